From an optimization exercise on the open Yosys and OpenROAD flow, aimed at small area, a short achievable clock period and few clock cycles per item; shortcuts taken in it are not production practice. The RTL was checked by simulation tests, not by an equivalence proof against the original design. The runs stand in the order in which they began. Some may have run side by side, so a run need not build on the results above it, and the first need not be the original design. Not every run is shown, and edits may drop behaviour that the tests do not exercise. Power and IR drop assume default switching activity.

==> design.v <==
package mavg_pkg;
    localparam int WINDOW_MAX  = 32;
    localparam int SAMPLE_BITS = 16;
    localparam int SLOT_BITS   = (WINDOW_MAX > 1) ? $clog2(WINDOW_MAX) : 1;
    localparam int CNT_BITS    = $clog2(WINDOW_MAX + 1);
    localparam int SUM_BITS    = SAMPLE_BITS + SLOT_BITS;
    localparam int DCNT_BITS   = $clog2(SUM_BITS + 1);
    localparam int CFG_BITS    = 6;
    localparam logic [CFG_BITS-1:0] WINDOW_RESET = CFG_BITS'(5);
    typedef enum logic [1:0] {
        ST_IDLE,
        ST_SUM,
        ST_DIV,
        ST_DONE
    } mavg_state_t;
    typedef struct packed {
        logic load;
        logic sum_en;
        logic div_start;
        logic div_en;
        logic out_load;
    } mavg_cmd_t;
    typedef struct packed {
        logic sum_done;
        logic div_done;
    } mavg_stat_t;
endpackage
module mavg_ctrl (
    input  logic                clk,
    input  logic                rst_n,
    input  logic                s_tvalid,
    output logic                s_tready,
    output logic                m_tvalid,
    input  logic                m_tready,
    input  mavg_pkg::mavg_stat_t stat,
    output mavg_pkg::mavg_cmd_t  cmd
);
    mavg_pkg::mavg_state_t state_reg;
    mavg_pkg::mavg_state_t state_next;
    logic        m_tvalid_reg;
    logic        m_tvalid_next;
    logic        out_free;
    assign out_free = !m_tvalid_reg || m_tready;
    always_comb
    begin
        state_next = state_reg;
        unique case (state_reg)
            mavg_pkg::ST_IDLE:
            begin
                if (s_tvalid)
                begin
                    state_next = mavg_pkg::ST_SUM;
                end
            end
            mavg_pkg::ST_SUM:
            begin
                if (stat.sum_done)
                begin
                    state_next = mavg_pkg::ST_DIV;
                end
            end
            mavg_pkg::ST_DIV:
            begin
                if (stat.div_done)
                begin
                    state_next = mavg_pkg::ST_DONE;
                end
            end
            mavg_pkg::ST_DONE:
            begin
                if (out_free)
                begin
                    state_next = mavg_pkg::ST_IDLE;
                end
            end
            default:
            begin
                state_next = mavg_pkg::ST_IDLE;
            end
        endcase
    end
    always_comb
    begin
        s_tready      = 1'b0;
        cmd           = '0;
        unique case (state_reg)
            mavg_pkg::ST_IDLE:
            begin
                s_tready = 1'b1;
                cmd.load = s_tvalid;
            end
            mavg_pkg::ST_SUM:
            begin
                cmd.sum_en    = 1'b1;
                cmd.div_start = stat.sum_done;
            end
            mavg_pkg::ST_DIV:
            begin
                cmd.div_en = 1'b1;
            end
            mavg_pkg::ST_DONE:
            begin
                cmd.out_load = out_free;
            end
            default:
            begin
                cmd = '0;
            end
        endcase
    end
    always_comb
    begin
        m_tvalid_next = m_tvalid_reg;
        if (cmd.out_load)
        begin
            m_tvalid_next = 1'b1;
        end
        else if (m_tready)
        begin
            m_tvalid_next = 1'b0;
        end
    end
    always_ff @(posedge clk or negedge rst_n)
    begin
        if (!rst_n)
        begin
            state_reg    <= mavg_pkg::ST_IDLE;
            m_tvalid_reg <= 1'b0;
        end
        else
        begin
            state_reg    <= state_next;
            m_tvalid_reg <= m_tvalid_next;
        end
    end
    assign m_tvalid = m_tvalid_reg;
endmodule
module mavg_dpath (
    input  logic                                  clk,
    input  logic                                  rst_n,
    input  logic                                  cfg_we,
    input  logic [mavg_pkg::CFG_BITS-1:0]         cfg_wdata,
    input  logic signed [mavg_pkg::SAMPLE_BITS-1:0] sample,
    input  logic                                  first,
    input  mavg_pkg::mavg_cmd_t                   cmd,
    output mavg_pkg::mavg_stat_t                  stat,
    output logic signed [mavg_pkg::SAMPLE_BITS-1:0] average
);
    logic signed [mavg_pkg::SAMPLE_BITS-1:0] ring [mavg_pkg::WINDOW_MAX];
    logic [mavg_pkg::CFG_BITS-1:0]    window_length_reg;
    logic [mavg_pkg::SLOT_BITS-1:0]   write_slot_reg;
    logic [mavg_pkg::CNT_BITS-1:0]    fill_count_reg;
    logic [mavg_pkg::CNT_BITS-1:0]    count_reg;
    logic [mavg_pkg::SLOT_BITS-1:0]   rd_ptr_reg;
    logic [mavg_pkg::SLOT_BITS-1:0]   reads_left_reg;
    logic [mavg_pkg::SLOT_BITS-1:0]   adds_left_reg;
    logic                   rd_vld_reg;
    logic signed [mavg_pkg::SAMPLE_BITS-1:0] rd_data_reg;
    logic signed [mavg_pkg::SUM_BITS-1:0]    window_sum_reg;
    logic [mavg_pkg::SUM_BITS-1:0]    quo_reg;
    logic [mavg_pkg::CNT_BITS-1:0]    rem_reg;
    logic [mavg_pkg::DCNT_BITS-1:0]   div_cnt_reg;
    logic                   neg_reg;
    logic signed [mavg_pkg::SAMPLE_BITS-1:0] average_reg;
    logic [mavg_pkg::SLOT_BITS-1:0]   slot;
    logic [mavg_pkg::CNT_BITS-1:0]    fill_next;
    logic [mavg_pkg::CNT_BITS-1:0]    eff_win;
    logic [mavg_pkg::CNT_BITS-1:0]    count_next;
    logic [mavg_pkg::CNT_BITS:0]      trial;
    logic [mavg_pkg::CNT_BITS:0]      diff;
    logic                   ge;
    logic [mavg_pkg::SUM_BITS-1:0]    result;
    always_comb
    begin
        slot = first ? '0 : write_slot_reg;
        if (first)
        begin
            fill_next = mavg_pkg::CNT_BITS'(1);
        end
        else if (fill_count_reg == mavg_pkg::CNT_BITS'(mavg_pkg::WINDOW_MAX))
        begin
            fill_next = fill_count_reg;
        end
        else
        begin
            fill_next = fill_count_reg + mavg_pkg::CNT_BITS'(1);
        end
        priority if (window_length_reg == '0)
        begin
            eff_win = mavg_pkg::CNT_BITS'(1);
        end
        else if (int'(window_length_reg) > mavg_pkg::WINDOW_MAX)
        begin
            eff_win = mavg_pkg::CNT_BITS'(mavg_pkg::WINDOW_MAX);
        end
        else
        begin
            eff_win = mavg_pkg::CNT_BITS'(window_length_reg);
        end
        count_next = (eff_win < fill_next) ? eff_win : fill_next;
    end
    assign trial  = {rem_reg, quo_reg[mavg_pkg::SUM_BITS-1]};
    assign diff   = trial - {1'b0, count_reg};
    assign ge     = trial >= {1'b0, count_reg};
    assign result = neg_reg ? -quo_reg : quo_reg;
    assign stat.sum_done = (adds_left_reg == '0);
    assign stat.div_done = (div_cnt_reg == '0);
    always_ff @(posedge clk)
    begin
        if (cmd.load)
        begin
            ring[slot] <= sample;
        end
        rd_data_reg <= ring[rd_ptr_reg];
    end
    always_ff @(posedge clk or negedge rst_n)
    begin
        if (!rst_n)
        begin
            window_length_reg <= mavg_pkg::WINDOW_RESET;
            write_slot_reg    <= '0;
            fill_count_reg    <= '0;
            count_reg         <= mavg_pkg::CNT_BITS'(1);
            rd_ptr_reg        <= '0;
            reads_left_reg    <= '0;
            adds_left_reg     <= '0;
            rd_vld_reg        <= 1'b0;
            window_sum_reg    <= '0;
            div_cnt_reg       <= '0;
        end
        else
        begin
            if (cfg_we)
            begin
                window_length_reg <= cfg_wdata;
            end
            rd_vld_reg <= 1'b0;
            if (cmd.load)
            begin
                write_slot_reg <= slot + mavg_pkg::SLOT_BITS'(1);
                fill_count_reg <= fill_next;
                count_reg      <= count_next;
                rd_ptr_reg     <= slot - mavg_pkg::SLOT_BITS'(1);
                reads_left_reg <= mavg_pkg::SLOT_BITS'(count_next - mavg_pkg::CNT_BITS'(1));
                adds_left_reg  <= mavg_pkg::SLOT_BITS'(count_next - mavg_pkg::CNT_BITS'(1));
                window_sum_reg <= {{mavg_pkg::SLOT_BITS{sample[mavg_pkg::SAMPLE_BITS-1]}}, sample};
            end
            if (cmd.sum_en)
            begin
                if (reads_left_reg != '0)
                begin
                    rd_ptr_reg     <= rd_ptr_reg - mavg_pkg::SLOT_BITS'(1);
                    reads_left_reg <= reads_left_reg - mavg_pkg::SLOT_BITS'(1);
                    rd_vld_reg     <= 1'b1;
                end
                if (rd_vld_reg)
                begin
                    window_sum_reg <= window_sum_reg
                                    + {{mavg_pkg::SLOT_BITS{rd_data_reg[mavg_pkg::SAMPLE_BITS-1]}}, rd_data_reg};
                    adds_left_reg  <= adds_left_reg - mavg_pkg::SLOT_BITS'(1);
                end
            end
            if (cmd.div_start)
            begin
                div_cnt_reg <= mavg_pkg::DCNT_BITS'(mavg_pkg::SUM_BITS);
            end
            else if (cmd.div_en && div_cnt_reg != '0)
            begin
                div_cnt_reg <= div_cnt_reg - mavg_pkg::DCNT_BITS'(1);
            end
        end
    end
    always_ff @(posedge clk)
    begin
        if (cmd.div_start)
        begin
            neg_reg <= window_sum_reg[mavg_pkg::SUM_BITS-1];
            quo_reg <= window_sum_reg[mavg_pkg::SUM_BITS-1] ? -window_sum_reg : window_sum_reg;
            rem_reg <= '0;
        end
        else if (cmd.div_en && div_cnt_reg != '0)
        begin
            rem_reg <= ge ? diff[mavg_pkg::CNT_BITS-1:0] : trial[mavg_pkg::CNT_BITS-1:0];
            quo_reg <= {quo_reg[mavg_pkg::SUM_BITS-2:0], ge};
        end
        if (cmd.out_load)
        begin
            average_reg <= result[mavg_pkg::SAMPLE_BITS-1:0];
        end
    end
    assign average = average_reg;
endmodule
module moving_average_filter_core (
    input  logic                             clk,
    input  logic                             rst_n,
    input  logic                             cfg_we,
    input  logic [mavg_pkg::CFG_BITS-1:0]    cfg_wdata,
    input  logic                             s_tvalid,
    output logic                             s_tready,
    input  logic [mavg_pkg::SAMPLE_BITS-1:0] s_tdata,    
    input  logic                             s_tuser,    
    output logic                             m_tvalid,
    input  logic                             m_tready,
    output logic [mavg_pkg::SAMPLE_BITS-1:0] m_tdata     
);
    mavg_pkg::mavg_cmd_t                     cmd;
    mavg_pkg::mavg_stat_t                    stat;
    logic signed [mavg_pkg::SAMPLE_BITS-1:0] average;
    mavg_ctrl u_ctrl (
        .clk      (clk),
        .rst_n    (rst_n),
        .s_tvalid (s_tvalid),
        .s_tready (s_tready),
        .m_tvalid (m_tvalid),
        .m_tready (m_tready),
        .stat     (stat),
        .cmd      (cmd)
    );
    mavg_dpath u_dpath (
        .clk       (clk),
        .rst_n     (rst_n),
        .cfg_we    (cfg_we),
        .cfg_wdata (cfg_wdata),
        .sample    (s_tdata),
        .first     (s_tuser),
        .cmd       (cmd),
        .stat      (stat),
        .average   (average)
    );
    assign m_tdata = average;
endmodule
==> run.sh <==
#!/bin/bash
# synth_recipe.tcl (not shown) runs the flow's synth.tcl, then flattens the netlist and writes it again
# the make line also repeats each setting of config.mk as NAME=value (left out here)
make -C /OpenROAD-flow-scripts/flow DESIGN_CONFIG=/design/flow/config.mk WORK_HOME=/design/flow/orfs CLKGATE_MAP_FILE= SYNTH_SCRIPT=/design/flow/synth_recipe.tcl finish
==> config.mk <==
export PLATFORM = sky130hd
export DESIGN_NAME = moving_average_filter_core
export DESIGN_NICKNAME = moving_average_filter_core
export VERILOG_FILES = /design/flow/design.v
export SDC_FILE = /design/flow/constraint.sdc
export NUM_CORES = 4
export LEC_CHECK = 0
export CAP_MARGIN = 20
export CORE_MARGIN = 2
export CORE_UTILIZATION = 40
export SLEW_MARGIN = 20
==> constraint.sdc <==
create_clock -name core_clock -period 7.0 [get_ports {clk}]
set_input_delay 1.4000 -clock core_clock [delete_from_list [all_inputs] [get_ports {clk}]]
set_output_delay 1.4000 -clock core_clock [all_outputs]
set_load 0.01 [all_outputs]
==> results of run 1 <==
## tightest hold or removal path: stages (launching register included)
cell and delay, ps:
dfrtp_1 340, nand2_1 40, o21ai_0 60
## area by class of cell
| class | count | share of cell area |
|---|---|---|
| tap | 873 | 0.0353 |
| timing repair buffer | 68 | 0.0203 |
| clock buffer | 91 | 0.0619 |
| sequential | 640 | 0.603 |
| inverter | 40 | 0.00485 |
| clock inverter | 37 | 0.0123 |
| multi-input combinational | 862 | 0.262 |
## cells in the final DEF (no fill, tap or decap), drive strengths merged, types with 8 or more instances in the layout
cell           instances
edfxtp               550
mux4                 160
nand2                137
clkbuf                91
nor2                  87
o21ai                 81
dfrtp                 65
a21oi                 61
ha                    52
clkdlybuf4s50         43
inv                   43
xor2                  34
xnor2                 32
clkinv                26
buf                   25
mux2                  22
dfxtp                 22
nand3                 17
nor3                  17
a31oi                 14
nor2b                 13
a211oi                13
or3                   13
nand2b                11
mux2i                 10
o31ai                  9
and3                   8
or4                    8
## cell families after synthesis
kind of cell,count (synthesis)
AO/OA/AOI/OAI,219
AND/OR/NAND/NOR,331
flip-flops,640
multiplexers,192
XOR/XNOR,66
buffers and inverters,118
adder cells (fa/ha/maj),54
## how the worst max path moves through the flow
stage | from | endpoint | slack, ps | cells after the start
floorplan | s_tuser | u_dpath.adds_left_reg[4] | 2480 | 16
global placement | s_tuser | u_dpath.adds_left_reg[4] | 1190 | 15
detailed placement | s_tuser | u_dpath.adds_left_reg[4] | 1120 | 15
CTS | s_tuser | u_dpath.adds_left_reg[4] | 1740 | 15
global route | s_tuser | u_dpath.adds_left_reg[4] | 1330 | 15
finish | s_tuser | u_dpath.adds_left_reg[4] | 1680 | 15
## per-layer routing
| layer | vias up | global-route usage | wire [µm] |
|---|---|---|---|
| met5 | - | 0 | 0 |
| met4 | 0 | 0.0453 | 1160 |
| met3 | 79 | 0.0350 | 3210 |
| met2 | 376 | 0.263 | 27100 |
| met1 | 7373 | 0.248 | 27100 |
| li1 | 6496 | - | - |
## through the flow
step | utilization | setup WS [ps] | power [µW] | hold slack, ps
detailed placement | 0.427 | 1120 | 9450 | 474
CTS | 0.461 | 1740 | 13100 | 487
floorplan | - | 2480 | 8170 | 449
global placement | 0.427 | 1190 | 9390 | 469
finish | 0.461 | 1680 | 13000 | 477
global route | 0.461 | 1330 | 13700 | 501
## power by group through the flow
| stage | registers, µW | clock network [µW] | logic [µW] |
|---|---|---|---|
| after global placement | 5160 | 0 | 4220 |
| after detailed placement | 5180 | 0 | 4270 |
| final | 5100 | 3660 | 4250 |
| after global routing | 5160 | 3890 | 4680 |
| after CTS | 5100 | 3740 | 4290 |
| after floorplan | 4880 | 0 | 3290 |
==> flow_metrics.env, run 1 <==
export IMPL_status="no timing/DRC/antenna violations"
export IMPL_p_leak_uw=0.0103
export IMPL_power_density_mw_per_mm2=420
export IMPL_reg2reg_slack_ps=2250
export IMPL_synth_most_common_cell="edfxtp_1"
export IMPL_hp_start="u_dpath.count_reg[2]"
export IMPL_pwr_share_comb=0.327
export IMPL_critPathLaunchType="primary input"
export IMPL_rsz0062_at_grt="no"
export IMPL_drv_cap=0
export IMPL_ys_seq_area_frac=0.687
export IMPL_io_buffers=45
export IMPL_grt_first_pass_wirelength_mm=89.7
export IMPL_setup_tns_final_ps=0
export IMPL_cts_buffer_depth=3
export IMPL_cts_sinks=640
export IMPL_worstPathRequired_ps=7480
export IMPL_synth_area_mux_share=0.146
export IMPL_grt_usage=0.171
export IMPL_cts_buffers_inserted=71
export IMPL_cp_num_buf_inv=1
export IMPL_reg2reg_to="u_dpath.adds_left_reg[4]"
export IMPL_dpl_hpwl_mm=36.0
export IMPL_worst_clock_skew_ps=25.5
export IMPL_postCtsSetupRepairBufs=0
export IMPL_pwr_share_clk=0.281
export IMPL_die_area_mm2=0.0700
export IMPL_ant_nets=0
export IMPL_yosys_area_top_type_share=0.608
export IMPL_ff_latch_area_mm2=0.0187
export IMPL_num_fill_cells=5681
export IMPL_fp_dieH_um=265
export IMPL_holdCritPathClass="flip-flop to flip-flop"
export IMPL_cts_tree="built"
export IMPL_synthAdderAreaFrac=0.0254
export IMPL_final_nets=1765
export IMPL_cp_end_kind="flip-flop"
export IMPL_r2r_start="u_dpath.fill_count_reg[0]"
export IMPL_path_delay_family="compound AO/OA/AOI/OAI gates"
export IMPL_hold_depth=2
export IMPL_max_slew_margin=0.311
export IMPL_rows=95
export IMPL_ys_top_cells_by_area="edfxtp_1 61%, mux4_2 13%, dfrtp_1 6.0%, ha_1 2.4%, nand2_1 1.9%"
export IMPL_avgViaCountPerCell=5.49
export IMPL_min_period_ps=5320
export IMPL_synth_ff_type="edfxtp_1"
export IMPL_synth_area_per_cell_um2=16.8
export IMPL_maxSlewViolCount=0
export IMPL_cpPeakStageDelay_ps=770
export IMPL_dp_cells=2483
export IMPL_fin_crit_sh=0.761
export IMPL_async_flop_share=0.106
export IMPL_dr_pass1_iters=5
export IMPL_ff2ff_path_depth=17
export IMPL_antenna_cells=0
export IMPL_max_clock_freq_mhz=188
export IMPL_switching_share=0.325
export IMPL_cp_cell_sequence="clkdlybuf4s50_1 > a21oi_1 > nand2_1 > ha_1 > a211oi_1 > nor2_1 > nor2_1 > o31a_1 > mux2i_1 > ha_1 > nand2_1 > mux2i_1 > a21oi_1 > mux2_2 > a221o_1"
export IMPL_syn_inst=1620
export IMPL_hold_viol=0
export IMPL_place_area_mm2=0.0287
export IMPL_path_class="primary input to flip-flop"
export IMPL_syn_nets=1702
export IMPL_largest_reg_flops=512
export IMPL_first_iter_violations=1303
export IMPL_wirelength_mm=58.6
export IMPL_ctsHoldBuffers=0
export IMPL_power_frac_seq=0.392
export IMPL_grt_antenna_before_repair=0
export IMPL_netlist_area_mm2=0.0271
export IMPL_yosysTopAreaCell="edfxtp_1"
export IMPL_tightest_slew_ps=1030
export IMPL_ys_types=60
export IMPL_io_pins=46
export IMPL_arrival_ps=5800
export IMPL_synth_compound_area_frac=0.0481
export IMPL_multi_input_area_mm2=0.00813
export IMPL_final_area_mm2=0.0310
export IMPL_grt_pass1_vias=14600
export IMPL_synth_commonest_cells="550 x edfxtp_1, 160 x mux4_2, 137 x nand2_1"
export IMPL_start_util=0.404
export IMPL_p_int_uw=8780
export IMPL_synth_xor_area_frac=0.0213
export IMPL_grt_overflow_total=0
export IMPL_setup_viol=0
export IMPL_routedWlPerCell_um=22.4
export IMPL_htreeDepth=3
export IMPL_die_w_um=265
export IMPL_layout_drive_gt1_share=0.203
export IMPL_place_gp_congestion=0.843
export IMPL_vias=14300
export IMPL_synth_seq_cells=640
export IMPL_synth_comb_area_leader="multiplexers"
export IMPL_path_clk_slew_ps=60
export IMPL_holdPathEnd="u_dpath.count_reg[2]"
export IMPL_cts_resized=0
export IMPL_insertion_delay_ps=620
export IMPL_ys_warn_count=2
export IMPL_post_route_drc_count=0
export IMPL_area_growth_syn_to_layout_pct=14.1
export IMPL_grt_max_degree=71
export IMPL_clockRootBuffer="clkbuf_16"
export IMPL_synth_simple_area_share=0.0559
export IMPL_p_switching_uw=4230
export IMPL_synth_edff_count=550
export IMPL_core_mm2=0.0672
export IMPL_fin_cells=2611
export IMPL_crit_fanout=20
export IMPL_cp_slowest_cell="clkdlybuf4s50_1"
export IMPL_ir_drop_mv=0.224
Testbench counts, summed over its fixed seeds: cycles 94,361, items 2,400.
==> inputs of run 2 (changes only) <==
==> design.v (replaced) <==
package mavg_pkg;
    localparam int WINDOW_MAX  = 32;
    localparam int SAMPLE_BITS = 16;
    localparam int SLOT_BITS   = $clog2(WINDOW_MAX);        
    localparam int SUM_BITS    = SAMPLE_BITS + SLOT_BITS;   
    localparam int CFG_BITS    = 6;
    localparam logic [SLOT_BITS-1:0] WKK_RESET = SLOT_BITS'(4);
endpackage
module mavg_div_step (
    input  logic [4:0]  rem_i,    
    input  logic [15:0] d_i,      
    input  logic [4:0]  kk,       
    output logic [4:0]  rem_o,
    output logic [15:0] d_o
);
    logic [5:0] trial;
    logic [6:0] diff;
    logic       ge;
    assign trial = {rem_i, d_i[15]};
    assign diff  = {1'b0, trial} - {2'b00, kk} - 7'd1;
    assign ge    = !diff[6];
    assign rem_o = ge ? diff[4:0] : trial[4:0];
    assign d_o   = {d_i[14:0], ge};
endmodule
module moving_average_filter_core (
    input  logic                             clk,
    input  logic                             rst_n,
    input  logic                             cfg_we,
    input  logic [mavg_pkg::CFG_BITS-1:0]    cfg_wdata,
    input  logic                             s_tvalid,
    output logic                             s_tready,
    input  logic [mavg_pkg::SAMPLE_BITS-1:0] s_tdata,    
    input  logic                             s_tuser,    
    output logic                             m_tvalid,
    input  logic                             m_tready,
    output logic [mavg_pkg::SAMPLE_BITS-1:0] m_tdata     
);
    localparam int SB = mavg_pkg::SUM_BITS;
    localparam logic [16:0] CUT = 17'b0_0100_0100_0100_0101;
    logic        en;
    logic        out_v, skid_v;
    logic [15:0] out_d, skid_d;
    logic        live0, live;
    assign en       = !skid_v;
    assign s_tready = en && live;
    always_ff @(posedge clk or negedge rst_n)
    begin
        if (!rst_n)
        begin
            live0 <= 1'b0;
            live  <= 1'b0;
        end
        else
        begin
            live0 <= 1'b1;
            live  <= live0;
        end
    end
    logic [4:0] wkk;
    always_ff @(posedge clk or negedge rst_n)
    begin
        if (!rst_n)
            wkk <= mavg_pkg::WKK_RESET;
        else if (cfg_we)
        begin
            if (cfg_wdata == 6'd0)
                wkk <= 5'd0;
            else if (cfg_wdata > 6'd32)
                wkk <= 5'd31;
            else
                wkk <= 5'(cfg_wdata - 6'd1);
        end
    end
    logic        v0;
    logic [15:0] x0;
    logic [4:0]  k0;       
    logic [4:0]  c5;
    always_ff @(posedge clk or negedge rst_n)
    begin
        if (!rst_n)
        begin
            v0 <= 1'b0;
            c5 <= 5'd0;
        end
        else if (en)
        begin
            v0 <= s_tvalid && live;
            if (s_tvalid && live)
            begin
                if (s_tuser)
                    c5 <= 5'd1;
                else if (c5 != 5'd31)
                    c5 <= c5 + 5'd1;
            end
        end
    end
    always_ff @(posedge clk)
    begin
        if (en)
        begin
            x0 <= s_tdata;
            k0 <= s_tuser ? 5'd0 : ((c5 < wkk) ? c5 : wkk);
        end
    end
    logic [SB-1:0] acc;
    logic [SB-1:0] h [32];     
    logic [SB-1:0] hv [32];
    logic          v1;
    logic [SB-1:0] m1;
    logic [4:0]    kk1;
    always_ff @(posedge clk or negedge rst_n)
    begin
        if (!rst_n)
            acc <= '0;
        else if (en && v0)
            acc <= acc + {{(SB-16){x0[15]}}, x0};
    end
    always_ff @(posedge clk)
    begin
        if (en && v0)
        begin
            h[1] <= acc;
            for (int j = 2; j < 32; j++)
                h[j] <= h[j-1];
        end
    end
    always_comb
    begin
        hv[0] = acc;
        for (int j = 1; j < 32; j++)
            hv[j] = h[j];
    end
    always_ff @(posedge clk or negedge rst_n)
    begin
        if (!rst_n)
            v1 <= 1'b0;
        else if (en)
            v1 <= v0;
    end
    always_ff @(posedge clk)
    begin
        if (en)
        begin
            m1  <= hv[k0];
            kk1 <= k0;
        end
    end
    logic [4:0]  rem_a [17];
    logic [15:0] d_a   [17];
    logic [4:0]  kk_a  [17];
    logic        v_a   [17];
    logic [4:0]  rem_b [17];
    logic [15:0] d_b   [17];
    logic [4:0]  kk_b  [17];
    logic        v_b   [17];
    logic [SB-1:0] nsum;
    assign nsum = acc - m1 + {(6'({1'b0, kk1}) + 6'd1), 15'd0};
    assign rem_a[0] = nsum[20:16];
    assign d_a[0]   = nsum[15:0];
    assign kk_a[0]  = kk1;
    assign v_a[0]   = v1;
    genvar p;
    generate
        for (p = 0; p < 17; p++)
        begin : g_pos
            if (p > 0)
            begin : g_step
                mavg_div_step u_step (
                    .rem_i (rem_b[p-1]),
                    .d_i   (d_b[p-1]),
                    .kk    (kk_b[p-1]),
                    .rem_o (rem_a[p]),
                    .d_o   (d_a[p])
                );
                assign kk_a[p] = kk_b[p-1];
                assign v_a[p]  = v_b[p-1];
            end
            if (CUT[p])
            begin : g_reg
                always_ff @(posedge clk or negedge rst_n)
                begin
                    if (!rst_n)
                        v_b[p] <= 1'b0;
                    else if (en)
                        v_b[p] <= v_a[p];
                end
                always_ff @(posedge clk)
                begin
                    if (en)
                    begin
                        rem_b[p] <= rem_a[p];
                        d_b[p]   <= d_a[p];
                        kk_b[p]  <= kk_a[p];
                    end
                end
            end
            else
            begin : g_wire
                assign v_b[p]   = v_a[p];
                assign rem_b[p] = rem_a[p];
                assign d_b[p]   = d_a[p];
                assign kk_b[p]  = kk_a[p];
            end
        end
    endgenerate
    logic [15:0] res;
    assign res = {~d_b[16][15], d_b[16][14:0]}
               + {15'd0, (~d_b[16][15] && (rem_b[16] != 5'd0))};
    always_ff @(posedge clk or negedge rst_n)
    begin
        if (!rst_n)
        begin
            out_v  <= 1'b0;
            skid_v <= 1'b0;
        end
        else if (skid_v)
        begin
            if (m_tready)
                skid_v <= 1'b0;
        end
        else if (!out_v || m_tready)
            out_v <= v_b[16];
        else if (v_b[16])
            skid_v <= 1'b1;
    end
    always_ff @(posedge clk)
    begin
        if (skid_v)
        begin
            if (m_tready)
                out_d <= skid_d;
        end
        else if (!out_v || m_tready)
        begin
            if (v_b[16])
                out_d <= res;
        end
        else if (v_b[16])
            skid_d <= res;
    end
    assign m_tvalid = out_v;
    assign m_tdata  = out_d;
endmodule
==> run 2 against run 1 <==
Against the previous run: critical path depth grew 14; clock skew increased by 30 ps; count of clock-buffer cells in the layout is 20 higher; worst hold slack worse by 130 ps; critical endpoint is now rem_b[10][0]; largest cell class unchanged.
==> flow_metrics.env, run 2 <==
export IMPL_status="no timing/DRC/antenna violations"
export IMPL_rows=113
export IMPL_netlist_area_mm2=0.0384
export IMPL_fp_dieH_um=314
export IMPL_synth_area_per_cell_um2=14.9
export IMPL_cpPeakStageDelay_ps=480
export IMPL_min_period_ps=6670
export IMPL_syn_nets=2773
export IMPL_grt_use_met3=0.0387
export IMPL_post_route_drc_count=0
export IMPL_ys_seq_area_frac=0.699
export IMPL_ys_types=73
export IMPL_ys_top_cells_by_area="edfxtp_1 67%, a22oi_1 5.7%, ha_1 4.7%, dfrtp_1 2.7%, nand2_1 1.6%"
export IMPL_htreeDepth=3
export IMPL_worst_clock_skew_ps=55.4
export IMPL_num_fill_cells=8229
export IMPL_ff2ff_path_depth=29
export IMPL_cp_slowest_cell="fa_1"
export IMPL_cp_num_buf_inv=3
export IMPL_async_flop_share=0.0466
export IMPL_hold_depth=0
export IMPL_max_slew_margin=0.208
export IMPL_largest_register="h"
export IMPL_avgViaCountPerCell=5.77
export IMPL_dp_cells=3862
export IMPL_vias=23400
export IMPL_dr_pass1_iters=6
export IMPL_die_w_um=314
export IMPL_cts_sinks=902
export IMPL_core_mm2=0.0952
export IMPL_maxSlewViolCount=0
export IMPL_path_clk_slew_ps=60
export IMPL_grt_usage=0.202
export IMPL_clockRootBuffer="clkbuf_16"
export IMPL_cts_tree="built"
export IMPL_cts_buffer_depth=3
export IMPL_reg2reg_to="rem_b[10][0]"
export IMPL_ys_warn_count=117
export IMPL_path_delay_family="compound AO/OA/AOI/OAI gates"
export IMPL_worst_path_most_repeated_cell="fa_1"
export IMPL_drv_cap=0
export IMPL_crit_fanout=7
export IMPL_layout_drive_gt1_share=0.123
export IMPL_reg2reg_slack_ps=330
export IMPL_synth_edff_count=860
export IMPL_r2r_start="d_b[6][15]"
export IMPL_area_growth_syn_to_layout_pct=15.1
export IMPL_fin_crit_sh=0.953
export IMPL_use_met1=0.284
export IMPL_grt_overflow_total=0
export IMPL_dpl_hpwl_mm=63.3
export IMPL_multi_input_area_mm2=0.0110
export IMPL_arrival_ps=7080
export IMPL_grt_max_degree=187
export IMPL_final_nets=2902
export IMPL_mostFrequentLayoutCell="edfxtp_1"
export IMPL_wirelength_mm=100
export IMPL_synth_most_common_cell="edfxtp_1"
export IMPL_synth_commonest_cells="860 x edfxtp_1, 291 x a22oi_1, 161 x nand2_1"
export IMPL_synth_seq_cells=902
export IMPL_grt_first_pass_wirelength_mm=149
export IMPL_rsz0062_at_grt="yes"
export IMPL_critPathLaunchType="flip-flop"
export IMPL_routedWlPerCell_um=24.8
export IMPL_holdPathEnd="live"
export IMPL_worstPathRequired_ps=7410
export IMPL_max_clock_freq_mhz=150
export IMPL_syn_inst=2577
export IMPL_holdCritPathClass="flip-flop to flip-flop"
export IMPL_die_area_mm2=0.0986
export IMPL_fin_cells=4049
export IMPL_start_util=0.404
export IMPL_first_iter_violations=2662
export IMPL_ff_latch_area_mm2=0.0269
export IMPL_grt_busiest_layer="met2"
export IMPL_ant_nets=0
export IMPL_hp_start="live0"
export IMPL_cts_buffers_inserted=94
export IMPL_place_gp_congestion=0.853
export IMPL_grt_antenna_before_repair=0
export IMPL_tightest_slew_ps=1180
export IMPL_hold_viol=0
export IMPL_antenna_cells=0
export IMPL_grtUsageMet2=0.313
export IMPL_yosysTopAreaCell="edfxtp_1"
export IMPL_grt_pass1_vias=23400
export IMPL_cp_end_kind="flip-flop"
export IMPL_io_pins=46
export IMPL_largest_reg_flops=651
export IMPL_final_cell_mix="860 x edfxtp_1, 291 x a22oi_1, 160 x nand2_1, 145 x ha_1, 118 x inv_1"
export IMPL_insertion_delay_ps=700
export IMPL_io_buffers=45
export IMPL_setup_viol=0
export IMPL_path_class="flip-flop to flip-flop"
export IMPL_synth_ff_type="edfxtp_1"
export IMPL_yosys_area_top_type_share=0.672
==> run 2: cell types whose count changed after synthesis, moves of 24 or more <==
cell,delta
a21oi_1,+44
mux4_2,-160
nand4_1,+27
edfxtp_1,+310
a21o_1,+31
nand2_1,+24
nor3_1,+29
inv_1,+79
mux2i_1,+25
a22oi_1,+291
dfrtp_1,-24
clkbuf_1,+26
ha_1,+93
==> run 2: final cells by class <==
class                           instances  area share
Sequential cell                       902       0.608
Multi-Input combinational cell       1462       0.250
Clock buffer                          111      0.0548
Tap cell                             1265      0.0358
Timing Repair Buffer                  126      0.0250
Clock inverter                         63      0.0165
Inverter                              120      0.0104
==> run 2: per-layer routing <==
metal | up-vias | part of all wire
li1 | 10400 | -
met1 | 11800 | 0.42
met2 | 1051 | 0.46
met3 | 181 | 0.090
met4 | 0 | 0.033
met5 | - | 0
==> run 2: cell families (layout without fill, tap and decap cells) <==
group	Yosys count	after routing	synth area share
mux	83	83	0.0238
flops	902	902	0.699
xor+xnor	85	85	0.0194
buf+inv	213	420	0.0210
compound gates	631	631	0.116
simple gates	490	490	0.0606
other cells	1	1	0.0000975
fa+ha+maj	172	172	0.0602
==> run 2: timing repair <==
| action | in CTS | in global routing |
|---|---|---|
| hold buffers | 0 | 0 |
| setup buffers | 0 | 11 |
| pin swaps | 1 | 10 |
| setup endpoints to repair | 3 | 18 |
| gates cloned | 0 | 1 |
| resized for setup | 1 | 31 |
==> run 2: how the worst max path moves through the flow <==
stage | startpoint | endpoint | slack (ps) | depth (start not counted)
2_1_floorplan | skid_v | acc[18] | -3910 | 6
3_3_place_gp | d_b[6][15] | rem_b[10][0] | 70 | 28
3_5_place_dp | kk_b[2][0] | rem_b[6][0] | -30 | 28
4_1_cts | kk_b[10][0] | rem_b[14][0] | 10 | 30
5_1_grt | d_b[6][15] | rem_b[10][0] | -70 | 29
6_report | d_b[6][15] | rem_b[10][0] | 330 | 29
==> run 2: per-stage QoR <==
step / setup WS (ps) / cell area (µm²) / TNS (ps) / hold slack [ps] / utilization
finish: 331 / 44200 / 0 / 343 / 0.465
CTS: 12.5 / 44000 / 0 / 345 / 0.463
detailed placement: -30.5 / 40900 / -30.5 / 336 / 0.430
floorplan: -3910 / 38500 / -2518270 / 331 / -
global route: -68.7 / 44200 / -160 / 357 / 0.465
global placement: 67.7 / 40900 / 0 / 332 / 0.430
Testbench counts for the RTL of run 2, summed over its fixed seeds: cycles 2,544, items 2,400.
Power of run 2 is left out: the tool's default activity adds up to more than one toggle a clock period on the data nets, which glitch-free logic cannot reach.
==> inputs of run 3 (changes only) <==
--- a/design.v
+++ b/design.v
@@ -14,11 +14,32 @@
     output logic [15:0] d_o
 );
-    logic [5:0] trial;
-    logic [6:0] diff;
+    logic [5:0] t;
+    logic [5:0] g, p;      
+    logic [5:0] c;         
     logic       ge;
-    assign trial = {rem_i, d_i[15]};
-    assign diff  = {1'b0, trial} - {2'b00, kk} - 7'd1;
-    assign ge    = !diff[6];
-    assign rem_o = ge ? diff[4:0] : trial[4:0];
+    assign t = {rem_i, d_i[15]};
+    assign g = {t[5], t[4:0] & ~kk};
+    assign p = {~t[5], ~(t[4:0] ^ kk)};
+    logic g10, p10, g32, p32, g30, p30, g54, p54;
+    assign g10 = g[1] | (p[1] & g[0]);
+    assign p10 = p[1] & p[0];
+    assign g32 = g[3] | (p[3] & g[2]);
+    assign p32 = p[3] & p[2];
+    assign g30 = g32 | (p32 & g10);
+    assign g54 = g[5] | (p[5] & g[4]);
+    assign c[0] = 1'b0;
+    assign c[1] = g[0];
+    assign c[2] = g10;
+    assign c[3] = g[2] | (p[2] & g10);
+    assign c[4] = g30;
+    assign c[5] = g[4] | (p[4] & g30);
+    assign ge   = g54 | (p[5] & p[4] & g30);
+    for (genvar i = 0; i < 5; i++)
+    begin : g_bit
+        logic take_inv, keep;
+        assign take_inv = ge & c[i];
+        assign keep     = ge ? p[i] : t[i];
+        assign rem_o[i] = take_inv ? ~p[i] : keep;
+    end
     assign d_o   = {d_i[14:0], ge};
 endmodule
@@ -37,11 +58,15 @@
 );
     localparam int SB = mavg_pkg::SUM_BITS;
-    localparam logic [16:0] CUT = 17'b0_0100_0100_0100_0101;
+    localparam logic [16:0] CUT = 17'b1_1111_1111_1111_1111;
     logic        en;
     logic        out_v, skid_v;
     logic [15:0] out_d, skid_d;
-    logic        live0, live;
+    logic        live0;
+    logic        rdy_q;      
+    logic        hen_q;      
+    logic        skid_v_nx;
+    logic        v0;
     assign en       = !skid_v;
-    assign s_tready = en && live;
+    assign s_tready = rdy_q;
     always_ff @(posedge clk or negedge rst_n)
     begin
@@ -49,10 +74,12 @@
         begin
             live0 <= 1'b0;
-            live  <= 1'b0;
+            rdy_q <= 1'b0;
+            hen_q <= 1'b0;
         end
         else
         begin
             live0 <= 1'b1;
-            live  <= live0;
+            rdy_q <= !skid_v_nx && live0;
+            hen_q <= !skid_v_nx && (en ? (s_tvalid && rdy_q) : v0);
         end
     end
@@ -72,8 +99,10 @@
         end
     end
-    logic        v0;
     logic [15:0] x0;
     logic [4:0]  k0;       
+    logic [7:0]  k0lo;     
+    logic [3:0]  k0hi;     
     logic [4:0]  c5;
+    logic [4:0]  kn;
     always_ff @(posedge clk or negedge rst_n)
     begin
@@ -85,6 +114,6 @@
         else if (en)
         begin
-            v0 <= s_tvalid && live;
-            if (s_tvalid && live)
+            v0 <= s_tvalid && rdy_q;
+            if (s_tvalid && rdy_q)
             begin
                 if (s_tuser)
@@ -95,10 +124,13 @@
         end
     end
+    assign kn = s_tuser ? 5'd0 : ((c5 < wkk) ? c5 : wkk);
     always_ff @(posedge clk)
     begin
         if (en)
         begin
-            x0 <= s_tdata;
-            k0 <= s_tuser ? 5'd0 : ((c5 < wkk) ? c5 : wkk);
+            x0   <= s_tdata;
+            k0   <= kn;
+            k0lo <= 8'd1 << kn[2:0];
+            k0hi <= 4'd1 << kn[4:3];
         end
     end
@@ -113,10 +145,10 @@
         if (!rst_n)
             acc <= '0;
-        else if (en && v0)
-            acc <= acc + {{(SB-16){x0[15]}}, x0};
-    end
-    always_ff @(posedge clk)
-    begin
-        if (en && v0)
+        else if (hen_q)
+            acc <= acc + {{(SB-16){1'b0}}, ~x0[15], x0[14:0]};
+    end
+    always_ff @(posedge clk)
+    begin
+        if (hen_q)
         begin
             h[1] <= acc;
@@ -131,4 +163,11 @@
             hv[j] = h[j];
     end
+    logic [SB-1:0] msel;
+    always_comb
+    begin
+        msel = '0;
+        for (int j = 0; j < 32; j++)
+            msel = msel | (hv[j] & {SB{k0hi[j/8] & k0lo[j%8]}});
+    end
     always_ff @(posedge clk or negedge rst_n)
     begin
@@ -142,5 +181,5 @@
         if (en)
         begin
-            m1  <= hv[k0];
+            m1  <= msel;
             kk1 <= k0;
         end
@@ -155,5 +194,5 @@
     logic        v_b   [17];
     logic [SB-1:0] nsum;
-    assign nsum = acc - m1 + {(6'({1'b0, kk1}) + 6'd1), 15'd0};
+    assign nsum = acc - m1;
     assign rem_a[0] = nsum[20:16];
     assign d_a[0]   = nsum[15:0];
@@ -207,4 +246,11 @@
     assign res = {~d_b[16][15], d_b[16][14:0]}
                + {15'd0, (~d_b[16][15] && (rem_b[16] != 5'd0))};
+    always_comb
+    begin
+        if (skid_v)
+            skid_v_nx = !m_tready;
+        else
+            skid_v_nx = out_v && !m_tready && v_b[16];
+    end
     always_ff @(posedge clk or negedge rst_n)
     begin
--- a/config.mk
+++ b/config.mk
@@ -9,3 +9,4 @@
 export CORE_MARGIN = 2
 export CORE_UTILIZATION = 40
+export SETUP_SLACK_MARGIN = 4.0
 export SLEW_MARGIN = 20
==> run 3 against run 2 <==
Against the previous run: global-route usage shrank 3.8 points; cell area grew 23%; utilization shrank 1.1 points; via count grew 12%; first-iteration DRC count grew 14%; wire length grew 1.5%; cell count grew 15%; worst hold slack gained 68 ps; fmax grew 130%; die area grew 25%; flip-flop and latch count grew 332.
==> flow_metrics.env, run 3 <==
export IMPL_setup_viol=0
export IMPL_max_slew_margin=0.239
export IMPL_synth_edff_count=1179
export IMPL_grt_usage=0.164
export IMPL_arrival_ps=1520
export IMPL_hp_start="d_b[7][0]"
export IMPL_cts_buffers_inserted=119
export IMPL_status="no timing/DRC/antenna violations"
export IMPL_yosys_area_top_type_share=0.736
export IMPL_avgViaCountPerCell=5.58
export IMPL_vias=26100
export IMPL_first_iter_violations=3040
export IMPL_routedWlPerCell_um=21.8
export IMPL_reg2reg_slack_ps=4130
export IMPL_synth_ff_type="edfxtp_1"
export IMPL_area_growth_syn_to_layout_pct=12.8
export IMPL_place_gp_congestion=0.865
export IMPL_cts_sinks=1234
export IMPL_ys_types=78
export IMPL_reg2reg_to="h[21][13]"
export IMPL_crit_fanout=1
export IMPL_path_delay_family="buffers and inverters"
export IMPL_wirelength_mm=102
export IMPL_netlist_area_mm2=0.0481
export IMPL_die_area_mm2=0.123
export IMPL_hold_slack_ps=412
export IMPL_fp_dieH_um=351
export IMPL_die_w_um=351
export IMPL_cp_slowest_cell="clkdlybuf4s50_1"
export IMPL_htreeDepth=3
export IMPL_drv_cap=0
export IMPL_holdPathEnd="d_b[8][1]"
export IMPL_mostFrequentLayoutCell="edfxtp_1"
export IMPL_fin_crit_sh=0.417
export IMPL_ys_warn_count=21
export IMPL_final_nets=3108
export IMPL_grt_antenna_before_repair=1
export IMPL_final_cell_mix="1179 x edfxtp_1, 172 x a22oi_1, 146 x inv_1, 126 x ha_1, 120 x clkbuf_16"
export IMPL_maxSlewViolCount=0
export IMPL_cpPeakStageDelay_ps=530
export IMPL_insertion_delay_ps=700
export IMPL_max_clock_freq_mhz=342
export IMPL_cp_num_buf_inv=1
export IMPL_grt_overflow_total=0
export IMPL_rows=127
export IMPL_dpl_hpwl_mm=59.0
export IMPL_hold_viol=0
export IMPL_min_period_ps=2920
export IMPL_synth_most_common_cell="edfxtp_1"
export IMPL_hold_depth=0
export IMPL_grt_pass1_vias=26300
export IMPL_antenna_cells=0
export IMPL_r2r_start="hen_q"
export IMPL_worst_clock_skew_ps=30.6
export IMPL_core_mm2=0.120
export IMPL_async_flop_share=0.0446
export IMPL_rsz0062_at_grt="no"
export IMPL_ys_top_cells_by_area="edfxtp_1 74%, ha_1 3.3%, dfrtp_1 2.8%, a22oi_1 2.7%, mux2_2 2.5%"
export IMPL_setup_tns_final_ps=0
export IMPL_synth_commonest_cells="1179 x edfxtp_1, 172 x a22oi_1, 147 x inv_1"
export IMPL_cts_buffer_depth=3
export IMPL_path_clk_slew_ps=60
export IMPL_start_util=0.402
export IMPL_post_route_drc_count=0
export IMPL_largest_reg_flops=651
export IMPL_layout_drive_gt1_share=0.116
export IMPL_cts_tree="built"
export IMPL_yosysTopAreaCell="edfxtp_1"
export IMPL_tightest_slew_ps=1140
export IMPL_postCtsSetupRepairBufs=0
export IMPL_io_buffers=45
export IMPL_clockRootBuffer="clkbuf_16"
export IMPL_power_density_mw_per_mm2=498
export IMPL_ff2ff_path_depth=2
export IMPL_ys_seq_area_frac=0.765
export IMPL_ant_nets=0
export IMPL_totalPowerFinal_uw=27000
export IMPL_synth_seq_cells=1234
export IMPL_largest_register="h"
export IMPL_cp_cell_sequence="clkdlybuf4s50_1"
export IMPL_syn_nets=3018
export IMPL_io_pins=46
export IMPL_synth_area_per_cell_um2=16.8
export IMPL_grt_first_pass_wirelength_mm=156
export IMPL_num_fill_cells=10200
export IMPL_holdCritPathClass="flip-flop to flip-flop"
export IMPL_ir_drop_mv=0.248
export IMPL_worstPathRequired_ps=5600
export IMPL_cp_end_kind="output pin"
export IMPL_dr_pass1_iters=7
export IMPL_critPathLaunchType="flip-flop"
export IMPL_path_class="flip-flop to output pin"
export IMPL_p_leak_uw=0.0187
export IMPL_syn_inst=2862
export IMPL_grt_max_degree=206
==> run 3: changes by cell type in the layout (fill, tap and decap cells not counted), moves of 37 or more <==
cell,change
nor3_1,+37
a222oi_1,+53
a22oi_1,-119
buf_4,-43
edfxtp_1,+319
nand2_1,-96
mux2_2,+57
==> run 3: worst max path at each step <==
stage	from	end	slack (ps)	cells past startpoint
floorplan	hen_q	acc[14]	40	4
global placement	m_tready	skid_d[5]	3820	2
detailed placement	m_tready	skid_d[3]	3730	2
CTS	out_d[8]	m_tdata[8]	4010	1
global route	out_d[11]	m_tdata[11]	4000	1
finish	out_d[5]	m_tdata[5]	4080	1
==> run 3: logic make-up after synthesis <==
kind of cell / synth area share
AOI/OAI and AO/OA: 0.0921
xor gates and xnor gates: 0.0146
adders and majority gates: 0.0344
buffers and inverters: 0.0210
DFF: 0.765
muxes: 0.0262
other: 0.0000780
and+or+nand+nor: 0.0468
==> run 3: metal layers <==
layer | vias up | track usage | wire length, µm
met1 | 13200 | 0.224 | 42800
met4 | 2 | 0.0579 | 3120
met2 | 1084 | 0.262 | 47900
met3 | 207 | 0.0335 | 7910
li1 | 11600 | - | -
met5 | - | 0 | 13
==> run 3: metrics by stage <==
step                std cells  cell area (µm²)  utilization  setup slack (ps)
detailed placement       4443            50500        0.422              3730
global route             4666            54300        0.454              4000
CTS                      4666            54200        0.453              4010
finish                   4666            54300        0.454              4080
floorplan                2862            48100            -              38.7
global placement         4443            50500        0.422              3820
==> run 3: power by group <==
group	internal [µW]	leakage (µW)	switching, µW
sequential	11700	0.0121	1290
clock	3480	0.00184	2680
combinational	3210	0.00476	4730
==> run 3: what timing repair did <==
| action | 4_1_cts | 5_1_grt |
|---|---|---|
| hold buffers | 0 | 0 |
| gates resized for setup | 5 | 10 |
| endpoints found under the setup margin | 5 | 73 |
| hold endpoints to repair | 0 | 0 |
==> run 3: final cells by class <==
type | count | area [µm²] | share of cell area
Clock buffer | 168 | 3280 | 0.0605
Clock inverter | 55 | 444 | 0.00819
Inverter | 152 | 582 | 0.0107
Multi-Input combinational cell | 1362 | 10400 | 0.191
Sequential cell | 1234 | 36800 | 0.678
Tap cell | 1612 | 2020 | 0.0372
Timing Repair Buffer | 83 | 802 | 0.0148
Testbench counts for the RTL of run 3, summed over its fixed seeds: cycles 2,640, items 2,400.
==> inputs of run 4 (changes only) <==
--- a/design.v
+++ b/design.v
@@ -58,5 +58,5 @@
 );
     localparam int SB = mavg_pkg::SUM_BITS;
-    localparam logic [16:0] CUT = 17'b1_1111_1111_1111_1111;
+    localparam logic [16:0] CUT = 17'b1_0101_0101_0101_0101;
     logic        en;
     logic        out_v, skid_v;
--- a/config.mk
+++ b/config.mk
@@ -9,4 +9,4 @@
 export CORE_MARGIN = 2
 export CORE_UTILIZATION = 40
-export SETUP_SLACK_MARGIN = 4.0
+export SETUP_SLACK_MARGIN = 3.3
 export SLEW_MARGIN = 20
==> run 4 against run 3 <==
Against the previous run: critical endpoint is now rem_b[16][0]; cell area fell by 13%; utilization is 1.4 points higher; worst hold slack improved by 1.4 ps; largest cell class unchanged; highest routed layer is now met4; still clean.
==> flow_metrics.env, run 4 <==
export IMPL_ant_nets=0
export IMPL_cts_sinks=1018
export IMPL_place_gp_congestion=0.842
export IMPL_syn_inst=2496
export IMPL_path_clk_slew_ps=60
export IMPL_rsz0062_at_grt="no"
export IMPL_wirelength_mm=99.4
export IMPL_io_pins=46
export IMPL_fin_cells=4104
export IMPL_yosys_area_top_type_share=0.712
export IMPL_synth_edff_count=971
export IMPL_multi_input_area_mm2=0.0102
export IMPL_netlist_area_mm2=0.0409
export IMPL_dp_cells=3854
export IMPL_ys_warn_count=85
export IMPL_htreeDepth=3
export IMPL_drv_cap=0
export IMPL_first_iter_violations=3169
export IMPL_synth_most_common_cell="edfxtp_1"
export IMPL_cts_tree="built"
export IMPL_final_cell_mix="971 x edfxtp_1, 132 x a22oi_1, 112 x ha_1, 105 x inv_1, 105 x clkbuf_16"
export IMPL_routedWlPerCell_um=24.2
export IMPL_grt_first_pass_wirelength_mm=148
export IMPL_hold_viol=0
export IMPL_cp_end_kind="flip-flop"
export IMPL_ff_latch_area_mm2=0.0303
export IMPL_largest_reg_flops=651
export IMPL_grt_overflow_total=0
export IMPL_dpl_hpwl_mm=58.8
export IMPL_maxSlewViolCount=0
export IMPL_cts_buffer_depth=3
export IMPL_setup_tns_final_ps=0
export IMPL_setup_viol=0
export IMPL_die_w_um=324
export IMPL_holdPathEnd="d_b[8][14]"
export IMPL_cpPeakStageDelay_ps=440
export IMPL_ys_top_cells_by_area="edfxtp_1 71%, ha_1 3.9%, dfrtp_1 2.8%, a22oi_1 2.4%, mux2_2 2.1%"
export IMPL_grt_pass1_vias=23500
export IMPL_synth_area_per_cell_um2=16.4
export IMPL_num_fill_cells=8654
export IMPL_vias=23800
export IMPL_largest_register="h"
export IMPL_async_flop_share=0.0462
export IMPL_path_class="flip-flop to flip-flop"
export IMPL_grt_usage=0.186
export IMPL_yosysTopAreaCell="edfxtp_1"
export IMPL_worstPathRequired_ps=7420
export IMPL_hp_start="d_b[6][12]"
export IMPL_ys_seq_area_frac=0.741
export IMPL_io_buffers=45
export IMPL_synth_commonest_cells="971 x edfxtp_1, 132 x a22oi_1, 126 x ha_1"
export IMPL_die_area_mm2=0.105
export IMPL_fin_crit_sh=0.518
export IMPL_syn_nets=2652
export IMPL_max_clock_freq_mhz=276
export IMPL_cp_num_buf_inv=0
export IMPL_cp_slowest_cell="edfxtp_1"
export IMPL_synth_ff_type="edfxtp_1"
export IMPL_r2r_start="rem_b[14][0]"
export IMPL_dr_pass1_iters=8
export IMPL_ys_types=73
export IMPL_rows=117
export IMPL_arrival_ps=4050
export IMPL_path_delay_family="compound AO/OA/AOI/OAI gates"
export IMPL_clockRootBuffer="clkbuf_16"
export IMPL_worst_clock_skew_ps=36.4
export IMPL_tightest_slew_ps=1240
export IMPL_max_slew_margin=0.176
export IMPL_synth_seq_cells=1018
export IMPL_area_growth_syn_to_layout_pct=15.9
export IMPL_reg2reg_to="rem_b[16][0]"
export IMPL_layout_drive_gt1_share=0.153
export IMPL_fp_dieH_um=324
export IMPL_holdCritPathClass="flip-flop to flip-flop"
export IMPL_start_util=0.403
export IMPL_hold_depth=0
export IMPL_final_nets=2803
export IMPL_critPathLaunchType="flip-flop"
export IMPL_cp_cell_sequence="ha_4 > a21o_1 > a21oi_2 > o21bai_2 > a211o_1 > mux2_2 > ha_1 > a21oi_2 > nor2b_1 > o21a_1 > o21ai_2 > and2_4 > mux2_2"
export IMPL_status="no timing/DRC/antenna violations"
export IMPL_min_period_ps=3620
export IMPL_grt_max_degree=192
export IMPL_ff2ff_path_depth=13
export IMPL_mostFrequentLayoutCell="edfxtp_1"
export IMPL_reg2reg_slack_ps=3380
export IMPL_grt_antenna_before_repair=0
export IMPL_antenna_cells=0
export IMPL_cts_buffers_inserted=103
export IMPL_post_route_drc_count=0
export IMPL_insertion_delay_ps=690
export IMPL_crit_fanout=5
export IMPL_core_mm2=0.102
export IMPL_avgViaCountPerCell=5.79
## run 4: cell types whose count changed in the layout (fill, tap and decap cells not counted), sizes merged, moves of 38 or more
| cell | change |
|---|---|
| buf | +63 |
| clkbuf | -41 |
| edfxtp | -208 |
| a22oi | -40 |
| nor3 | -66 |
| nand3 | -38 |
## run 4: worst max-delay path by stage
stage | from | endpoint | slack, ps | cells past startpoint
global placement | kk_b[8][1] | rem_b[10][0] | 2950 | 14
CTS | kk_b[12][1] | rem_b[14][0] | 3290 | 14
finish | rem_b[14][0] | rem_b[16][0] | 3380 | 13
floorplan | hen_q | acc[10] | 1350 | 3
detailed placement | kk_b[12][1] | rem_b[14][0] | 2850 | 14
global route | rem_b[14][0] | rem_b[16][1] | 3180 | 13
## run 4: final cells by class
type,count,share of cell area
Tap cell,1368,0.0361
Timing Repair Buffer,146,0.0263
Multi-Input combinational cell,1261,0.215
Inverter,117,0.00944
Sequential cell,1018,0.639
Clock inverter,67,0.0167
Clock buffer,127,0.0575
## run 4: logic make-up after synthesis
| logic type | share of synthesized area |
|---|---|
| flops | 0.741 |
| compound gates | 0.112 |
| simple gates | 0.0416 |
| buf+inv | 0.0202 |
| fa+ha+maj | 0.0402 |
| mux | 0.0261 |
| xor+xnor | 0.0190 |
| other cells | 0.0000916 |
## run 4: per-layer routing
layer  wire length, µm  share of wire  vias up  track usage
met1             40900           0.41    12000        0.257
met4              3280          0.033        0       0.0675
met2             46600           0.47     1204        0.295
met3              8630          0.087      190       0.0342
met5                 0              0        -            0
li1                  -              -    10400            -
## run 4: through the flow
stage               setup slack [ps]  utilization  hold slack [ps]  area, µm²
global placement                2950        0.425              401      43200
finish                          3380        0.467              413      47500
CTS                             3290        0.462              405      46900
floorplan                       1350            -              400      41000
global route                    3180        0.467              417      47500
detailed placement              2850        0.425              405      43200
## run 4: timing repair
action                                  CTS  global route
setup buffers                            12            43
hold buffers                              0             0
pin swaps                                 7            41
endpoints found under the hold margin     0             0
gates cloned                              0             0
gates resized for setup                  46            36
endpoints found under the setup margin   42            24
Testbench counts for the RTL of run 4, summed over its fixed seeds: cycles 2,576, items 2,400.
Power of run 4 is not shown: the default activity estimate is doubtful for this run.
==> inputs of run 5 (changes only) <==
--- a/design.v
+++ b/design.v
@@ -58,5 +58,5 @@
 );
     localparam int SB = mavg_pkg::SUM_BITS;
-    localparam logic [16:0] CUT = 17'b1_0101_0101_0101_0101;
+    localparam logic [16:0] CUT = 17'b1_1111_1111_1111_1111;
     logic        en;
     logic        out_v, skid_v;
--- a/config.mk
+++ b/config.mk
@@ -9,4 +9,4 @@
 export CORE_MARGIN = 2
 export CORE_UTILIZATION = 40
-export SETUP_SLACK_MARGIN = 3.3
+export SETUP_SLACK_MARGIN = 4.5
 export SLEW_MARGIN = 20
==> run 5 against run 4 <==
Against the previous run: die area grew 17%; flip-flop and latch count grew 216; worst hold slack lost 23 ps; fmax grew 39%; worst setup slack gained 1000 ps; register-to-register slack gained 1100 ps; sequential share of layout area grew 3.2 points; critical path depth shrank 12; largest cell class unchanged; highest routed layer is now met5.
==> flow_metrics.env, run 5 <==
export IMPL_status="no timing/DRC/antenna violations"
export IMPL_grt_max_degree=196
export IMPL_fin_crit_sh=0.373
export IMPL_final_cell_mix="1179 x edfxtp_1, 172 x a22oi_1, 144 x inv_1, 121 x clkbuf_16, 117 x ha_1"
export IMPL_crit_fanout=1
export IMPL_cp_num_buf_inv=1
export IMPL_clockRootBuffer="clkbuf_16"
export IMPL_power_density_mw_per_mm2=504
export IMPL_setup_viol=0
export IMPL_drv_cap=0
export IMPL_start_util=0.402
export IMPL_cpPeakStageDelay_ps=370
export IMPL_io_buffers=45
export IMPL_path_delay_family="flip-flops"
export IMPL_insertion_delay_ps=720
export IMPL_m1WireLength_mm=42.8
export IMPL_dr_wl_met2_mm=48.6
export IMPL_ys_warn_count=21
export IMPL_cts_buffers_inserted=119
export IMPL_final_nets=3129
export IMPL_synth_most_common_cell="edfxtp_1"
export IMPL_post_place_ws_ps=3760
export IMPL_netlist_area_mm2=0.0481
export IMPL_layout_drive_gt1_share=0.143
export IMPL_max_slew_margin=0.247
export IMPL_dr_pass1_iters=9
export IMPL_syn_inst=2862
export IMPL_ys_top_cells_by_area="edfxtp_1 74%, ha_1 3.3%, dfrtp_1 2.8%, a22oi_1 2.7%, mux2_2 2.5%"
export IMPL_syn_nets=3018
export IMPL_hold_slack_ps=390
export IMPL_holdCritPathClass="flip-flop to flip-flop"
export IMPL_routedWlPerCell_um=22.0
export IMPL_area_growth_syn_to_layout_pct=14.0
export IMPL_place_gp_congestion=0.850
export IMPL_ant_nets=0
export IMPL_antenna_cells=0
export IMPL_num_fill_cells=10100
export IMPL_async_flop_share=0.0446
export IMPL_die_area_mm2=0.123
export IMPL_io_pins=46
export IMPL_cts_tree="built"
export IMPL_setup_tns_final_ps=0
export IMPL_synth_area_per_cell_um2=16.8
export IMPL_maxSlewViolCount=0
export IMPL_cts_sinks=1234
export IMPL_htreeDepth=3
export IMPL_dpl_hpwl_mm=59.2
export IMPL_yosys_area_top_type_share=0.736
export IMPL_place_area_mm2=0.0506
export IMPL_post_route_drc_count=0
export IMPL_path_class="flip-flop to output pin"
export IMPL_p_leak_uw=0.0189
export IMPL_grt_usage=0.165
export IMPL_die_w_um=351
export IMPL_synth_edff_count=1179
export IMPL_fp_dieH_um=351
export IMPL_worstPathRequired_ps=5600
export IMPL_ir_drop_mv=0.235
export IMPL_cts_buffer_depth=3
export IMPL_max_clock_freq_mhz=383
export IMPL_grt_antenna_before_repair=3
export IMPL_ys_types=78
export IMPL_hold_viol=0
export IMPL_min_period_ps=2610
export IMPL_first_iter_violations=3202
export IMPL_grt_first_pass_wirelength_mm=158
export IMPL_cp_slowest_cell="edfxtp_1"
export IMPL_grt_pass1_vias=26600
export IMPL_grt_overflow_total=0
export IMPL_worst_clock_skew_ps=34.4
export IMPL_dr_wl_met3_mm=8.14
export IMPL_largest_register="h"
export IMPL_ff_latch_area_mm2=0.0368
export IMPL_yosysTopAreaCell="edfxtp_1"
export IMPL_mostFrequentLayoutCell="edfxtp_1"
export IMPL_avgViaCountPerCell=5.64
export IMPL_synth_commonest_cells="1179 x edfxtp_1, 172 x a22oi_1, 147 x inv_1"
export IMPL_wirelength_mm=103
export IMPL_totalPowerFinal_uw=27600
export IMPL_path_clk_slew_ps=60
export IMPL_vias=26400
export IMPL_synth_ff_type="edfxtp_1"
export IMPL_synth_seq_cells=1234
export IMPL_tightest_slew_ps=1130
export IMPL_cp_cell_sequence="buf_2"
export IMPL_critPathLaunchType="flip-flop"
export IMPL_final_area_mm2=0.0548
export IMPL_ys_seq_area_frac=0.765
export IMPL_multi_input_area_mm2=0.0107
export IMPL_core_mm2=0.120
export IMPL_rows=127
export IMPL_rsz0062_at_grt="yes"
export IMPL_largest_reg_flops=651
export IMPL_cp_end_kind="output pin"
export IMPL_arrival_ps=1210
export IMPL_setup_slack_ps=4390
export IMPL_dr_max_layer_used="met5"
run 5: repair_timing:
item | 4_1_cts | 5_1_grt
hold endpoints to repair | 0 | 0
pin swaps | 1 | 19
hold buffers | 0 | 0
cloned | 1 | 0
setup buffers | 3 | 15
gates resized for setup | 96 | 71
endpoints found under the setup margin | 286 | 233
run 5: final timing paths:
check,endpoint,start,cells after the start,slack [ps]
max in group asynchronous,acc[6],rst_n,2,5500
worst max-delay path,m_tdata[2],out_d[2],1,4390
min in group asynchronous,v_b[10],rst_n,2,860
worst min-delay path,d_b[1][7],d_b[0][6],0,390
worst max register to register,m1[13],k0lo[1],6,4430
worst min register to register,d_b[1][7],d_b[0][6],0,390
run 5: final cells by class:
cell class / count / area share
Sequential cell: 1234 / 0.671
Inverter: 152 / 0.0111
Multi-Input combinational cell: 1362 / 0.195
Clock buffer: 162 / 0.0587
Clock inverter: 57 / 0.00940
Timing Repair Buffer: 104 / 0.0180
Tap cell: 1612 / 0.0368
run 5: where the power goes:
part / leakage [µW] / internal [µW] / switching (µW)
Clock: 0.00182 / 3480 / 2720
Combinational: 0.00491 / 3490 / 4990
Sequential: 0.0121 / 11700 / 1280
run 5: per-layer routing:
| layer | global-route usage | vias up |
|---|---|---|
| li1 | - | 11600 |
| met1 | 0.225 | 13300 |
| met2 | 0.264 | 1215 |
| met3 | 0.0303 | 244 |
| met4 | 0.0646 | 4 |
| met5 | 0 | - |
run 5: logic make-up after synthesis:
group,synth area share
XOR/XNOR,0.0146
AO/OA/AOI/OAI,0.0921
buffers and inverters,0.0210
adder cells (fa/ha/maj),0.0344
other,0.0000780
multiplexers,0.0262
flip-flops,0.765
AND/OR/NAND/NOR,0.0468
run 5: stage by stage:
step                       util  instances
after floorplan               -       2862
after global placement    0.423       4444
after detailed placement  0.423       4445
after CTS                 0.455       4668
after global routing      0.458       4683
final                     0.458       4683
Testbench counts for the RTL of run 5, summed over its fixed seeds: cycles 2,640, items 2,400.
==> inputs of run 6 (changes only) <==
--- a/config.mk
+++ b/config.mk
@@ -9,4 +9,6 @@
 export CORE_MARGIN = 2
 export CORE_UTILIZATION = 40
+export CTS_BUF_LIST = sky130_fd_sc_hd__clkbuf_4 sky130_fd_sc_hd__clkbuf_8
+export CTS_CLUSTER_SIZE = 30
 export SETUP_SLACK_MARGIN = 4.5
 export SLEW_MARGIN = 20
==> run 6 against run 5 <==
Against the previous run: clock power fell by 1%; synthesized area did not move; cell count rose by 3.0%; still clean on timing, DRC and antenna; cell area rose by 0.49%.
==> flow_metrics.env, run 6 <==
export IMPL_cts_sinks=1234
export IMPL_path_delay_family="flip-flops"
export IMPL_drv_cap=0
export IMPL_status="no timing/DRC/antenna violations"
export IMPL_grt_usage=0.168
export IMPL_dr_pass1_iters=9
export IMPL_syn_nets=3018
export IMPL_cts_tree="built"
export IMPL_worstPathRequired_ps=5600
export IMPL_arrival_ps=1350
export IMPL_holdCritPathClass="flip-flop to flip-flop"
export IMPL_insertion_delay_ps=870
export IMPL_worst_clock_skew_ps=52.0
export IMPL_critPathLaunchType="flip-flop"
export IMPL_rsz0062_at_grt="yes"
export IMPL_synth_seq_cells=1234
export IMPL_grt_antenna_before_repair=5
export IMPL_start_util=0.402
export IMPL_ys_warn_count=21
export IMPL_max_clock_freq_mhz=364
export IMPL_ff2ff_path_depth=9
export IMPL_largest_reg_flops=651
export IMPL_path_clk_slew_ps=60
export IMPL_path_class="flip-flop to output pin"
export IMPL_vias=26800
export IMPL_power_density_mw_per_mm2=501
export IMPL_die_w_um=351
export IMPL_setup_tns_final_ps=0
export IMPL_async_flop_share=0.0446
export IMPL_synth_area_per_cell_um2=16.8
export IMPL_hold_depth=0
export IMPL_post_route_drc_count=0
export IMPL_cpPeakStageDelay_ps=370
export IMPL_mostFrequentLayoutCell="edfxtp_1"
export IMPL_grt_overflow_total=0
export IMPL_area_growth_syn_to_layout_pct=14.6
export IMPL_largest_register="h"
export IMPL_synth_ff_type="edfxtp_1"
export IMPL_holdPathEnd="d_b[11][2]"
export IMPL_avgViaCountPerCell=5.56
export IMPL_crit_fanout=1
export IMPL_dpl_hpwl_mm=59.2
export IMPL_hold_viol=0
export IMPL_io_pins=46
export IMPL_ir_drop_mv=0.293
export IMPL_maxSlewViolCount=0
export IMPL_ys_top_cells_by_area="edfxtp_1 74%, ha_1 3.3%, dfrtp_1 2.8%, a22oi_1 2.7%, mux2_2 2.5%"
export IMPL_synth_edff_count=1179
export IMPL_rows=127
export IMPL_cts_buffer_depth=3
export IMPL_yosys_area_top_type_share=0.736
export IMPL_hold_slack_ps=409
export IMPL_r2r_start="m1[0]"
export IMPL_fin_crit_sh=0.393
export IMPL_syn_inst=2862
export IMPL_num_fill_cells=10200
export IMPL_die_area_mm2=0.123
export IMPL_ctsHoldBuffers=0
export IMPL_ant_nets=0
export IMPL_fp_dieH_um=351
export IMPL_synth_commonest_cells="1179 x edfxtp_1, 172 x a22oi_1, 147 x inv_1"
export IMPL_tightest_slew_ps=1070
export IMPL_ys_types=78
export IMPL_grt_first_pass_wirelength_mm=159
export IMPL_io_buffers=45
export IMPL_final_cell_mix="1179 x edfxtp_1, 201 x clkbuf_8, 172 x a22oi_1, 144 x inv_1, 117 x ha_1"
export IMPL_max_slew_margin=0.284
export IMPL_clockRootBuffer="clkbuf_8"
export IMPL_p_leak_uw=0.0192
export IMPL_cp_cell_sequence="buf_2"
export IMPL_yosysTopAreaCell="edfxtp_1"
export IMPL_cp_slowest_cell="edfxtp_1"
export IMPL_reg2reg_to="d_b[0][14]"
export IMPL_finish_utilization=0.461
export IMPL_setup_viol=0
export IMPL_grt_max_degree=196
export IMPL_netlist_area_mm2=0.0481
export IMPL_hp_start="d_b[10][1]"
export IMPL_core_mm2=0.120
export IMPL_layout_drive_gt1_share=0.184
export IMPL_min_period_ps=2750
export IMPL_cp_end_kind="output pin"
export IMPL_ys_seq_area_frac=0.765
export IMPL_synth_most_common_cell="edfxtp_1"
export IMPL_grt_pass1_vias=27400
export IMPL_cp_num_buf_inv=1
export IMPL_htreeDepth=4
export IMPL_path_depth=1
export IMPL_reg2reg_slack_ps=4500
export IMPL_wirelength_mm=104
export IMPL_first_iter_violations=3015
export IMPL_cts_buffers_inserted=191
export IMPL_routedWlPerCell_um=21.6
export IMPL_final_nets=3203
export IMPL_place_gp_congestion=0.850
==> run 6: cell type report <==
class	instances	area, µm²	area share
tap	1612	2020	0.0366
multi-input combinational	1362	10700	0.194
antenna	2	5.00	0.0000908
sequential	1234	36800	0.668
inverter	152	613	0.0111
timing repair buffer	106	1060	0.0192
clock inverter	89	679	0.0123
clock buffer	265	3250	0.0589
==> run 6: power breakdown <==
group / switching (µW) / internal, µW / total [µW]
combinational: 5010 / 3540 / 8540
clock: 2820 / 3320 / 6140
sequential: 1280 / 11700 / 12900
==> run 6: logic make-up after synthesis <==
kind of cell             count (synthesis)  synth area share
flip-flops                            1234             0.765
AO/OA/AOI/OAI                          604            0.0921
AND/OR/NAND/NOR                        433            0.0468
buffers and inverters                  266            0.0210
adder cells (fa/ha/maj)                132            0.0344
multiplexers                           112            0.0262
XOR/XNOR                                80            0.0146
other                                    1         0.0000780
==> run 6: worst max-delay path by stage <==
| stage | startpoint | end | slack [ps] |
|---|---|---|---|
| global placement | m_tready | skid_d[3] | 3810 |
| finish | out_d[6] | m_tdata[6] | 4250 |
| CTS | out_d[6] | m_tdata[6] | 4140 |
| global route | out_d[0] | m_tdata[0] | 4160 |
| detailed placement | m_tready | skid_d[4] | 3760 |
| floorplan | hen_q | acc[14] | 40 |
==> run 6: metrics by stage <==
step                total power (µW)  setup WS [ps]  cells  cell area, µm²
detailed placement             21100           3760   4445           50600
floorplan                      18400           38.7   2862           48200
global route                   29200           4160   4821           55100
global placement               20700           3810   4444           50600
CTS                            27400           4140   4803           54700
finish                         27600           4250   4822           55100
==> run 6: per-layer routing <==
layer / vias to the layer above / GRT usage / wire length, µm
li1: 11800 / - / -
met1: 13500 / 0.223 / 42900
met2: 1254 / 0.265 / 49000
met3: 240 / 0.0391 / 8840
met4: 2 / 0.0716 / 3540
met5: - / 0 / 11
==> run 6: repair_timing <==
action	CTS	global route
resized for setup	105	86
setup endpoints to repair	290	208
gates cloned	1	0
setup buffers	3	17
hold endpoints to repair	0	0
pin swaps	1	18
==> inputs of run 7 (changes only) <==
--- a/config.mk
+++ b/config.mk
@@ -6,9 +6,8 @@
 export NUM_CORES = 4
 export LEC_CHECK = 0
+export ABC_AREA = 1
 export CAP_MARGIN = 20
 export CORE_MARGIN = 2
 export CORE_UTILIZATION = 40
-export CTS_BUF_LIST = sky130_fd_sc_hd__clkbuf_4 sky130_fd_sc_hd__clkbuf_8
-export CTS_CLUSTER_SIZE = 30
 export SETUP_SLACK_MARGIN = 4.5
 export SLEW_MARGIN = 20
==> run 7 against run 6 <==
Against the previous run: still clean; total power down 7.4%; combinational power fell by 24%; critical path depth did not move; critical endpoint is now s_tready; largest cell class unchanged; largest power group unchanged.
==> flow_metrics.env, run 7 <==
export IMPL_antenna_cells=0
export IMPL_ctsHoldBuffers=0
export IMPL_holdPathEnd="d_b[6][12]"
export IMPL_final_nets=3938
export IMPL_insertion_delay_ps=730
export IMPL_cpPeakStageDelay_ps=400
export IMPL_cp_num_buf_inv=1
export IMPL_hold_depth=0
export IMPL_cp_cell_sequence="buf_2"
export IMPL_grt_max_degree=159
export IMPL_die_w_um=354
export IMPL_syn_inst=3651
export IMPL_ant_nets=0
export IMPL_grt_overflow_total=0
export IMPL_synth_area_per_cell_um2=13.4
export IMPL_largest_reg_flops=651
export IMPL_mostFrequentLayoutCell="edfxtp_1"
export IMPL_maxSlewViolCount=0
export IMPL_hold_slack_ps=394
export IMPL_synth_edff_count=1179
export IMPL_dr_pass1_iters=6
export IMPL_avgViaCountPerCell=5.11
export IMPL_cts_tree="built"
export IMPL_fin_crit_sh=0.377
export IMPL_wirelength_mm=113
export IMPL_place_gp_congestion=0.837
export IMPL_start_util=0.403
export IMPL_setup_tns_final_ps=0
export IMPL_synth_most_common_cell="edfxtp_1"
export IMPL_layout_drive_gt1_share=0.0831
export IMPL_rows=128
export IMPL_ys_types=49
export IMPL_yosysTopAreaCell="edfxtp_1"
export IMPL_crit_fanout=2
export IMPL_die_area_mm2=0.125
export IMPL_largest_register="h"
export IMPL_netlist_area_mm2=0.0490
export IMPL_critPathLaunchType="flip-flop"
export IMPL_dpl_hpwl_mm=68.2
export IMPL_io_pins=46
export IMPL_max_slew_margin=0.364
export IMPL_reg2reg_to="m1[0]"
export IMPL_htreeDepth=3
export IMPL_post_route_drc_count=0
export IMPL_totalPowerFinal_uw=25600
export IMPL_cts_sinks=1234
export IMPL_ys_warn_count=21
export IMPL_holdCritPathClass="flip-flop to flip-flop"
export IMPL_p_leak_uw=0.0216
export IMPL_ff2ff_path_depth=8
export IMPL_area_growth_syn_to_layout_pct=12.8
export IMPL_syn_nets=3807
export IMPL_clockRootBuffer="clkbuf_16"
export IMPL_worst_clock_skew_ps=41.8
export IMPL_final_cell_mix="1179 x edfxtp_1, 1126 x nand2_1, 304 x inv_1, 173 x nor2_1, 124 x ha_1"
export IMPL_first_iter_violations=3179
export IMPL_cts_buffer_depth=3
export IMPL_hp_start="d_b[5][11]"
export IMPL_hold_viol=0
export IMPL_synth_commonest_cells="1179 x edfxtp_1, 1130 x nand2_1, 317 x inv_1"
export IMPL_path_delay_family="flip-flops"
export IMPL_grt_first_pass_wirelength_mm=168
export IMPL_max_clock_freq_mhz=379
export IMPL_path_class="flip-flop to output pin"
export IMPL_vias=28200
export IMPL_status="no timing/DRC/antenna violations"
export IMPL_path_clk_slew_ps=60
export IMPL_ys_seq_area_frac=0.750
export IMPL_min_period_ps=2640
export IMPL_grt_usage=0.178
export IMPL_power_density_mw_per_mm2=462
export IMPL_synth_seq_cells=1234
export IMPL_worstPathRequired_ps=5600
export IMPL_yosys_area_top_type_share=0.722
export IMPL_ir_drop_mv=0.241
export IMPL_reg2reg_slack_ps=4530
export IMPL_synth_ff_type="edfxtp_1"
export IMPL_fp_dieH_um=354
export IMPL_cp_end_kind="output pin"
export IMPL_grt_antenna_before_repair=0
export IMPL_r2r_start="k0hi[0]"
export IMPL_num_fill_cells=10900
export IMPL_cts_buffers_inserted=120
export IMPL_io_buffers=45
export IMPL_multi_input_area_mm2=0.0105
export IMPL_tightest_slew_ps=953
export IMPL_cp_slowest_cell="dfrtp_1"
export IMPL_async_flop_share=0.0446
export IMPL_ff_latch_area_mm2=0.0368
export IMPL_arrival_ps=1240
export IMPL_core_mm2=0.122
export IMPL_setup_viol=0
export IMPL_grt_pass1_vias=27100
export IMPL_ys_top_cells_by_area="edfxtp_1 72%, nand2_1 8.6%, ha_1 3.2%, dfrtp_1 2.8%, inv_1 2.4%"
export IMPL_rsz0062_at_grt="yes"
export IMPL_drv_cap=0
export IMPL_routedWlPerCell_um=20.4
## run 7: final cells by class
cell class                 instances  area share
sequential                      1234       0.665
multi-input combinational       2009       0.191
clock buffer                     155      0.0587
tap                             1625      0.0368
inverter                         339      0.0240
timing repair buffer              77      0.0126
clock inverter                    73      0.0123
timing repair inverter             1   0.0000905
## run 7: cells by family after synthesis
group	synth area share
compound gates	0.0454
simple gates	0.121
buf+inv	0.0362
flops	0.750
xor+xnor	0.0143
fa+ha+maj	0.0330
other cells	0.0000765
## run 7: layer usage
| layer | global-route usage | up-vias | share of wire |
|---|---|---|---|
| li1 | - | 13100 | - |
| met1 | 0.246 | 13800 | 0.42 |
| met2 | 0.283 | 1087 | 0.46 |
| met3 | 0.0275 | 221 | 0.074 |
| met4 | 0.0726 | 0 | 0.041 |
| met5 | 0 | - | 0 |
## run 7: power breakdown
part	switching (µW)	leakage (µW)	total, µW	internal (µW)
Clock	2830	0.00191	6420	3590
Sequential	1250	0.0122	12700	11400
Combinational	4180	0.00746	6450	2270
## run 7: how the worst max path moves through the flow
| stage | slack (ps) | endpoint | cells past startpoint | start |
|---|---|---|---|---|
| finish | 4360 | s_tready | 1 | rdy_q |
| global route | 4300 | s_tready | 1 | rdy_q |
| detailed placement | 3830 | h[10][4] | 2 | hen_q |
| CTS | 4310 | s_tready | 1 | rdy_q |
| global placement | 3620 | skid_d[12] | 4 | m_tready |
| floorplan | 840 | acc[20] | 7 | hen_q |
## run 7: what timing repair did
item	4_1_cts	5_1_grt
setup endpoints to repair	535	279
resized for setup	86	28
gates cloned	2	0
setup buffers	2	4
pin swaps	0	2
## run 7: stage by stage
| step | worst slack, ps | cells | area, µm² | util |
|---|---|---|---|---|
| floorplan | 837 | 3651 | 49100 | - |
| global placement | 3620 | 5277 | 51300 | 0.421 |
| detailed placement | 3830 | 5277 | 51300 | 0.421 |
| CTS | 4310 | 5509 | 55200 | 0.454 |
| global route | 4300 | 5513 | 55300 | 0.454 |
| finish | 4360 | 5513 | 55300 | 0.454 |
==> inputs of run 8 (changes only) <==
--- a/config.mk
+++ b/config.mk
@@ -6,8 +6,7 @@
 export NUM_CORES = 4
 export LEC_CHECK = 0
-export ABC_AREA = 1
 export CAP_MARGIN = 20
 export CORE_MARGIN = 2
-export CORE_UTILIZATION = 40
+export CORE_UTILIZATION = 60
 export SETUP_SLACK_MARGIN = 4.5
 export SLEW_MARGIN = 20
==> run 8 against run 7 <==
Against the previous run: total power increased by 9.3%; die area decreased by 34%; count of clock-buffer cells in the layout decreased by 7; clock power decreased by 1%; synthesized cell count decreased by 22%; sequential power about the same; largest cell class unchanged.
==> flow_metrics.env, run 8 <==
export IMPL_status="no timing/DRC/antenna violations"
export IMPL_die_w_um=287
export IMPL_rsz0062_at_grt="yes"
export IMPL_largest_register="h"
export IMPL_fp_dieH_um=287
export IMPL_ys_top_cells_by_area="edfxtp_1 74%, ha_1 3.3%, dfrtp_1 2.8%, a22oi_1 2.7%, mux2_2 2.5%"
export IMPL_synth_area_per_cell_um2=16.8
export IMPL_dr_max_layer_used="met4"
export IMPL_grt_usage=0.250
export IMPL_syn_nets=3018
export IMPL_ys_seq_area_frac=0.765
export IMPL_final_nets=3135
export IMPL_final_cell_mix="1179 x edfxtp_1, 172 x a22oi_1, 142 x inv_1, 121 x clkbuf_16, 118 x ha_1"
export IMPL_setup_slack_ps=4340
export IMPL_setup_tns_final_ps=0
export IMPL_synth_simple_area_share=0.0468
export IMPL_path_clk_slew_ps=60
export IMPL_io_buffers=45
export IMPL_cp_cell_sequence="buf_2"
export IMPL_clockRootBuffer="clkbuf_16"
export IMPL_cts_buffer_depth=3
export IMPL_dr_pass1_iters=8
export IMPL_ctsHoldBuffers=0
export IMPL_min_period_ps=2660
export IMPL_place_area_mm2=0.0499
export IMPL_cp_slowest_cell="edfxtp_1"
export IMPL_synth_ff_type="edfxtp_1"
export IMPL_grt_max_degree=159
export IMPL_ir_drop_mv=0.283
export IMPL_routedWlPerCell_um=24.9
export IMPL_p_leak_uw=0.0190
export IMPL_core_mm2=0.0791
export IMPL_yosysTopAreaCell="edfxtp_1"
export IMPL_start_util=0.608
export IMPL_maxSlewViolCount=0
export IMPL_max_slew_margin=0.328
export IMPL_first_iter_violations=2929
export IMPL_worstPathRequired_ps=5600
export IMPL_syn_inst=2862
export IMPL_largest_reg_flops=651
export IMPL_hold_slack_ps=411
export IMPL_path_class="flip-flop to output pin"
export IMPL_ant_nets=0
export IMPL_power_density_mw_per_mm2=514
export IMPL_cp_num_buf_inv=1
export IMPL_place_gp_congestion=0.902
export IMPL_synth_most_common_cell="edfxtp_1"
export IMPL_rows=103
export IMPL_critPathLaunchType="flip-flop"
export IMPL_synth_comb_area_leader="compound AO/OA/AOI/OAI gates"
export IMPL_post_place_ws_ps=3700
export IMPL_synth_compound_area_frac=0.0921
export IMPL_cpPeakStageDelay_ps=420
export IMPL_synth_seq_cells=1234
export IMPL_cp_end_kind="output pin"
export IMPL_synth_xor_area_frac=0.0146
export IMPL_worst_clock_skew_ps=31.4
export IMPL_mostFrequentLayoutCell="edfxtp_1"
export IMPL_grt_antenna_before_repair=1
export IMPL_post_route_drc_count=0
export IMPL_max_clock_freq_mhz=376
export IMPL_htreeDepth=3
export IMPL_fin_crit_sh=0.380
export IMPL_die_area_mm2=0.0824
export IMPL_io_pins=46
export IMPL_arrival_ps=1260
export IMPL_async_flop_share=0.0446
export IMPL_fin_cells=4123
export IMPL_setup_viol=0
export IMPL_grt_first_pass_wirelength_mm=155
export IMPL_cts_sinks=1234
export IMPL_drv_cap=0
export IMPL_area_growth_syn_to_layout_pct=13.0
export IMPL_cts_tree="built"
export IMPL_grt_pass1_vias=25900
export IMPL_crit_fanout=1
export IMPL_holdCritPathClass="flip-flop to flip-flop"
export IMPL_m1WireLength_mm=43.9
export IMPL_dr_wl_met2_mm=45.1
export IMPL_synth_edff_count=1179
export IMPL_hold_viol=0
export IMPL_synth_commonest_cells="1179 x edfxtp_1, 172 x a22oi_1, 147 x inv_1"
export IMPL_antenna_cells=0
export IMPL_grt_overflow_total=0
export IMPL_wirelength_mm=102
export IMPL_yosys_area_top_type_share=0.736
export IMPL_path_delay_family="flip-flops"
export IMPL_dp_cells=3880
export IMPL_final_area_mm2=0.0544
export IMPL_synthAdderAreaFrac=0.0344
export IMPL_layout_drive_gt1_share=0.145
export IMPL_avgViaCountPerCell=6.39
export IMPL_vias=26300
export IMPL_ys_warn_count=21
export IMPL_dr_wl_met3_mm=9.55
export IMPL_ys_types=78
export IMPL_dpl_hpwl_mm=58.1
export IMPL_insertion_delay_ps=690
export IMPL_synth_area_mux_share=0.0262
export IMPL_tightest_slew_ps=1010
export IMPL_cts_buffers_inserted=120
export IMPL_netlist_area_mm2=0.0481
[run 8: changes by cell type after synthesis, sizes merged, moves of 39 or more]
cell,delta
o21a,+39
nor2,-92
clkbuf,+61
o21ai,-59
a21oi,+69
a222oi,+57
a221oi,-64
nand2,-1079
inv,-191
nor3,+62
a22oi,+172
mux2,+108
[run 8: power breakdown]
group | switching, µW | internal (µW) | total, µW
combinational | 5130 | 3500 | 8630
sequential | 1330 | 11700 | 13000
clock | 2680 | 3640 | 6330
total | 9140 | 18800 | 27900
[run 8: final cells by class]
type,count,area [µm²]
Clock inverter,68,688
Clock buffer,148,3170
Timing Repair Buffer,107,1030
Timing Repair inverter,1,16.3
Inverter,152,617
Multi-Input combinational cell,1363,10700
Tap cell,1050,1310
Fill cell,5326,24800
Sequential cell,1234,36800
[run 8: kinds of logic (layout without fill, tap and decap cells)]
family | after synthesis | count (layout)
AOI/OAI and AO/OA | 604 | 604
xor gates and xnor gates | 80 | 80
adders and majority gates | 132 | 132
buffers and inverters | 266 | 476
DFF | 1234 | 1234
muxes | 112 | 112
other | 1 | 1
and+or+nand+nor | 433 | 434
[run 8: timing repair]
action | CTS | global route
setup buffers | 6 | 17
resized for setup | 99 | 73
cloned | 3 | 1
endpoints found under the setup margin | 373 | 180
pin swaps | 2 | 19
[run 8: path summary, 6_finish.rpt]
check	to	cells after the start	start	slack, ps
min reg2reg	d_b[12][15]	0	d_b[11][14]	410
min	d_b[12][15]	0	d_b[11][14]	410
max in group asynchronous	hen_q	2	rst_n	5470
min in group asynchronous	acc[5]	2	rst_n	900
max reg2reg	kk_b[0][2]	3	skid_v	4530
max	m_tdata[0]	1	out_d[0]	4340
[run 8: per-stage QoR]
step | util | power (µW)
after floorplan | - | 18400
after global placement | 0.630 | 20900
after detailed placement | 0.630 | 21100
after CTS | 0.681 | 27700
after global routing | 0.687 | 29400
final | 0.687 | 27900
[run 8: layer usage]
metal	GRT usage	up-vias
li1	-	11600
met1	0.374	13200
met2	0.362	1300
met3	0.0537	230
met4	0.101	0
met5	0	-
==> inputs of run 9 (changes only) <==
--- a/design.v
+++ b/design.v
@@ -7,19 +7,15 @@
     localparam logic [SLOT_BITS-1:0] WKK_RESET = SLOT_BITS'(4);
 endpackage
-module mavg_div_step (
-    input  logic [4:0]  rem_i,    
-    input  logic [15:0] d_i,      
-    input  logic [4:0]  kk,       
-    output logic [4:0]  rem_o,
-    output logic [15:0] d_o
+module mavg_sub7 (
+    input  logic [6:0] t,
+    input  logic [6:0] x,
+    output logic       ge,      
+    output logic [4:0] d        
 );
-    logic [5:0] t;
-    logic [5:0] g, p;      
-    logic [5:0] c;         
-    logic       ge;
-    assign t = {rem_i, d_i[15]};
-    assign g = {t[5], t[4:0] & ~kk};
-    assign p = {~t[5], ~(t[4:0] ^ kk)};
-    logic g10, p10, g32, p32, g30, p30, g54, p54;
+    logic [6:0] g, p;
+    logic [6:0] c;      
+    assign g = t & ~x;
+    assign p = ~(t ^ x);
+    logic g10, p10, g32, p32, g30, p30, g54, p54, g64;
     assign g10 = g[1] | (p[1] & g[0]);
     assign p10 = p[1] & p[0];
@@ -27,5 +23,7 @@
     assign p32 = p[3] & p[2];
     assign g30 = g32 | (p32 & g10);
+    assign p30 = p32 & p10;
     assign g54 = g[5] | (p[5] & g[4]);
+    assign p54 = p[5] & p[4];
     assign c[0] = 1'b0;
     assign c[1] = g[0];
@@ -34,13 +32,31 @@
     assign c[4] = g30;
     assign c[5] = g[4] | (p[4] & g30);
-    assign ge   = g54 | (p[5] & p[4] & g30);
-    for (genvar i = 0; i < 5; i++)
-    begin : g_bit
-        logic take_inv, keep;
-        assign take_inv = ge & c[i];
-        assign keep     = ge ? p[i] : t[i];
-        assign rem_o[i] = take_inv ? ~p[i] : keep;
-    end
-    assign d_o   = {d_i[14:0], ge};
+    assign c[6] = g54 | (p54 & g30);
+    assign ge   = g[6] | (p[6] & c[6]);
+    assign d    = p[4:0] ^ c[4:0];
+endmodule
+module mavg_div_step4 (
+    input  logic [4:0]  rem_i,    
+    input  logic [15:0] d_i,      
+    input  logic [4:0]  kk,       
+    input  logic [6:0]  k3m,      
+    output logic [4:0]  rem_o,
+    output logic [15:0] d_o
+);
+    logic [6:0] t;
+    logic       ge1, ge2, ge3;
+    logic [4:0] d1, d2, d3;
+    logic [1:0] q;
+    assign t = {rem_i, d_i[15:14]};
+    mavg_sub7 u1 (.t(t), .x({2'b00, kk}),       .ge(ge1), .d(d1));
+    mavg_sub7 u2 (.t(t), .x({1'b0, kk, 1'b1}),  .ge(ge2), .d(d2));
+    mavg_sub7 u3 (.t(t), .x(k3m),               .ge(ge3), .d(d3));
+    assign q[1] = ge2;
+    assign q[0] = ge3 | (ge1 & ~ge2);
+    assign rem_o = ({5{ge3}} & d3)
+                 | ({5{ge2 & ~ge3}} & d2)
+                 | ({5{ge1 & ~ge2}} & d1)
+                 | ({5{~ge1}} & t[4:0]);
+    assign d_o   = {d_i[13:0], q};
 endmodule
 module moving_average_filter_core (
@@ -58,5 +74,4 @@
 );
     localparam int SB = mavg_pkg::SUM_BITS;
-    localparam logic [16:0] CUT = 17'b1_1111_1111_1111_1111;
     logic        en;
     logic        out_v, skid_v;
@@ -185,65 +200,64 @@
         end
     end
-    logic [4:0]  rem_a [17];
-    logic [15:0] d_a   [17];
-    logic [4:0]  kk_a  [17];
-    logic        v_a   [17];
-    logic [4:0]  rem_b [17];
-    logic [15:0] d_b   [17];
-    logic [4:0]  kk_b  [17];
-    logic        v_b   [17];
+    logic [4:0]  rem_a [9];
+    logic [15:0] d_a   [9];
+    logic [4:0]  rem_b [9];
+    logic [15:0] d_b   [9];
+    logic [4:0]  kk_b  [9];
+    logic [6:0]  k3_b  [9];
+    logic        v_b   [9];
     logic [SB-1:0] nsum;
     assign nsum = acc - m1;
     assign rem_a[0] = nsum[20:16];
     assign d_a[0]   = nsum[15:0];
-    assign kk_a[0]  = kk1;
-    assign v_a[0]   = v1;
     genvar p;
     generate
-        for (p = 0; p < 17; p++)
+        for (p = 0; p < 9; p++)
         begin : g_pos
-            if (p > 0)
+            logic [4:0] kk_a;
+            logic [6:0] k3_a;
+            logic       v_a;
+            if (p == 0)
+            begin : g_first
+                assign kk_a = kk1;
+                assign k3_a = 7'({kk1, 1'b0}) + 7'({2'b00, kk1}) + 7'd2;
+                assign v_a  = v1;
+            end
+            else
             begin : g_step
-                mavg_div_step u_step (
+                mavg_div_step4 u_step (
                     .rem_i (rem_b[p-1]),
                     .d_i   (d_b[p-1]),
                     .kk    (kk_b[p-1]),
+                    .k3m   (k3_b[p-1]),
                     .rem_o (rem_a[p]),
                     .d_o   (d_a[p])
                 );
-                assign kk_a[p] = kk_b[p-1];
-                assign v_a[p]  = v_b[p-1];
-            end
-            if (CUT[p])
-            begin : g_reg
-                always_ff @(posedge clk or negedge rst_n)
+                assign kk_a = kk_b[p-1];
+                assign k3_a = k3_b[p-1];
+                assign v_a  = v_b[p-1];
+            end
+            always_ff @(posedge clk or negedge rst_n)
+            begin
+                if (!rst_n)
+                    v_b[p] <= 1'b0;
+                else if (en)
+                    v_b[p] <= v_a;
+            end
+            always_ff @(posedge clk)
+            begin
+                if (en)
                 begin
-                    if (!rst_n)
-                        v_b[p] <= 1'b0;
-                    else if (en)
-                        v_b[p] <= v_a[p];
+                    rem_b[p] <= rem_a[p];
+                    d_b[p]   <= d_a[p];
+                    kk_b[p]  <= kk_a;
+                    k3_b[p]  <= k3_a;
                 end
-                always_ff @(posedge clk)
-                begin
-                    if (en)
-                    begin
-                        rem_b[p] <= rem_a[p];
-                        d_b[p]   <= d_a[p];
-                        kk_b[p]  <= kk_a[p];
-                    end
-                end
-            end
-            else
-            begin : g_wire
-                assign v_b[p]   = v_a[p];
-                assign rem_b[p] = rem_a[p];
-                assign d_b[p]   = d_a[p];
-                assign kk_b[p]  = kk_a[p];
             end
         end
     endgenerate
     logic [15:0] res;
-    assign res = {~d_b[16][15], d_b[16][14:0]}
-               + {15'd0, (~d_b[16][15] && (rem_b[16] != 5'd0))};
+    assign res = {~d_b[8][15], d_b[8][14:0]}
+               + {15'd0, (~d_b[8][15] && (rem_b[8] != 5'd0))};
     always_comb
     begin
@@ -251,5 +265,5 @@
             skid_v_nx = !m_tready;
         else
-            skid_v_nx = out_v && !m_tready && v_b[16];
+            skid_v_nx = out_v && !m_tready && v_b[8];
     end
     always_ff @(posedge clk or negedge rst_n)
@@ -266,6 +280,6 @@
         end
         else if (!out_v || m_tready)
-            out_v <= v_b[16];
-        else if (v_b[16])
+            out_v <= v_b[8];
+        else if (v_b[8])
             skid_v <= 1'b1;
     end
@@ -279,8 +293,8 @@
         else if (!out_v || m_tready)
         begin
-            if (v_b[16])
+            if (v_b[8])
                 out_d <= res;
         end
-        else if (v_b[16])
+        else if (v_b[8])
             skid_d <= res;
     end
--- a/config.mk
+++ b/config.mk
@@ -8,5 +8,5 @@
 export CAP_MARGIN = 20
 export CORE_MARGIN = 2
-export CORE_UTILIZATION = 60
+export CORE_UTILIZATION = 40
 export SETUP_SLACK_MARGIN = 4.5
 export SLEW_MARGIN = 20
==> run 9 against run 8 <==
Against the previous run: utilization is 22 points lower; non-clock buffer count is 18 higher; wire length decreased by 1.6%; die area rose by 39%; fmax up 2.8%; clock skew increased by 3.6 ps.
==> flow_metrics.env, run 9 <==
export IMPL_post_route_drc_count=0
export IMPL_synth_area_per_cell_um2=15.5
export IMPL_ys_top_cells_by_area="edfxtp_1 68%, ha_1 4.6%, a22oi_1 2.7%, dfrtp_1 2.6%, a22o_1 2.0%"
export IMPL_fp_dieH_um=339
export IMPL_grt_pass1_vias=26100
export IMPL_crit_fanout=2
export IMPL_hp_start="d_b[1][4]"
export IMPL_cts_sinks=1066
export IMPL_max_slew_margin=0.465
export IMPL_place_gp_congestion=0.821
export IMPL_min_period_ps=2590
export IMPL_synth_edff_count=1019
export IMPL_synth_seq_cells=1066
export IMPL_largest_register="h"
export IMPL_arrival_ps=1190
export IMPL_dr_max_layer_used="met4"
export IMPL_yosys_area_top_type_share=0.682
export IMPL_worstPathRequired_ps=5600
export IMPL_setup_tns_final_ps=0
export IMPL_fin_crit_sh=0.369
export IMPL_cts_tree="built"
export IMPL_grt_antenna_before_repair=0
export IMPL_antenna_cells=0
export IMPL_grt_first_pass_wirelength_mm=153
export IMPL_critPathLaunchType="flip-flop"
export IMPL_wirelength_mm=101
export IMPL_async_flop_share=0.0441
export IMPL_num_fill_cells=9482
export IMPL_cts_buffer_depth=3
export IMPL_synth_commonest_cells="1019 x edfxtp_1, 205 x inv_1, 166 x ha_1"
export IMPL_tightest_slew_ps=803
export IMPL_clockRootBuffer="clkbuf_16"
export IMPL_ys_warn_count=19
export IMPL_worst_clock_skew_ps=35.1
export IMPL_grt_usage=0.170
export IMPL_dr_pass1_iters=6
export IMPL_netlist_area_mm2=0.0449
export IMPL_io_pins=46
export IMPL_yosysTopAreaCell="edfxtp_1"
export IMPL_largest_reg_flops=651
export IMPL_path_delay_family="flip-flops"
export IMPL_cp_num_buf_inv=1
export IMPL_ys_types=73
export IMPL_dr_wl_met2_mm=49.7
export IMPL_m1WireLength_mm=41.2
export IMPL_vias=25800
export IMPL_ctsHoldBuffers=0
export IMPL_die_area_mm2=0.115
export IMPL_io_buffers=45
export IMPL_path_class="flip-flop to output pin"
export IMPL_drv_cap=0
export IMPL_routedWlPerCell_um=22.0
export IMPL_cts_buffers_inserted=105
export IMPL_hold_viol=0
export IMPL_core_mm2=0.111
export IMPL_rsz0062_at_grt="yes"
export IMPL_first_iter_violations=2965
export IMPL_status="no timing/DRC/antenna violations"
export IMPL_rows=122
export IMPL_final_cell_mix="1019 x edfxtp_1, 201 x inv_1, 162 x ha_1, 159 x a22oi_1, 128 x nand2_1"
export IMPL_critPathLaunch="out_v"
export IMPL_maxSlewViolCount=0
export IMPL_holdCritPathClass="flip-flop to flip-flop"
export IMPL_die_w_um=339
export IMPL_synth_most_common_cell="edfxtp_1"
export IMPL_htreeDepth=3
export IMPL_cp_end_kind="output pin"
export IMPL_synth_ff_type="edfxtp_1"
export IMPL_ant_nets=0
export IMPL_setup_viol=0
export IMPL_mostFrequentLayoutCell="edfxtp_1"
export IMPL_syn_inst=2888
export IMPL_dr_wl_met3_mm=6.71
export IMPL_cp_slowest_cell="dfrtp_1"
export IMPL_area_growth_syn_to_layout_pct=14.4
export IMPL_cp_cell_sequence="buf_6"
export IMPL_r2r_start="k0hi[3]"
export IMPL_path_clk_slew_ps=60
export IMPL_cpPeakStageDelay_ps=400
export IMPL_avgViaCountPerCell=5.64
export IMPL_ys_seq_area_frac=0.708
export IMPL_dpl_hpwl_mm=60.0
export IMPL_syn_nets=3125
export IMPL_grt_overflow_total=0
export IMPL_max_clock_freq_mhz=387
export IMPL_start_util=0.404
export IMPL_layout_drive_gt1_share=0.126
export IMPL_grt_max_degree=138
export IMPL_insertion_delay_ps=680
export IMPL_final_nets=3240
run 9: routing by layer:
| layer | global-route usage | up-vias |
|---|---|---|
| met1 | 0.220 | 13000 |
| li1 | - | 11600 |
| met4 | 0.0652 | 0 |
| met3 | 0.0295 | 183 |
| met2 | 0.285 | 973 |
| met5 | 0 | - |
run 9: worst register-to-register path: cells and delay by family (launching register included):
kind | cells | cell delay (ps)
flops | 1 | 410
compound gates | 2 | 520
buf+inv | 1 | 260
simple gates | 4 | 980
run 9: final cells by class:
class,count,area [µm²],share of cell area
Timing Repair inverter,1,8.76,0.000171
Inverter,206,807,0.0157
Clock inverter,67,633,0.0123
Tap cell,1488,1860,0.0363
Clock buffer,125,2730,0.0532
Sequential cell,1066,31800,0.619
Timing Repair Buffer,125,1270,0.0247
Multi-Input combinational cell,1498,12300,0.239
run 9: worst paths after layout:
check	slack (ps)	endpoint	depth (start not counted)
setup / recovery	4410	m_tvalid	1
hold / removal	400	d_b[2][6]	0
setup reg to reg	4590	m1[17]	7
hold reg to reg	400	d_b[2][6]	0
max in group asynchronous	5480	acc[5]	2
min in group asynchronous	870	v_b[8]	2
run 9: logic make-up after synthesis:
kind of cell,share of synthesized area
flops,0.708
other cells,0.0000835
xor+xnor,0.0160
mux,0.0115
compound gates,0.118
buf+inv,0.0274
simple gates,0.0527
fa+ha+maj,0.0661
run 9: stage by stage:
step,hold slack (ps),utilization,instances,area [µm²],setup WS (ps)
floorplan,400,-,2888,45000,960
global placement,400,0.425,4334,47100,3820
detailed placement,405,0.425,4334,47100,3730
CTS,395,0.458,4545,50800,4350
global route,410,0.463,4576,51400,4360
finish,396,0.463,4576,51400,4410
run 9: repair_timing:
| item | in CTS | in global routing |
|---|---|---|
| pin swaps | 10 | 24 |
| endpoints found under the setup margin | 431 | 573 |
| cloned | 1 | 5 |
| resized for setup | 131 | 92 |
| setup buffers | 18 | 26 |
Testbench counts for the RTL of run 9, summed over its fixed seeds: cycles 2,576, items 2,400.
Power of run 9 is not shown: the default activity estimate is doubtful for this run.
==> inputs of run 10 (changes only) <==
--- a/config.mk
+++ b/config.mk
@@ -9,4 +9,6 @@
 export CORE_MARGIN = 2
 export CORE_UTILIZATION = 40
+export CTS_CLUSTER_DIAMETER = 70
+export CTS_CLUSTER_SIZE = 25
 export SETUP_SLACK_MARGIN = 4.5
 export SLEW_MARGIN = 20
==> run 10 against run 9 <==
Against the previous run: largest cell class unchanged; count of clock-buffer cells in the layout is 47 lower; worst setup slack worse by 20 ps; critical endpoint unchanged; fmax down 0.78%; still clean; utilization shrank 1.4 points; clock skew is 6.5 ps lower; highest routed layer unchanged; critical path depth is the same; flip-flop and latch count did not move; non-clock buffer count is the same; register-to-register slack lost 50 ps; critical path type unchanged; via count down 2.1%; sequential share of layout area increased by 1.9 points.
==> flow_metrics.env, run 10 <==
export IMPL_status="no timing/DRC/antenna violations"
export IMPL_ant_nets=0
export IMPL_clockRootBuffer="clkbuf_16"
export IMPL_htreeDepth=2
export IMPL_setup_viol=0
export IMPL_synth_most_common_cell="edfxtp_1"
export IMPL_synth_ff_type="edfxtp_1"
export IMPL_yosysTopAreaCell="edfxtp_1"
export IMPL_cts_buffers_inserted=55
export IMPL_insertion_delay_ps=670
export IMPL_grt_overflow_total=0
export IMPL_grt_pass1_vias=25600
export IMPL_wirelength_mm=99.4
export IMPL_ys_seq_area_frac=0.708
export IMPL_setup_tns_final_ps=0
export IMPL_area_growth_syn_to_layout_pct=11.0
export IMPL_crit_fanout=2
export IMPL_cts_tree="built"
export IMPL_die_w_um=339
export IMPL_max_clock_freq_mhz=384
export IMPL_cp_num_buf_inv=1
export IMPL_cts_sinks=1066
export IMPL_routedWlPerCell_um=22.2
export IMPL_arrival_ps=1210
export IMPL_grt_max_degree=138
export IMPL_synth_area_per_cell_um2=15.5
export IMPL_cpPeakStageDelay_ps=410
export IMPL_worst_clock_skew_ps=28.6
export IMPL_post_route_drc_count=0
export IMPL_tightest_slew_ps=796
export IMPL_min_period_ps=2610
export IMPL_final_nets=3189
export IMPL_io_pins=46
export IMPL_start_util=0.404
export IMPL_syn_nets=3125
export IMPL_largest_reg_flops=651
export IMPL_mostFrequentLayoutCell="edfxtp_1"
export IMPL_rows=122
export IMPL_dr_pass1_iters=8
export IMPL_avgViaCountPerCell=5.63
export IMPL_grt_antenna_before_repair=0
export IMPL_ys_warn_count=19
export IMPL_fp_dieH_um=339
export IMPL_die_area_mm2=0.115
export IMPL_ys_types=73
export IMPL_cp_cell_sequence="buf_6"
export IMPL_critPathLaunchType="flip-flop"
export IMPL_dpl_hpwl_mm=60.0
export IMPL_first_iter_violations=2850
export IMPL_layout_drive_gt1_share=0.106
export IMPL_grt_first_pass_wirelength_mm=151
export IMPL_vias=25300
export IMPL_rsz0062_at_grt="yes"
export IMPL_ys_top_cells_by_area="edfxtp_1 68%, ha_1 4.6%, a22oi_1 2.7%, dfrtp_1 2.6%, a22o_1 2.0%"
export IMPL_final_cell_mix="1019 x edfxtp_1, 201 x inv_1, 163 x ha_1, 159 x a22oi_1, 128 x nand2_1"
export IMPL_syn_inst=2888
export IMPL_path_delay_family="flip-flops"
export IMPL_fin_crit_sh=0.372
export IMPL_antenna_cells=0
export IMPL_cts_buffer_depth=3
export IMPL_core_mm2=0.111
export IMPL_worstPathRequired_ps=5600
export IMPL_yosys_area_top_type_share=0.682
export IMPL_hold_viol=0
export IMPL_synth_seq_cells=1066
export IMPL_place_gp_congestion=0.821
export IMPL_dp_cells=4334
export IMPL_largest_register="h"
export IMPL_max_slew_margin=0.469
export IMPL_holdCritPathClass="flip-flop to flip-flop"
export IMPL_async_flop_share=0.0441
export IMPL_netlist_area_mm2=0.0449
export IMPL_fin_cells=4484
export IMPL_synth_commonest_cells="1019 x edfxtp_1, 205 x inv_1, 166 x ha_1"
export IMPL_cp_end_kind="output pin"
export IMPL_io_buffers=45
export IMPL_grt_usage=0.167
export IMPL_synth_edff_count=1019
export IMPL_maxSlewViolCount=0
export IMPL_path_class="flip-flop to output pin"
export IMPL_cp_slowest_cell="dfrtp_1"
export IMPL_path_clk_slew_ps=100
export IMPL_drv_cap=0
## run 10: cell counts after synthesis
Identical to the previous run, type by type.
## run 10: area by class of cell
class                           count  area [µm²]
Tap cell                         1488        1860
Multi-Input combinational cell   1497       12300
Timing Repair inverter              1        8.76
Timing Repair Buffer              125        1280
Clock inverter                     23         299
Inverter                          206         807
Fill cell                        9623       61200
Sequential cell                  1066       31800
Clock buffer                       78        1520
## run 10: timing repair
item	4_1_cts	5_1_grt
setup buffers	17	27
pin swaps	10	23
gates cloned	1	4
hold buffers	0	0
resized for setup	133	95
endpoints found under the setup margin	509	547
## run 10: cell families (layout without fill, tap and decap cells)
logic type      count (synthesis)  count (layout)  synth area share
buf+inv                       325             433            0.0274
simple gates                  468             468            0.0527
fa+ha+maj                     212             212            0.0661
compound gates                687             687             0.118
flops                        1066            1066             0.708
mux                            47              47            0.0115
xor+xnor                       82              82            0.0160
other cells                     1               1         0.0000835
## run 10: stage by stage
step | cell area [µm²] | util | hold slack [ps] | setup slack [ps]
finish | 49800 | 0.449 | 419 | 4390
global route | 49800 | 0.449 | 423 | 4330
CTS | 49200 | 0.444 | 412 | 4340
detailed placement | 47100 | 0.425 | 405 | 3730
global placement | 47100 | 0.425 | 400 | 3820
floorplan | 45000 | - | 400 | 960
## run 10: worst paths after layout
kind	start	to	slack [ps]	depth (start not counted)
setup reg to reg	acc[9]	rem_b[0][1]	4540	7
hold reg to reg	d_b[7][4]	d_b[8][6]	420	0
min in group asynchronous	rst_n	v_b[8]	860	2
hold / removal	d_b[7][4]	d_b[8][6]	420	0
max in group asynchronous	rst_n	acc[5]	5510	2
setup / recovery	out_v	m_tvalid	4390	1
## run 10: routing by layer
layer	vias to the layer above	wire length, µm	global-route usage	part of all wire
met5	-	0	0	0
met4	0	3090	0.0566	0.031
met3	166	6150	0.0276	0.062
met2	865	49200	0.282	0.50
met1	12800	40900	0.218	0.41
li1	11400	-	-	-
Power of run 10 is not shown: the default activity estimate is doubtful for this run.
==> inputs of run 11 (changes only) <==
--- a/design.v
+++ b/design.v
@@ -115,7 +115,7 @@
     end
     logic [15:0] x0;
-    logic [4:0]  k0;       
     logic [7:0]  k0lo;     
     logic [3:0]  k0hi;     
+    logic [4:0]  k0;       
     logic [4:0]  c5;
     logic [4:0]  kn;
@@ -145,9 +145,12 @@
         begin
             x0   <= s_tdata;
-            k0   <= kn;
             k0lo <= 8'd1 << kn[2:0];
             k0hi <= 4'd1 << kn[4:3];
         end
     end
+    assign k0 = {k0hi[2] | k0hi[3], k0hi[1] | k0hi[3],
+                 k0lo[4] | k0lo[5] | k0lo[6] | k0lo[7],
+                 k0lo[2] | k0lo[3] | k0lo[6] | k0lo[7],
+                 k0lo[1] | k0lo[3] | k0lo[5] | k0lo[7]};
     logic [SB-1:0] acc;
     logic [SB-1:0] h [32];     
--- a/config.mk
+++ b/config.mk
@@ -9,6 +9,4 @@
 export CORE_MARGIN = 2
 export CORE_UTILIZATION = 40
-export CTS_CLUSTER_DIAMETER = 70
-export CTS_CLUSTER_SIZE = 25
 export SETUP_SLACK_MARGIN = 4.5
 export SLEW_MARGIN = 20
==> run 11 against run 10 <==
Against the previous run: still clean; count of clock-buffer cells in the layout grew 53; sequential share of layout area fell by 2.1 points; cell area up 2.9%; synthesized cell count is 0.14% lower; die area hardly changed; register-to-register slack better by 30 ps; global-route usage rose by 0.36 points; flip-flop and latch count down 5.
==> flow_metrics.env, run 11 <==
export IMPL_status="no timing/DRC/antenna violations"
export IMPL_area_growth_syn_to_layout_pct=14.3
export IMPL_ys_types=70
export IMPL_synth_edff_count=1014
export IMPL_max_slew_margin=0.291
export IMPL_die_area_mm2=0.115
export IMPL_syn_nets=3121
export IMPL_grt_first_pass_wirelength_mm=154
export IMPL_min_period_ps=2640
export IMPL_final_cell_mix="1014 x edfxtp_1, 210 x inv_1, 161 x ha_1, 143 x a22oi_1, 123 x a22o_1"
export IMPL_tightest_slew_ps=1060
export IMPL_io_pins=46
export IMPL_path_depth=1
export IMPL_io_buffers=45
export IMPL_fp_dieH_um=339
export IMPL_r2r_start="m1[5]"
export IMPL_critPathLaunchType="flip-flop"
export IMPL_ant_nets=0
export IMPL_cpPeakStageDelay_ps=420
export IMPL_avgViaCountPerCell=5.66
export IMPL_grt_overflow_total=0
export IMPL_hold_viol=0
export IMPL_first_iter_violations=3042
export IMPL_crit_fanout=1
export IMPL_ctsHoldBuffers=0
export IMPL_yosys_area_top_type_share=0.679
export IMPL_synth_seq_cells=1061
export IMPL_worstPathRequired_ps=5600
export IMPL_grt_usage=0.170
export IMPL_maxSlewViolCount=0
export IMPL_die_w_um=339
export IMPL_path_delay_family="flip-flops"
export IMPL_drv_cap=0
export IMPL_async_flop_share=0.0443
export IMPL_grt_antenna_before_repair=0
export IMPL_core_mm2=0.111
export IMPL_setup_slack_ps=4360
export IMPL_ff2ff_path_depth=8
export IMPL_insertion_delay_ps=710
export IMPL_clockRootBuffer="clkbuf_16"
export IMPL_ys_top_cells_by_area="edfxtp_1 68%, ha_1 4.6%, dfrtp_1 2.6%, a22o_1 2.4%, a22oi_1 2.4%"
export IMPL_finish_utilization=0.462
export IMPL_worst_clock_skew_ps=55.0
export IMPL_cp_cell_sequence="buf_6"
export IMPL_path_class="flip-flop to output pin"
export IMPL_ys_seq_area_frac=0.705
export IMPL_cp_end_kind="output pin"
export IMPL_cts_tree="built"
export IMPL_cts_buffers_inserted=108
export IMPL_final_nets=3206
export IMPL_arrival_ps=1240
export IMPL_final_area_mm2=0.0512
export IMPL_critPathLaunch="out_d[1]"
export IMPL_antenna_cells=0
export IMPL_cts_buffer_depth=3
export IMPL_netlist_area_mm2=0.0448
export IMPL_reg2reg_slack_ps=4570
export IMPL_cp_num_buf_inv=1
export IMPL_setup_viol=0
export IMPL_worstSetupEndpoint="m_tdata[1]"
export IMPL_wirelength_mm=99.4
export IMPL_grt_max_degree=191
export IMPL_cts_sinks=1061
export IMPL_routedWlPerCell_um=21.8
export IMPL_cp_slowest_cell="edfxtp_1"
export IMPL_rsz0062_at_grt="yes"
export IMPL_mostFrequentLayoutCell="edfxtp_1"
export IMPL_holdCritPathClass="flip-flop to flip-flop"
export IMPL_setup_tns_final_ps=0
export IMPL_largest_register="h"
export IMPL_layout_drive_gt1_share=0.125
export IMPL_dpl_hpwl_mm=57.7
export IMPL_reg2reg_to="rem_b[0][0]"
export IMPL_yosysTopAreaCell="edfxtp_1"
export IMPL_vias=25800
export IMPL_dr_pass1_iters=9
export IMPL_max_clock_freq_mhz=379
export IMPL_ys_warn_count=19
export IMPL_synth_most_common_cell="edfxtp_1"
export IMPL_synth_area_per_cell_um2=15.5
export IMPL_place_area_mm2=0.0471
export IMPL_place_gp_congestion=0.834
export IMPL_rows=122
export IMPL_syn_inst=2884
export IMPL_post_place_ws_ps=3710
export IMPL_fin_crit_sh=0.377
export IMPL_start_util=0.404
export IMPL_synth_ff_type="edfxtp_1"
export IMPL_synth_commonest_cells="1014 x edfxtp_1, 215 x inv_1, 166 x ha_1"
export IMPL_grt_pass1_vias=26200
export IMPL_post_route_drc_count=0
export IMPL_htreeDepth=3
export IMPL_largest_reg_flops=651
export IMPL_path_clk_slew_ps=60
-- run 11: cell types whose count changed after synthesis, sizes merged, moves of 6 or more --
cell	delta
nand2b	+6
inv	+10
a32oi	+14
a22oi	-16
a222oi	+6
o211ai	-9
buf	+18
clkbuf	-13
nand4	+8
or4	+7
nand2	-13
a22o	+23
nor2	-11
a21oi	-15
-- run 11: through the flow --
step | hold slack [ps] | instances
2_1_floorplan | 400 | 2884
3_3_place_gp | 400 | 4318
3_5_place_dp | 405 | 4318
4_1_cts | 412 | 4535
5_1_grt | 420 | 4548
6_report | 417 | 4548
-- run 11: routing by layer --
layer	routed length [µm]	global-route usage
met4	2630	0.0526
met2	49000	0.286
met1	41600	0.228
met5	0	0
met3	6180	0.0268
-- run 11: kinds of logic after synthesis --
logic type	count (synthesis)	share of synthesized area
DFF	1061	0.705
AOI/OAI and AO/OA	677	0.119
and+or+nand+nor	467	0.0538
buffers and inverters	340	0.0288
adders and majority gates	212	0.0662
xor gates and xnor gates	82	0.0160
muxes	44	0.0108
other	1	0.0000836
-- run 11: repair_timing --
item | 4_1_cts | 5_1_grt
pin swaps | 15 | 18
setup endpoints to repair | 355 | 330
resized for setup | 127 | 93
cloned | 2 | 0
setup buffers | 14 | 13
-- run 11: worst min path at each step --
stage                    from         end  slack (ps)  cells past startpoint
floorplan           d_b[0][8]  d_b[1][10]         400                      0
global placement    d_b[0][7]   d_b[1][9]         400                      0
detailed placement  d_b[2][9]  d_b[3][11]         400                      0
CTS                 d_b[6][5]   d_b[7][7]         410                      0
global route        d_b[1][8]  d_b[2][10]         420                      0
finish              d_b[7][3]   d_b[8][5]         420                      0
-- run 11: cell type report --
type	count	area (µm²)
Clock buffer	131	2830
Clock inverter	70	776
Fill cell	9502	59700
Inverter	216	837
Multi-Input combinational cell	1483	12300
Sequential cell	1061	31600
Tap cell	1488	1860
Timing Repair Buffer	98	1000
Timing Repair inverter	1	8.76
Testbench counts for the RTL of run 11, summed over its fixed seeds: cycles 2,576, items 2,400.
Power of run 11 is not shown: the default activity estimate is doubtful for this run.
==> inputs of run 12 (changes only) <==
--- a/design.v
+++ b/design.v
@@ -83,5 +83,5 @@
     logic        v0;
     assign en       = !skid_v;
-    assign s_tready = rdy_q;
+    assign s_tready = rdy_port;
     always_ff @(posedge clk or negedge rst_n)
     begin
@@ -287,20 +287,32 @@
             skid_v <= 1'b1;
     end
+    logic        out_ld;
+    logic [15:0] out_new;
+    logic [15:0] out_q;
+    assign out_ld  = skid_v ? m_tready : ((!out_v || m_tready) && v_b[8]);
+    assign out_new = skid_v ? skid_d : res;
     always_ff @(posedge clk)
     begin
-        if (skid_v)
+        if (out_ld)
+            out_d <= out_new;
+        out_q <= (out_new & {16{out_ld}}) | (out_d & {16{!out_ld}});
+        if (!skid_v && out_v && !m_tready && v_b[8])
+            skid_d <= res;
+    end
+    logic out_vq, rdy_port;
+    always_ff @(posedge clk or negedge rst_n)
+    begin
+        if (!rst_n)
         begin
-            if (m_tready)
-                out_d <= skid_d;
+            out_vq   <= 1'b0;
+            rdy_port <= 1'b0;
         end
-        else if (!out_v || m_tready)
+        else
         begin
-            if (v_b[8])
-                out_d <= res;
+            out_vq   <= skid_v | (out_v & !m_tready) | v_b[8];
+            rdy_port <= live0 & !skid_v_nx;
         end
-        else if (v_b[8])
-            skid_d <= res;
     end
-    assign m_tvalid = out_v;
-    assign m_tdata  = out_d;
+    assign m_tvalid = out_vq;
+    assign m_tdata  = out_q;
 endmodule
--- a/config.mk
+++ b/config.mk
@@ -9,4 +9,6 @@
 export CORE_MARGIN = 2
 export CORE_UTILIZATION = 40
+export CTS_CLUSTER_DIAMETER = 70
+export CTS_CLUSTER_SIZE = 25
 export SETUP_SLACK_MARGIN = 4.5
 export SLEW_MARGIN = 20
==> run 12 against run 11 <==
Against the previous run: count of clock-buffer cells in the layout decreased by 47; critical path depth rose by 9; global-route usage grew 0.82 points; utilization up 0.72 points; critical endpoint is now rem_b[0][3]; highest routed layer is now met5.
==> flow_metrics.env, run 12 <==
export IMPL_fin_cells=4625
export IMPL_synth_ff_type="edfxtp_1"
export IMPL_yosys_area_top_type_share=0.679
export IMPL_grt_use_met3=0.0306
export IMPL_largest_register="h"
export IMPL_die_area_mm2=0.115
export IMPL_ys_types=75
export IMPL_synth_edff_count=1014
export IMPL_vias=26400
export IMPL_grtUsageMet2=0.287
export IMPL_io_pins=46
export IMPL_synth_seq_cells=1078
export IMPL_max_slew_margin=0.270
export IMPL_synth_simple_area_share=0.0396
export IMPL_synth_comb_area_leader="compound AO/OA/AOI/OAI gates"
export IMPL_syn_nets=3084
export IMPL_routedWlPerCell_um=23.4
export IMPL_grt_max_degree=217
export IMPL_dr_pass1_iters=6
export IMPL_synth_area_mux_share=0.0153
export IMPL_ff2ff_path_depth=10
export IMPL_start_util=0.404
export IMPL_maxSlewViolCount=0
export IMPL_reg2reg_slack_ps=4250
export IMPL_critPathLaunchType="flip-flop"
export IMPL_final_cell_mix="1014 x edfxtp_1, 194 x buf_4, 162 x a22oi_1, 156 x inv_1, 142 x ha_1"
export IMPL_setup_viol=0
export IMPL_insertion_delay_ps=680
export IMPL_grt_pass1_vias=26400
export IMPL_ys_top_cells_by_area="edfxtp_1 68%, ha_1 4.6%, a22oi_1 2.7%, dfrtp_1 2.6%, fa_1 1.9%"
export IMPL_worstPathRequired_ps=7410
export IMPL_async_flop_share=0.0445
export IMPL_htreeDepth=2
export IMPL_wirelength_mm=108
export IMPL_r2r_start="m1[1]"
export IMPL_reg2reg_to="rem_b[0][3]"
export IMPL_syn_inst=2847
export IMPL_area_growth_syn_to_layout_pct=16.0
export IMPL_largest_reg_flops=651
export IMPL_grt_first_pass_wirelength_mm=160
export IMPL_ys_seq_area_frac=0.713
export IMPL_use_met1=0.248
export IMPL_rsz0062_at_grt="yes"
export IMPL_critPathLaunch="m1[1]"
export IMPL_path_clk_slew_ps=100
export IMPL_grt_busiest_layer="met2"
export IMPL_grt_usage=0.179
export IMPL_ant_nets=0
export IMPL_ys_warn_count=19
export IMPL_dp_cells=4302
export IMPL_synth_area_per_cell_um2=15.8
export IMPL_setup_tns_final_ps=0
export IMPL_arrival_ps=3160
export IMPL_grt_antenna_before_repair=2
export IMPL_die_w_um=339
export IMPL_avgViaCountPerCell=5.71
export IMPL_mostFrequentLayoutCell="edfxtp_1"
export IMPL_hp_start="d_b[1][7]"
export IMPL_fp_dieH_um=339
export IMPL_num_fill_cells=9448
export IMPL_hold_viol=0
export IMPL_synth_most_common_cell="edfxtp_1"
export IMPL_rows=122
export IMPL_layout_drive_gt1_share=0.200
export IMPL_post_route_drc_count=0
export IMPL_drv_cap=0
export IMPL_cts_buffer_depth=3
export IMPL_cts_sinks=1078
export IMPL_first_iter_violations=3351
export IMPL_synthAdderAreaFrac=0.0664
export IMPL_worstSetupEndpoint="rem_b[0][3]"
export IMPL_worst_clock_skew_ps=35.7
export IMPL_grt_overflow_total=0
export IMPL_fin_crit_sh=0.393
export IMPL_cts_tree="built"
export IMPL_place_gp_congestion=0.822
export IMPL_tightest_slew_ps=1090
export IMPL_antenna_cells=0
export IMPL_synth_xor_area_frac=0.0191
export IMPL_yosysTopAreaCell="edfxtp_1"
export IMPL_synth_commonest_cells="1014 x edfxtp_1, 200 x inv_1, 166 x ha_1"
export IMPL_core_mm2=0.111
export IMPL_path_class="flip-flop to flip-flop"
export IMPL_ctsHoldBuffers=0
export IMPL_io_buffers=45
export IMPL_netlist_area_mm2=0.0449
export IMPL_holdCritPathClass="flip-flop to flip-flop"
export IMPL_dpl_hpwl_mm=61.8
export IMPL_min_period_ps=2750
export IMPL_hold_slack_ps=411
export IMPL_synth_compound_area_frac=0.120
export IMPL_cp_end_kind="flip-flop"
export IMPL_clockRootBuffer="clkbuf_16"
export IMPL_status="no timing/DRC/antenna violations"
export IMPL_max_clock_freq_mhz=364
export IMPL_cts_buffers_inserted=56
export IMPL_crit_fanout=3
export IMPL_final_nets=3327
run 12: changes by cell type in the layout (fill, tap and decap cells not counted), moves of 20 or more:
cell / before / now
a21o_1: 30 / 80
ha_4: 1 / 21
clkinv_2: 23 / 0
nand2b_1: 36 / 10
clkbuf_16: 109 / 60
a22o_1: 123 / 67
inv_1: 210 / 156
buf_4: 34 / 194
xnor2_1: 49 / 78
inv_2: 5 / 30
nand2_1: 116 / 87
buf_6: 7 / 51
o211ai_1: 11 / 32
run 12: what timing repair did:
item                       in CTS  in global routing
pin swaps                      67                130
hold endpoints to repair        0                  0
setup endpoints to repair     359                213
setup buffers                 126                 83
resized for setup             272                157
cloned                          4                  4
run 12: critical path, cell delays in order (launching register included):
cell	delay (ps)
edfxtp_1	420
inv_1	80
ha_1	230
nor2b_4	140
o31ai_4	310
a21o_2	240
a311oi_4	120
a221o_1	400
a211o_1	330
a21oi_2	140
xnor2_1	70
run 12: how the worst min path moves through the flow:
| stage | cells after the start | slack (ps) | end |
|---|---|---|---|
| detailed placement | 0 | 400 | d_b[1][9] |
| floorplan | 0 | 400 | d_b[1][10] |
| CTS | 0 | 410 | d_b[2][9] |
| global route | 0 | 420 | d_b[5][7] |
| finish | 0 | 410 | d_b[2][9] |
| global placement | 0 | 400 | d_b[1][4] |
run 12: through the flow:
step | area, µm² | util | worst slack (ps)
global route | 52100 | 0.469 | 4130
finish | 52100 | 0.469 | 4250
floorplan | 45100 | - | 1190
detailed placement | 47300 | 0.426 | 3500
CTS | 50800 | 0.457 | 4220
global placement | 47300 | 0.426 | 3580
run 12: area by class of cell:
class / instances / area (µm²) / area share
clock buffers: 84 / 1550 / 0.0297
flip-flops and latches: 1078 / 32000 / 0.615
multi-input cells: 1455 / 12700 / 0.244
inverters: 203 / 832 / 0.0160
clock inverters: 21 / 323 / 0.00620
repair buffers: 294 / 2740 / 0.0527
repair inverters: 2 / 16.3 / 0.000312
well taps: 1488 / 1860 / 0.0358
run 12: logic make-up after synthesis:
group           after synthesis
xor+xnor                     98
mux                          62
other cells                   1
buf+inv                     315
compound gates              713
simple gates                367
fa+ha+maj                   213
flops                      1078
run 12: layer usage:
| layer | wire [µm] | vias to the layer above | share of wire |
|---|---|---|---|
| li1 | - | 11700 | - |
| met1 | 45200 | 13400 | 0.42 |
| met3 | 8360 | 185 | 0.077 |
| met4 | 3510 | 2 | 0.032 |
| met5 | 9 | - | 0.000083 |
| met2 | 51000 | 1101 | 0.47 |
Testbench counts for the RTL of run 12, summed over its fixed seeds: cycles 2,576, items 2,400.
Power of run 12 is not shown: the default activity estimate is doubtful for this run.
==> inputs of run 13 (changes only) <==
--- a/config.mk
+++ b/config.mk
@@ -11,4 +11,4 @@
 export CTS_CLUSTER_DIAMETER = 70
 export CTS_CLUSTER_SIZE = 25
-export SETUP_SLACK_MARGIN = 4.5
+export SETUP_SLACK_MARGIN = 4.7
 export SLEW_MARGIN = 20
==> run 13 against run 12 <==
Against the previous run: worst hold slack better by 1.3 ps; first-iteration DRC count up 2.0%; synthesized cell count unchanged; critical path depth down 1; cell count up 0.54%; die area unchanged; synthesized area unchanged; sequential share of layout area down 1.1 points; clock skew up 14 ps; still clean.
==> flow_metrics.env, run 13 <==
export IMPL_status="no timing/DRC/antenna violations"
export IMPL_setup_tns_final_ps=0
export IMPL_rows=122
export IMPL_mostFrequentLayoutCell="edfxtp_1"
export IMPL_grt_first_pass_wirelength_mm=165
export IMPL_grt_antenna_before_repair=5
export IMPL_dpl_hpwl_mm=61.5
export IMPL_ys_warn_count=19
export IMPL_yosysTopAreaCell="edfxtp_1"
export IMPL_cpPeakStageDelay_ps=480
export IMPL_grt_overflow_total=0
export IMPL_synth_seq_cells=1078
export IMPL_ys_seq_area_frac=0.713
export IMPL_rsz0062_at_grt="yes"
export IMPL_final_cell_mix="1014 x edfxtp_1, 196 x buf_4, 161 x a22oi_1, 153 x inv_1, 134 x ha_1"
export IMPL_drv_cap=0
export IMPL_core_mm2=0.111
export IMPL_syn_inst=2847
export IMPL_async_flop_share=0.0445
export IMPL_cts_buffer_depth=3
export IMPL_place_gp_congestion=0.849
export IMPL_synth_edff_count=1014
export IMPL_layout_drive_gt1_share=0.224
export IMPL_die_w_um=339
export IMPL_start_util=0.404
export IMPL_dr_pass1_iters=6
export IMPL_cp_slowest_cell="edfxtp_1"
export IMPL_fin_crit_sh=0.392
export IMPL_cts_buffers_inserted=56
export IMPL_ys_types=75
export IMPL_routedWlPerCell_um=24.7
export IMPL_tightest_slew_ps=926
export IMPL_clockRootBuffer="clkbuf_16"
export IMPL_first_iter_violations=3418
export IMPL_syn_nets=3084
export IMPL_worst_clock_skew_ps=50.2
export IMPL_max_clock_freq_mhz=364
export IMPL_arrival_ps=3170
export IMPL_crit_fanout=5
export IMPL_cts_sinks=1078
export IMPL_grt_max_degree=220
export IMPL_critPathLaunchType="flip-flop"
export IMPL_min_period_ps=2750
export IMPL_num_fill_cells=9296
export IMPL_vias=26700
export IMPL_htreeDepth=2
export IMPL_netlist_area_mm2=0.0449
export IMPL_largest_reg_flops=651
export IMPL_final_nets=3351
export IMPL_ant_nets=0
export IMPL_cp_end_kind="flip-flop"
export IMPL_area_growth_syn_to_layout_pct=18.1
export IMPL_cts_tree="built"
export IMPL_post_route_drc_count=0
export IMPL_largest_register="h"
export IMPL_grt_usage=0.187
export IMPL_insertion_delay_ps=700
export IMPL_fp_dieH_um=339
export IMPL_max_slew_margin=0.383
export IMPL_avgViaCountPerCell=5.73
export IMPL_synth_area_per_cell_um2=15.8
export IMPL_synth_commonest_cells="1014 x edfxtp_1, 200 x inv_1, 166 x ha_1"
export IMPL_synth_ff_type="edfxtp_1"
export IMPL_cp_cell_sequence="inv_1 > ha_1 > or3_1 > o21ai_2 > a311oi_4 > a221o_1 > a211o_1 > a21oi_2 > xnor2_1"
export IMPL_path_delay_family="compound AO/OA/AOI/OAI gates"
export IMPL_path_class="flip-flop to flip-flop"
export IMPL_io_pins=46
export IMPL_maxSlewViolCount=0
export IMPL_die_area_mm2=0.115
export IMPL_worstPathRequired_ps=7430
export IMPL_grt_pass1_vias=26500
export IMPL_yosys_area_top_type_share=0.679
export IMPL_synth_most_common_cell="edfxtp_1"
export IMPL_hold_viol=0
export IMPL_wirelength_mm=115
export IMPL_ys_top_cells_by_area="edfxtp_1 68%, ha_1 4.6%, a22oi_1 2.7%, dfrtp_1 2.6%, fa_1 1.9%"
export IMPL_path_clk_slew_ps=100
export IMPL_io_buffers=45
export IMPL_holdCritPathClass="flip-flop to flip-flop"
export IMPL_cp_num_buf_inv=1
export IMPL_setup_viol=0
-- run 13: kinds of logic (layout without fill, tap and decap cells) --
logic type               after synthesis  after routing  share of synthesized area
AO/OA/AOI/OAI                        713            713                      0.120
XOR/XNOR                              98             98                     0.0191
adder cells (fa/ha/maj)              213            213                     0.0664
buffers and inverters                315            629                     0.0265
flip-flops                          1078           1078                      0.713
multiplexers                          62             62                     0.0153
other                                  1              2                  0.0000836
AND/OR/NAND/NOR                      367            367                     0.0396
-- run 13: per-layer routing --
layer,global-route usage,vias up,part of all wire
li1,-,11700,-
met1,0.254,13500,0.40
met2,0.300,1227,0.47
met3,0.0404,194,0.093
met4,0.0603,0,0.035
met5,0,-,0
-- run 13: path summary, 6_finish.rpt --
path	startpoint	end	slack, ps	cells past startpoint
min	d_b[1][2]	d_b[2][4]	410	0
min reg2reg	d_b[1][2]	d_b[2][4]	410	0
min in group asynchronous	rst_n	acc[6]	850	2
max reg2reg	m1[10]	rem_b[0][3]	4250	9
max in group asynchronous	rst_n	acc[9]	5600	2
max	m1[10]	rem_b[0][3]	4250	9
-- run 13: layout make-up --
type                            count  area [µm²]  share of cell area
Tap cell                         1488        1860              0.0351
Inverter                          203         831              0.0157
Timing Repair Buffer              320        3350              0.0632
Multi-Input combinational cell   1454       13000               0.246
Sequential cell                  1078       32000               0.604
Clock inverter                     22         307             0.00579
Clock buffer                       83        1570              0.0295
Timing Repair inverter              1        8.76            0.000165
Antenna cell                        1        2.50           0.0000472
-- run 13: worst register-to-register path, cell delays in order (launching register included) --
cell,delay [ps]
edfxtp_1,480
inv_1,160
ha_1,280
or3_1,400
o21ai_2,120
a311oi_4,90
a221o_1,430
a211o_1,330
a21oi_2,140
xnor2_1,70
-- run 13: repair_timing --
item                       in CTS  in global routing
setup buffers                 163                 57
pin swaps                     161                138
setup endpoints to repair     614                220
gates cloned                   15                  6
hold buffers                    0                  0
resized for setup             395                118
-- run 13: metrics by stage --
stage	worst slack (ps)	std cells	hold WS (ps)	instance area, µm²	util
2_1_floorplan	1190	2847	400	45100	-
3_3_place_gp	3810	4302	400	47300	0.426
3_5_place_dp	3820	4302	405	47300	0.426
4_1_cts	4300	4585	414	51900	0.468
5_1_grt	4170	4649	420	53000	0.477
6_report	4250	4650	412	53000	0.477
Power of run 13 is not shown: the default activity estimate is doubtful for this run.
==> inputs of run 14 (changes only) <==
--- a/design.v
+++ b/design.v
@@ -60,4 +60,41 @@
     assign d_o   = {d_i[13:0], q};
 endmodule
+module mavg_add #(
+    parameter int W = 21
+) (
+    input  logic [W-1:0] a,
+    input  logic [W-1:0] b,
+    input  logic         cin,
+    output logic [W-1:0] s
+);
+    localparam int L = $clog2(W);
+    logic [W-1:0] p;
+    logic [W-1:0] gl [L+1];    
+    logic [W-1:0] pl [L+1];    
+    assign p = a ^ b;
+    always_comb
+    begin
+        gl[0] = a & b;
+        gl[0][0] = (a[0] & b[0]) | (p[0] & cin);
+        pl[0] = p;
+        for (int l = 0; l < L; l++)
+        begin
+            for (int i = 0; i < W; i++)
+            begin
+                if (i >= (1 << l))
+                begin
+                    gl[l+1][i] = gl[l][i] | (pl[l][i] & gl[l][i - (1 << l)]);
+                    pl[l+1][i] = pl[l][i] & pl[l][i - (1 << l)];
+                end
+                else
+                begin
+                    gl[l+1][i] = gl[l][i];
+                    pl[l+1][i] = pl[l][i];
+                end
+            end
+        end
+    end
+    assign s = p ^ {gl[L][W-2:0], cin};
+endmodule
 module moving_average_filter_core (
     input  logic                             clk,
@@ -159,4 +196,11 @@
     logic [SB-1:0] m1;
     logic [4:0]    kk1;
+    logic [SB-1:0] acc_sum;
+    mavg_add #(.W(SB)) u_acc_add (
+        .a   (acc),
+        .b   ({{(SB-16){1'b0}}, ~x0[15], x0[14:0]}),
+        .cin (1'b0),
+        .s   (acc_sum)
+    );
     always_ff @(posedge clk or negedge rst_n)
     begin
@@ -164,5 +208,5 @@
             acc <= '0;
         else if (hen_q)
-            acc <= acc + {{(SB-16){1'b0}}, ~x0[15], x0[14:0]};
+            acc <= acc_sum;
     end
     always_ff @(posedge clk)
@@ -211,5 +255,10 @@
     logic        v_b   [9];
     logic [SB-1:0] nsum;
-    assign nsum = acc - m1;
+    mavg_add #(.W(SB)) u_nsum (
+        .a   (acc),
+        .b   (~m1),
+        .cin (1'b1),
+        .s   (nsum)
+    );
     assign rem_a[0] = nsum[20:16];
     assign d_a[0]   = nsum[15:0];
--- a/config.mk
+++ b/config.mk
@@ -11,4 +11,4 @@
 export CTS_CLUSTER_DIAMETER = 70
 export CTS_CLUSTER_SIZE = 25
-export SETUP_SLACK_MARGIN = 4.7
+export SETUP_SLACK_MARGIN = 4.6
 export SLEW_MARGIN = 20
==> run 14 against run 13 <==
Against the previous run: worst hold slack got worse by 26 ps; non-clock buffer count decreased by 67; cell count decreased by 0.45%; cell area decreased by 2.2%; sequential share of layout area increased by 1.3 points; wire length decreased by 7.9%; synthesized area increased by 0.53%; utilization decreased by 1.6 points; critical endpoint is now rem_b[0][2]; first-iteration DRC count decreased by 0.76%; clock skew decreased by 3.6 ps; synthesized cell count increased by 1.4%; fmax increased by 5.2%.
==> flow_metrics.env, run 14 <==
export IMPL_status="no timing/DRC/antenna violations"
export IMPL_vias=26300
export IMPL_dpl_hpwl_mm=61.2
export IMPL_die_w_um=340
export IMPL_path_clk_slew_ps=100
export IMPL_cp_end_kind="flip-flop"
export IMPL_avgViaCountPerCell=5.69
export IMPL_cts_tree="built"
export IMPL_final_nets=3326
export IMPL_drv_cap=0
export IMPL_grt_first_pass_wirelength_mm=157
export IMPL_max_clock_freq_mhz=383
export IMPL_core_mm2=0.112
export IMPL_grt_pass1_vias=26200
export IMPL_synth_most_common_cell="edfxtp_1"
export IMPL_fp_dieH_um=340
export IMPL_start_util=0.402
export IMPL_area_growth_syn_to_layout_pct=14.9
export IMPL_cpPeakStageDelay_ps=450
export IMPL_ys_top_cells_by_area="edfxtp_1 68%, ha_1 4.6%, a22oi_1 2.8%, dfrtp_1 2.6%, inv_1 1.9%"
export IMPL_post_route_drc_count=0
export IMPL_grt_antenna_before_repair=1
export IMPL_largest_reg_flops=651
export IMPL_hold_slack_ps=386
export IMPL_grt_usage=0.174
export IMPL_syn_inst=2887
export IMPL_setup_viol=0
export IMPL_worstPathRequired_ps=7410
export IMPL_ys_warn_count=22
export IMPL_ys_seq_area_frac=0.709
export IMPL_first_iter_violations=3392
export IMPL_mostFrequentLayoutCell="edfxtp_1"
export IMPL_worst_clock_skew_ps=46.6
export IMPL_hold_viol=0
export IMPL_path_delay_family="compound AO/OA/AOI/OAI gates"
export IMPL_setup_slack_ps=4390
export IMPL_insertion_delay_ps=680
export IMPL_final_cell_mix="1014 x edfxtp_1, 199 x inv_1, 169 x buf_4, 156 x a22oi_1, 155 x nand2_1"
export IMPL_cts_sinks=1078
export IMPL_synth_seq_cells=1078
export IMPL_grt_max_degree=208
export IMPL_htreeDepth=2
export IMPL_num_fill_cells=9517
export IMPL_clockRootBuffer="clkbuf_16"
export IMPL_cts_buffers_inserted=58
export IMPL_crit_fanout=3
export IMPL_layout_drive_gt1_share=0.200
export IMPL_dr_pass1_iters=9
export IMPL_syn_nets=3125
export IMPL_rows=123
export IMPL_io_buffers=45
export IMPL_place_gp_congestion=0.838
export IMPL_cp_slowest_cell="dfrtp_2"
export IMPL_routedWlPerCell_um=22.9
export IMPL_rsz0062_at_grt="yes"
export IMPL_wirelength_mm=106
export IMPL_setup_tns_final_ps=0
export IMPL_async_flop_share=0.0445
export IMPL_yosys_area_top_type_share=0.675
export IMPL_critPathLaunchType="flip-flop"
export IMPL_holdCritPathClass="flip-flop to flip-flop"
export IMPL_worst_path_most_repeated_cell="buf_6"
export IMPL_fin_crit_sh=0.373
export IMPL_min_period_ps=2610
export IMPL_synth_area_per_cell_um2=15.6
export IMPL_arrival_ps=3020
export IMPL_grt_overflow_total=0
export IMPL_cp_num_buf_inv=3
export IMPL_io_pins=46
export IMPL_ctsHoldBuffers=0
export IMPL_path_class="flip-flop to flip-flop"
export IMPL_synth_edff_count=1014
export IMPL_post_place_ws_ps=3610
export IMPL_max_slew_margin=0.223
export IMPL_cp_cell_sequence="buf_6 > inv_4 > ha_4 > fa_2 > nor2b_4 > o31a_1 > o21ai_2 > a21oi_4 > buf_6 > a211o_1 > a21oi_2 > xnor2_1"
export IMPL_ys_types=76
export IMPL_largest_register="h"
export IMPL_netlist_area_mm2=0.0451
export IMPL_yosysTopAreaCell="edfxtp_1"
export IMPL_synth_commonest_cells="1014 x edfxtp_1, 232 x inv_1, 171 x a22oi_1"
export IMPL_maxSlewViolCount=0
export IMPL_ant_nets=0
export IMPL_tightest_slew_ps=1160
export IMPL_synth_ff_type="edfxtp_1"
export IMPL_cts_buffer_depth=3
export IMPL_die_area_mm2=0.115
export IMPL_antenna_cells=0
-- run 14: kinds of logic (layout without fill, tap and decap cells) --
family | Yosys count | in the layout | share of synthesized area
adders and majority gates | 214 | 214 | 0.0663
AOI/OAI and AO/OA | 662 | 662 | 0.117
xor gates and xnor gates | 91 | 91 | 0.0177
and+or+nand+nor | 436 | 436 | 0.0461
other | 1 | 1 | 0.0000831
DFF | 1078 | 1078 | 0.709
muxes | 57 | 57 | 0.0142
buffers and inverters | 348 | 590 | 0.0293
-- run 14: area by class of cell --
cell class / instances / area (µm²) / area share
multi-input combinational: 1461 / 12800 / 0.247
timing repair inverter: 2 / 16.3 / 0.000314
tap: 1500 / 1880 / 0.0362
inverter: 234 / 923 / 0.0178
clock buffer: 71 / 1510 / 0.0292
timing repair buffer: 253 / 2320 / 0.0448
clock inverter: 30 / 372 / 0.00717
sequential: 1078 / 32000 / 0.618
-- run 14: final timing paths --
path                            cells after the start  slack [ps]           to       from
worst max-delay path                               12        4390  rem_b[0][2]     acc[0]
worst min-delay path                                0         390    d_b[3][5]  d_b[2][3]
worst max register to register                     12        4390  rem_b[0][2]     acc[0]
worst min register to register                      0         390    d_b[3][5]  d_b[2][3]
max in group asynchronous                           2        5580        hen_q      rst_n
min in group asynchronous                           2         860        c5[2]      rst_n
-- run 14: per-layer routing --
| layer | share of wire | GRT usage | up-vias |
|---|---|---|---|
| met1 | 0.42 | 0.243 | 13400 |
| met5 | 0 | 0 | - |
| met4 | 0.024 | 0.0456 | 0 |
| met3 | 0.080 | 0.0260 | 164 |
| met2 | 0.48 | 0.284 | 1080 |
| li1 | - | - | 11700 |
-- run 14: worst reg2reg max path: cells and delay by family, from the launching register on --
| family | cells | cell delay, ps |
|---|---|---|
| compound gates | 5 | 1070 |
| flops | 1 | 450 |
| fa+ha+maj | 2 | 370 |
| buf+inv | 3 | 320 |
| xor+xnor | 1 | 90 |
| simple gates | 1 | 50 |
-- run 14: repair_timing --
item,CTS,global route
pin swaps,111,110
endpoints found under the setup margin,396,401
gates resized for setup,304,127
gates cloned,2,4
setup buffers,91,80
-- run 14: through the flow --
step / cells / area (µm²) / util
floorplan: 2887 / 45200 / -
global placement: 4351 / 47400 / 0.422
detailed placement: 4351 / 47400 / 0.422
CTS: 4545 / 50600 / 0.451
global route: 4629 / 51800 / 0.462
finish: 4629 / 51800 / 0.462
Testbench counts for the RTL of run 14, summed over its fixed seeds: cycles 2,576, items 2,400.
Power of run 14 is not shown: the default activity estimate is doubtful for this run.
==> inputs of run 15 (changes only) <==
--- a/config.mk
+++ b/config.mk
@@ -9,6 +9,6 @@
 export CORE_MARGIN = 2
 export CORE_UTILIZATION = 40
-export CTS_CLUSTER_DIAMETER = 70
-export CTS_CLUSTER_SIZE = 25
+export CTS_CLUSTER_DIAMETER = 75
+export CTS_CLUSTER_SIZE = 30
 export SETUP_SLACK_MARGIN = 4.6
 export SLEW_MARGIN = 20
==> run 15 against run 14 <==
Against the previous run: die area did not move; synthesized cell count did not move; flip-flop and latch count did not move; non-clock buffer count rose by 1; utilization fell by 0.12 points; still clean on timing, DRC and antenna; critical path depth fell by 11; fmax rose by 0.93%; critical endpoint is now s_tready; cell count fell by 0.32%; critical path type is now flip-flop to output pin; cell area fell by 0.26%; worst setup slack improved by 24 ps.
==> flow_metrics.env, run 15 <==
export IMPL_status="no timing/DRC/antenna violations"
export IMPL_fp_dieH_um=340
export IMPL_grt_first_pass_wirelength_mm=156
export IMPL_ys_types=76
export IMPL_path_clk_slew_ps=110
export IMPL_post_route_drc_count=0
export IMPL_cpPeakStageDelay_ps=410
export IMPL_syn_inst=2887
export IMPL_cp_num_buf_inv=1
export IMPL_io_buffers=45
export IMPL_clockRootBuffer="clkbuf_16"
export IMPL_die_w_um=340
export IMPL_async_flop_share=0.0445
export IMPL_drv_cap=0
export IMPL_cp_end_kind="output pin"
export IMPL_hold_slack_ps=405
export IMPL_path_class="flip-flop to output pin"
export IMPL_die_area_mm2=0.115
export IMPL_avgViaCountPerCell=5.68
export IMPL_synth_area_per_cell_um2=15.6
export IMPL_use_met1=0.242
export IMPL_fin_crit_sh=0.369
export IMPL_ys_seq_area_frac=0.709
export IMPL_io_pins=46
export IMPL_cp_cell_sequence="buf_6"
export IMPL_finish_utilization=0.461
export IMPL_synth_edff_count=1014
export IMPL_cts_tree="built"
export IMPL_max_slew_margin=0.210
export IMPL_tightest_slew_ps=1190
export IMPL_area_growth_syn_to_layout_pct=14.6
export IMPL_grt_overflow_total=0
export IMPL_cp_slowest_cell="dfrtp_1"
export IMPL_final_nets=3320
export IMPL_arrival_ps=1180
export IMPL_setup_viol=0
export IMPL_start_util=0.402
export IMPL_grt_use_met3=0.0251
export IMPL_path_delay_family="flip-flops"
export IMPL_setup_tns_final_ps=0
export IMPL_ant_nets=0
export IMPL_cts_buffers_inserted=50
export IMPL_layout_drive_gt1_share=0.203
export IMPL_first_iter_violations=3191
export IMPL_critPathLaunchType="flip-flop"
export IMPL_vias=26200
export IMPL_grtUsageMet2=0.284
export IMPL_max_clock_freq_mhz=387
export IMPL_synth_commonest_cells="1014 x edfxtp_1, 232 x inv_1, 171 x a22oi_1"
export IMPL_largest_register="h"
export IMPL_maxSlewViolCount=0
export IMPL_grt_usage=0.173
export IMPL_syn_nets=3125
export IMPL_crit_fanout=2
export IMPL_grt_antenna_before_repair=1
export IMPL_synth_seq_cells=1078
export IMPL_final_cell_mix="1014 x edfxtp_1, 198 x inv_1, 167 x buf_4, 156 x a22oi_1, 155 x nand2_1"
export IMPL_synth_ff_type="edfxtp_1"
export IMPL_min_period_ps=2580
export IMPL_grt_busiest_layer="met2"
export IMPL_cts_sinks=1078
export IMPL_antenna_cells=0
export IMPL_worstPathRequired_ps=5600
export IMPL_cts_buffer_depth=3
export IMPL_wirelength_mm=105
export IMPL_num_fill_cells=9532
export IMPL_insertion_delay_ps=690
export IMPL_yosysTopAreaCell="edfxtp_1"
export IMPL_grt_max_degree=208
export IMPL_hold_viol=0
export IMPL_synth_most_common_cell="edfxtp_1"
export IMPL_core_mm2=0.112
export IMPL_ys_warn_count=22
export IMPL_rows=123
export IMPL_mostFrequentLayoutCell="edfxtp_1"
export IMPL_dpl_hpwl_mm=61.2
export IMPL_largest_reg_flops=651
export IMPL_netlist_area_mm2=0.0451
export IMPL_yosys_area_top_type_share=0.675
export IMPL_ys_top_cells_by_area="edfxtp_1 68%, ha_1 4.6%, a22oi_1 2.8%, dfrtp_1 2.6%, inv_1 1.9%"
export IMPL_dr_pass1_iters=8
export IMPL_worst_clock_skew_ps=55.8
export IMPL_rsz0062_at_grt="yes"
export IMPL_holdCritPathClass="flip-flop to flip-flop"
export IMPL_grt_pass1_vias=26000
export IMPL_place_gp_congestion=0.838
export IMPL_routedWlPerCell_um=22.8
export IMPL_ctsHoldBuffers=0
export IMPL_htreeDepth=2
## run 15: cell counts after synthesis
Identical to the previous run, type by type.
## run 15: layer usage
metal,routed length (µm),vias to the layer above
met4,2150,0
met5,0,-
met1,44700,13500
met2,50500,1030
li1,-,11600
met3,7790,121
## run 15: path summary, 6_finish.rpt
path | startpoint | endpoint | cells past startpoint | slack (ps)
max | rdy_port | s_tready | 1 | 4420
min | d_b[4][6] | d_b[5][8] | 0 | 410
max reg2reg | acc[0] | acc[14] | 11 | 4440
min reg2reg | d_b[4][6] | d_b[5][8] | 0 | 410
max in group asynchronous | rst_n | hen_q | 2 | 5610
min in group asynchronous | rst_n | c5[3] | 2 | 860
## run 15: timing repair
item | in CTS | in global routing
endpoints found under the setup margin | 391 | 493
pin swaps | 116 | 118
resized for setup | 306 | 144
setup buffers | 89 | 85
gates cloned | 2 | 3
## run 15: cells by family after synthesis
logic type                 share of synthesized area
other                                      0.0000831
DFF                                            0.709
adders and majority gates                     0.0663
buffers and inverters                         0.0293
and+or+nand+nor                               0.0461
muxes                                         0.0142
AOI/OAI and AO/OA                              0.117
xor gates and xnor gates                      0.0177
## run 15: layout make-up
cell class	instances	area (µm²)	share of cell area
sequential	1078	32000	0.619
inverter	234	923	0.0179
tap	1500	1880	0.0363
timing repair inverter	3	25.0	0.000484
clock buffer	57	1320	0.0255
clock inverter	27	390	0.00755
timing repair buffer	254	2270	0.0439
multi-input combinational	1461	12900	0.249
## run 15: through the flow
| stage | setup WS, ps | instances | cell area (µm²) |
|---|---|---|---|
| floorplan | 1350 | 2887 | 45200 |
| global placement | 3680 | 4351 | 47400 |
| detailed placement | 3610 | 4351 | 47400 |
| CTS | 4360 | 4526 | 50400 |
| global route | 4290 | 4614 | 51700 |
| finish | 4420 | 4614 | 51700 |
Power of run 15 is not shown: the default activity estimate is doubtful for this run.
==> inputs of run 16 (changes only) <==
==> design.v: back to that of run 9 <==
--- a/config.mk
+++ b/config.mk
@@ -11,4 +11,4 @@
 export CTS_CLUSTER_DIAMETER = 75
 export CTS_CLUSTER_SIZE = 30
-export SETUP_SLACK_MARGIN = 4.6
+export SETUP_SLACK_MARGIN = 4.5
 export SLEW_MARGIN = 20
==> run 16 against run 15 <==
Against the previous run: flip-flop and latch count decreased by 12; cell area is 3.7% lower; non-clock buffer count shrank 132; count of clock-buffer cells in the layout rose by 2; fmax hardly changed; critical path depth did not move; via count decreased by 3.2%; highest routed layer unchanged.
==> flow_metrics.env, run 16 <==
export IMPL_status="no timing/DRC/antenna violations"
export IMPL_cp_cell_sequence="buf_6"
export IMPL_worst_clock_skew_ps=28.9
export IMPL_largest_register="h"
export IMPL_die_area_mm2=0.115
export IMPL_dr_pass1_iters=9
export IMPL_max_clock_freq_mhz=387
export IMPL_io_pins=46
export IMPL_post_route_drc_count=0
export IMPL_synth_edff_count=1019
export IMPL_arrival_ps=1180
export IMPL_setup_tns_final_ps=0
export IMPL_dpl_hpwl_mm=60.0
export IMPL_holdCritPathClass="flip-flop to flip-flop"
export IMPL_core_mm2=0.111
export IMPL_final_nets=3181
export IMPL_min_period_ps=2580
export IMPL_grt_overflow_total=0
export IMPL_cts_sinks=1066
export IMPL_path_delay_family="flip-flops"
export IMPL_grt_max_degree=175
export IMPL_dp_cells=4334
export IMPL_worstPathRequired_ps=5600
export IMPL_cts_tree="built"
export IMPL_cts_buffer_depth=3
export IMPL_grt_antenna_before_repair=0
export IMPL_ys_warn_count=19
export IMPL_syn_nets=3125
export IMPL_htreeDepth=2
export IMPL_ys_types=73
export IMPL_path_clk_slew_ps=100
export IMPL_hold_viol=0
export IMPL_synth_ff_type="edfxtp_1"
export IMPL_rows=122
export IMPL_crit_fanout=2
export IMPL_cp_slowest_cell="dfrtp_1"
export IMPL_fin_crit_sh=0.369
export IMPL_reg2reg_slack_ps=4550
export IMPL_insertion_delay_ps=660
export IMPL_place_gp_congestion=0.821
export IMPL_tightest_slew_ps=820
export IMPL_clockRootBuffer="clkbuf_16"
export IMPL_layout_drive_gt1_share=0.105
export IMPL_wirelength_mm=99.3
export IMPL_maxSlewViolCount=0
export IMPL_synth_area_per_cell_um2=15.5
export IMPL_cp_num_buf_inv=1
export IMPL_avgViaCountPerCell=5.67
export IMPL_drv_cap=0
export IMPL_synth_seq_cells=1066
export IMPL_fp_dieH_um=339
export IMPL_synth_commonest_cells="1019 x edfxtp_1, 205 x inv_1, 166 x ha_1"
export IMPL_ant_nets=0
export IMPL_vias=25400
export IMPL_grt_first_pass_wirelength_mm=150
export IMPL_ys_top_cells_by_area="edfxtp_1 68%, ha_1 4.6%, a22oi_1 2.7%, dfrtp_1 2.6%, a22o_1 2.0%"
export IMPL_cpPeakStageDelay_ps=410
export IMPL_final_cell_mix="1019 x edfxtp_1, 201 x inv_1, 163 x ha_1, 159 x a22oi_1, 128 x nand2_1"
export IMPL_largest_reg_flops=651
export IMPL_grt_busiest_layer="met2"
export IMPL_max_slew_margin=0.454
export IMPL_fin_cells=4473
export IMPL_path_class="flip-flop to output pin"
export IMPL_async_flop_share=0.0441
export IMPL_use_met1=0.217
export IMPL_critPathLaunchType="flip-flop"
export IMPL_cts_buffers_inserted=50
export IMPL_grtUsageMet2=0.282
export IMPL_setup_viol=0
export IMPL_synth_most_common_cell="edfxtp_1"
export IMPL_antenna_cells=0
export IMPL_die_w_um=339
export IMPL_cp_end_kind="output pin"
export IMPL_area_growth_syn_to_layout_pct=10.8
export IMPL_mostFrequentLayoutCell="edfxtp_1"
export IMPL_start_util=0.404
export IMPL_netlist_area_mm2=0.0449
export IMPL_grt_usage=0.166
export IMPL_ctsHoldBuffers=0
export IMPL_first_iter_violations=2882
export IMPL_grt_use_met3=0.0282
export IMPL_io_buffers=45
export IMPL_grt_pass1_vias=25400
export IMPL_syn_inst=2888
export IMPL_yosys_area_top_type_share=0.682
export IMPL_routedWlPerCell_um=22.2
export IMPL_rsz0062_at_grt="yes"
export IMPL_yosysTopAreaCell="edfxtp_1"
export IMPL_ys_seq_area_frac=0.708
==> run 16: cell types whose count changed in the layout (fill, tap and decap cells not counted), moves of 17 or more <==
cell / before / now
buf_4: 167 / 51
nand3_1: 57 / 88
inv_2: 29 / 2
a21oi_1: 50 / 79
mux2_2: 48 / 27
o21ai_2: 28 / 11
ha_1: 140 / 163
a222oi_1: 86 / 69
nand2_1: 155 / 128
buf_6: 37 / 7
a22o_1: 78 / 100
==> run 16: logic make-up (layout without fill, tap and decap cells) <==
group           Yosys count  after routing  share of synthesized area
buf+inv                 325            422                     0.0274
fa+ha+maj               212            212                     0.0661
flops                  1066           1066                      0.708
other cells               1              1                  0.0000835
mux                      47             47                     0.0115
xor+xnor                 82             82                     0.0160
compound gates          687            687                      0.118
simple gates            468            468                     0.0527
==> run 16: final cells by class <==
| type | instances | area, µm² |
|---|---|---|
| fillers | 9609 | 61200 |
| clock buffers | 59 | 1350 |
| well taps | 1488 | 1860 |
| multi-input cells | 1497 | 12200 |
| repair buffers | 122 | 1250 |
| repair inverters | 1 | 8.76 |
| flip-flops and latches | 1066 | 31800 |
| clock inverters | 34 | 452 |
| inverters | 206 | 807 |
==> run 16: stage by stage <==
stage	util	hold WS (ps)	setup WS, ps	area [µm²]
2_1_floorplan	-	400	960	45000
3_3_place_gp	0.425	400	3820	47100
3_5_place_dp	0.425	405	3730	47100
4_1_cts	0.443	417	4350	49200
5_1_grt	0.448	423	4350	49700
6_report	0.448	420	4420	49700
==> run 16: worst paths after layout <==
check,from,endpoint,depth (start not counted)
min reg2reg,d_b[6][1],d_b[7][3],0
min in group asynchronous,rst_n,v_b[3],2
min,d_b[6][1],d_b[7][3],0
max reg2reg,k0hi[3],m1[17],7
max,out_v,m_tvalid,1
max in group asynchronous,rst_n,acc[5],2
==> run 16: timing repair <==
action                     4_1_cts  5_1_grt
resized for setup              129       93
pin swaps                       11       23
setup buffers                   17       24
setup endpoints to repair      542      441
cloned                           0        5
==> run 16: routing by layer <==
metal / wire, µm / up-vias
met5: 0 / -
met4: 2990 / 0
met3: 6300 / 157
met2: 49100 / 924
met1: 40900 / 12900
li1: - / 11400
Testbench counts for the RTL of run 16, summed over its fixed seeds: cycles 2,576, items 2,400.
Power of run 16 is not shown: the default activity estimate is doubtful for this run.
==> inputs of run 17 (changes only) <==
--- a/config.mk
+++ b/config.mk
@@ -9,6 +9,6 @@
 export CORE_MARGIN = 2
 export CORE_UTILIZATION = 40
-export CTS_CLUSTER_DIAMETER = 75
-export CTS_CLUSTER_SIZE = 30
-export SETUP_SLACK_MARGIN = 4.5
+export CTS_CLUSTER_DIAMETER = 70
+export CTS_CLUSTER_SIZE = 25
+export SETUP_SLACK_MARGIN = 4.3
 export SLEW_MARGIN = 20
==> run 17 against run 16 <==
Against the previous run: sequential share of layout area grew 0.79 points; largest cell class unchanged; non-clock buffer count down 28; register-to-register slack got worse by 230 ps; synthesized cell count stayed put; cell area down 1.2%; first-iteration DRC count fell by 2.2%; still clean; highest routed layer unchanged; critical path depth is 8 higher; critical endpoint is now d_b[0][10].
==> flow_metrics.env, run 17 <==
export IMPL_ys_seq_area_frac=0.708
export IMPL_cp_end_kind="flip-flop"
export IMPL_synth_commonest_cells="1019 x edfxtp_1, 205 x inv_1, 166 x ha_1"
export IMPL_final_nets=3157
export IMPL_max_slew_margin=0.323
export IMPL_synth_area_per_cell_um2=15.5
export IMPL_place_area_mm2=0.0471
export IMPL_ys_types=73
export IMPL_mostFrequentLayoutCell="edfxtp_1"
export IMPL_start_util=0.404
export IMPL_grt_busiest_layer="met2"
export IMPL_maxSlewViolCount=0
export IMPL_post_place_ws_ps=3730
export IMPL_async_flop_share=0.0441
export IMPL_arrival_ps=3080
export IMPL_cts_buffers_inserted=55
export IMPL_setup_tns_final_ps=0
export IMPL_io_buffers=45
export IMPL_grt_overflow_total=0
export IMPL_grt_max_degree=175
export IMPL_grt_usage=0.166
export IMPL_post_route_drc_count=0
export IMPL_yosysTopAreaCell="edfxtp_1"
export IMPL_path_class="flip-flop to flip-flop"
export IMPL_clockRootBuffer="clkbuf_16"
export IMPL_cts_tree="built"
export IMPL_num_fill_cells=9667
export IMPL_status="no timing/DRC/antenna violations"
export IMPL_ctsHoldBuffers=0
export IMPL_core_mm2=0.111
export IMPL_dp_cells=4334
export IMPL_worst_clock_skew_ps=25.5
export IMPL_setup_slack_ps=4320
export IMPL_final_area_mm2=0.0491
export IMPL_grtUsageMet2=0.279
export IMPL_synth_seq_cells=1066
export IMPL_grt_antenna_before_repair=0
export IMPL_grt_pass1_vias=25400
export IMPL_netlist_area_mm2=0.0449
export IMPL_grt_first_pass_wirelength_mm=150
export IMPL_final_cell_mix="1019 x edfxtp_1, 204 x inv_1, 166 x ha_1, 159 x a22oi_1, 128 x nand2_1"
export IMPL_io_pins=46
export IMPL_cts_sinks=1066
export IMPL_fin_cells=4452
export IMPL_grt_use_met3=0.0280
export IMPL_wirelength_mm=97.3
export IMPL_path_clk_slew_ps=100
export IMPL_dpl_hpwl_mm=60.0
export IMPL_die_w_um=339
export IMPL_fin_crit_sh=0.383
export IMPL_cts_buffer_depth=3
export IMPL_critPathLaunchType="flip-flop"
export IMPL_htreeDepth=2
export IMPL_largest_register="h"
export IMPL_ant_nets=0
export IMPL_die_area_mm2=0.115
export IMPL_dr_pass1_iters=9
export IMPL_ys_warn_count=19
export IMPL_holdCritPathClass="flip-flop to flip-flop"
export IMPL_synth_ff_type="edfxtp_1"
export IMPL_max_clock_freq_mhz=373
export IMPL_syn_inst=2888
export IMPL_crit_fanout=4
export IMPL_hold_viol=0
export IMPL_avgViaCountPerCell=5.65
export IMPL_use_met1=0.217
export IMPL_ys_top_cells_by_area="edfxtp_1 68%, ha_1 4.6%, a22oi_1 2.7%, dfrtp_1 2.6%, a22o_1 2.0%"
export IMPL_tightest_slew_ps=1010
export IMPL_setup_viol=0
export IMPL_largest_reg_flops=651
export IMPL_synth_edff_count=1019
export IMPL_antenna_cells=0
export IMPL_syn_nets=3125
export IMPL_min_period_ps=2680
export IMPL_worstPathRequired_ps=7400
export IMPL_synth_most_common_cell="edfxtp_1"
export IMPL_layout_drive_gt1_share=0.0773
export IMPL_yosys_area_top_type_share=0.682
export IMPL_fp_dieH_um=339
export IMPL_first_iter_violations=2820
export IMPL_drv_cap=0
export IMPL_place_gp_congestion=0.821
export IMPL_vias=25200
export IMPL_area_growth_syn_to_layout_pct=9.45
export IMPL_rsz0062_at_grt="no"
export IMPL_rows=122
export IMPL_routedWlPerCell_um=21.8
export IMPL_insertion_delay_ps=670
run 17: cell count changes in the layout (fill, tap and decap cells not counted), sizes merged:
| cell | delta |
|---|---|
| buf | -26 |
| bufinv | -2 |
| clkbuf | +17 |
| clkinv | -1 |
| clkinvlp | -5 |
| inv | -4 |
run 17: through the flow:
step	hold WS, ps	utilization
floorplan	400	-
global placement	400	0.425
detailed placement	405	0.425
CTS	412	0.441
global route	423	0.443
finish	421	0.443
run 17: per-layer routing:
layer,part of all wire,vias to the layer above
li1,-,11400
met1,0.41,12700
met2,0.49,916
met3,0.067,170
met4,0.030,0
met5,0,-
run 17: final timing paths:
path | cells past startpoint | slack (ps) | endpoint | start
hold reg to reg | 0 | 420 | d_b[7][3] | d_b[6][1]
max in group asynchronous | 2 | 5550 | acc[9] | rst_n
hold / removal | 0 | 420 | d_b[7][3] | d_b[6][1]
min in group asynchronous | 2 | 860 | v_b[8] | rst_n
setup / recovery | 9 | 4320 | d_b[0][10] | acc[0]
setup reg to reg | 9 | 4320 | d_b[0][10] | acc[0]
run 17: repair_timing:
action                                  4_1_cts  5_1_grt
endpoints found under the setup margin      182      304
pin swaps                                     1        6
setup buffers                                 2       15
gates cloned                                  0        0
gates resized for setup                      78       44
run 17: cell type report:
type / count / area (µm²) / share of cell area
Clock buffer: 78 / 1520 / 0.0308
Clock inverter: 23 / 299 / 0.00609
Multi-Input combinational cell: 1497 / 12000 / 0.244
Sequential cell: 1066 / 31800 / 0.647
Inverter: 206 / 790 / 0.0161
Tap cell: 1488 / 1860 / 0.0379
Timing Repair Buffer: 94 / 883 / 0.0180
run 17: critical path: stages, from the launching register on:
cell      delay [ps]
dfrtp_1          450
inv_1             90
ha_1             230
fa_1             420
nand2b_1         200
a21oi_2          270
o21ai_0          160
nand2b_1          90
a21oi_1           80
xnor2_1          430
run 17: cell families (layout without fill, tap and decap cells):
family          count (synthesis)  in the layout  synth area share
mux                            47             47            0.0115
fa+ha+maj                     212            212            0.0661
compound gates                687            687             0.118
buf+inv                       325            401            0.0274
other cells                     1              1         0.0000835
flops                        1066           1066             0.708
simple gates                  468            468            0.0527
xor+xnor                       82             82            0.0160
Power of run 17 is not shown: the default activity estimate is doubtful for this run.
==> inputs of run 18 (changes only) <==
--- a/design.v
+++ b/design.v
@@ -115,7 +115,7 @@
     end
     logic [15:0] x0;
-    logic [4:0]  k0;       
     logic [7:0]  k0lo;     
     logic [3:0]  k0hi;     
+    logic [4:0]  k0;       
     logic [4:0]  c5;
     logic [4:0]  kn;
@@ -145,9 +145,12 @@
         begin
             x0   <= s_tdata;
-            k0   <= kn;
             k0lo <= 8'd1 << kn[2:0];
             k0hi <= 4'd1 << kn[4:3];
         end
     end
+    assign k0 = {k0hi[2] | k0hi[3], k0hi[1] | k0hi[3],
+                 k0lo[4] | k0lo[5] | k0lo[6] | k0lo[7],
+                 k0lo[2] | k0lo[3] | k0lo[6] | k0lo[7],
+                 k0lo[1] | k0lo[3] | k0lo[5] | k0lo[7]};
     logic [SB-1:0] acc;
     logic [SB-1:0] h [32];     
--- a/config.mk
+++ b/config.mk
@@ -9,6 +9,6 @@
 export CORE_MARGIN = 2
 export CORE_UTILIZATION = 40
-export CTS_CLUSTER_DIAMETER = 70
-export CTS_CLUSTER_SIZE = 25
-export SETUP_SLACK_MARGIN = 4.3
+export CTS_CLUSTER_DIAMETER = 75
+export CTS_CLUSTER_SIZE = 30
+export SETUP_SLACK_MARGIN = 4.5
 export SLEW_MARGIN = 20
==> run 18 against run 17 <==
Against the previous run: still clean; cell count down 0.36%; worst setup slack better by 53 ps; flip-flop and latch count down 5; non-clock buffer count up 11; count of clock-buffer cells in the layout down 26; global-route usage about the same; worst hold slack better by 4.3 ps; synthesized area about the same.
==> flow_metrics.env, run 18 <==
export IMPL_cp_end_kind="output pin"
export IMPL_ys_seq_area_frac=0.705
export IMPL_grt_usage=0.165
export IMPL_htreeDepth=2
export IMPL_synth_compound_area_frac=0.119
export IMPL_ff2ff_path_depth=7
export IMPL_synth_edff_count=1014
export IMPL_setup_tns_final_ps=0
export IMPL_crit_fanout=1
export IMPL_cts_sinks=1061
export IMPL_critPathLaunchType="flip-flop"
export IMPL_cts_buffer_depth=3
export IMPL_largest_reg_flops=651
export IMPL_cp_cell_sequence="buf_6"
export IMPL_dp_cells=4318
export IMPL_ys_warn_count=19
export IMPL_synth_commonest_cells="1014 x edfxtp_1, 215 x inv_1, 166 x ha_1"
export IMPL_synth_area_mux_share=0.0108
export IMPL_holdPathEnd="d_b[8][15]"
export IMPL_holdCritPathClass="flip-flop to flip-flop"
export IMPL_r2r_start="acc[4]"
export IMPL_synthAdderAreaFrac=0.0662
export IMPL_ys_types=70
export IMPL_hold_depth=0
export IMPL_cp_num_buf_inv=1
export IMPL_core_mm2=0.111
export IMPL_synth_ff_type="edfxtp_1"
export IMPL_maxSlewViolCount=0
export IMPL_reg2reg_slack_ps=4570
export IMPL_hp_start="d_b[7][13]"
export IMPL_dr_pass1_iters=8
export IMPL_synth_most_common_cell="edfxtp_1"
export IMPL_rsz0062_at_grt="yes"
export IMPL_largest_register="h"
export IMPL_synth_seq_cells=1061
export IMPL_synth_comb_area_leader="compound AO/OA/AOI/OAI gates"
export IMPL_die_area_mm2=0.115
export IMPL_grt_max_degree=181
export IMPL_insertion_delay_ps=660
export IMPL_cpPeakStageDelay_ps=430
export IMPL_critPathLaunch="out_d[1]"
export IMPL_fin_crit_sh=0.375
export IMPL_avgViaCountPerCell=5.70
export IMPL_grt_first_pass_wirelength_mm=151
export IMPL_yosysTopAreaCell="edfxtp_1"
export IMPL_drv_cap=0
export IMPL_tightest_slew_ps=971
export IMPL_layout_drive_gt1_share=0.105
export IMPL_netlist_area_mm2=0.0448
export IMPL_max_slew_margin=0.352
export IMPL_cts_tree="built"
export IMPL_post_route_drc_count=0
export IMPL_syn_nets=3121
export IMPL_synth_xor_area_frac=0.0160
export IMPL_cts_buffers_inserted=49
export IMPL_worst_clock_skew_ps=33.2
export IMPL_arrival_ps=1220
export IMPL_io_buffers=45
export IMPL_path_delay_family="flip-flops"
export IMPL_ys_top_cells_by_area="edfxtp_1 68%, ha_1 4.6%, dfrtp_1 2.6%, a22o_1 2.4%, a22oi_1 2.4%"
export IMPL_wirelength_mm=97.5
export IMPL_final_cell_mix="1014 x edfxtp_1, 209 x inv_1, 161 x ha_1, 142 x a22oi_1, 123 x a22o_1"
export IMPL_fin_cells=4436
export IMPL_vias=25300
export IMPL_ant_nets=0
export IMPL_syn_inst=2884
export IMPL_rows=122
export IMPL_grt_pass1_vias=25400
export IMPL_routedWlPerCell_um=22.0
export IMPL_async_flop_share=0.0443
export IMPL_cp_slowest_cell="edfxtp_1"
export IMPL_io_pins=46
export IMPL_status="no timing/DRC/antenna violations"
export IMPL_antenna_cells=0
export IMPL_final_nets=3154
export IMPL_die_w_um=339
export IMPL_reg2reg_to="acc[9]"
export IMPL_yosys_area_top_type_share=0.679
export IMPL_mostFrequentLayoutCell="edfxtp_1"
export IMPL_grt_overflow_total=0
export IMPL_path_clk_slew_ps=100
export IMPL_clockRootBuffer="clkbuf_16"
export IMPL_grt_antenna_before_repair=0
export IMPL_num_fill_cells=9656
export IMPL_max_clock_freq_mhz=381
export IMPL_start_util=0.404
export IMPL_fp_dieH_um=339
export IMPL_synth_area_per_cell_um2=15.5
export IMPL_place_gp_congestion=0.834
export IMPL_hold_viol=0
export IMPL_synth_simple_area_share=0.0538
export IMPL_min_period_ps=2620
export IMPL_first_iter_violations=3041
export IMPL_dpl_hpwl_mm=57.7
export IMPL_worstPathRequired_ps=5600
export IMPL_setup_viol=0
export IMPL_path_class="flip-flop to output pin"
export IMPL_area_growth_syn_to_layout_pct=10.4
[run 18: changes by cell type after synthesis, moves of 6 or more]
cell      delta
nor2_1      -11
a222oi_1     +6
a22o_1      +23
nand4_1      +8
nand2b_1     +6
a22oi_1     -16
a21oi_1     -15
clkbuf_1    -14
nand2_1     -12
buf_1       +14
or4_1        +7
o211ai_1     -9
inv_1       +10
a32oi_1     +14
[run 18: layout make-up]
class,instances,area (µm²),share of cell area
timing repair inverter,1,8.76,0.000177
inverter,216,837,0.0169
clock buffer,52,1280,0.0259
clock inverter,30,459,0.00927
sequential,1061,31600,0.639
tap,1488,1860,0.0376
timing repair buffer,105,1110,0.0224
multi-input combinational,1483,12300,0.249
[run 18: worst max path at each step]
stage	endpoint	slack, ps	cells past startpoint
global placement	c5[3]	3720	5
floorplan	acc[19]	960	3
global route	m_tdata[1]	4320	1
detailed placement	c5[3]	3710	5
finish	m_tdata[1]	4380	1
CTS	m_tdata[1]	4290	1
[run 18: stage by stage]
| stage | setup WS (ps) | utilization | area, µm² | hold slack [ps] |
|---|---|---|---|---|
| 2_1_floorplan | 960 | - | 44900 | 400 |
| 3_3_place_gp | 3720 | 0.424 | 47100 | 400 |
| 3_5_place_dp | 3710 | 0.424 | 47100 | 405 |
| 4_1_cts | 4290 | 0.442 | 49100 | 428 |
| 5_1_grt | 4320 | 0.446 | 49500 | 433 |
| 6_report | 4380 | 0.446 | 49500 | 425 |
[run 18: repair_timing]
action,4_1_cts,5_1_grt
setup endpoints to repair,353,147
gates resized for setup,128,105
hold buffers,0,0
cloned,2,1
hold endpoints to repair,0,0
setup buffers,15,18
pin swaps,14,18
[run 18: logic make-up (layout without fill, tap and decap cells)]
| kind of cell | count (synthesis) | count (layout) |
|---|---|---|
| adders and majority gates | 212 | 212 |
| buffers and inverters | 340 | 404 |
| DFF | 1061 | 1061 |
| and+or+nand+nor | 467 | 467 |
| xor gates and xnor gates | 82 | 82 |
| AOI/OAI and AO/OA | 677 | 677 |
| other | 1 | 1 |
| muxes | 44 | 44 |
[run 18: layer usage]
metal	vias up	global-route usage	share of wire
li1	11400	-	-
met1	12800	0.225	0.42
met2	926	0.281	0.49
met3	153	0.0187	0.058
met4	0	0.0442	0.025
met5	-	0	0
Testbench counts for the RTL of run 18, summed over its fixed seeds: cycles 2,576, items 2,400.
Power of run 18 is not shown: the default activity estimate is doubtful for this run.
==> inputs of run 19 (changes only) <==
--- a/design.v
+++ b/design.v
@@ -115,7 +115,7 @@
     end
     logic [15:0] x0;
+    logic [4:0]  k0;       
     logic [7:0]  k0lo;     
     logic [3:0]  k0hi;     
-    logic [4:0]  k0;       
     logic [4:0]  c5;
     logic [4:0]  kn;
@@ -145,12 +145,9 @@
         begin
             x0   <= s_tdata;
+            k0   <= kn;
             k0lo <= 8'd1 << kn[2:0];
             k0hi <= 4'd1 << kn[4:3];
         end
     end
-    assign k0 = {k0hi[2] | k0hi[3], k0hi[1] | k0hi[3],
-                 k0lo[4] | k0lo[5] | k0lo[6] | k0lo[7],
-                 k0lo[2] | k0lo[3] | k0lo[6] | k0lo[7],
-                 k0lo[1] | k0lo[3] | k0lo[5] | k0lo[7]};
     logic [SB-1:0] acc;
     logic [SB-1:0] h [32];     
--- a/config.mk
+++ b/config.mk
@@ -6,4 +6,5 @@
 export NUM_CORES = 4
 export LEC_CHECK = 0
+export ABC_AREA = 1
 export CAP_MARGIN = 20
 export CORE_MARGIN = 2
==> run 19 against run 18 <==
Against the previous run: synthesized area is 3.0% higher; largest cell class unchanged; critical path type unchanged; synthesized cell count is 28% higher; register-to-register slack worse by 50 ps.
==> flow_metrics.env, run 19 <==
export IMPL_status="no timing/DRC/antenna violations"
export IMPL_hold_depth=0
export IMPL_final_cell_mix="1052 x nand2_1, 1019 x edfxtp_1, 409 x inv_1, 165 x ha_1, 152 x nor2_1"
export IMPL_path_clk_slew_ps=110
export IMPL_htreeDepth=2
export IMPL_yosys_area_top_type_share=0.663
export IMPL_netlist_area_mm2=0.0462
export IMPL_synth_comb_area_leader="simple AND/OR/NAND/NOR gates"
export IMPL_io_buffers=45
export IMPL_synth_edff_count=1019
export IMPL_maxSlewViolCount=0
export IMPL_finish_utilization=0.439
export IMPL_path_depth=1
export IMPL_place_area_mm2=0.0482
export IMPL_cp_end_kind="output pin"
export IMPL_cts_buffers_inserted=53
export IMPL_synth_commonest_cells="1054 x nand2_1, 1019 x edfxtp_1, 416 x inv_1"
export IMPL_hold_slack_ps=406
export IMPL_ys_top_cells_by_area="edfxtp_1 66%, nand2_1 8.6%, ha_1 4.5%, inv_1 3.4%, dfrtp_1 2.5%"
export IMPL_syn_inst=3705
export IMPL_synth_seq_cells=1066
export IMPL_path_class="flip-flop to output pin"
export IMPL_synth_simple_area_share=0.141
export IMPL_largest_register="h"
export IMPL_worstPathRequired_ps=5600
export IMPL_routedWlPerCell_um=21.1
export IMPL_use_met1=0.267
export IMPL_synth_area_per_cell_um2=12.5
export IMPL_ir_drop_mv=0.260
export IMPL_synth_ff_type="edfxtp_1"
export IMPL_dpl_hpwl_mm=70.9
export IMPL_rows=124
export IMPL_cp_cell_sequence="buf_2"
export IMPL_power_density_mw_per_mm2=450
export IMPL_grtUsageMet2=0.308
export IMPL_grt_first_pass_wirelength_mm=167
export IMPL_ys_warn_count=19
export IMPL_vias=27500
export IMPL_grt_use_met3=0.0316
export IMPL_start_util=0.403
export IMPL_setup_viol=0
export IMPL_syn_nets=3942
export IMPL_io_pins=46
export IMPL_cts_sinks=1066
export IMPL_ff2ff_path_depth=7
export IMPL_area_growth_syn_to_layout_pct=8.87
export IMPL_drv_cap=0
export IMPL_ys_seq_area_frac=0.688
export IMPL_p_leak_uw=0.0200
export IMPL_cts_buffer_depth=3
export IMPL_async_flop_share=0.0441
export IMPL_max_slew_margin=0.167
export IMPL_critPathLaunchType="flip-flop"
export IMPL_grt_pass1_vias=26600
export IMPL_holdCritPathClass="flip-flop to flip-flop"
export IMPL_die_area_mm2=0.118
export IMPL_insertion_delay_ps=720
export IMPL_antenna_cells=0
export IMPL_yosysTopAreaCell="edfxtp_1"
export IMPL_totalPowerFinal_uw=22600
export IMPL_tightest_slew_ps=1250
export IMPL_synth_compound_area_frac=0.0455
export IMPL_ant_nets=0
export IMPL_core_mm2=0.115
export IMPL_max_clock_freq_mhz=372
export IMPL_grt_max_degree=182
export IMPL_largest_reg_flops=651
export IMPL_min_period_ps=2690
export IMPL_place_gp_congestion=0.844
export IMPL_rsz0062_at_grt="yes"
export IMPL_layout_drive_gt1_share=0.0673
export IMPL_cp_num_buf_inv=1
export IMPL_arrival_ps=1290
export IMPL_wirelength_mm=112
export IMPL_clockRootBuffer="clkbuf_16"
export IMPL_worst_clock_skew_ps=60.9
export IMPL_final_area_mm2=0.0503
export IMPL_mostFrequentLayoutCell="nand2_1"
export IMPL_hold_viol=0
export IMPL_cts_tree="built"
export IMPL_grt_overflow_total=0
export IMPL_synth_xor_area_frac=0.0146
export IMPL_grt_busiest_layer="met2"
export IMPL_ys_types=54
export IMPL_path_delay_family="flip-flops"
export IMPL_final_nets=4000
export IMPL_post_route_drc_count=0
export IMPL_setup_tns_final_ps=0
export IMPL_avgViaCountPerCell=5.18
export IMPL_synthAdderAreaFrac=0.0636
export IMPL_die_w_um=344
export IMPL_dr_pass1_iters=6
export IMPL_grt_antenna_before_repair=1
export IMPL_grt_usage=0.189
export IMPL_synth_area_mux_share=0
export IMPL_cpPeakStageDelay_ps=430
export IMPL_synth_most_common_cell="nand2_1"
export IMPL_fin_crit_sh=0.384
export IMPL_crit_fanout=1
export IMPL_cp_slowest_cell="edfxtp_1"
export IMPL_fp_dieH_um=344
export IMPL_first_iter_violations=2970
[run 19: cell type report]
class / count / area, µm²
clock buffers: 57 / 1340
multi-input cells: 2129 / 12300
repair buffers: 71 / 629
repair inverters: 1 / 8.76
fillers: 10400 / 64200
flip-flops and latches: 1066 / 31800
clock inverters: 41 / 616
inverters: 441 / 1700
well taps: 1512 / 1890
[run 19: cells by family after synthesis]
group           after synthesis
buf+inv                     510
xor+xnor                     76
compound gates              295
flops                      1066
other cells                   1
simple gates               1548
fa+ha+maj                   209
[run 19: routing by layer]
layer,up-vias,share of wire
li1,13000,-
met1,13500,0.44
met2,926,0.47
met3,116,0.075
met4,0,0.020
met5,-,0
[run 19: report_power, final]
part	switching, µW	internal, µW
Sequential	1300	9650
Clock	2270	1640
Combinational	5050	2740
[run 19: what timing repair did]
item	in CTS	in global routing
pin swaps	0	2
gates cloned	1	0
endpoints found under the setup margin	369	405
setup buffers	2	3
resized for setup	85	14
hold buffers	0	0
[run 19: path summary, 6_finish.rpt]
path,to,startpoint,slack [ps]
hold reg to reg,d_b[3][11],d_b[2][9],410
max in group asynchronous,hen_q,rst_n,5560
setup reg to reg,m1[14],k0lo[5],4520
min in group asynchronous,wkk[1],rst_n,800
setup / recovery,m_tdata[14],out_d[14],4310
hold / removal,d_b[3][11],d_b[2][9],410
[run 19: stage by stage]
stage / instances / worst slack (ps)
after floorplan: 3705 / 1120
after global placement: 5214 / 3680
after detailed placement: 5214 / 3640
after CTS: 5315 / 4220
after global routing: 5318 / 4240
final: 5318 / 4310
Testbench counts for the RTL of run 19, summed over its fixed seeds: cycles 2,576, items 2,400.

afterwards: timing with drivers on the ports:
Ports are ideal in the flow. The routed layouts listed here were re-timed in OpenROAD.
Step 1 assumes that a clkbuf_16 drives the clock port and a buf_2 every other input.
Step 2 also shifts input and output timing later by t, the mid clock arrival at the registers, as if the neighbouring blocks saw the same clock.
Slacks: ideal ports / drivers / drivers and shift; pairs: ideal ports / drivers.
run | t (ns) | setup slack, ns | clock arrival spread, ns | worst slew at a driven data input, ns
run 1 | 0.663 | 1.675 / 1.696 / 1.033 | 0.030 / 0.030 | 0.05
run 2 | 0.734 | 0.331 / 0.331 / 0.331 | 0.059 / 0.059 | 0.06
run 3 | 0.745 | 4.078 / 4.012 / 3.738 | 0.040 / 0.040 | 0.11
run 4 | 0.739 | 3.375 / 3.375 / 3.375 | 0.041 / 0.042 | 0.04
run 5 | 0.773 | 4.388 / 4.316 / 3.894 | 0.039 / 0.040 | 0.12
run 6 | 0.913 | 4.252 / 4.180 / 3.714 | 0.063 / 0.063 | 0.12
run 7 | 0.765 | 4.362 / 4.295 / 3.936 | 0.062 / 0.062 | 0.19
run 8 | 0.740 | 4.341 / 4.278 / 3.912 | 0.032 / 0.032 | 0.07
run 9 | 0.733 | 4.414 / 4.343 / 3.966 | 0.041 / 0.040 | 0.04
run 10 | 0.720 | 4.393 / 4.325 / 3.983 | 0.030 / 0.031 | 0.04
run 11 | 0.750 | 4.363 / 4.295 / 3.978 | 0.056 / 0.056 | 0.04
run 12 | 0.736 | 4.250 / 4.250 / 3.920 | 0.044 / 0.044 | 0.05
run 13 | 0.743 | 4.255 / 4.255 / 4.026 | 0.059 / 0.060 | 0.06
run 14 | 0.736 | 4.391 / 4.344 / 3.994 | 0.056 / 0.056 | 0.06
run 15 | 0.728 | 4.415 / 4.344 / 3.985 | 0.072 / 0.072 | 0.06
run 16 | 0.718 | 4.416 / 4.347 / 3.969 | 0.034 / 0.034 | 0.04
run 17 | 0.722 | 4.322 / 4.322 / 3.762 | 0.029 / 0.029 | 0.04
run 18 | 0.711 | 4.375 / 4.299 / 3.968 | 0.056 / 0.056 | 0.04
run 19 | 0.757 | 4.309 / 4.245 / 4.006 | 0.072 / 0.072 | 0.04
After both steps every run listed still meets setup and hold. The setup slack of run 1, which loses most, moves by +0.021 ns with the drivers and by -0.642 ns with both steps.
